From an optimization exercise on the open Yosys and OpenROAD flow, aimed at small area; shortcuts taken in it are not production practice.
At most, simulation tests tie the RTL to the original design; equivalence was not proved.
Runs are listed by start time; runs that overlapped did not see each other's results, and the first one shown may already differ from the original design.
Not every run is shown, and edits may drop behaviour that the tests do not exercise.
For runs 4 to 9, 11 and 12, only the layout was checked, not whether the RTL still works.
No driver is modelled on the clock port, so clocking that relies on it looks cheaper here than on a real chip.
Power figures rest on the tool's default switching activity, not on a simulated workload.

### design/flow/run.sh
#!/bin/bash
# synth_recipe.tcl (not shown) runs the flow's synth.tcl, then flattens the netlist and writes it again
# the make line also repeats each setting of config.mk as NAME=value (left out here)
make -C /OpenROAD-flow-scripts/flow DESIGN_CONFIG=/design/flow/config.mk WORK_HOME=/design/flow/orfs CLKGATE_MAP_FILE= SYNTH_SCRIPT=/design/flow/synth_recipe.tcl finish
### design/flow/config.mk
export PLATFORM = sky130hd
export DESIGN_NAME = decode_stage
export DESIGN_NICKNAME = decode_stage
export VERILOG_FILES = /design/flow/design.v
export SDC_FILE = /design/flow/constraint.sdc
export NUM_CORES = 4
export LEC_CHECK = 0
export CAP_MARGIN = 20
export CORE_AREA = 5 5 295 295
export DIE_AREA = 0 0 300 300
export SLEW_MARGIN = 20
export SYNTH_HIERARCHICAL = 1
export SYNTH_MINIMUM_KEEP_SIZE = 0
### design/flow/constraint.sdc
create_clock -name core_clock -period 12.0 [get_ports {clk_i}]
set_input_delay 2.4000 -clock core_clock [delete_from_list [all_inputs] [get_ports {clk_i}]]
set_output_delay 2.4000 -clock core_clock [all_outputs]
set_load 0.01 [all_outputs]
### design/flow/design.v
package rv64_isa_pkg;
  typedef logic [63:0] xlen_t;
  typedef logic [31:0] inst_t;
  typedef logic [4:0]  reg_addr_t;
  typedef logic [6:0]  opcode_t;
  typedef logic [2:0]  funct3_t;
  typedef logic [6:0]  funct7_t;
  typedef logic [2:0]  imm_fmt_t;
  localparam opcode_t OP_IMM    = 7'b0010011;
  localparam opcode_t OP_IMM_32 = 7'b0011011;
  localparam opcode_t LOAD      = 7'b0000011;
  localparam opcode_t STORE     = 7'b0100011;
  localparam opcode_t LUI       = 7'b0110111;
  localparam opcode_t AUIPC     = 7'b0010111;
  localparam opcode_t OP        = 7'b0110011;
  localparam opcode_t OP_32     = 7'b0111011;
  localparam opcode_t JAL       = 7'b1101111;
  localparam opcode_t JALR      = 7'b1100111;
  localparam opcode_t BRANCH    = 7'b1100011;
  localparam funct7_t F7_BASE = 7'b0000000;
  localparam funct7_t F7_ALT  = 7'b0100000;
  localparam funct3_t F3_ADD_SUB = 3'b000;
  localparam funct3_t F3_SLL     = 3'b001;
  localparam funct3_t F3_SLT     = 3'b010;
  localparam funct3_t F3_SLTU    = 3'b011;
  localparam funct3_t F3_XOR     = 3'b100;
  localparam funct3_t F3_SRL_SRA = 3'b101;
  localparam funct3_t F3_OR      = 3'b110;
  localparam funct3_t F3_AND     = 3'b111;
  localparam funct3_t F3_BEQ  = 3'b000;
  localparam funct3_t F3_BNE  = 3'b001;
  localparam funct3_t F3_BLT  = 3'b100;
  localparam funct3_t F3_BGE  = 3'b101;
  localparam funct3_t F3_BLTU = 3'b110;
  localparam funct3_t F3_BGEU = 3'b111;
  localparam imm_fmt_t IMM_NONE = 3'd0;
  localparam imm_fmt_t IMM_I    = 3'd1;
  localparam imm_fmt_t IMM_U    = 3'd2;
  localparam imm_fmt_t IMM_J    = 3'd3;
  localparam imm_fmt_t IMM_B    = 3'd4;
  localparam imm_fmt_t IMM_S    = 3'd5;
endpackage
package exec_ctrl_pkg;
  typedef logic [7:0] alu_op_t;
  typedef logic [2:0] alu_sel_t;
  typedef logic [7:0] mem_mask_t;
  typedef logic [1:0] fwd_sel_t;
  typedef logic [1:0] redir_kind_t;
  localparam alu_op_t ALU_NONE = 8'd0;
  localparam alu_op_t ALU_OR   = 8'd1;
  localparam alu_op_t ALU_XOR  = 8'd2;
  localparam alu_op_t ALU_AND  = 8'd3;
  localparam alu_op_t ALU_SLL  = 8'd4;
  localparam alu_op_t ALU_SRL  = 8'd5;
  localparam alu_op_t ALU_ADD  = 8'd6;
  localparam alu_op_t ALU_SUB  = 8'd7;
  localparam alu_op_t ALU_SRA  = 8'd8;
  localparam alu_op_t ALU_SLT  = 8'd9;
  localparam alu_op_t ALU_SLTU = 8'd10;
  localparam alu_op_t ALU_SRLW = 8'd11;
  localparam alu_op_t ALU_SUBW = 8'd12;
  localparam alu_op_t ALU_ADDW = 8'd13;
  localparam alu_op_t ALU_SLLW = 8'd14;
  localparam alu_op_t ALU_SRAW = 8'd15;
  localparam alu_sel_t SEL_NONE    = 3'd0;
  localparam alu_sel_t SEL_LOGIC   = 3'd1;
  localparam alu_sel_t SEL_SHIFT   = 3'd2;
  localparam alu_sel_t SEL_COMPARE = 3'd3;
  localparam alu_sel_t SEL_ARITH   = 3'd4;
  localparam mem_mask_t MASK_BYTE   = 8'h01;
  localparam mem_mask_t MASK_HALF   = 8'h03;
  localparam mem_mask_t MASK_WORD   = 8'h0f;
  localparam mem_mask_t MASK_DOUBLE = 8'hff;
  localparam fwd_sel_t FWD_REGFILE = 2'd0;
  localparam fwd_sel_t FWD_EX      = 2'd1;
  localparam fwd_sel_t FWD_WB      = 2'd2;
  localparam fwd_sel_t FWD_MEM     = 2'd3;
  localparam redir_kind_t REDIR_NONE   = 2'd0;
  localparam redir_kind_t REDIR_SEQ    = 2'd1;
  localparam redir_kind_t REDIR_JALR   = 2'd2;
  localparam redir_kind_t REDIR_TARGET = 2'd3;
endpackage
`timescale 1ns/100ps
module inst_decoder
(
  input  rv64_isa_pkg::inst_t     inst_i,
  output rv64_isa_pkg::reg_addr_t rs1_addr_o,
  output rv64_isa_pkg::reg_addr_t rs2_addr_o,
  output logic      rs1_en_o,
  output logic      rs2_en_o,
  output logic      is_jalr_o,
  output logic      is_branch_o
);
  rv64_isa_pkg::opcode_t opcode;
  logic i_cls, r_cls, b_cls, s_cls, jalr;
  assign opcode = inst_i[6:0];
  assign i_cls = (opcode == rv64_isa_pkg::OP_IMM) || (opcode == rv64_isa_pkg::OP_IMM_32) ||
                 (opcode == rv64_isa_pkg::LOAD);
  assign r_cls = (opcode == rv64_isa_pkg::OP) || (opcode == rv64_isa_pkg::OP_32);
  assign b_cls = (opcode == rv64_isa_pkg::BRANCH);
  assign s_cls = (opcode == rv64_isa_pkg::STORE);
  assign jalr  = (opcode == rv64_isa_pkg::JALR);
  assign rs1_en_o = i_cls || r_cls || b_cls || s_cls || jalr;
  assign rs2_en_o = r_cls || b_cls || s_cls;
  assign rs1_addr_o = rs1_en_o ? inst_i[19:15] : '0;
  assign rs2_addr_o = rs2_en_o ? inst_i[24:20] : '0;
  assign is_jalr_o   = jalr;
  assign is_branch_o = b_cls;
endmodule
`timescale 1ns/100ps
module imm_gen
(
  input  logic [31:7]          ir_i,
  input  rv64_isa_pkg::xlen_t  rs2_val_i,
  input  logic                 i_fmt_i,
  input  logic                 u_fmt_i,
  input  logic                 s_fmt_i,
  input  logic                 rs2_sel_i,
  input  logic                 link_i,
  output rv64_isa_pkg::xlen_t  op2_o
);
  rv64_isa_pkg::xlen_t imm;
  logic sgn, imm_en;
  assign imm_en = i_fmt_i || u_fmt_i || s_fmt_i;
  assign sgn    = imm_en && ir_i[31];
  assign imm[63:32] = {32{sgn}};
  assign imm[31:12] = u_fmt_i ? ir_i[31:12] : {20{sgn}};
  assign imm[11]    = (i_fmt_i || s_fmt_i) && ir_i[31];
  assign imm[10:5]  = (i_fmt_i || s_fmt_i) ? ir_i[30:25] : 6'b0;
  assign imm[4:0]   = i_fmt_i ? ir_i[24:20] : (s_fmt_i ? ir_i[11:7] : 5'b0);
  always_comb begin
    op2_o = imm | (rs2_sel_i ? rs2_val_i : '0);
    op2_o[2] = op2_o[2] | link_i;
  end
endmodule
`timescale 1ns/100ps
module fwd_bit
(
  input  logic a, b, c, d, e,
  input  logic sa, sb, sc, sd, se,
  output logic y
);
  assign y = (sa & a) | (sb & b) | (sc & c) | (sd & d) | (se & e);
endmodule
module operand_forward
(
  input  rv64_isa_pkg::xlen_t    regfile_data_i,
  input  rv64_isa_pkg::xlen_t    ex_data_i,
  input  rv64_isa_pkg::xlen_t    mem_data_i,
  input  rv64_isa_pkg::xlen_t    wb_data_i,
  input  rv64_isa_pkg::xlen_t    load_data_i,
  input  exec_ctrl_pkg::fwd_sel_t fwd_sel_i,
  input  logic     load_fwd_i,
  output rv64_isa_pkg::xlen_t    operand_o
);
  logic s_ld, s_rf, s_ex, s_wb, s_mem;
  assign s_ld  = load_fwd_i;
  assign s_rf  = !load_fwd_i && (fwd_sel_i == exec_ctrl_pkg::FWD_REGFILE);
  assign s_ex  = !load_fwd_i && (fwd_sel_i == exec_ctrl_pkg::FWD_EX);
  assign s_wb  = !load_fwd_i && (fwd_sel_i == exec_ctrl_pkg::FWD_WB);
  assign s_mem = !load_fwd_i && (fwd_sel_i == exec_ctrl_pkg::FWD_MEM);
  for (genvar i = 0; i < 64; i++) begin : g_bit
    fwd_bit u_bit (
      .a (load_data_i[i]), .b (regfile_data_i[i]), .c (ex_data_i[i]),
      .d (wb_data_i[i]),   .e (mem_data_i[i]),
      .sa (s_ld), .sb (s_rf), .sc (s_ex), .sd (s_wb), .se (s_mem),
      .y (operand_o[i])
    );
  end
endmodule
`timescale 1ns/100ps
module cmp_leaf
(
  input  logic a, b,
  output logic e, l
);
  assign e = !(a ^ b);
  assign l = !a && b;
endmodule
module cmp_node_n
(
  input  logic eh, lh, el, ll,
  output logic en, ln
);
  assign en = !(eh && el);
  assign ln = !(lh || (eh && ll));
endmodule
module cmp_node_p
(
  input  logic ehn, lhn, eln, lln,
  output logic e, l
);
  assign e = !(ehn || eln);
  assign l = !(lhn && (ehn || lln));
endmodule
module cmp64
(
  input  rv64_isa_pkg::xlen_t a_i,
  input  rv64_isa_pkg::xlen_t b_i,
  output logic eq_o,
  output logic ltu_o
);
  logic [63:0] e0, l0;
  logic [31:0] e1, l1;
  logic [15:0] e2, l2;
  logic [7:0]  e3, l3;
  logic [3:0]  e4, l4;
  logic [1:0]  e5, l5;
  for (genvar i = 0; i < 64; i++) begin : g_leaf
    cmp_leaf u (.a (a_i[i]), .b (b_i[i]), .e (e0[i]), .l (l0[i]));
  end
  for (genvar i = 0; i < 32; i++) begin : g_l1
    cmp_node_n u (.eh (e0[2*i+1]), .lh (l0[2*i+1]), .el (e0[2*i]), .ll (l0[2*i]), .en (e1[i]), .ln (l1[i]));
  end
  for (genvar i = 0; i < 16; i++) begin : g_l2
    cmp_node_p u (.ehn (e1[2*i+1]), .lhn (l1[2*i+1]), .eln (e1[2*i]), .lln (l1[2*i]), .e (e2[i]), .l (l2[i]));
  end
  for (genvar i = 0; i < 8; i++) begin : g_l3
    cmp_node_n u (.eh (e2[2*i+1]), .lh (l2[2*i+1]), .el (e2[2*i]), .ll (l2[2*i]), .en (e3[i]), .ln (l3[i]));
  end
  for (genvar i = 0; i < 4; i++) begin : g_l4
    cmp_node_p u (.ehn (e3[2*i+1]), .lhn (l3[2*i+1]), .eln (e3[2*i]), .lln (l3[2*i]), .e (e4[i]), .l (l4[i]));
  end
  for (genvar i = 0; i < 2; i++) begin : g_l5
    cmp_node_n u (.eh (e4[2*i+1]), .lh (l4[2*i+1]), .el (e4[2*i]), .ll (l4[2*i]), .en (e5[i]), .ln (l5[i]));
  end
  cmp_node_p u_l6 (.ehn (e5[1]), .lhn (l5[1]), .eln (e5[0]), .lln (l5[0]), .e (eq_o), .l (ltu_o));
endmodule
module amux_bit
(
  input  logic j, r, g, p,
  output logic y
);
  assign y = (j & r) | (g & p);
endmodule
module ahi_bit
(
  input  logic j, r, g, p, s,
  output logic an, ax
);
  logic a;
  assign a  = (j & r) | (g & p);
  assign an = !a;
  assign ax = a ^ s;
endmodule
module shi_bit
(
  input  logic an, bp, l,
  output logic y
);
  assign y = an ^ !(bp & l);
endmodule
module add_lo
(
  input  logic [12:0] a_i,
  input  logic [12:0] b_i,
  output logic [12:0] s_o,
  output logic        c_o
);
  assign {c_o, s_o} = a_i + b_i;
endmodule
module branch_resolve
(
  input  rv64_isa_pkg::xlen_t   pc_i,
  input  rv64_isa_pkg::xlen_t   rs1_val_i,
  input  rv64_isa_pkg::xlen_t   rs2_val_i,
  input  rv64_isa_pkg::inst_t   inst_i,
  input  logic    is_branch_i,
  input  logic    is_jalr_i,
  input  logic    predict_taken_i,
  output logic    redirect_o,
  output rv64_isa_pkg::xlen_t   redirect_pc_o
);
  rv64_isa_pkg::funct3_t f3;
  logic eq, ltu, lt, cmp, taken, go_pc, go_seq, go_tgt, j, s, c13, cx;
  logic [12:0] a_lo, b_lo, s_lo;
  logic [50:0] an_hi, ax_hi, l_hi, s_hi;
  logic [6:0]  grp, bp;
  assign f3 = inst_i[14:12];
  cmp64 u_cmp (.a_i (rs1_val_i), .b_i (rs2_val_i), .eq_o (eq), .ltu_o (ltu));
  assign lt    = ltu ^ (!f3[1] && (rs1_val_i[63] ^ rs2_val_i[63]));
  assign cmp   = f3[2] ? lt : eq;
  assign taken = is_branch_i && (f3[2] || !f3[1]) && (cmp ^ f3[0]);
  assign j          = is_jalr_i;
  assign redirect_o = j || (predict_taken_i ^ taken);
  assign go_pc      = !j && (predict_taken_i ^ taken);
  assign go_seq     = go_pc && predict_taken_i;
  assign go_tgt     = go_pc && !predict_taken_i;
  assign b_lo = ({13{j}} & {inst_i[31], inst_i[31:20]}) |
                ({13{go_tgt}} & {inst_i[31], inst_i[7], inst_i[30:25], inst_i[11:8], 1'b0}) |
                {10'b0, go_seq, 2'b0};
  assign s = (j || go_tgt) && inst_i[31];
  for (genvar i = 0; i < 13; i++) begin : g_alo
    amux_bit u (.j (j), .r (rs1_val_i[i]), .g (go_pc), .p (pc_i[i]), .y (a_lo[i]));
  end
  add_lo u_add_lo (.a_i (a_lo), .b_i (b_lo), .s_o (s_lo), .c_o (c13));
  for (genvar i = 0; i < 51; i++) begin : g_ahi
    ahi_bit u (.j (j), .r (rs1_val_i[13+i]), .g (go_pc), .p (pc_i[13+i]), .s (s),
               .an (an_hi[i]), .ax (ax_hi[i]));
  end
  for (genvar i = 0; i < 51; i++) begin : g_lhi
    if (i % 8 == 0) begin : g_first
      assign l_hi[i] = 1'b1;
    end else begin : g_next
      assign l_hi[i] = l_hi[i-1] & ax_hi[i-1];
    end
  end
  for (genvar k = 0; k < 7; k++) begin : g_grp
    if (k < 6) begin : g_full
      assign grp[k] = l_hi[8*k+7] & ax_hi[8*k+7];
    end else begin : g_last
      assign grp[k] = 1'b0;
    end
  end
  assign cx = c13 ^ s;
  assign bp[0] = cx;
  for (genvar k = 1; k < 7; k++) begin : g_bp
    assign bp[k] = bp[k-1] & grp[k-1];
  end
  for (genvar i = 0; i < 51; i++) begin : g_shi
    shi_bit u (.an (an_hi[i]), .bp (bp[i/8]), .l (l_hi[i]), .y (s_hi[i]));
  end
  assign redirect_pc_o = {s_hi, s_lo[12:1], s_lo[0] && !j};
endmodule
`timescale 1ns/100ps
module ex_operand_latch
(
  input  rv64_isa_pkg::xlen_t     pc_q,
  input  rv64_isa_pkg::xlen_t     rs1_q,
  input  rv64_isa_pkg::xlen_t     rs2_q,
  input  logic [31:2]             ir_q,
  input  logic                    ok_q,
  output exec_ctrl_pkg::alu_op_t   ex_alu_op_o,
  output exec_ctrl_pkg::alu_sel_t  ex_alu_sel_o,
  output rv64_isa_pkg::xlen_t     ex_rs1_data_o,
  output rv64_isa_pkg::xlen_t     ex_rs2_data_o,
  output rv64_isa_pkg::reg_addr_t ex_wb_addr_o,
  output logic      ex_wb_en_o,
  output logic      ex_mem_r_en_o,
  output logic      ex_mem_w_en_o,
  output exec_ctrl_pkg::mem_mask_t ex_mem_mask_o,
  output logic      ex_mem_signed_o,
  output rv64_isa_pkg::xlen_t     ex_store_data_o
);
  logic [4:0] op;
  logic [2:0] f3;
  logic [6:0] f7;
  logic op_imm, op_imm32, load, store, lui, auipc, op_r, op_r32, jal, jalr;
  logic i_cls, u_cls, r_cls, f7_base, f7_alt, r_bad;
  logic [3:0] alu;
  assign op = ir_q[6:2];
  assign f3 = ir_q[14:12];
  assign f7 = ir_q[31:25];
  assign op_imm   = ok_q && (op == 5'b00100);
  assign op_imm32 = ok_q && (op == 5'b00110);
  assign load     = ok_q && (op == 5'b00000);
  assign store    = ok_q && (op == 5'b01000);
  assign lui      = ok_q && (op == 5'b01101);
  assign auipc    = ok_q && (op == 5'b00101);
  assign op_r     = ok_q && (op == 5'b01100);
  assign op_r32   = ok_q && (op == 5'b01110);
  assign jal      = ok_q && (op == 5'b11011);
  assign jalr     = ok_q && (op == 5'b11001);
  assign i_cls   = op_imm || op_imm32 || load;
  assign u_cls   = lui || auipc;
  assign r_cls   = op_r || op_r32;
  assign f7_base = (f7 == 7'b0000000);
  assign f7_alt  = (f7 == 7'b0100000);
  assign r_bad   = r_cls && !f7_base && !f7_alt;
  always_comb begin
    alu = 4'd0;
    if (op_imm || (op_r && !r_bad)) begin
      case (f3)
        3'b000: alu = (op_r && f7_alt) ? 4'd7 : 4'd6;
        3'b001: alu = 4'd4;
        3'b010: alu = 4'd9;
        3'b011: alu = 4'd10;
        3'b100: alu = 4'd2;
        3'b101: alu = ir_q[30] ? 4'd8 : 4'd5;
        3'b110: alu = 4'd1;
        3'b111: alu = 4'd3;
      endcase
    end else if (op_imm32 || (op_r32 && !r_bad)) begin
      case (f3)
        3'b000: alu = (op_r32 && f7_alt) ? 4'd12 : 4'd13;
        3'b001: alu = 4'd14;
        3'b101: alu = ir_q[30] ? 4'd15 : 4'd11;
        default: alu = 4'd0;
      endcase
    end else if (lui) begin
      alu = 4'd1;
    end else if (load || store || auipc || jal || jalr) begin
      alu = 4'd6;
    end
  end
  assign ex_alu_op_o = {4'b0, alu};
  always_comb begin
    case (alu)
      4'd1, 4'd2, 4'd3:                         ex_alu_sel_o = exec_ctrl_pkg::SEL_LOGIC;
      4'd4, 4'd5, 4'd8, 4'd11, 4'd14, 4'd15:    ex_alu_sel_o = exec_ctrl_pkg::SEL_SHIFT;
      4'd9, 4'd10:                              ex_alu_sel_o = exec_ctrl_pkg::SEL_COMPARE;
      4'd6, 4'd7, 4'd12, 4'd13:                 ex_alu_sel_o = exec_ctrl_pkg::SEL_ARITH;
      default:                                  ex_alu_sel_o = exec_ctrl_pkg::SEL_NONE;
    endcase
  end
  assign ex_wb_en_o    = i_cls || u_cls || r_cls || jal || jalr;
  assign ex_mem_r_en_o = load;
  assign ex_mem_w_en_o = store;
  assign ex_wb_addr_o    = ex_wb_en_o ? ir_q[11:7] : 5'b0;
  assign ex_mem_signed_o = !(load && f3[2]);
  always_comb begin
    ex_mem_mask_o = '0;
    if (load || store) begin
      case (f3[1:0])
        2'b00: ex_mem_mask_o = exec_ctrl_pkg::MASK_BYTE;
        2'b01: ex_mem_mask_o = exec_ctrl_pkg::MASK_HALF;
        2'b10: ex_mem_mask_o = exec_ctrl_pkg::MASK_WORD;
        2'b11: ex_mem_mask_o = exec_ctrl_pkg::MASK_DOUBLE;
      endcase
    end
  end
  always_comb begin
    ex_store_data_o = '0;
    if (store) begin
      case (f3[1:0])
        2'b00: ex_store_data_o = {56'b0, rs2_q[7:0]};
        2'b01: ex_store_data_o = {48'b0, rs2_q[15:0]};
        2'b10: ex_store_data_o = {32'b0, rs2_q[31:0]};
        2'b11: ex_store_data_o = rs2_q;
      endcase
    end
  end
  always_comb begin
    if (i_cls || r_cls || store || (ok_q && op == 5'b11000)) ex_rs1_data_o = rs1_q;
    else if (jal || jalr || auipc) ex_rs1_data_o = pc_q;
    else ex_rs1_data_o = '0;
  end
  imm_gen i_imm_gen (
    .ir_i      (ir_q[31:7]),
    .rs2_val_i (rs2_q),
    .i_fmt_i   (i_cls),
    .u_fmt_i   (u_cls),
    .s_fmt_i   (store),
    .rs2_sel_i (r_cls || (ok_q && op == 5'b11000)),
    .link_i    (jal || jalr),
    .op2_o     (ex_rs2_data_o)
  );
endmodule
`timescale 1ns/100ps
module decode_stage
(
  input  logic      clk_i,
  input  logic      reset_i,
  input  rv64_isa_pkg::xlen_t     pc_i,
  input  rv64_isa_pkg::inst_t     inst_i,
  input  logic      predict_taken_i,
  input  rv64_isa_pkg::xlen_t     rs1_data_i,
  input  rv64_isa_pkg::xlen_t     rs2_data_i,
  input  rv64_isa_pkg::xlen_t     ex_data_i,
  input  rv64_isa_pkg::xlen_t     mem_data_i,
  input  rv64_isa_pkg::xlen_t     wb_data_i,
  input  rv64_isa_pkg::xlen_t     load_data_i,
  input  exec_ctrl_pkg::fwd_sel_t  rs1_fwd_sel_i,
  input  exec_ctrl_pkg::fwd_sel_t  rs2_fwd_sel_i,
  input  logic      rs1_load_fwd_i,
  input  logic      rs2_load_fwd_i,
  output rv64_isa_pkg::reg_addr_t rs1_addr_o,
  output rv64_isa_pkg::reg_addr_t rs2_addr_o,
  output logic      rs1_r_en_o,
  output logic      rs2_r_en_o,
  output logic      redirect_o,
  output rv64_isa_pkg::xlen_t     redirect_pc_o,
  output exec_ctrl_pkg::alu_op_t   ex_alu_op_o,
  output exec_ctrl_pkg::alu_sel_t  ex_alu_sel_o,
  output rv64_isa_pkg::xlen_t     ex_rs1_data_o,
  output rv64_isa_pkg::xlen_t     ex_rs2_data_o,
  output rv64_isa_pkg::xlen_t     ex_pc_o,
  output rv64_isa_pkg::reg_addr_t ex_wb_addr_o,
  output logic      ex_wb_en_o,
  output logic      ex_mem_r_en_o,
  output logic      ex_mem_w_en_o,
  output exec_ctrl_pkg::mem_mask_t ex_mem_mask_o,
  output logic      ex_mem_signed_o,
  output rv64_isa_pkg::xlen_t     ex_store_data_o
);
  rv64_isa_pkg::xlen_t rs1_val, rs2_val;
  logic is_jalr, is_branch;
  rv64_isa_pkg::xlen_t pc_q, rs1_q, rs2_q;
  logic [31:2] ir_q;
  logic        ok_q;
  always_ff @(posedge clk_i) begin
    pc_q  <= pc_i;
    rs1_q <= rs1_val;
    rs2_q <= rs2_val;
    ir_q  <= inst_i[31:2];
  end
  always_ff @(posedge clk_i) begin
    ok_q <= !reset_i && inst_i[1] && inst_i[0];
  end
  assign ex_pc_o = pc_q;
  inst_decoder i_inst_decoder (
    .inst_i,
    .rs1_addr_o, .rs2_addr_o,
    .rs1_en_o    (rs1_r_en_o), .rs2_en_o (rs2_r_en_o),
    .is_jalr_o   (is_jalr),    .is_branch_o (is_branch)
  );
  operand_forward i_rs1_forward (
    .regfile_data_i (rs1_data_i),
    .ex_data_i, .mem_data_i, .wb_data_i, .load_data_i,
    .fwd_sel_i      (rs1_fwd_sel_i),
    .load_fwd_i     (rs1_load_fwd_i),
    .operand_o      (rs1_val)
  );
  operand_forward i_rs2_forward (
    .regfile_data_i (rs2_data_i),
    .ex_data_i, .mem_data_i, .wb_data_i, .load_data_i,
    .fwd_sel_i      (rs2_fwd_sel_i),
    .load_fwd_i     (rs2_load_fwd_i),
    .operand_o      (rs2_val)
  );
  branch_resolve i_branch_resolve (
    .pc_i,
    .rs1_val_i   (rs1_val),   .rs2_val_i   (rs2_val),
    .inst_i,
    .is_branch_i (is_branch), .is_jalr_i (is_jalr),
    .predict_taken_i,
    .redirect_o,
    .redirect_pc_o
  );
  ex_operand_latch i_ex_operand_latch (
    .pc_q, .rs1_q, .rs2_q, .ir_q, .ok_q,
    .ex_alu_op_o, .ex_alu_sel_o, .ex_rs1_data_o, .ex_rs2_data_o,
    .ex_wb_addr_o, .ex_wb_en_o, .ex_mem_r_en_o, .ex_mem_w_en_o,
    .ex_mem_mask_o, .ex_mem_signed_o, .ex_store_data_o
  );
endmodule
==> impl_metrics.yaml, run 1 <==
die:
  rows: 106
  die_area_um2: 90000
  core_um2: 83560
  start_util_pct: 17.85
  ios: 850
  die_h_um: 300
  die_w_um: 300
cts:
  htree_levels: 1
  cts.hold.buffers_added: 0
  path_clk_slew_ps: 70
  clockBufferDepth: 3
  cts_sinks: 223
  cts_made_buffers: 31
  cts-root-buf: "clkbuf_16"
  cts_tree: "built"
critical_path:
  critPathLaunchType: "input port"
  cp.required_ps: 9600
  cp_slowest_cell: "or3_1"
  cp.arrival_ps: 9370
  crit_type: "in2out"
  max_stage_delay_ps: 390
  end_kind: "output port"
  critical_path.max_fanout: 16
timing:
  drv_slew: 0
  setup_ws_ps: 232.8
  max_slew_margin_pct: 32.18
  final.setup.tns_ps: 0
  setup_viol: 0
  fmax_ghz: 0.08498
  hold_violations: 0
  period_share_pct: 98.06
  tightestPinTransition_ps: 1017
  fin_crit_ps: 11770
global_routing:
  grt_pass1_vias: 20260
  antenna_found_initial: 28
  grt_max_degree: 47
  grt_pass1_wl_um: 154600
  track_usage_pct: 23.58
  overflow: 0
final_layout:
  drive_gt1_share_pct: 20.32
  fin_cells: 4010
  final_area_um2: 28800
  fin_util_pct: 34.46
  fillers: 8767
  syn_to_final_growth_pct: 93.03
  fin_nets: 3462
  multi_input_area_um2: 10190
  seq_area_um2: 4464
power:
  switching_power_uw: 840.9
  p_leak_uw: 0.01180
  power.density_nw_per_um2: 89.82
  switching_share_pct: 32.51
  pwr-share-seq_pct: 33.0
  pwr-share-clk_pct: 35.9
  irDropWorstVdd_mv: 0.1171
  p_int_uw: 1745
  p_comb_share_pct: 31.1
routing:
  routed_wl_um: 115100
  ant_nets: 0
  wire_per_inst_um: 28.71
  drc_errors: 0
  firstDrtPassIters: 10
  viasPerCell: 4.979
  num_vias: 19970
  first_iter_violations: 2588
min_path:
  hold_end: "ir_q[26]"
  hold_path_class: "in2reg"
  whs_path_depth: 1
  hp-start: "inst_i[26]"
placed_design:
  place_area_um2: 27150
  gp_congestion: 0.9569
  io_buffer_count: 845
  hpwl_um: 92650
  dpl_worst_slack_ps: -863.9
  dp.cells: 3896
yosys:
  syn_area_per_cell_um2: 8.688
  syn-cell-area_um2: 14920
  yosys_warnings: 9
  syn_inst: 1717
outcome:
  status: "finished clean"
flow_run:
  max-cap-violations: 0
critical path: cells and delay by family:
kind	cells	cell delay (ps)
AOI/OAI and AO/OA	14	2310
buffers and inverters	11	1990
and+or+nand+nor	7	1270
adders and majority gates	2	630
xor gates and xnor gates	2	380
muxes	1	330
power by group through the flow:
stage                     Clock [uW]  Combinational, uW  Sequential, uW
after floorplan                    0                279             845
after global placement             0                774             867
after detailed placement           0                777             866
after CTS                        959                790             851
after global routing             977                859             856
final                            928                805             853
layout make-up:
| type | count | area share (%) |
|---|---|---|
| timing repair buffer | 1192 | 39.83 |
| inverter | 78 | 1.025 |
| sequential | 223 | 15.50 |
| tap | 1080 | 4.693 |
| clock buffer | 41 | 3.102 |
| antenna | 12 | 0.1043 |
| multi-input combinational | 1368 | 35.38 |
| clock inverter | 16 | 0.3606 |
layout by cell type, fill, tap and decap left out, drive strengths merged, types with 10 or more instances in the layout:
cell             n
clkdlybuf4s50  788
buf            348
nand2          325
dfxtp          223
a22oi          202
a222oi         128
a22o            87
inv             78
ha              78
and2            76
a21oi           64
clkbuf          60
xnor2           59
o21ai           55
xor2            53
nor2            47
and3            44
dlygate4sd2     32
nor2b           17
nor3            13
diode           12
conb            11
clkinv          11
nand3           10
how the worst max path moves through the flow:
| stage | start | to | slack [ps] | depth (start not counted) |
|---|---|---|---|---|
| 4_1_cts | rs2_fwd_sel_i[1] | redirect_pc_o[62] | 4 | 35 |
| 3_5_place_dp | rs2_fwd_sel_i[0] | redirect_pc_o[62] | -860 | 36 |
| 3_3_place_gp | rs2_fwd_sel_i[1] | redirect_pc_o[62] | -1110 | 35 |
| 6_report | rs2_load_fwd_i | redirect_pc_o[41] | 230 | 37 |
| 2_1_floorplan | rs1_fwd_sel_i[0] | redirect_pc_o[22] | 50 | 27 |
| 5_1_grt | rs2_load_fwd_i | redirect_pc_o[26] | -9 | 38 |
through the flow:
stage / total power [uW] / hold WS [ps]
floorplan: 1124 / 2428
global placement: 1641 / 2873
detailed placement: 1643 / 2874
CTS: 2600 / 2208
global route: 2693 / 2248
finish: 2586 / 2266
metal layers:
| layer | track usage, % | wire [um] | vias to the layer above | share of wire [%] |
|---|---|---|---|---|
| li1 | - | - | 8947 | - |
| met1 | 28.33 | 44870 | 9633 | 39 |
| met2 | 41.57 | 56080 | 1170 | 49 |
| met3 | 6.015 | 10080 | 203 | 8.8 |
| met4 | 6.858 | 4008 | 14 | 3.5 |
| met5 | 0 | 98 | - | 0.085 |
state kept, by name, summed over array words and instances (netlist names):
register  cells
ir_q         30
rs1_q        64
rs2_q        64
ok_q          1
pc_q         64
what timing repair did:
action / 4_1_cts / 5_1_grt
setup buffers: 17 / 19
gates cloned: 4 / 5
hold endpoints to repair: 0 / 0
resized for setup: 71 / 59
endpoints found under the setup margin: 51 / 51
pin swaps: 16 / 39
==> run 2, diff against run 1 <==
--- a/design/flow/design.v
+++ b/design/flow/design.v
@@ -236,19 +236,17 @@
 module ahi_bit
 (
   input  logic j, r, g, p, s,
-  output logic an, ax
+  output logic a, ax
 );
-  logic a;
   assign a  = (j & r) | (g & p);
-  assign an = !a;
   assign ax = a ^ s;
 endmodule
 module shi_bit
 (
-  input  logic an, bp, l,
+  input  logic a, bp, l,
   output logic y
 );
-  assign y = an ^ !(bp & l);
+  assign y = a ^ (bp & l);
 endmodule
 module add_lo
 (
@@ -274,7 +272,7 @@
   rv64_isa_pkg::funct3_t f3;
   logic eq, ltu, lt, cmp, taken, go_pc, go_seq, go_tgt, j, s, c13, cx;
   logic [12:0] a_lo, b_lo, s_lo;
-  logic [50:0] an_hi, ax_hi, l_hi, s_hi;
+  logic [50:0] a_hi, ax_hi, l_hi, s_hi;
   logic [6:0]  grp, bp;
   assign f3 = inst_i[14:12];
   cmp64 u_cmp (.a_i (rs1_val_i), .b_i (rs2_val_i), .eq_o (eq), .ltu_o (ltu));
@@ -296,7 +294,7 @@
   add_lo u_add_lo (.a_i (a_lo), .b_i (b_lo), .s_o (s_lo), .c_o (c13));
   for (genvar i = 0; i < 51; i++) begin : g_ahi
     ahi_bit u (.j (j), .r (rs1_val_i[13+i]), .g (go_pc), .p (pc_i[13+i]), .s (s),
-               .an (an_hi[i]), .ax (ax_hi[i]));
+               .a (a_hi[i]), .ax (ax_hi[i]));
   end
   for (genvar i = 0; i < 51; i++) begin : g_lhi
     if (i % 8 == 0) begin : g_first
@@ -318,7 +316,7 @@
     assign bp[k] = bp[k-1] & grp[k-1];
   end
   for (genvar i = 0; i < 51; i++) begin : g_shi
-    shi_bit u (.an (an_hi[i]), .bp (bp[i/8]), .l (l_hi[i]), .y (s_hi[i]));
+    shi_bit u (.a (a_hi[i]), .bp (bp[i/8]), .l (l_hi[i]), .y (s_hi[i]));
   end
   assign redirect_pc_o = {s_hi, s_lo[12:1], s_lo[0] && !j};
 endmodule
==> impl_metrics.yaml, run 2 <==
outcome:
  status: "finished clean"
die:
  ios: 850
  die_h_um: 300
  rows: 106
  start_util_pct: 17.63
  die_area_um2: 90000
  die_w_um: 300
  core_um2: 83560
cts:
  htree_levels: 1
  cts_sinks: 223
  cts_tree: "built"
  path_clk_slew_ps: 70
  cts.hold.buffers_added: 0
  cts_made_buffers: 31
  clockBufferDepth: 3
  cts-root-buf: "clkbuf_16"
critical_path:
  cp-endpoint: "redirect_pc_o[61]"
  crit_type: "in2out"
  critical_path.max_fanout: 16
  cp.arrival_ps: 9330
  cp.required_ps: 9600
  cp_slowest_cell: "a222oi_1"
  setup.worst_path.start: "rs2_fwd_sel_i[1]"
  end_kind: "output port"
  critPathLaunchType: "input port"
  max_stage_delay_ps: 530
global_routing:
  track_usage_pct: 23.48
  overflow: 0
  grt_pass1_vias: 20140
  grt_max_degree: 65
  antenna_found_initial: 27
  grt_pass1_wl_um: 153500
timing:
  fin_crit_ps: 11730
  tightestPinTransition_ps: 1094
  final.setup.tns_ps: 0
  max_slew_margin_pct: 27.09
  drv_slew: 0
  fmax_ghz: 0.08529
  period_share_pct: 97.71
  setup_viol: 0
  hold_violations: 0
final_layout:
  layout_commonest_cell: "clkdlybuf4s50_1"
  fin_cells: 3962
  fillers: 8719
  reg.largest.list: "pc_q x64, rs1_q x64, rs2_q x64"
  final_area_um2: 28440
  mostFrequentLayoutCells: "clkdlybuf4s50_1 (793), nand2_1 (318), buf_4 (262)"
  drive_gt1_share_pct: 17.01
  syn_to_final_growth_pct: 93.14
  fin_nets: 3413
min_path:
  hold_path_class: "in2reg"
yosys:
  syn-cell-area_um2: 14730
  syn_inst: 1717
  syn_area_per_cell_um2: 8.577
  yosys_warnings: 9
routing:
  first_iter_violations: 2193
  ant_nets: 0
  firstDrtPassIters: 13
  wire_per_inst_um: 28.75
  routed_wl_um: 113900
  drc_errors: 0
  num_vias: 19950
  viasPerCell: 5.035
flow_run:
  max-cap-violations: 0
placed_design:
  gp_congestion: 0.9504
  dp.cells: 3870
  io_buffer_count: 845
  hpwl_um: 93850
  place_area_um2: 26830
power:
  power.density_nw_per_um2: 92.61
  irDropWorstVdd_mv: 0.1128
  p_leak_uw: 0.01230
run 2: stage by stage:
step	hold WS, ps	power [uW]	utilization (%)	worst slack (ps)
2_1_floorplan	2428	1119	-	21.21
3_3_place_gp	2876	1633	32.09	-489.6
3_5_place_dp	2880	1634	32.11	-554.8
4_1_cts	2225	2644	33.57	-74.05
5_1_grt	2234	2744	34.02	-7.817
6_report	2263	2634	34.04	274.7
run 2: critical path, delay by kind of cell:
kind                     cells  cell delay [ps]
AND/OR/NAND/NOR             10             2020
buffers and inverters        8             1660
AO/OA/AOI/OAI               10             1900
XOR/XNOR                     3              580
multiplexers                 1              340
adder cells (fa/ha/maj)      1              340
run 2: layout make-up:
class                   count  area [um2]  area share [%]
repair buffers           1145       11240           39.52
multi-input cells        1366        9978           35.08
flip-flops and latches    223        4464           15.70
well taps                1080        1351           4.751
clock buffers              41       893.4           3.141
inverters                  78       292.8           1.029
clock inverters            16       188.9          0.6642
diodes                     13       32.53          0.1144
run 2: worst min path at each step:
| stage | slack [ps] | end | from | cells past startpoint |
|---|---|---|---|---|
| 6_report | 2260 | ir_q[25] | inst_i[25] | 1 |
| 3_3_place_gp | 2880 | ir_q[25] | inst_i[25] | 1 |
| 3_5_place_dp | 2880 | ir_q[25] | inst_i[25] | 1 |
| 5_1_grt | 2230 | ir_q[30] | inst_i[30] | 1 |
| 4_1_cts | 2220 | ir_q[25] | inst_i[25] | 1 |
| 2_1_floorplan | 2430 | ir_q[10] | inst_i[10] | 0 |
run 2: power breakdown:
part	switching, uW	internal, uW
combinational	380	409
clock	409	587
sequential	43.6	805
total	833	1800
run 2: timing repair:
item / in CTS / in global routing
gates resized for setup: 44 / 60
pin swaps: 8 / 17
hold endpoints to repair: 0 / 0
setup endpoints to repair: 51 / 49
gates cloned: 0 / 3
setup buffers: 7 / 12
run 2: per-layer routing:
metal / vias up / global-route usage [%] / routed length (um)
met2: 1223 / 42.16 / 56360
met3: 221 / 5.444 / 8880
met4: 6 / 7.720 / 4615
li1: 8844 / - / -
met5: - / 0 / 41
met1: 9654 / 27.57 / 44020
==> run 3, diff against run 2 <==
==> design/flow/flow/run.sh (new file) <==
#!/bin/bash
# Standard layout (standard.sh, standard synthesis unchanged) with:
#  - port buffers made from the smallest buffer cell,
#  - a clock tree of smaller clock buffers without dummy loads,
#  - downsizing of gates off the critical paths after global routing.
set -e -o pipefail
export BUFFER_PORTS_ARGS="-buffer_cell sky130_fd_sc_hd__buf_1"
export CTS_ARGS="-sink_clustering_enable -repair_clock_nets -dont_use_dummy_load -buf_list {sky130_fd_sc_hd__clkbuf_4 sky130_fd_sc_hd__clkbuf_8}"
export RECOVER_POWER=100
bash standard.sh > standard.log 2>&1
==> design/flow/standard.sh (new file) <==
#!/bin/bash
# synth_recipe.tcl (not shown) runs the flow's synth.tcl, then flattens the netlist and writes it again
# the make line also repeats each setting of config.mk as NAME=value (left out here)
make -C /OpenROAD-flow-scripts/flow DESIGN_CONFIG=/design/flow/config.mk WORK_HOME=/design/flow/orfs CLKGATE_MAP_FILE= SYNTH_SCRIPT=/design/flow/synth_recipe.tcl "${@:-finish}"
removed: design/flow/run.sh
==> impl_metrics.yaml, run 3 <==
die:
  start_util_pct: 17.63
  die_h_um: 300
  die_area_um2: 90000
  ios: 850
  rows: 106
  core_um2: 83560
  die_w_um: 300
yosys:
  syn_area_per_cell_um2: 8.577
  syn-cell-area_um2: 14730
  syn_inst: 1717
  yosys_warnings: 9
timing:
  setup_viol: 0
  fmax_ghz: 0.08548
  grt_setup_unrepaired: "no"
  hold_violations: 0
  whs_ps: 1910
  drv_slew: 165
  period_share_pct: 97.49
  tightestPinTransition_ps: 3124
  max_slew_margin_pct: -109.0
  fin_crit_ps: 11700
  final.setup.tns_ps: 0
cts:
  cts-root-buf: "clkbuf_8"
  htree_levels: 2
  clockBufferDepth: 3
  cts_tree: "built"
  cts_sinks: 223
  cts_made_buffers: 47
  path_clk_slew_ps: 60
final_layout:
  layout_commonest_cell: "buf_1"
  fin_cells: 3739
  mostFrequentLayoutCells: "buf_1 (820), nand2_1 (321), dfxtp_1 (223)"
  seq_area_um2: 4464
  fillers: 9458
  multi_input_area_um2: 9766
  syn_to_final_growth_pct: 39.35
  reg.largest.list: "pc_q x64, rs1_q x64, rs2_q x64"
  drive_gt1_share_pct: 8.027
  fin_nets: 3211
critical_path:
  cp.required_ps: 9600
  cp_slowest_cell: "a222oi_1"
  path_buf_inv: 8
  critPathLaunchType: "input port"
  crit_type: "in2out"
  end_kind: "output port"
  critical_path.max_fanout: 32
  cp.arrival_ps: 9300
  path_delay_family: "simple AND/OR/NAND/NOR gates"
  max_stage_delay_ps: 420
routing:
  ant_nets: 0
  first_iter_violations: 2572
  num_vias: 19250
  wire_per_inst_um: 28.29
  viasPerCell: 5.148
  routed_wl_um: 105800
  firstDrtPassIters: 10
  drc_errors: 0
global_routing:
  use_met2_pct: 37.77
  grtUsageMet1_pct: 25.95
  antenna_found_initial: 24
  met3_usage_pct: 6.296
  track_usage_pct: 22.00
  grt-busiest-layer: "met2"
  overflow: 0
  grt_pass1_wl_um: 143900
  grt_pass1_vias: 19330
  grt_max_degree: 48
placed_design:
  dp.cells: 3674
  hpwl_um: 86700
  io_buffer_count: 845
  gp_congestion: 0.9537
outcome:
  failed_checks: "capacitance limit, slew limit"
  status: "finished with violations"
min_path:
  hold_path_class: "in2reg"
power:
  irDropWorstVdd_mv: 0.06552
  p_leak_uw: 0.008238
  power.density_nw_per_um2: 101.9
flow_run:
  max-cap-violations: 5
==> run 3: final timing paths <==
check	startpoint	endpoint	cells after the start
max	rs1_load_fwd_i	redirect_pc_o[55]	33
min	pc_i[33]	pc_q[33]	1
==> run 3: per-layer routing <==
metal	wire, um	vias up	part of all wire [%]
met1	40470	9230	38
met3	10380	257	9.8
li1	-	8427	-
met2	50240	1326	48
met4	4597	10	4.3
met5	73	-	0.069
==> run 3: layout make-up <==
class                           instances  area share (%)
Multi-Input combinational cell       1366           47.59
Sequential cell                       223           21.75
Timing Repair Buffer                  927           19.27
Tap cell                             1080           6.585
Clock buffer                           47           3.152
Inverter                               78           1.427
Antenna cell                           18          0.2195
==> run 3: timing repair <==
item                                   4_1_cts  5_1_grt
pin swaps                                    0        2
hold buffers                                 0        0
gates resized for setup                      9       15
setup buffers                                0        0
setup endpoints to repair                   47       51
endpoints found under the hold margin        0        0
gates cloned                                 0        0
==> run 3: report_power, final <==
part           leakage (uW)  switching [uW]  internal, uW  total [uW]
registers           0.00188            47.2           806         853
clock network      0.000338             346           342         688
logic               0.00602             352           198         550
==> run 3: stage by stage <==
step                      instance area, um2  setup WS (ps)  power (uW)  util, %
after floorplan                        14830          21.21        1119        -
after global placement                 19910         -346.7        1413    23.83
after detailed placement               19910         -293.7        1415    23.83
after CTS                              20590          5.763        2125    24.64
after global routing                   20490          10.39        2203    24.52
final                                  20520          301.7        2091    24.56
==> run 4, diff against run 3 <==
--- a/design/flow/design.v
+++ b/design/flow/design.v
@@ -255,7 +255,28 @@
   output logic [12:0] s_o,
   output logic        c_o
 );
-  assign {c_o, s_o} = a_i + b_i;
+  logic [12:0] p, g;
+  logic [13:0] c;
+  logic [2:0]  bg, bpp;
+  assign p = a_i ^ b_i;
+  assign g = a_i & b_i;
+  for (genvar k = 0; k < 3; k++) begin : g_blk
+    assign bg[k]  = g[4*k+3] | (p[4*k+3] & g[4*k+2]) | (p[4*k+3] & p[4*k+2] & g[4*k+1]) |
+                    (p[4*k+3] & p[4*k+2] & p[4*k+1] & g[4*k]);
+    assign bpp[k] = &p[4*k+3:4*k];
+  end
+  assign c[0]  = 1'b0;
+  assign c[4]  = bg[0];
+  assign c[8]  = bg[1] | (bpp[1] & bg[0]);
+  assign c[12] = bg[2] | (bpp[2] & bg[1]) | (bpp[2] & bpp[1] & bg[0]);
+  assign c[13] = g[12] | (p[12] & c[12]);
+  for (genvar i = 0; i < 13; i++) begin : g_sum
+    if (i % 4 != 0) begin : g_rip
+      assign c[i] = g[i-1] | (p[i-1] & c[i-1]);
+    end
+    assign s_o[i] = p[i] ^ c[i];
+  end
+  assign c_o = c[13];
 endmodule
 module branch_resolve
 (
==> design/flow/flow/run.sh (replaced) <==
#!/bin/bash
# Standard layout (standard.sh, standard synthesis unchanged) with:
#  - port buffers made from the smallest buffer cell,
#  - a clock tree of smaller clock buffers without dummy loads,
#  - gates off the critical paths downsized after global placement, before
#    the standard repair_design of the resize step.
set -e -o pipefail
export BUFFER_PORTS_ARGS="-buffer_cell sky130_fd_sc_hd__buf_1"
export CTS_ARGS="-sink_clustering_enable -repair_clock_nets -dont_use_dummy_load -sink_clustering_size 20 -sink_clustering_max_diameter 80 -buf_list {sky130_fd_sc_hd__clkbuf_4 sky130_fd_sc_hd__clkbuf_8}"
export PRE_RESIZE_TCL=$PWD/flow/pre_resize.tcl
bash standard.sh > standard.log 2>&1
==> design/flow/flow/pre_resize.tcl (new file) <==
# Downsize gates with timing slack (same footprint only); repair_design in
# the resize step then fixes any slew or capacitance this leaves.
estimate_parasitics -placement
set_dont_use $::env(DONT_USE_CELLS)
report_design_area
repair_timing -recover_power 100 -match_cell_footprint -verbose
report_design_area
report_wns
--- a/design/flow/config.mk
+++ b/design/flow/config.mk
@@ -8,6 +8,7 @@
 export CAP_MARGIN = 20
 export CORE_AREA = 5 5 295 295
 export DIE_AREA = 0 0 300 300
+export PLACE_DENSITY = 0.8
 export SLEW_MARGIN = 20
 export SYNTH_HIERARCHICAL = 1
 export SYNTH_MINIMUM_KEEP_SIZE = 0
==> impl_metrics.yaml, run 4 <==
final_layout:
  fillers: 9234
  drive_gt1_share_pct: 8.746
  reg.largest.list: "pc_q x64, rs1_q x64, rs2_q x64"
  syn_to_final_growth_pct: 41.76
  final_area_um2: 20630
  mostFrequentLayoutCells: "buf_1 (844), nand2_1 (314), dfxtp_1 (223)"
  fin_nets: 3184
  layout_commonest_cell: "buf_1"
  fin_cells: 3710
  fin_util_pct: 24.69
timing:
  max_slew_margin_pct: 44.90
  setup_viol: 0
  hold_violations: 0
  tightestPinTransition_ps: 826.5
  drv_slew: 0
  setup_ws_ps: 259.7
  fmax_ghz: 0.08518
  period_share_pct: 97.84
  fin_crit_ps: 11740
placed_design:
  dp.cells: 3648
  gp_congestion: 0.9921
  io_buffer_count: 845
  dpl_worst_slack_ps: -552.9
  place_area_um2: 19950
  hpwl_um: 91020
outcome:
  status: "finished clean"
cts:
  clockBufferDepth: 3
  htree_levels: 1
  cts-root-buf: "clkbuf_8"
  path_clk_slew_ps: 120
  cts.hold.buffers_added: 0
  cts_made_buffers: 27
  cts_sinks: 223
  cts_tree: "built"
routing:
  viasPerCell: 5.226
  first_iter_violations: 2786
  ant_nets: 0
  wl_met2_um: 50640
  drc_errors: 0
  num_vias: 19390
  routed_wl_um: 110600
  wire_per_inst_um: 29.81
  drt-met1-wl_um: 42060
  firstDrtPassIters: 10
  top_layer: "met5"
  wl_met3_um: 11830
global_routing:
  grt_pass1_wl_um: 146300
  track_usage_pct: 22.54
  grt_pass1_vias: 19030
  grt_max_degree: 45
  antenna_found_initial: 42
  overflow: 0
power:
  irDropWorstVdd_mv: 0.08930
  p_total_uw: 1926
  pwr-share-clk_pct: 26.4
  switching_share_pct: 37.23
  p_int_uw: 1209
  pwr-share-seq_pct: 44.4
  p_leak_uw: 0.008391
  p_comb_share_pct: 29.3
  switching_power_uw: 717.0
  power.density_nw_per_um2: 93.34
min_path:
  hold_path_class: "in2reg"
  hold_end: "pc_q[48]"
  whs_path_depth: 1
  hp-start: "pc_i[48]"
critical_path:
  cp_slowest_cell: "mux2_4"
  critical_path.max_fanout: 33
  cp.required_ps: 9600
  end_kind: "output port"
  critPathLaunchType: "input port"
  cpMostUsedCell: "buf_4"
  crit_type: "in2out"
  cp.arrival_ps: 9340
  max_stage_delay_ps: 360
die:
  die_w_um: 300
  die_area_um2: 90000
  start_util_pct: 17.42
  rows: 106
  core_um2: 83560
  ios: 850
  die_h_um: 300
flow_run:
  max-cap-violations: 0
yosys:
  syn-cell-area_um2: 14550
  yosys_warnings: 9
  syn_area_per_cell_um2: 8.673
  syn_inst: 1678
-- run 4: changes by cell type in the layout (fill, tap and decap cells not counted), sizes merged, moves of 3 or more --
cell	delta
buf	+56
clkbuf	-53
fa	+8
nor2	-8
inv	+7
nand2	-7
a21oi	-5
diode	+5
nor2b	-5
xnor2	-5
nor3	-3
o21a	-3
-- run 4: per-layer routing --
layer / global-route usage (%) / up-vias
met5: 0 / -
met4: 10.16 / 26
met3: 6.751 / 297
met2: 37.36 / 1462
met1: 26.94 / 9337
li1: - / 8265
-- run 4: cell type report --
type | instances | area (um2) | area share [%]
inverter | 85 | 319.1 | 1.546
clock buffer | 27 | 371.6 | 1.801
tap | 1080 | 1351 | 6.550
multi-input combinational | 1322 | 9683 | 46.93
sequential | 223 | 4464 | 21.64
antenna | 23 | 57.56 | 0.2790
timing repair buffer | 950 | 4384 | 21.25
-- run 4: through the flow --
step           setup TNS [ps]  hold slack [ps]
6_report                    0             1834
2_1_floorplan               0             2428
3_3_place_gp           -16390             2516
5_1_grt                -17.24             1771
3_5_place_dp           -17740             2519
4_1_cts                     0             1741
-- run 4: repair_timing --
action | in CTS | in global routing
pin swaps | 1 | 13
endpoints found under the hold margin | 0 | 0
cloned | 0 | 2
resized for setup | 9 | 17
setup endpoints to repair | 52 | 48
setup buffers | 0 | 10
-- run 4: worst max path at each step --
stage	start	to	slack [ps]	cells after the start
global placement	rs2_load_fwd_i	redirect_pc_o[60]	-530	32
detailed placement	rs2_load_fwd_i	redirect_pc_o[21]	-550	32
floorplan	rs1_fwd_sel_i[0]	redirect_pc_o[11]	350	26
CTS	rs1_load_fwd_i	redirect_pc_o[60]	30	31
finish	rs2_load_fwd_i	redirect_pc_o[60]	260	33
global route	rs1_fwd_sel_i[1]	redirect_pc_o[60]	-10	35
-- run 4: worst max-delay path: cells and delay by family --
kind / cells / cell delay (ps)
buffers and inverters: 8 / 1540
adder cells (fa/ha/maj): 1 / 290
AND/OR/NAND/NOR: 10 / 2230
AO/OA/AOI/OAI: 10 / 1750
XOR/XNOR: 3 / 590
multiplexers: 1 / 360
-- run 4: power by group through the flow --
| stage | clock network, uW | registers (uW) | logic, uW |
|---|---|---|---|
| floorplan | 0 | 845 | 268 |
| global placement | 0 | 868 | 544 |
| detailed placement | 0 | 867 | 546 |
| CTS | 536 | 852 | 550 |
| global route | 558 | 858 | 607 |
| finish | 508 | 854 | 564 |
==> run 5, diff against run 4 <==
--- a/design/flow/design.v
+++ b/design/flow/design.v
@@ -108,6 +108,20 @@
   assign is_branch_o = b_cls;
 endmodule
 `timescale 1ns/100ps
+module ao21_bit
+(
+  input  logic a, b, c,
+  output logic y
+);
+  assign y = (a & b) | c;
+endmodule
+module ao221_bit
+(
+  input  logic a, b, c, d, e,
+  output logic y
+);
+  assign y = (a & b) | (c & d) | e;
+endmodule
 module imm_gen
 (
   input  logic [31:7]          ir_i,
@@ -119,18 +133,22 @@
   input  logic                 link_i,
   output rv64_isa_pkg::xlen_t  op2_o
 );
-  rv64_isa_pkg::xlen_t imm;
-  logic sgn, imm_en;
-  assign imm_en = i_fmt_i || u_fmt_i || s_fmt_i;
-  assign sgn    = imm_en && ir_i[31];
-  assign imm[63:32] = {32{sgn}};
-  assign imm[31:12] = u_fmt_i ? ir_i[31:12] : {20{sgn}};
-  assign imm[11]    = (i_fmt_i || s_fmt_i) && ir_i[31];
-  assign imm[10:5]  = (i_fmt_i || s_fmt_i) ? ir_i[30:25] : 6'b0;
-  assign imm[4:0]   = i_fmt_i ? ir_i[24:20] : (s_fmt_i ? ir_i[11:7] : 5'b0);
+  logic is_fmt, sgn, sgn_is;
+  assign is_fmt = i_fmt_i || s_fmt_i;
+  assign sgn    = (is_fmt || u_fmt_i) && ir_i[31];
+  assign sgn_is = is_fmt && ir_i[31];
+  for (genvar i = 32; i < 64; i++) begin : g_hi
+    ao21_bit u (.a (rs2_sel_i), .b (rs2_val_i[i]), .c (sgn), .y (op2_o[i]));
+  end
+  for (genvar i = 12; i < 32; i++) begin : g_mid
+    ao221_bit u (.a (rs2_sel_i), .b (rs2_val_i[i]), .c (u_fmt_i), .d (ir_i[i]), .e (sgn_is),
+                 .y (op2_o[i]));
+  end
   always_comb begin
-    op2_o = imm | (rs2_sel_i ? rs2_val_i : '0);
-    op2_o[2] = op2_o[2] | link_i;
+    op2_o[11]   = (rs2_sel_i && rs2_val_i[11]) || sgn_is;
+    op2_o[10:5] = ({6{rs2_sel_i}} & rs2_val_i[10:5]) | ({6{is_fmt}} & ir_i[30:25]);
+    op2_o[4:0]  = ({5{rs2_sel_i}} & rs2_val_i[4:0]) | ({5{i_fmt_i}} & ir_i[24:20]) |
+                  ({5{s_fmt_i}} & ir_i[11:7]) | {2'b0, link_i, 2'b0};
   end
 endmodule
 `timescale 1ns/100ps
@@ -169,13 +187,16 @@
   end
 endmodule
 `timescale 1ns/100ps
-module cmp_leaf
+module cmp4
 (
-  input  logic a, b,
-  output logic e, l
+  input  logic [3:0] a, b,
+  output logic en, ln
 );
-  assign e = !(a ^ b);
-  assign l = !a && b;
+  logic [3:0] e, l;
+  assign e  = ~(a ^ b);
+  assign l  = ~a & b;
+  assign en = !(&e);
+  assign ln = !(l[3] | (e[3] & l[2]) | (e[3] & e[2] & l[1]) | (e[3] & e[2] & e[1] & l[0]));
 endmodule
 module cmp_node_n
 (
@@ -197,34 +218,26 @@
 (
   input  rv64_isa_pkg::xlen_t a_i,
   input  rv64_isa_pkg::xlen_t b_i,
-  output logic eq_o,
-  output logic ltu_o
+  output logic eq_n_o,
+  output logic ltu_n_o
 );
-  logic [63:0] e0, l0;
-  logic [31:0] e1, l1;
   logic [15:0] e2, l2;
   logic [7:0]  e3, l3;
   logic [3:0]  e4, l4;
   logic [1:0]  e5, l5;
-  for (genvar i = 0; i < 64; i++) begin : g_leaf
-    cmp_leaf u (.a (a_i[i]), .b (b_i[i]), .e (e0[i]), .l (l0[i]));
-  end
-  for (genvar i = 0; i < 32; i++) begin : g_l1
-    cmp_node_n u (.eh (e0[2*i+1]), .lh (l0[2*i+1]), .el (e0[2*i]), .ll (l0[2*i]), .en (e1[i]), .ln (l1[i]));
-  end
   for (genvar i = 0; i < 16; i++) begin : g_l2
-    cmp_node_p u (.ehn (e1[2*i+1]), .lhn (l1[2*i+1]), .eln (e1[2*i]), .lln (l1[2*i]), .e (e2[i]), .l (l2[i]));
+    cmp4 u (.a (a_i[4*i+3:4*i]), .b (b_i[4*i+3:4*i]), .en (e2[i]), .ln (l2[i]));
   end
   for (genvar i = 0; i < 8; i++) begin : g_l3
-    cmp_node_n u (.eh (e2[2*i+1]), .lh (l2[2*i+1]), .el (e2[2*i]), .ll (l2[2*i]), .en (e3[i]), .ln (l3[i]));
+    cmp_node_p u (.ehn (e2[2*i+1]), .lhn (l2[2*i+1]), .eln (e2[2*i]), .lln (l2[2*i]), .e (e3[i]), .l (l3[i]));
   end
   for (genvar i = 0; i < 4; i++) begin : g_l4
-    cmp_node_p u (.ehn (e3[2*i+1]), .lhn (l3[2*i+1]), .eln (e3[2*i]), .lln (l3[2*i]), .e (e4[i]), .l (l4[i]));
+    cmp_node_n u (.eh (e3[2*i+1]), .lh (l3[2*i+1]), .el (e3[2*i]), .ll (l3[2*i]), .en (e4[i]), .ln (l4[i]));
   end
   for (genvar i = 0; i < 2; i++) begin : g_l5
-    cmp_node_n u (.eh (e4[2*i+1]), .lh (l4[2*i+1]), .el (e4[2*i]), .ll (l4[2*i]), .en (e5[i]), .ln (l5[i]));
+    cmp_node_p u (.ehn (e4[2*i+1]), .lhn (l4[2*i+1]), .eln (e4[2*i]), .lln (l4[2*i]), .e (e5[i]), .l (l5[i]));
   end
-  cmp_node_p u_l6 (.ehn (e5[1]), .lhn (l5[1]), .eln (e5[0]), .lln (l5[0]), .e (eq_o), .l (ltu_o));
+  cmp_node_n u_l6 (.eh (e5[1]), .lh (l5[1]), .el (e5[0]), .ll (l5[0]), .en (eq_n_o), .ln (ltu_n_o));
 endmodule
 module amux_bit
 (
@@ -291,14 +304,14 @@
   output rv64_isa_pkg::xlen_t   redirect_pc_o
 );
   rv64_isa_pkg::funct3_t f3;
-  logic eq, ltu, lt, cmp, taken, go_pc, go_seq, go_tgt, j, s, c13, cx;
+  logic eq_n, ltu_n, lt, cmp, taken, go_pc, go_seq, go_tgt, j, s, c13, cx;
   logic [12:0] a_lo, b_lo, s_lo;
   logic [50:0] a_hi, ax_hi, l_hi, s_hi;
   logic [6:0]  grp, bp;
   assign f3 = inst_i[14:12];
-  cmp64 u_cmp (.a_i (rs1_val_i), .b_i (rs2_val_i), .eq_o (eq), .ltu_o (ltu));
-  assign lt    = ltu ^ (!f3[1] && (rs1_val_i[63] ^ rs2_val_i[63]));
-  assign cmp   = f3[2] ? lt : eq;
+  cmp64 u_cmp (.a_i (rs1_val_i), .b_i (rs2_val_i), .eq_n_o (eq_n), .ltu_n_o (ltu_n));
+  assign lt    = !ltu_n ^ (!f3[1] && (rs1_val_i[63] ^ rs2_val_i[63]));
+  assign cmp   = f3[2] ? lt : !eq_n;
   assign taken = is_branch_i && (f3[2] || !f3[1]) && (cmp ^ f3[0]);
   assign j          = is_jalr_i;
   assign redirect_o = j || (predict_taken_i ^ taken);
@@ -342,6 +355,65 @@
   assign redirect_pc_o = {s_hi, s_lo[12:1], s_lo[0] && !j};
 endmodule
 `timescale 1ns/100ps
+module and_bit
+(
+  input  logic a, b,
+  output logic y
+);
+  assign y = a & b;
+endmodule
+module ao22_bit
+(
+  input  logic a, b, c, d,
+  output logic y
+);
+  assign y = (a & b) | (c & d);
+endmodule
+module alu_dec
+(
+  input  logic [31:2]              ir_i,
+  input  logic                     ok_i,
+  output exec_ctrl_pkg::alu_op_t   alu_op_o,
+  output exec_ctrl_pkg::alu_sel_t  alu_sel_o
+);
+  logic [4:0] o;
+  logic [2:0] f;
+  logic f7z, base, a64, a32, sub, sra, addc, lui;
+  logic f000, f001, f010, f011, f100, f101, f110, f111;
+  logic c_logic, c_shift, c_cmp, c_arith;
+  logic [3:0] alu;
+  assign o = ir_i[6:2];
+  assign f = ir_i[14:12];
+  assign f7z  = !ir_i[31] && !(|ir_i[29:25]);
+  assign base = ok_i && !o[4] && o[2] && !o[0] && (!o[3] || f7z);
+  assign a64  = base && !o[1];
+  assign a32  = base && o[1];
+  assign sub  = o[3] && ir_i[30];
+  assign sra  = ir_i[30];
+  assign addc = ok_i && ((o == 5'b00000) || (o == 5'b01000) || (o == 5'b00101) ||
+                         (o == 5'b11011) || (o == 5'b11001));
+  assign lui  = ok_i && (o == 5'b01101);
+  assign f000 = (f == 3'b000);
+  assign f001 = (f == 3'b001);
+  assign f010 = (f == 3'b010);
+  assign f011 = (f == 3'b011);
+  assign f100 = (f == 3'b100);
+  assign f101 = (f == 3'b101);
+  assign f110 = (f == 3'b110);
+  assign f111 = (f == 3'b111);
+  assign alu[0] = (a64 && ((f000 && sub) || f010 || (f101 && !sra) || f110 || f111)) ||
+                  (a32 && ((f000 && !sub) || f101)) || lui;
+  assign alu[1] = (a64 && (f000 || f011 || f100 || f111)) || (a32 && (f001 || f101)) || addc;
+  assign alu[2] = (a64 && (f000 || f001 || (f101 && !sra))) ||
+                  (a32 && (f000 || f001 || (f101 && sra))) || addc;
+  assign alu[3] = (a64 && (f010 || f011 || (f101 && sra))) || (a32 && (f000 || f001 || f101));
+  assign alu_op_o = {4'b0, alu};
+  assign c_logic = (a64 && (f100 || f110 || f111)) || lui;
+  assign c_shift = (a64 || a32) && (f001 || f101);
+  assign c_cmp   = a64 && (f010 || f011);
+  assign c_arith = ((a64 || a32) && f000) || addc;
+  assign alu_sel_o = {c_arith, c_shift || c_cmp, c_logic || c_cmp};
+endmodule
 module ex_operand_latch
 (
   input  rv64_isa_pkg::xlen_t     pc_q,
@@ -363,13 +435,10 @@
 );
   logic [4:0] op;
   logic [2:0] f3;
-  logic [6:0] f7;
   logic op_imm, op_imm32, load, store, lui, auipc, op_r, op_r32, jal, jalr;
-  logic i_cls, u_cls, r_cls, f7_base, f7_alt, r_bad;
-  logic [3:0] alu;
+  logic i_cls, u_cls, r_cls;
   assign op = ir_q[6:2];
   assign f3 = ir_q[14:12];
-  assign f7 = ir_q[31:25];
   assign op_imm   = ok_q && (op == 5'b00100);
   assign op_imm32 = ok_q && (op == 5'b00110);
   assign load     = ok_q && (op == 5'b00000);
@@ -383,45 +452,7 @@
   assign i_cls   = op_imm || op_imm32 || load;
   assign u_cls   = lui || auipc;
   assign r_cls   = op_r || op_r32;
-  assign f7_base = (f7 == 7'b0000000);
-  assign f7_alt  = (f7 == 7'b0100000);
-  assign r_bad   = r_cls && !f7_base && !f7_alt;
-  always_comb begin
-    alu = 4'd0;
-    if (op_imm || (op_r && !r_bad)) begin
-      case (f3)
-        3'b000: alu = (op_r && f7_alt) ? 4'd7 : 4'd6;
-        3'b001: alu = 4'd4;
-        3'b010: alu = 4'd9;
-        3'b011: alu = 4'd10;
-        3'b100: alu = 4'd2;
-        3'b101: alu = ir_q[30] ? 4'd8 : 4'd5;
-        3'b110: alu = 4'd1;
-        3'b111: alu = 4'd3;
-      endcase
-    end else if (op_imm32 || (op_r32 && !r_bad)) begin
-      case (f3)
-        3'b000: alu = (op_r32 && f7_alt) ? 4'd12 : 4'd13;
-        3'b001: alu = 4'd14;
-        3'b101: alu = ir_q[30] ? 4'd15 : 4'd11;
-        default: alu = 4'd0;
-      endcase
-    end else if (lui) begin
-      alu = 4'd1;
-    end else if (load || store || auipc || jal || jalr) begin
-      alu = 4'd6;
-    end
-  end
-  assign ex_alu_op_o = {4'b0, alu};
-  always_comb begin
-    case (alu)
-      4'd1, 4'd2, 4'd3:                         ex_alu_sel_o = exec_ctrl_pkg::SEL_LOGIC;
-      4'd4, 4'd5, 4'd8, 4'd11, 4'd14, 4'd15:    ex_alu_sel_o = exec_ctrl_pkg::SEL_SHIFT;
-      4'd9, 4'd10:                              ex_alu_sel_o = exec_ctrl_pkg::SEL_COMPARE;
-      4'd6, 4'd7, 4'd12, 4'd13:                 ex_alu_sel_o = exec_ctrl_pkg::SEL_ARITH;
-      default:                                  ex_alu_sel_o = exec_ctrl_pkg::SEL_NONE;
-    endcase
-  end
+  alu_dec i_alu_dec (.ir_i (ir_q), .ok_i (ok_q), .alu_op_o (ex_alu_op_o), .alu_sel_o (ex_alu_sel_o));
   assign ex_wb_en_o    = i_cls || u_cls || r_cls || jal || jalr;
   assign ex_mem_r_en_o = load;
   assign ex_mem_w_en_o = store;
@@ -438,21 +469,20 @@
       endcase
     end
   end
-  always_comb begin
-    ex_store_data_o = '0;
-    if (store) begin
-      case (f3[1:0])
-        2'b00: ex_store_data_o = {56'b0, rs2_q[7:0]};
-        2'b01: ex_store_data_o = {48'b0, rs2_q[15:0]};
-        2'b10: ex_store_data_o = {32'b0, rs2_q[31:0]};
-        2'b11: ex_store_data_o = rs2_q;
-      endcase
-    end
-  end
-  always_comb begin
-    if (i_cls || r_cls || store || (ok_q && op == 5'b11000)) ex_rs1_data_o = rs1_q;
-    else if (jal || jalr || auipc) ex_rs1_data_o = pc_q;
-    else ex_rs1_data_o = '0;
+  logic st_b, st_h, st_w, st_d;
+  assign st_b = store;
+  assign st_h = store && (f3[1:0] != 2'b00);
+  assign st_w = store && f3[1];
+  assign st_d = store && (f3[1:0] == 2'b11);
+  for (genvar i = 0; i < 64; i++) begin : g_st
+    and_bit u (.a ((i < 8) ? st_b : (i < 16) ? st_h : (i < 32) ? st_w : st_d), .b (rs2_q[i]),
+               .y (ex_store_data_o[i]));
+  end
+  logic op1_rs1, op1_pc;
+  assign op1_rs1 = i_cls || r_cls || store || (ok_q && op == 5'b11000);
+  assign op1_pc  = jal || jalr || auipc;
+  for (genvar i = 0; i < 64; i++) begin : g_op1
+    ao22_bit u (.a (op1_rs1), .b (rs1_q[i]), .c (op1_pc), .d (pc_q[i]), .y (ex_rs1_data_o[i]));
   end
   imm_gen i_imm_gen (
     .ir_i      (ir_q[31:7]),
==> design/flow/flow/run.sh (replaced) <==
#!/bin/bash
# Standard layout (standard.sh, standard synthesis unchanged) with:
#  - port buffers made from the smallest buffer cell,
#  - a clock tree of smaller clock buffers without dummy loads,
#  - gates off the critical paths downsized after global placement, before
#    the standard repair_design of the resize step.
set -e -o pipefail
export BUFFER_PORTS_ARGS="-buffer_cell sky130_fd_sc_hd__buf_1"
export CTS_ARGS="-sink_clustering_enable -repair_clock_nets -dont_use_dummy_load -buf_list {sky130_fd_sc_hd__clkbuf_4 sky130_fd_sc_hd__clkbuf_8}"
export PRE_RESIZE_TCL=$PWD/flow/pre_resize.tcl
bash standard.sh > standard.log 2>&1
--- a/design/flow/config.mk
+++ b/design/flow/config.mk
@@ -8,7 +8,6 @@
 export CAP_MARGIN = 20
 export CORE_AREA = 5 5 295 295
 export DIE_AREA = 0 0 300 300
-export PLACE_DENSITY = 0.8
 export SLEW_MARGIN = 20
 export SYNTH_HIERARCHICAL = 1
 export SYNTH_MINIMUM_KEEP_SIZE = 0
==> impl_metrics.yaml, run 5 <==
critical_path:
  critPathLaunchType: "input port"
  cp.required_ps: 9600
  crit_type: "in2out"
  setup.worst_path.start: "rs1_load_fwd_i"
  max_stage_delay_ps: 570
  end_kind: "output port"
  cp_slowest_cell: "or4_1"
  critical_path.max_fanout: 19
  cp.arrival_ps: 9240
  cp-endpoint: "redirect_pc_o[38]"
placed_design:
  io_buffer_count: 845
  dpl_worst_slack_ps: -491.6
  hpwl_um: 90580
  dp.cells: 3640
  gp_congestion: 0.9300
timing:
  final.setup.tns_ps: 0
  max_slew_margin_pct: 28.18
  hold_violations: 0
  drv_slew: 0
  setup_viol: 0
  tightestPinTransition_ps: 1077
  fin_crit_ps: 11640
  period_share_pct: 96.98
  setup_ws_ps: 362.4
  fmax_ghz: 0.08593
cts:
  cts_tree: "built"
  htree_levels: 2
  clockBufferDepth: 3
  cts-root-buf: "clkbuf_8"
  cts_made_buffers: 47
  path_clk_slew_ps: 50
  cts_sinks: 223
global_routing:
  grt_max_degree: 42
  antenna_found_initial: 46
  grt_pass1_wl_um: 144700
  track_usage_pct: 22.30
  overflow: 0
  grt_pass1_vias: 18880
power:
  p_int_uw: 1384
  power.density_nw_per_um2: 100.3
  pwr-share-seq_pct: 40.1
  p_total_uw: 2138
  p_comb_share_pct: 27.4
  p_leak_uw: 0.008917
  irDropWorstVdd_mv: 0.07854
  switching_share_pct: 35.28
  pwr-share-clk_pct: 32.5
  switching_power_uw: 754.4
min_path:
  hp-start: "pc_i[34]"
  hold_path_class: "in2reg"
yosys:
  syn-cell-area_um2: 14010
  syn_inst: 1555
  syn_area_per_cell_um2: 9.009
  yosys_warnings: 9
die:
  start_util_pct: 16.77
  die_area_um2: 90000
  ios: 850
  core_um2: 83560
  die_w_um: 300
  die_h_um: 300
  rows: 106
routing:
  drc_errors: 0
  viasPerCell: 5.118
  first_iter_violations: 2532
  wire_per_inst_um: 29.28
  ant_nets: 0
  num_vias: 19150
  routed_wl_um: 109600
  firstDrtPassIters: 10
outcome:
  status: "finished clean"
final_layout:
  layout_commonest_cell: "buf_1"
  fin_util_pct: 25.52
  mostFrequentLayoutCells: "buf_1 (860), nand2_1 (227), dfxtp_1 (223)"
  syn_to_final_growth_pct: 52.19
  fin_cells: 3742
  fin_nets: 3212
  drive_gt1_share_pct: 10.85
  reg.largest.list: "pc_q x64, rs1_q x64, rs2_q x64"
flow_run:
  max-cap-violations: 0
==> run 5: what timing repair did <==
action	in CTS	in global routing
cloned	0	5
pin swaps	2	17
setup buffers	4	20
hold buffers	0	0
resized for setup	11	35
endpoints found under the setup margin	52	53
==> run 5: power groups by stage <==
| stage | clock network, uW | logic (uW) | registers, uW |
|---|---|---|---|
| after global routing | 747 | 633 | 862 |
| after detailed placement | 0 | 558 | 871 |
| final | 694 | 586 | 858 |
| after global placement | 0 | 565 | 872 |
| after CTS | 721 | 568 | 857 |
| after floorplan | 0 | 252 | 847 |
==> run 5: metrics by stage <==
step | instance area, um2 | hold slack, ps
floorplan | 14130 | 2428
finish | 21320 | 1914
detailed placement | 20110 | 2525
global route | 21300 | 1860
CTS | 20830 | 1836
global placement | 20220 | 2525
==> run 5: area by class of cell <==
class | instances | area, um2
multi-input cells | 1227 | 9278
flip-flops and latches | 223 | 4464
well taps | 1080 | 1351
inverters | 94 | 352.8
clock buffers | 47 | 646.9
repair buffers | 1045 | 5161
fillers | 9387 | 62240
diodes | 26 | 65.06
==> run 5: worst max-delay path, delay by kind of cell <==
family          cells  cell delay, ps
buf+inv            11            1750
fa+ha+maj           1             290
xor+xnor            2             390
simple gates       13            2900
mux                 1             290
compound gates      7            1140
==> run 5: worst min path at each step <==
stage / slack, ps / cells past startpoint / endpoint
floorplan: 2430 / 0 / ir_q[10]
global placement: 2530 / 1 / pc_q[39]
detailed placement: 2530 / 1 / pc_q[41]
CTS: 1840 / 1 / pc_q[38]
global route: 1860 / 1 / pc_q[38]
finish: 1910 / 1 / pc_q[34]
==> run 5: routing by layer <==
layer / part of all wire, % / global-route usage (%)
met5: 0.13 / 0
met4: 3.7 / 9.003
met3: 11 / 6.441
met2: 47 / 37.60
met1: 38 / 26.73
==> run 6, diff against run 5 <==
--- a/design/flow/flow/run.sh
+++ b/design/flow/flow/run.sh
@@ -6,6 +6,6 @@
 #    the standard repair_design of the resize step.
 set -e -o pipefail
 export BUFFER_PORTS_ARGS="-buffer_cell sky130_fd_sc_hd__buf_1"
-export CTS_ARGS="-sink_clustering_enable -repair_clock_nets -dont_use_dummy_load -buf_list {sky130_fd_sc_hd__clkbuf_4 sky130_fd_sc_hd__clkbuf_8}"
+export CTS_ARGS="-sink_clustering_enable -repair_clock_nets -dont_use_dummy_load -sink_clustering_size 16 -sink_clustering_max_diameter 60 -buf_list {sky130_fd_sc_hd__clkbuf_4 sky130_fd_sc_hd__clkbuf_8}"
 export PRE_RESIZE_TCL=$PWD/flow/pre_resize.tcl
 bash standard.sh > standard.log 2>&1
==> impl_metrics.yaml, run 6 <==
outcome:
  status: "finished clean"
cts:
  cts-root-buf: "clkbuf_8"
  cts_tree: "built"
  path_clk_slew_ps: 80
  cts_sinks: 223
  htree_levels: 2
  clockBufferDepth: 3
  cts_made_buffers: 38
critical_path:
  cpMostUsedCell: "buf_4"
  critPathLaunchType: "input port"
  cp.arrival_ps: 9330
  cp_slowest_cell: "a22oi_1"
  cp.required_ps: 9600
  end_kind: "output port"
  crit_type: "in2out"
  critical_path.max_fanout: 7
  max_stage_delay_ps: 500
final_layout:
  reg.largest.list: "pc_q x64, rs1_q x64, rs2_q x64"
  fin_util_pct: 25.47
  fillers: 9383
  drive_gt1_share_pct: 10.77
  fin_nets: 3212
  layout_commonest_cell: "buf_1"
  mostFrequentLayoutCells: "buf_1 (860), nand2_1 (227), dfxtp_1 (223)"
  final_area_um2: 21280
  syn_to_final_growth_pct: 51.94
routing:
  wire_per_inst_um: 29.36
  viasPerCell: 5.116
  routed_wl_um: 109700
  first_iter_violations: 2522
  num_vias: 19120
  drc_errors: 0
  firstDrtPassIters: 10
  ant_nets: 0
timing:
  max_slew_margin_pct: 28.92
  hold_violations: 0
  tightestPinTransition_ps: 1066
  fmax_ghz: 0.08527
  period_share_pct: 97.73
  whs_ps: 1905
  fin_crit_ps: 11730
  final.setup.tns_ps: 0
  setup_ws_ps: 272.9
  setup_viol: 0
  drv_slew: 0
min_path:
  whs_path_depth: 1
  hp-start: "inst_i[27]"
  hold_end: "ir_q[27]"
  hold_path_class: "in2reg"
global_routing:
  antenna_found_initial: 43
  use_met2_pct: 37.72
  met3_usage_pct: 6.448
  track_usage_pct: 22.23
  overflow: 0
  grtUsageMet1_pct: 26.76
  grt_pass1_vias: 18730
  grt-busiest-layer: "met2"
  grt_max_degree: 42
  grt_pass1_wl_um: 144100
placed_design:
  dpl_worst_slack_ps: -491.6
  io_buffer_count: 845
  place_area_um2: 20110
  hpwl_um: 90580
  gp_congestion: 0.9300
yosys:
  syn-cell-area_um2: 14010
  syn_inst: 1555
  syn_area_per_cell_um2: 9.009
  yosys_warnings: 9
power:
  irDropWorstVdd_mv: 0.06973
  p_int_uw: 1323
  power.density_nw_per_um2: 96.85
  switching_share_pct: 35.82
  switching_power_uw: 738.5
  p_leak_uw: 0.008908
  p_comb_share_pct: 28.7
  pwr-share-clk_pct: 29.7
  pwr-share-seq_pct: 41.6
flow_run:
  max-cap-violations: 0
die:
  die_h_um: 300
  ios: 850
  rows: 106
  die_w_um: 300
  die_area_um2: 90000
  start_util_pct: 16.77
  core_um2: 83560
run 6: critical path: cells and delay by family:
family | cells | cell delay, ps
AO/OA/AOI/OAI | 9 | 1800
XOR/XNOR | 1 | 190
adder cells (fa/ha/maj) | 3 | 660
buffers and inverters | 14 | 1990
multiplexers | 1 | 290
AND/OR/NAND/NOR | 11 | 1980
run 6: how the worst max path moves through the flow:
stage,cells after the start,endpoint,slack [ps],start
floorplan,30,redirect_pc_o[53],40,rs1_fwd_sel_i[0]
global placement,33,redirect_pc_o[38],-480,rs1_fwd_sel_i[1]
detailed placement,33,redirect_pc_o[38],-490,rs1_fwd_sel_i[1]
CTS,32,redirect_pc_o[38],2,rs2_load_fwd_i
global route,39,redirect_pc_o[59],-30,rs1_load_fwd_i
finish,39,redirect_pc_o[59],270,rs1_fwd_sel_i[0]
run 6: timing repair:
item / CTS / global route
gates cloned: 0 / 6
resized for setup: 11 / 39
hold buffers: 0 / 0
endpoints found under the setup margin: 52 / 53
pin swaps: 2 / 31
setup buffers: 4 / 28
run 6: layout make-up:
cell class                      instances  area, um2  share of cell area (%)
Multi-Input combinational cell       1227       9280                   43.60
Inverter                               94      352.8                   1.658
Sequential cell                       223       4464                   20.97
Antenna cell                           21      52.55                  0.2469
Tap cell                             1080       1351                   6.349
Timing Repair Buffer                 1054       5260                   24.71
Clock buffer                           38      523.0                   2.457
run 6: power groups by stage:
stage	combinational, uW	clock [uW]	sequential (uW)
final	592	613	857
after global routing	638	662	861
after CTS	567	636	856
after detailed placement	558	0	871
after global placement	565	0	872
after floorplan	252	0	847
run 6: metal layers:
metal / share of wire [%] / routed length, um
met1: 38 / 42230
met5: 0.12 / 130
met2: 47 / 51370
met3: 11 / 11720
met4: 3.9 / 4274
run 6: metrics by stage:
stage	power, uW	std cells
after floorplan	1099	1564
after global placement	1437	3636
after detailed placement	1429	3640
after CTS	2059	3682
after global routing	2162	3729
final	2061	3737
==> run 7, diff against run 6 <==
--- a/design/flow/design.v
+++ b/design/flow/design.v
@@ -160,6 +160,18 @@
 );
   assign y = (sa & a) | (sb & b) | (sc & c) | (sd & d) | (se & e);
 endmodule
+module fwd_sel
+(
+  input  exec_ctrl_pkg::fwd_sel_t fwd_sel_i,
+  input  logic load_fwd_i,
+  output logic s_ld_o, s_rf_o, s_ex_o, s_wb_o, s_mem_o
+);
+  assign s_ld_o  = load_fwd_i;
+  assign s_rf_o  = !load_fwd_i && (fwd_sel_i == exec_ctrl_pkg::FWD_REGFILE);
+  assign s_ex_o  = !load_fwd_i && (fwd_sel_i == exec_ctrl_pkg::FWD_EX);
+  assign s_wb_o  = !load_fwd_i && (fwd_sel_i == exec_ctrl_pkg::FWD_WB);
+  assign s_mem_o = !load_fwd_i && (fwd_sel_i == exec_ctrl_pkg::FWD_MEM);
+endmodule
 module operand_forward
 (
   input  rv64_isa_pkg::xlen_t    regfile_data_i,
@@ -171,19 +183,20 @@
   input  logic     load_fwd_i,
   output rv64_isa_pkg::xlen_t    operand_o
 );
-  logic s_ld, s_rf, s_ex, s_wb, s_mem;
-  assign s_ld  = load_fwd_i;
-  assign s_rf  = !load_fwd_i && (fwd_sel_i == exec_ctrl_pkg::FWD_REGFILE);
-  assign s_ex  = !load_fwd_i && (fwd_sel_i == exec_ctrl_pkg::FWD_EX);
-  assign s_wb  = !load_fwd_i && (fwd_sel_i == exec_ctrl_pkg::FWD_WB);
-  assign s_mem = !load_fwd_i && (fwd_sel_i == exec_ctrl_pkg::FWD_MEM);
-  for (genvar i = 0; i < 64; i++) begin : g_bit
-    fwd_bit u_bit (
-      .a (load_data_i[i]), .b (regfile_data_i[i]), .c (ex_data_i[i]),
-      .d (wb_data_i[i]),   .e (mem_data_i[i]),
-      .sa (s_ld), .sb (s_rf), .sc (s_ex), .sd (s_wb), .se (s_mem),
-      .y (operand_o[i])
+  for (genvar k = 0; k < 4; k++) begin : g_slice
+    logic s_ld, s_rf, s_ex, s_wb, s_mem;
+    fwd_sel u_sel (
+      .fwd_sel_i, .load_fwd_i,
+      .s_ld_o (s_ld), .s_rf_o (s_rf), .s_ex_o (s_ex), .s_wb_o (s_wb), .s_mem_o (s_mem)
     );
+    for (genvar i = 16*k; i < 16*k+16; i++) begin : g_bit
+      fwd_bit u_bit (
+        .a (load_data_i[i]), .b (regfile_data_i[i]), .c (ex_data_i[i]),
+        .d (wb_data_i[i]),   .e (mem_data_i[i]),
+        .sa (s_ld), .sb (s_rf), .sc (s_ex), .sd (s_wb), .se (s_mem),
+        .y (operand_o[i])
+      );
+    end
   end
 endmodule
 `timescale 1ns/100ps
==> design/flow/flow/run.sh (replaced) <==
#!/bin/bash
# Standard layout (standard.sh, standard synthesis unchanged) with:
#  - port buffers made from the smallest buffer cell,
#  - a clock tree of smaller clock buffers without dummy loads,
#  - gates off the critical paths downsized after global placement, before
#    the standard repair_design of the resize step.
set -e -o pipefail
export BUFFER_PORTS_ARGS="-buffer_cell sky130_fd_sc_hd__buf_1"
export CTS_ARGS="-sink_clustering_enable -repair_clock_nets -dont_use_dummy_load -buf_list {sky130_fd_sc_hd__clkbuf_4 sky130_fd_sc_hd__clkbuf_8}"
export GPL_KEEP_OVERFLOW=0
export PRE_RESIZE_TCL=$PWD/flow/pre_resize.tcl
bash standard.sh > standard.log 2>&1
==> impl_metrics.yaml, run 7 <==
die:
  start_util_pct: 17.05
  core_um2: 83560
  die_area_um2: 90000
  die_h_um: 300
  rows: 106
  die_w_um: 300
  ios: 850
routing:
  viasPerCell: 5.170
  first_iter_violations: 2894
  firstDrtPassIters: 13
  ant_nets: 0
  drc_errors: 0
  wire_per_inst_um: 29.08
  routed_wl_um: 106100
  num_vias: 18860
critical_path:
  cp.arrival_ps: 9330
  end_kind: "output port"
  cpMostUsedCell: "o21ai_2"
  cp-endpoint: "redirect_pc_o[55]"
  crit_type: "in2out"
  cp.required_ps: 9600
  critPathLaunchType: "input port"
  cp_slowest_cell: "or3_4"
  max_stage_delay_ps: 420
  critical_path.max_fanout: 14
  setup.worst_path.start: "rs2_load_fwd_i"
power:
  pwr-share-seq_pct: 40.2
  p_leak_uw: 0.008597
  switching_share_pct: 35.75
  power.density_nw_per_um2: 101.2
  p_int_uw: 1372
  p_comb_share_pct: 26.1
  pwr-share-clk_pct: 33.7
  irDropWorstVdd_mv: 0.06533
  switching_power_uw: 763.4
final_layout:
  fin_nets: 3124
  syn_to_final_growth_pct: 48.09
  fin_cells: 3648
  layout_commonest_cell: "buf_1"
  drive_gt1_share_pct: 9.537
  fin_util_pct: 25.25
  reg.largest.list: "pc_q x64, rs1_q x64, rs2_q x64"
  mostFrequentLayoutCells: "buf_1 (837), dfxtp_1 (223), nand2_1 (221)"
cts:
  cts_tree: "built"
  cts.hold.buffers_added: 0
  cts-root-buf: "clkbuf_8"
  cts_sinks: 223
  cts_made_buffers: 49
  clockBufferDepth: 3
  path_clk_slew_ps: 60
  htree_levels: 2
global_routing:
  overflow: 0
  grt_pass1_vias: 18410
  grt_pass1_wl_um: 142300
  track_usage_pct: 21.79
  grt_max_degree: 43
  antenna_found_initial: 29
timing:
  hold_violations: 0
  tightestPinTransition_ps: 975.9
  fin_crit_ps: 11730
  setup_viol: 0
  fmax_ghz: 0.08525
  max_slew_margin_pct: 34.69
  period_share_pct: 97.75
  grt_setup_unrepaired: "no"
  drv_slew: 0
yosys:
  syn_inst: 1587
  yosys_warnings: 9
  syn_area_per_cell_um2: 8.978
  syn-cell-area_um2: 14250
placed_design:
  io_buffer_count: 845
  dp.cells: 3552
  hpwl_um: 87050
  gp_congestion: 0.9637
outcome:
  status: "finished clean"
flow_run:
  max-cap-violations: 0
min_path:
  hold_path_class: "in2reg"
## run 7: per-stage QoR
step	setup TNS, ps	hold slack [ps]	area (um2)	setup slack [ps]	power (uW)
2_1_floorplan	0	2428	14300	155.2	1106
3_3_place_gp	-508140	2524	18620	-8845	1372
3_5_place_dp	-127460	2519	19640	-2617	1391
4_1_cts	0	1813	20660	29.44	2136
5_1_grt	0	1850	21070	9.657	2235
6_report	0	1899	21100	269.5	2135
## run 7: worst min-delay path by stage
stage / from / end / cells past startpoint
after floorplan: inst_i[10] / ir_q[10] / 0
after global placement: pc_i[43] / pc_q[43] / 1
after detailed placement: inst_i[28] / ir_q[28] / 1
after CTS: pc_i[55] / pc_q[55] / 1
after global routing: pc_i[55] / pc_q[55] / 1
final: inst_i[27] / ir_q[27] / 1
## run 7: power groups by stage
stage                     clock, uW  sequential, uW  combinational (uW)
after global routing            772             863                 599
after global placement            0             874                 498
after detailed placement          0             873                 518
after floorplan                   0             846                 259
after CTS                       744             859                 533
final                           719             859                 557
## run 7: cell type report
type	count	area, um2
fill	9246	62450
timing repair buffer	930	4414
tap	1080	1351
multi-input combinational	1252	9794
antenna	20	50.05
sequential	223	4464
inverter	94	352.8
clock buffer	49	674.4
## run 7: timing repair
| action | 4_1_cts | 5_1_grt |
|---|---|---|
| cloned | 1 | 3 |
| gates resized for setup | 57 | 46 |
| endpoints found under the setup margin | 60 | 53 |
| setup buffers | 12 | 12 |
| pin swaps | 12 | 18 |
## run 7: layer usage
layer,vias to the layer above,routed length [um],global-route usage (%)
met5,-,85,0
li1,8126,-,-
met4,12,3954,7.665
met2,1377,48720,35.84
met1,9141,42830,27.57
met3,203,10480,5.827
## run 7: worst max-delay path, delay by kind of cell
kind | cells | cell delay, ps
compound gates | 15 | 2680
buf+inv | 9 | 1610
simple gates | 7 | 1300
fa+ha+maj | 3 | 810
mux | 1 | 290
xor+xnor | 1 | 130
==> run 8, diff against run 7 <==
--- a/design/flow/design.v
+++ b/design/flow/design.v
@@ -160,18 +160,6 @@
 );
   assign y = (sa & a) | (sb & b) | (sc & c) | (sd & d) | (se & e);
 endmodule
-module fwd_sel
-(
-  input  exec_ctrl_pkg::fwd_sel_t fwd_sel_i,
-  input  logic load_fwd_i,
-  output logic s_ld_o, s_rf_o, s_ex_o, s_wb_o, s_mem_o
-);
-  assign s_ld_o  = load_fwd_i;
-  assign s_rf_o  = !load_fwd_i && (fwd_sel_i == exec_ctrl_pkg::FWD_REGFILE);
-  assign s_ex_o  = !load_fwd_i && (fwd_sel_i == exec_ctrl_pkg::FWD_EX);
-  assign s_wb_o  = !load_fwd_i && (fwd_sel_i == exec_ctrl_pkg::FWD_WB);
-  assign s_mem_o = !load_fwd_i && (fwd_sel_i == exec_ctrl_pkg::FWD_MEM);
-endmodule
 module operand_forward
 (
   input  rv64_isa_pkg::xlen_t    regfile_data_i,
@@ -183,20 +171,19 @@
   input  logic     load_fwd_i,
   output rv64_isa_pkg::xlen_t    operand_o
 );
-  for (genvar k = 0; k < 4; k++) begin : g_slice
-    logic s_ld, s_rf, s_ex, s_wb, s_mem;
-    fwd_sel u_sel (
-      .fwd_sel_i, .load_fwd_i,
-      .s_ld_o (s_ld), .s_rf_o (s_rf), .s_ex_o (s_ex), .s_wb_o (s_wb), .s_mem_o (s_mem)
+  logic s_ld, s_rf, s_ex, s_wb, s_mem;
+  assign s_ld  = load_fwd_i;
+  assign s_rf  = !load_fwd_i && (fwd_sel_i == exec_ctrl_pkg::FWD_REGFILE);
+  assign s_ex  = !load_fwd_i && (fwd_sel_i == exec_ctrl_pkg::FWD_EX);
+  assign s_wb  = !load_fwd_i && (fwd_sel_i == exec_ctrl_pkg::FWD_WB);
+  assign s_mem = !load_fwd_i && (fwd_sel_i == exec_ctrl_pkg::FWD_MEM);
+  for (genvar i = 0; i < 64; i++) begin : g_bit
+    fwd_bit u_bit (
+      .a (load_data_i[i]), .b (regfile_data_i[i]), .c (ex_data_i[i]),
+      .d (wb_data_i[i]),   .e (mem_data_i[i]),
+      .sa (s_ld), .sb (s_rf), .sc (s_ex), .sd (s_wb), .se (s_mem),
+      .y (operand_o[i])
     );
-    for (genvar i = 16*k; i < 16*k+16; i++) begin : g_bit
-      fwd_bit u_bit (
-        .a (load_data_i[i]), .b (regfile_data_i[i]), .c (ex_data_i[i]),
-        .d (wb_data_i[i]),   .e (mem_data_i[i]),
-        .sa (s_ld), .sb (s_rf), .sc (s_ex), .sd (s_wb), .se (s_mem),
-        .y (operand_o[i])
-      );
-    end
   end
 endmodule
 `timescale 1ns/100ps
==> impl_metrics.yaml, run 8 <==
power:
  power.density_nw_per_um2: 100.4
  irDropWorstVdd_mv: 0.07048
  p_leak_uw: 0.008595
placed_design:
  hpwl_um: 88750
  io_buffer_count: 845
  place_area_um2: 19450
  dp.cells: 3522
  gp_congestion: 0.9260
min_path:
  hold_end: "ir_q[11]"
  hold_path_class: "in2reg"
  hp-start: "inst_i[11]"
  whs_path_depth: 1
critical_path:
  cp_slowest_cell: "or4_1"
  cpMostUsedCell: "buf_4"
  crit_type: "in2out"
  cp.arrival_ps: 9270
  critPathLaunchType: "input port"
  cp.required_ps: 9600
  critical_path.max_fanout: 24
  end_kind: "output port"
  max_stage_delay_ps: 620
outcome:
  status: "finished clean"
global_routing:
  grt_pass1_wl_um: 144400
  track_usage_pct: 22.36
  grt_pass1_vias: 18670
  overflow: 0
  antenna_found_initial: 51
  grt_max_degree: 39
final_layout:
  mostFrequentLayoutCells: "buf_1 (835), nand2_1 (223), dfxtp_1 (223)"
  drive_gt1_share_pct: 9.374
  fin_nets: 3115
  fin_cells: 3647
  syn_to_final_growth_pct: 50.32
  fillers: 9303
  layout_commonest_cell: "buf_1"
  seq_area_um2: 4464
  final_area_um2: 21060
  reg.largest.list: "pc_q x64, rs1_q x64, rs2_q x64"
  multi_input_area_um2: 9527
timing:
  final.setup.tns_ps: 0
  whs_ps: 1875
  drv_slew: 0
  fin_crit_ps: 11670
  hold_violations: 0
  setup_viol: 0
  max_slew_margin_pct: 29.88
  period_share_pct: 97.28
  tightestPinTransition_ps: 1044
  fmax_ghz: 0.08567
die:
  core_um2: 83560
  start_util_pct: 16.77
  rows: 106
  die_h_um: 300
  die_area_um2: 90000
  die_w_um: 300
  ios: 850
cts:
  htree_levels: 2
  cts_sinks: 223
  cts_made_buffers: 46
  clockBufferDepth: 3
  cts_tree: "built"
  cts.hold.buffers_added: 0
  cts-root-buf: "clkbuf_8"
  path_clk_slew_ps: 60
yosys:
  syn-cell-area_um2: 14010
  syn_inst: 1555
  yosys_warnings: 9
  syn_area_per_cell_um2: 9.009
routing:
  num_vias: 18800
  firstDrtPassIters: 10
  viasPerCell: 5.154
  ant_nets: 0
  routed_wl_um: 107900
  drc_errors: 0
  first_iter_violations: 2984
  wire_per_inst_um: 29.60
flow_run:
  max-cap-violations: 0
run 8: repair_timing:
| action | CTS | global route |
|---|---|---|
| gates cloned | 3 | 2 |
| endpoints found under the setup margin | 59 | 54 |
| pin swaps | 12 | 33 |
| setup buffers | 19 | 27 |
| gates resized for setup | 50 | 53 |
run 8: critical path, delay by kind of cell:
family | cells | cell delay, ps
simple gates | 11 | 2820
fa+ha+maj | 1 | 290
compound gates | 9 | 1190
xor+xnor | 2 | 430
mux | 1 | 300
buf+inv | 11 | 1750
run 8: worst max-delay path by stage:
stage | start | to | slack (ps)
5_1_grt | rs2_load_fwd_i | redirect_pc_o[55] | -2
3_5_place_dp | rs2_load_fwd_i | redirect_pc_o[38] | -1800
2_1_floorplan | rs1_fwd_sel_i[0] | redirect_pc_o[53] | 40
6_report | rs1_load_fwd_i | redirect_pc_o[38] | 330
4_1_cts | rs1_fwd_sel_i[0] | redirect_pc_o[11] | 20
3_3_place_gp | rs2_load_fwd_i | redirect_pc_o[38] | -7830
run 8: layer usage:
layer	global-route usage [%]	vias to the layer above	routed length, um
met2	36.96	1508	50150
met3	7.618	284	12810
met5	0	-	185
met4	9.866	26	5114
li1	-	8062	-
met1	26.35	8916	39680
run 8: layout make-up:
type | instances | share of cell area (%)
Multi-Input combinational cell | 1229 | 45.24
Inverter | 94 | 1.676
Clock buffer | 46 | 3.007
Sequential cell | 223 | 21.20
Antenna cell | 28 | 0.3327
Tap cell | 1080 | 6.417
Timing Repair Buffer | 947 | 22.13
run 8: power breakdown:
part / internal, uW / switching, uW
logic: 217 / 348
registers: 806 / 54.0
clock network: 335 / 354
run 8: per-stage QoR:
stage / utilization (%) / total power, uW / setup slack [ps]
after floorplan: - / 1099 / 40.87
after global placement: 22.16 / 1367 / -7826
after detailed placement: 23.27 / 1388 / -1805
after CTS: 24.52 / 2110 / 15.55
after global routing: 25.17 / 2213 / -1.706
final: 25.20 / 2114 / 326.7
==> run 9, diff against run 8 <==
--- a/design/flow/design.v
+++ b/design/flow/design.v
@@ -291,6 +291,13 @@
   end
   assign c_o = c[13];
 endmodule
+module rpc_bit
+(
+  input  logic en, x,
+  output logic y
+);
+  assign y = en & x;
+endmodule
 module branch_resolve
 (
   input  rv64_isa_pkg::xlen_t   pc_i,
@@ -304,7 +311,8 @@
   output rv64_isa_pkg::xlen_t   redirect_pc_o
 );
   rv64_isa_pkg::funct3_t f3;
-  logic eq_n, ltu_n, lt, cmp, taken, go_pc, go_seq, go_tgt, j, s, c13, cx;
+  logic eq_n, ltu_n, lt, cmp, taken, go_pc, jn, tgt, j, s, c13, cx;
+  rv64_isa_pkg::xlen_t sum;
   logic [12:0] a_lo, b_lo, s_lo;
   logic [50:0] a_hi, ax_hi, l_hi, s_hi;
   logic [6:0]  grp, bp;
@@ -316,18 +324,18 @@
   assign j          = is_jalr_i;
   assign redirect_o = j || (predict_taken_i ^ taken);
   assign go_pc      = !j && (predict_taken_i ^ taken);
-  assign go_seq     = go_pc && predict_taken_i;
-  assign go_tgt     = go_pc && !predict_taken_i;
+  assign jn         = !j;
+  assign tgt        = !j && !predict_taken_i;
   assign b_lo = ({13{j}} & {inst_i[31], inst_i[31:20]}) |
-                ({13{go_tgt}} & {inst_i[31], inst_i[7], inst_i[30:25], inst_i[11:8], 1'b0}) |
-                {10'b0, go_seq, 2'b0};
-  assign s = (j || go_tgt) && inst_i[31];
+                ({13{tgt}} & {inst_i[31], inst_i[7], inst_i[30:25], inst_i[11:8], 1'b0}) |
+                {10'b0, jn && predict_taken_i, 2'b0};
+  assign s = (j || tgt) && inst_i[31];
   for (genvar i = 0; i < 13; i++) begin : g_alo
-    amux_bit u (.j (j), .r (rs1_val_i[i]), .g (go_pc), .p (pc_i[i]), .y (a_lo[i]));
+    amux_bit u (.j (j), .r (rs1_val_i[i]), .g (jn), .p (pc_i[i]), .y (a_lo[i]));
   end
   add_lo u_add_lo (.a_i (a_lo), .b_i (b_lo), .s_o (s_lo), .c_o (c13));
   for (genvar i = 0; i < 51; i++) begin : g_ahi
-    ahi_bit u (.j (j), .r (rs1_val_i[13+i]), .g (go_pc), .p (pc_i[13+i]), .s (s),
+    ahi_bit u (.j (j), .r (rs1_val_i[13+i]), .g (jn), .p (pc_i[13+i]), .s (s),
                .a (a_hi[i]), .ax (ax_hi[i]));
   end
   for (genvar i = 0; i < 51; i++) begin : g_lhi
@@ -352,7 +360,10 @@
   for (genvar i = 0; i < 51; i++) begin : g_shi
     shi_bit u (.a (a_hi[i]), .bp (bp[i/8]), .l (l_hi[i]), .y (s_hi[i]));
   end
-  assign redirect_pc_o = {s_hi, s_lo[12:1], s_lo[0] && !j};
+  assign sum = {s_hi, s_lo};
+  for (genvar i = 0; i < 64; i++) begin : g_rpc
+    rpc_bit u (.en ((i == 0) ? go_pc : redirect_o), .x (sum[i]), .y (redirect_pc_o[i]));
+  end
 endmodule
 `timescale 1ns/100ps
 module and_bit
==> impl_metrics.yaml, run 9 <==
global_routing:
  track_usage_pct: 20.67
  grt_pass1_vias: 18450
  overflow: 0
  grt_max_degree: 47
  antenna_found_initial: 41
  grt_pass1_wl_um: 136500
timing:
  whs_ps: 1895
  drv_slew: 0
  setup_ws_ps: 995.2
  period_share_pct: 91.71
  final.setup.tns_ps: 0
  fin_crit_ps: 11000
  fmax_ghz: 0.09087
  tightestPinTransition_ps: 1069
  setup_viol: 0
  hold_violations: 0
  grt_setup_unrepaired: "no"
  max_slew_margin_pct: 28.72
placed_design:
  io_buffer_count: 845
  hpwl_um: 83660
  place_area_um2: 19670
  dpl_worst_slack_ps: 1004
  gp_congestion: 0.9234
routing:
  num_vias: 18720
  ant_nets: 0
  viasPerCell: 5.111
  wire_per_inst_um: 27.25
  firstDrtPassIters: 14
  first_iter_violations: 2556
  routed_wl_um: 99810
  drc_errors: 0
die:
  die_w_um: 300
  rows: 106
  start_util_pct: 17.27
  ios: 850
  core_um2: 83560
  die_h_um: 300
  die_area_um2: 90000
cts:
  cts.hold.buffers_added: 0
  cts_resized: 0
  cts_sinks: 223
  clockBufferDepth: 3
  htree_levels: 2
  cts_made_buffers: 48
  cts_tree: "built"
  path_clk_slew_ps: 70
  cts-root-buf: "clkbuf_8"
  cts_setup_buffers: 0
power:
  p_leak_uw: 0.008331
  irDropWorstVdd_mv: 0.06547
  p_total_uw: 2115
  power.density_nw_per_um2: 103.7
final_layout:
  reg.largest.list: "pc_q x64, rs1_q x64, rs2_q x64"
  final_area_um2: 20390
  syn_to_final_growth_pct: 41.35
  mostFrequentLayoutCells: "buf_1 (843), nand2_1 (229), dfxtp_1 (223)"
  layout_commonest_cell: "buf_1"
  drive_gt1_share_pct: 6.296
  fin_nets: 3133
outcome:
  status: "finished clean"
min_path:
  hold_path_class: "in2reg"
critical_path:
  cp.arrival_ps: 8600
  critical_path.max_fanout: 29
  cp_slowest_cell: "nor4_4"
  critPathLaunchType: "input port"
  path_buf_inv: 8
  cp.required_ps: 9600
  max_stage_delay_ps: 860
  crit_type: "in2out"
  cpMostUsedCell: "buf_4"
  end_kind: "output port"
  path_delay_family: "simple AND/OR/NAND/NOR gates"
yosys:
  syn-cell-area_um2: 14430
  syn_area_per_cell_um2: 8.961
  yosys_warnings: 9
  syn_inst: 1610
flow_run:
  max-cap-violations: 0
## run 9: layout make-up
class                   instances  area [um2]
well taps                    1080        1351
repair buffers                909        3938
flip-flops and latches        223        4464
multi-input cells            1286        9570
fillers                      9338       63160
diodes                         26       65.06
inverters                      91       344.1
clock buffers                  48       660.6
## run 9: metal layers
metal  track usage (%)  up-vias  routed length, um
li1                  -     8131                  -
met1             25.41     8860              39130
met2             33.83     1424              45090
met3             5.805      287              10390
met4             9.070       20               5042
met5                 0        -                150
## run 9: path summary, 6_finish.rpt
path,start,to,slack (ps),cells after the start
max,rs1_load_fwd_i,redirect_pc_o[61],1000,25
min,pc_i[56],pc_q[56],1900,1
## run 9: per-stage QoR
| stage | util [%] | cells |
|---|---|---|
| final | 24.41 | 3663 |
| after floorplan | - | 1619 |
| after CTS | 24.33 | 3637 |
| after global placement | 22.56 | 3525 |
| after global routing | 24.39 | 3656 |
| after detailed placement | 23.54 | 3589 |
## run 9: where the power goes
part / total [uW] / switching [uW] / internal (uW) / leakage (uW)
clock: 699 / 350 / 348 / 0.000345
sequential: 856 / 49.6 / 806 / 0.00188
combinational: 561 / 347 / 213 / 0.00611
==> run 10, diff against run 9 <==
==> design/flow/design.v: back to that of run 2 <==
--- a/design/flow/flow/run.sh
+++ b/design/flow/flow/run.sh
@@ -7,6 +7,5 @@
 set -e -o pipefail
 export BUFFER_PORTS_ARGS="-buffer_cell sky130_fd_sc_hd__buf_1"
 export CTS_ARGS="-sink_clustering_enable -repair_clock_nets -dont_use_dummy_load -buf_list {sky130_fd_sc_hd__clkbuf_4 sky130_fd_sc_hd__clkbuf_8}"
-export GPL_KEEP_OVERFLOW=0
 export PRE_RESIZE_TCL=$PWD/flow/pre_resize.tcl
 bash standard.sh > standard.log 2>&1
==> impl_metrics.yaml, run 10 <==
global_routing:
  grt_pass1_vias: 19240
  overflow: 0
  track_usage_pct: 21.89
  antenna_found_initial: 25
  grt_max_degree: 48
  grt_pass1_wl_um: 143200
die:
  ios: 850
  die_w_um: 300
  rows: 106
  die_area_um2: 90000
  start_util_pct: 17.63
  core_um2: 83560
  die_h_um: 300
routing:
  routed_wl_um: 105400
  drt-met1-wl_um: 39850
  firstDrtPassIters: 10
  wire_per_inst_um: 28.22
  num_vias: 19190
  wl_met2_um: 50320
  wl_met3_um: 10810
  drc_errors: 0
  top_layer: "met5"
  viasPerCell: 5.135
  ant_nets: 0
  first_iter_violations: 2579
final_layout:
  fin_nets: 3214
  fillers: 9399
  mostFrequentLayoutCells: "buf_1 (842), nand2_1 (319), dfxtp_1 (223)"
  multi_input_area_um2: 9817
  drive_gt1_share_pct: 8.623
  seq_area_um2: 4464
  layout_commonest_cell: "buf_1"
  syn_to_final_growth_pct: 40.10
  reg.largest.list: "pc_q x64, rs1_q x64, rs2_q x64"
  fin_util_pct: 24.69
power:
  p_leak_uw: 0.008323
  power.density_nw_per_um2: 101.1
  p_total_uw: 2085
  irDropWorstVdd_mv: 0.06391
timing:
  max_slew_margin_pct: 19.60
  final.setup.tns_ps: 0
  period_share_pct: 96.99
  tightestPinTransition_ps: 1204
  hold_violations: 0
  setup_viol: 0
  whs_ps: 1882
  fin_crit_ps: 11640
  grt_setup_unrepaired: "no"
  fmax_ghz: 0.08592
  drv_slew: 0
cts:
  htree_levels: 2
  cts_made_buffers: 45
  cts_sinks: 223
  cts.hold.buffers_added: 0
  clockBufferDepth: 3
  cts-root-buf: "clkbuf_8"
  cts_tree: "built"
  path_clk_slew_ps: 60
critical_path:
  critical_path.max_fanout: 25
  path_buf_inv: 7
  cp_slowest_cell: "a222oi_1"
  max_stage_delay_ps: 610
  cp.required_ps: 9600
  path_delay_family: "simple AND/OR/NAND/NOR gates"
  cp.arrival_ps: 9240
  cpMostUsedCell: "a21oi_2"
  end_kind: "output port"
  critPathLaunchType: "input port"
  crit_type: "in2out"
yosys:
  syn_inst: 1717
  syn-cell-area_um2: 14730
  syn_area_per_cell_um2: 8.577
  yosys_warnings: 9
placed_design:
  gp_congestion: 0.9537
  hpwl_um: 86960
  io_buffer_count: 845
outcome:
  status: "finished clean"
min_path:
  hold_path_class: "in2reg"
flow_run:
  max-cap-violations: 0
-- run 10: layer usage --
| metal | track usage, % | vias to the layer above |
|---|---|---|
| li1 | - | 8409 |
| met1 | 26.18 | 9145 |
| met2 | 37.69 | 1380 |
| met3 | 5.618 | 249 |
| met4 | 8.461 | 6 |
| met5 | 0 | - |
-- run 10: report_power, final --
part           leakage [uW]  switching [uW]  total [uW]  internal (uW)
Clock              0.000324             352         681            328
Sequential          0.00188            46.7         852            806
Combinational       0.00612             353         553            200
-- run 10: layout make-up --
cell class              count  area share [%]
repair buffers            932           19.65
multi-input cells        1366           47.58
flip-flops and latches    223           21.64
clock buffers              45           3.002
well taps                1080           6.549
inverters                  78           1.419
diodes                     13          0.1577
-- run 10: worst paths after layout --
path,depth (start not counted),slack [ps],startpoint,end
setup / recovery,31,360,rs1_fwd_sel_i[1],redirect_pc_o[29]
hold / removal,1,1880,inst_i[29],ir_q[29]
-- run 10: timing repair --
action	CTS	global route
pin swaps	0	5
setup endpoints to repair	48	51
gates resized for setup	7	16
setup buffers	0	2
-- run 10: per-stage QoR --
stage          instance area (um2)  cells  setup slack [ps]
6_report                     20630   3737             361.8
5_1_grt                      20610   3729             18.20
4_1_cts                      20530   3722             10.19
3_5_place_dp                 19890   3677            -339.8
3_3_place_gp                 19910   3674            -346.7
2_1_floorplan                14830   1726             21.21
==> run 11, diff against run 10 <==
==> design/flow/design.v: back to that of run 9 <==
--- a/design/flow/flow/run.sh
+++ b/design/flow/flow/run.sh
@@ -6,6 +6,7 @@
 #    the standard repair_design of the resize step.
 set -e -o pipefail
 export BUFFER_PORTS_ARGS="-buffer_cell sky130_fd_sc_hd__buf_1"
-export CTS_ARGS="-sink_clustering_enable -repair_clock_nets -dont_use_dummy_load -buf_list {sky130_fd_sc_hd__clkbuf_4 sky130_fd_sc_hd__clkbuf_8}"
+export CTS_ARGS="-sink_clustering_enable -repair_clock_nets -dont_use_dummy_load -buf_list {sky130_fd_sc_hd__clkbuf_2 sky130_fd_sc_hd__clkbuf_4}"
+export GPL_KEEP_OVERFLOW=0
 export PRE_RESIZE_TCL=$PWD/flow/pre_resize.tcl
 bash standard.sh > standard.log 2>&1
==> impl_metrics.yaml, run 11 <==
placed_design:
  io_buffer_count: 845
  gp_congestion: 0.9234
  hpwl_um: 83660
  dpl_worst_slack_ps: 1004
  place_area_um2: 19670
critical_path:
  cp_slowest_cell: "nor4_4"
  path_buf_inv: 8
  max_stage_delay_ps: 840
  end_kind: "output port"
  critPathLaunchType: "input port"
  crit_type: "in2out"
  cpMostUsedCell: "buf_4"
  path_delay_family: "simple AND/OR/NAND/NOR gates"
  critical_path.max_fanout: 29
  cp.required_ps: 9600
  cp.arrival_ps: 8610
global_routing:
  grt_max_degree: 47
  grt_pass1_vias: 18620
  grt_pass1_wl_um: 136900
  track_usage_pct: 20.80
  antenna_found_initial: 41
  overflow: 0
routing:
  top_layer: "met5"
  firstDrtPassIters: 15
  drt-met1-wl_um: 38950
  first_iter_violations: 2464
  wire_per_inst_um: 27.04
  viasPerCell: 5.126
  wl_met3_um: 10690
  routed_wl_um: 99790
  wl_met2_um: 44740
  ant_nets: 0
  num_vias: 18910
  drc_errors: 0
die:
  die_w_um: 300
  die_area_um2: 90000
  rows: 106
  die_h_um: 300
  start_util_pct: 17.27
  ios: 850
  core_um2: 83560
final_layout:
  fin_nets: 3159
  drive_gt1_share_pct: 7.240
  reg.largest.list: "pc_q x64, rs1_q x64, rs2_q x64"
  final_area_um2: 20290
  layout_commonest_cell: "buf_1"
  syn_to_final_growth_pct: 40.64
  fin_util_pct: 24.28
  mostFrequentLayoutCells: "buf_1 (843), nand2_1 (229), dfxtp_1 (223)"
yosys:
  syn_inst: 1610
  syn-cell-area_um2: 14430
  yosys_warnings: 9
  syn_area_per_cell_um2: 8.961
power:
  switching_power_uw: 743.6
  power.density_nw_per_um2: 100.5
  switching_share_pct: 36.47
  p_comb_share_pct: 27.5
  pwr-share-seq_pct: 41.9
  p_leak_uw: 0.008326
  pwr-share-clk_pct: 30.6
  irDropWorstVdd_mv: 0.06167
  p_int_uw: 1296
flow_run:
  max-cap-violations: 0
cts:
  htree_levels: 3
  cts-root-buf: "clkbuf_4"
  cts_made_buffers: 74
  cts_setup_buffers: 0
  path_clk_slew_ps: 60
  cts.hold.buffers_added: 0
  clockBufferDepth: 3
  cts_tree: "built"
  cts_sinks: 223
  cts_resized: 0
min_path:
  hold_path_class: "in2reg"
timing:
  hold_violations: 0
  final.setup.tns_ps: 0
  max_slew_margin_pct: 26.50
  setup_viol: 0
  whs_ps: 1739
  tightestPinTransition_ps: 1102
  period_share_pct: 91.73
  fin_crit_ps: 11010
  drv_slew: 0
  setup_ws_ps: 992.3
  grt_setup_unrepaired: "no"
  fmax_ghz: 0.09085
outcome:
  status: "finished clean"
-- run 11: cell types whose count changed in the layout (fill, tap and decap cells not counted), sizes merged, moves of 22 or more --
cell    change
and2       +87
nand2      -95
o21ai      -31
and3       -25
a21o       +31
a22oi      -22
clkbuf     +23
-- run 11: path summary, 6_finish.rpt --
path	depth (start not counted)	to	from	slack, ps
worst max-delay path	25	redirect_pc_o[63]	rs1_load_fwd_i	990
worst min-delay path	1	pc_q[20]	pc_i[20]	1740
-- run 11: area by class of cell --
type / count / area (um2)
fill: 9355 / 63260
antenna: 27 / 67.56
clock buffer: 74 / 555.5
sequential: 223 / 4464
inverter: 91 / 344.1
tap: 1080 / 1351
timing repair buffer: 909 / 3938
multi-input combinational: 1286 / 9570
-- run 11: power groups by stage --
stage          registers [uW]  logic [uW]  clock network, uW
2_1_floorplan             847         290                  0
3_3_place_gp              870         546                  0
3_5_place_dp              869         557                  0
4_1_cts                   855         560                656
5_1_grt                   859         615                684
6_report                  855         561                624
-- run 11: metal layers --
metal / vias to the layer above / GRT usage, %
met5: - / 0
met4: 22 / 9.368
met3: 298 / 6.268
met2: 1473 / 33.80
met1: 8910 / 25.40
li1: 8211 / -
-- run 11: metrics by stage --
stage / instances / power [uW]
4_1_cts: 3663 / 2070
6_report: 3690 / 2039
3_3_place_gp: 3525 / 1416
5_1_grt: 3682 / 2159
3_5_place_dp: 3589 / 1426
2_1_floorplan: 1619 / 1137
==> run 12, diff against run 11 <==
--- a/design/flow/flow/run.sh
+++ b/design/flow/flow/run.sh
@@ -6,7 +6,8 @@
 #    the standard repair_design of the resize step.
 set -e -o pipefail
 export BUFFER_PORTS_ARGS="-buffer_cell sky130_fd_sc_hd__buf_1"
-export CTS_ARGS="-sink_clustering_enable -repair_clock_nets -dont_use_dummy_load -buf_list {sky130_fd_sc_hd__clkbuf_2 sky130_fd_sc_hd__clkbuf_4}"
+export CTS_ARGS="-sink_clustering_enable -repair_clock_nets -dont_use_dummy_load -sink_clustering_size 10 -sink_clustering_max_diameter 50 -buf_list {sky130_fd_sc_hd__clkbuf_2 sky130_fd_sc_hd__clkbuf_4}"
 export GPL_KEEP_OVERFLOW=0
+export PLACE_PINS_ARGS="-min_distance 1 -min_distance_in_tracks"
 export PRE_RESIZE_TCL=$PWD/flow/pre_resize.tcl
 bash standard.sh > standard.log 2>&1
--- a/design/flow/config.mk
+++ b/design/flow/config.mk
@@ -6,8 +6,8 @@
 export NUM_CORES = 4
 export LEC_CHECK = 0
 export CAP_MARGIN = 20
-export CORE_AREA = 5 5 295 295
-export DIE_AREA = 0 0 300 300
+export CORE_AREA = 5 5 215 215
+export DIE_AREA = 0 0 220 220
 export SLEW_MARGIN = 20
 export SYNTH_HIERARCHICAL = 1
 export SYNTH_MINIMUM_KEEP_SIZE = 0
==> impl_metrics.yaml, run 12 <==
timing:
  grt_setup_unrepaired: "no"
  tightestPinTransition_ps: 975.8
  max_slew_margin_pct: 34.95
  fmax_ghz: 0.09260
  setup_viol: 0
  hold_violations: 0
  fin_crit_ps: 10800
  drv_slew: 0
  setup_ws_ps: 1201
  period_share_pct: 89.99
die:
  start_util_pct: 32.84
  die_h_um: 220
  rows: 77
  die_w_um: 220
  die_area_um2: 48400
  ios: 850
  core_um2: 43930
critical_path:
  setup.worst_path.start: "rs1_load_fwd_i"
  crit_type: "in2out"
  cp-endpoint: "redirect_pc_o[63]"
  cp.arrival_ps: 8400
  critPathLaunchType: "input port"
  critical_path.max_fanout: 22
  cp.required_ps: 9600
  end_kind: "output port"
outcome:
  status: "finished clean"
placed_design:
  dp.cells: 3097
  dpl_worst_slack_ps: 1369
  hpwl_um: 64400
  io_buffer_count: 845
  gp_congestion: 0.9569
routing:
  routed_wl_um: 81850
  ant_nets: 0
  drc_errors: 0
  first_iter_violations: 2614
  num_vias: 18850
  wire_per_inst_um: 25.92
  firstDrtPassIters: 14
  viasPerCell: 5.970
global_routing:
  track_usage_pct: 31.62
  grt_pass1_wl_um: 115700
  antenna_found_initial: 21
  grt_pass1_vias: 18620
  grt_max_degree: 65
  overflow: 0
final_layout:
  drive_gt1_share_pct: 5.709
  reg.largest.list: "pc_q x64, rs1_q x64, rs2_q x64"
  fin_nets: 3116
  layout_commonest_cell: "buf_1"
  fin_cells: 3158
  syn_to_final_growth_pct: 34.52
  mostFrequentLayoutCells: "buf_1 (843), nand2_1 (229), dfxtp_1 (223)"
yosys:
  syn_area_per_cell_um2: 8.961
  syn-cell-area_um2: 14430
  yosys_warnings: 9
  syn_inst: 1610
cts:
  cts_resized: 0
  cts-root-buf: "clkbuf_4"
  clockBufferDepth: 3
  cts.hold.buffers_added: 0
  cts_tree: "built"
  htree_levels: 2
  cts_setup_buffers: 0
  cts_made_buffers: 35
  cts_sinks: 223
  path_clk_slew_ps: 110
min_path:
  hold_path_class: "in2reg"
power:
  irDropWorstVdd_mv: 0.04922
  power.density_nw_per_um2: 92.57
  p_leak_uw: 0.008144
flow_run:
  max-cap-violations: 0
-- run 12: worst max-delay path, cell delays in order --
cell and delay, ps:
buf_2 300, nor3_2 850, buf_4 340, buf_4 220
buf_4 230, buf_4 230, a22oi_1 100, nand2_1 130
a22o_1 220, ha_1 260, a211o_1 310, o211ai_2 90
nand3b_1 110, o21ai_2 130, fa_1 190, inv_1 50
and3b_4 310, o2111ai_4 210, nor4_4 680, and3_1 300
nand2_1 90, xnor2_1 240, and2_1 160, buf_1 150
-- run 12: worst min path at each step --
stage               endpoint  cells after the start        from  slack, ps
detailed placement  ir_q[27]                      1  inst_i[27]       2520
global route        pc_q[57]                      1    pc_i[57]       1760
finish              pc_q[57]                      1    pc_i[57]       1840
CTS                 pc_q[57]                      1    pc_i[57]       1750
floorplan           ir_q[10]                      0  inst_i[10]       2430
global placement    ir_q[30]                      1  inst_i[30]       2520
-- run 12: area by class of cell --
type | instances | area, um2
timing repair buffer | 905 | 3963
sequential | 223 | 4464
inverter | 91 | 344.1
fill | 4591 | 24520
tap | 592 | 740.7
clock buffer | 35 | 262.8
multi-input combinational | 1286 | 9569
antenna | 26 | 65.06
-- run 12: metal layers --
metal | share of wire (%) | vias up | GRT usage [%]
met3 | 9.8 | 503 | 9.150
met2 | 46 | 1439 | 50.75
met5 | 0 | - | 0.3125
met1 | 35 | 8786 | 35.21
met4 | 9.4 | 0 | 24.36
li1 | - | 8126 | -
-- run 12: power breakdown --
| part | switching (uW) | internal, uW | total, uW | leakage [uW] |
|---|---|---|---|---|
| Sequential | 37.0 | 804 | 841 | 0.00188 |
| Clock | 283 | 134 | 417 | 0.000161 |
| Combinational | 325 | 214 | 539 | 0.00610 |
| Total | 645 | 1150 | 1800 | 0.00814 |
-- run 12: stage by stage --
step                      setup TNS, ps  power [uW]  area (um2)  hold slack [ps]  util (%)
after global routing                  0        1896       19400             1756     44.15
after CTS                             0        1800       19340             1752     44.03
after detailed placement              0        1382       19080             2520     43.43
after floorplan                       0        1137       14460             2428         -
final                                 0        1797       19410             1836     44.18
after global placement          -607300        1363       18240             2517     41.52
==> run 13, diff against run 12 <==
--- a/design/flow/design.v
+++ b/design/flow/design.v
@@ -108,24 +108,24 @@
   assign is_branch_o = b_cls;
 endmodule
 `timescale 1ns/100ps
-module ao21_bit
+module oai21_bit
 (
-  input  logic a, b, c,
+  input  logic an, bn, cn,
   output logic y
 );
-  assign y = (a & b) | c;
+  assign y = !((an | bn) & cn);
 endmodule
 module ao221_bit
 (
-  input  logic a, b, c, d, e,
+  input  logic a, bn, c, d, e,
   output logic y
 );
-  assign y = (a & b) | (c & d) | e;
+  assign y = (a & !bn) | (c & d) | e;
 endmodule
 module imm_gen
 (
   input  logic [31:7]          ir_i,
-  input  rv64_isa_pkg::xlen_t  rs2_val_i,
+  input  rv64_isa_pkg::xlen_t  rs2_val_n_i,
   input  logic                 i_fmt_i,
   input  logic                 u_fmt_i,
   input  logic                 s_fmt_i,
@@ -138,16 +138,16 @@
   assign sgn    = (is_fmt || u_fmt_i) && ir_i[31];
   assign sgn_is = is_fmt && ir_i[31];
   for (genvar i = 32; i < 64; i++) begin : g_hi
-    ao21_bit u (.a (rs2_sel_i), .b (rs2_val_i[i]), .c (sgn), .y (op2_o[i]));
+    oai21_bit u (.an (!rs2_sel_i), .bn (rs2_val_n_i[i]), .cn (!sgn), .y (op2_o[i]));
   end
   for (genvar i = 12; i < 32; i++) begin : g_mid
-    ao221_bit u (.a (rs2_sel_i), .b (rs2_val_i[i]), .c (u_fmt_i), .d (ir_i[i]), .e (sgn_is),
+    ao221_bit u (.a (rs2_sel_i), .bn (rs2_val_n_i[i]), .c (u_fmt_i), .d (ir_i[i]), .e (sgn_is),
                  .y (op2_o[i]));
   end
   always_comb begin
-    op2_o[11]   = (rs2_sel_i && rs2_val_i[11]) || sgn_is;
-    op2_o[10:5] = ({6{rs2_sel_i}} & rs2_val_i[10:5]) | ({6{is_fmt}} & ir_i[30:25]);
-    op2_o[4:0]  = ({5{rs2_sel_i}} & rs2_val_i[4:0]) | ({5{i_fmt_i}} & ir_i[24:20]) |
+    op2_o[11]   = (rs2_sel_i && !rs2_val_n_i[11]) || sgn_is;
+    op2_o[10:5] = ({6{rs2_sel_i}} & ~rs2_val_n_i[10:5]) | ({6{is_fmt}} & ir_i[30:25]);
+    op2_o[4:0]  = ({5{rs2_sel_i}} & ~rs2_val_n_i[4:0]) | ({5{i_fmt_i}} & ir_i[24:20]) |
                   ({5{s_fmt_i}} & ir_i[11:7]) | {2'b0, link_i, 2'b0};
   end
 endmodule
@@ -160,7 +160,17 @@
 );
   assign y = (sa & a) | (sb & b) | (sc & c) | (sd & d) | (se & e);
 endmodule
-module operand_forward
+module fwd_bit_n
+(
+  input  logic a, b, c, d, e,
+  input  logic sa, sb, sc, sd, se,
+  output logic y
+);
+  assign y = !((sa & a) | (sb & b) | (sc & c) | (sd & d) | (se & e));
+endmodule
+module operand_forward #(
+  parameter bit INV = 1'b0
+)
 (
   input  rv64_isa_pkg::xlen_t    regfile_data_i,
   input  rv64_isa_pkg::xlen_t    ex_data_i,
@@ -178,23 +188,43 @@
   assign s_wb  = !load_fwd_i && (fwd_sel_i == exec_ctrl_pkg::FWD_WB);
   assign s_mem = !load_fwd_i && (fwd_sel_i == exec_ctrl_pkg::FWD_MEM);
   for (genvar i = 0; i < 64; i++) begin : g_bit
-    fwd_bit u_bit (
-      .a (load_data_i[i]), .b (regfile_data_i[i]), .c (ex_data_i[i]),
-      .d (wb_data_i[i]),   .e (mem_data_i[i]),
-      .sa (s_ld), .sb (s_rf), .sc (s_ex), .sd (s_wb), .se (s_mem),
-      .y (operand_o[i])
-    );
+    if (INV) begin : g_n
+      fwd_bit_n u_bit (
+        .a (load_data_i[i]), .b (regfile_data_i[i]), .c (ex_data_i[i]),
+        .d (wb_data_i[i]),   .e (mem_data_i[i]),
+        .sa (s_ld), .sb (s_rf), .sc (s_ex), .sd (s_wb), .se (s_mem),
+        .y (operand_o[i])
+      );
+    end else begin : g_p
+      fwd_bit u_bit (
+        .a (load_data_i[i]), .b (regfile_data_i[i]), .c (ex_data_i[i]),
+        .d (wb_data_i[i]),   .e (mem_data_i[i]),
+        .sa (s_ld), .sb (s_rf), .sc (s_ex), .sd (s_wb), .se (s_mem),
+        .y (operand_o[i])
+      );
+    end
   end
 endmodule
 `timescale 1ns/100ps
+module cmp_leaf_e
+(
+  input  logic a, bn,
+  output logic e
+);
+  assign e = a ^ bn;
+endmodule
+module cmp_leaf_l
+(
+  input  logic a, bn,
+  output logic l
+);
+  assign l = !(a | bn);
+endmodule
 module cmp4
 (
-  input  logic [3:0] a, b,
+  input  logic [3:0] e, l,
   output logic en, ln
 );
-  logic [3:0] e, l;
-  assign e  = ~(a ^ b);
-  assign l  = ~a & b;
   assign en = !(&e);
   assign ln = !(l[3] | (e[3] & l[2]) | (e[3] & e[2] & l[1]) | (e[3] & e[2] & e[1] & l[0]));
 endmodule
@@ -217,7 +247,7 @@
 module cmp64
 (
   input  rv64_isa_pkg::xlen_t a_i,
-  input  rv64_isa_pkg::xlen_t b_i,
+  input  rv64_isa_pkg::xlen_t bn_i,
   output logic eq_n_o,
   output logic ltu_n_o
 );
@@ -225,8 +255,13 @@
   logic [7:0]  e3, l3;
   logic [3:0]  e4, l4;
   logic [1:0]  e5, l5;
+  logic [63:0] e0, l0;
+  for (genvar i = 0; i < 64; i++) begin : g_leaf
+    cmp_leaf_e u_e (.a (a_i[i]), .bn (bn_i[i]), .e (e0[i]));
+    cmp_leaf_l u_l (.a (a_i[i]), .bn (bn_i[i]), .l (l0[i]));
+  end
   for (genvar i = 0; i < 16; i++) begin : g_l2
-    cmp4 u (.a (a_i[4*i+3:4*i]), .b (b_i[4*i+3:4*i]), .en (e2[i]), .ln (l2[i]));
+    cmp4 u (.e (e0[4*i+3:4*i]), .l (l0[4*i+3:4*i]), .en (e2[i]), .ln (l2[i]));
   end
   for (genvar i = 0; i < 8; i++) begin : g_l3
     cmp_node_p u (.ehn (e2[2*i+1]), .lhn (l2[2*i+1]), .eln (e2[2*i]), .lln (l2[2*i]), .e (e3[i]), .l (l3[i]));
@@ -257,9 +292,16 @@
 module shi_bit
 (
   input  logic a, bp, l,
+  output logic yn
+);
+  assign yn = a ^ !(bp & l);
+endmodule
+module nor_gate
+(
+  input  logic an, bn,
   output logic y
 );
-  assign y = a ^ (bp & l);
+  assign y = !(an | bn);
 endmodule
 module add_lo
 (
@@ -302,7 +344,7 @@
 (
   input  rv64_isa_pkg::xlen_t   pc_i,
   input  rv64_isa_pkg::xlen_t   rs1_val_i,
-  input  rv64_isa_pkg::xlen_t   rs2_val_i,
+  input  rv64_isa_pkg::xlen_t   rs2_val_n_i,
   input  rv64_isa_pkg::inst_t   inst_i,
   input  logic    is_branch_i,
   input  logic    is_jalr_i,
@@ -312,18 +354,19 @@
 );
   rv64_isa_pkg::funct3_t f3;
   logic eq_n, ltu_n, lt, cmp, taken, go_pc, jn, tgt, j, s, c13, cx;
-  rv64_isa_pkg::xlen_t sum;
   logic [12:0] a_lo, b_lo, s_lo;
-  logic [50:0] a_hi, ax_hi, l_hi, s_hi;
+  logic [50:0] a_hi, ax_hi, l_hi, s_hi_n;
+  logic redirect_n;
   logic [6:0]  grp, bp;
   assign f3 = inst_i[14:12];
-  cmp64 u_cmp (.a_i (rs1_val_i), .b_i (rs2_val_i), .eq_n_o (eq_n), .ltu_n_o (ltu_n));
-  assign lt    = !ltu_n ^ (!f3[1] && (rs1_val_i[63] ^ rs2_val_i[63]));
+  cmp64 u_cmp (.a_i (rs1_val_i), .bn_i (rs2_val_n_i), .eq_n_o (eq_n), .ltu_n_o (ltu_n));
+  assign lt    = !ltu_n ^ (!f3[1] && !(rs1_val_i[63] ^ rs2_val_n_i[63]));
   assign cmp   = f3[2] ? lt : !eq_n;
   assign taken = is_branch_i && (f3[2] || !f3[1]) && (cmp ^ f3[0]);
   assign j          = is_jalr_i;
   assign redirect_o = j || (predict_taken_i ^ taken);
   assign go_pc      = !j && (predict_taken_i ^ taken);
+  assign redirect_n = !redirect_o;
   assign jn         = !j;
   assign tgt        = !j && !predict_taken_i;
   assign b_lo = ({13{j}} & {inst_i[31], inst_i[31:20]}) |
@@ -358,20 +401,20 @@
     assign bp[k] = bp[k-1] & grp[k-1];
   end
   for (genvar i = 0; i < 51; i++) begin : g_shi
-    shi_bit u (.a (a_hi[i]), .bp (bp[i/8]), .l (l_hi[i]), .y (s_hi[i]));
+    shi_bit u (.a (a_hi[i]), .bp (bp[i/8]), .l (l_hi[i]), .yn (s_hi_n[i]));
+    nor_gate u_o (.an (redirect_n), .bn (s_hi_n[i]), .y (redirect_pc_o[13+i]));
   end
-  assign sum = {s_hi, s_lo};
-  for (genvar i = 0; i < 64; i++) begin : g_rpc
-    rpc_bit u (.en ((i == 0) ? go_pc : redirect_o), .x (sum[i]), .y (redirect_pc_o[i]));
+  for (genvar i = 0; i < 13; i++) begin : g_rpc
+    rpc_bit u (.en ((i == 0) ? go_pc : redirect_o), .x (s_lo[i]), .y (redirect_pc_o[i]));
   end
 endmodule
 `timescale 1ns/100ps
-module and_bit
+module nor_bit
 (
-  input  logic a, b,
+  input  logic an, bn,
   output logic y
 );
-  assign y = a & b;
+  assign y = !(an | bn);
 endmodule
 module ao22_bit
 (
@@ -429,7 +472,7 @@
 (
   input  rv64_isa_pkg::xlen_t     pc_q,
   input  rv64_isa_pkg::xlen_t     rs1_q,
-  input  rv64_isa_pkg::xlen_t     rs2_q,
+  input  rv64_isa_pkg::xlen_t     rs2_qn,
   input  logic [31:2]             ir_q,
   input  logic                    ok_q,
   output exec_ctrl_pkg::alu_op_t   ex_alu_op_o,
@@ -486,7 +529,7 @@
   assign st_w = store && f3[1];
   assign st_d = store && (f3[1:0] == 2'b11);
   for (genvar i = 0; i < 64; i++) begin : g_st
-    and_bit u (.a ((i < 8) ? st_b : (i < 16) ? st_h : (i < 32) ? st_w : st_d), .b (rs2_q[i]),
+    nor_bit u (.an ((i < 8) ? !st_b : (i < 16) ? !st_h : (i < 32) ? !st_w : !st_d), .bn (rs2_qn[i]),
                .y (ex_store_data_o[i]));
   end
   logic op1_rs1, op1_pc;
@@ -497,7 +540,7 @@
   end
   imm_gen i_imm_gen (
     .ir_i      (ir_q[31:7]),
-    .rs2_val_i (rs2_q),
+    .rs2_val_n_i (rs2_qn),
     .i_fmt_i   (i_cls),
     .u_fmt_i   (u_cls),
     .s_fmt_i   (store),
@@ -543,15 +586,15 @@
   output logic      ex_mem_signed_o,
   output rv64_isa_pkg::xlen_t     ex_store_data_o
 );
-  rv64_isa_pkg::xlen_t rs1_val, rs2_val;
+  rv64_isa_pkg::xlen_t rs1_val, rs2_val_n;
   logic is_jalr, is_branch;
-  rv64_isa_pkg::xlen_t pc_q, rs1_q, rs2_q;
+  rv64_isa_pkg::xlen_t pc_q, rs1_q, rs2_qn;
   logic [31:2] ir_q;
   logic        ok_q;
   always_ff @(posedge clk_i) begin
     pc_q  <= pc_i;
     rs1_q <= rs1_val;
-    rs2_q <= rs2_val;
+    rs2_qn <= rs2_val_n;
     ir_q  <= inst_i[31:2];
   end
   always_ff @(posedge clk_i) begin
@@ -571,16 +614,16 @@
     .load_fwd_i     (rs1_load_fwd_i),
     .operand_o      (rs1_val)
   );
-  operand_forward i_rs2_forward (
+  operand_forward #(.INV (1'b1)) i_rs2_forward (
     .regfile_data_i (rs2_data_i),
     .ex_data_i, .mem_data_i, .wb_data_i, .load_data_i,
     .fwd_sel_i      (rs2_fwd_sel_i),
     .load_fwd_i     (rs2_load_fwd_i),
-    .operand_o      (rs2_val)
+    .operand_o      (rs2_val_n)
   );
   branch_resolve i_branch_resolve (
     .pc_i,
-    .rs1_val_i   (rs1_val),   .rs2_val_i   (rs2_val),
+    .rs1_val_i   (rs1_val),   .rs2_val_n_i (rs2_val_n),
     .inst_i,
     .is_branch_i (is_branch), .is_jalr_i (is_jalr),
     .predict_taken_i,
@@ -588,7 +631,7 @@
     .redirect_pc_o
   );
   ex_operand_latch i_ex_operand_latch (
-    .pc_q, .rs1_q, .rs2_q, .ir_q, .ok_q,
+    .pc_q, .rs1_q, .rs2_qn, .ir_q, .ok_q,
     .ex_alu_op_o, .ex_alu_sel_o, .ex_rs1_data_o, .ex_rs2_data_o,
     .ex_wb_addr_o, .ex_wb_en_o, .ex_mem_r_en_o, .ex_mem_w_en_o,
     .ex_mem_mask_o, .ex_mem_signed_o, .ex_store_data_o
--- a/design/flow/flow/run.sh
+++ b/design/flow/flow/run.sh
@@ -6,7 +6,7 @@
 #    the standard repair_design of the resize step.
 set -e -o pipefail
 export BUFFER_PORTS_ARGS="-buffer_cell sky130_fd_sc_hd__buf_1"
-export CTS_ARGS="-sink_clustering_enable -repair_clock_nets -dont_use_dummy_load -sink_clustering_size 10 -sink_clustering_max_diameter 50 -buf_list {sky130_fd_sc_hd__clkbuf_2 sky130_fd_sc_hd__clkbuf_4}"
+export CTS_ARGS="-sink_clustering_enable -repair_clock_nets -dont_use_dummy_load -sink_clustering_size 8 -sink_clustering_max_diameter 40 -buf_list {sky130_fd_sc_hd__clkbuf_2 sky130_fd_sc_hd__clkbuf_4}"
 export GPL_KEEP_OVERFLOW=0
 export PLACE_PINS_ARGS="-min_distance 1 -min_distance_in_tracks"
 export PRE_RESIZE_TCL=$PWD/flow/pre_resize.tcl
==> impl_metrics.yaml, run 13 <==
outcome:
  status: "finished clean"
critical_path:
  cp.arrival_ps: 8170
  cp.required_ps: 9600
  crit_type: "in2out"
  critical_path.max_fanout: 26
  critPathLaunchType: "input port"
  end_kind: "output port"
min_path:
  hold_path_class: "in2reg"
power:
  switching_share_pct: 36.60
  p_int_uw: 1203
  pwr-share-clk_pct: 26.0
  p_total_uw: 1897
  p_comb_share_pct: 29.5
  p_leak_uw: 0.007451
  switching_power_uw: 694.2
  pwr-share-seq_pct: 44.4
  power.density_nw_per_um2: 98.84
  irDropWorstVdd_mv: 0.04927
routing:
  firstDrtPassIters: 14
  ant_nets: 0
  num_vias: 19380
  first_iter_violations: 2823
  wire_per_inst_um: 25.94
  drc_errors: 0
  routed_wl_um: 83770
  viasPerCell: 6.000
global_routing:
  grt-busiest-layer: "met2"
  grt_pass1_vias: 18970
  met3_usage_pct: 9.369
  grtUsageMet1_pct: 36.24
  use_met2_pct: 50.59
  grt_pass1_wl_um: 118800
  grt_max_degree: 40
  overflow: 0
  track_usage_pct: 32.34
  antenna_found_initial: 16
final_layout:
  mostFrequentLayoutCells: "buf_1 (843), nand2_1 (290), dfxtp_1 (223)"
  fin_nets: 3130
  syn_to_final_growth_pct: 36.37
  fillers: 4692
  reg.largest.list: "pc_q x64, rs1_q x64, rs2_qn x64"
  drive_gt1_share_pct: 5.309
  layout_commonest_cell: "buf_1"
timing:
  grt_setup_unrepaired: "no"
  hold_violations: 0
  fmax_ghz: 0.09463
  setup_viol: 0
  drv_slew: 0
  tightestPinTransition_ps: 1019
  fin_crit_ps: 10570
  period_share_pct: 88.07
  max_slew_margin_pct: 32.07
  final.setup.tns_ps: 0
placed_design:
  io_buffer_count: 845
  gp_congestion: 0.9938
  hpwl_um: 65030
cts:
  clockBufferDepth: 3
  cts_setup_buffers: 0
  cts_resized: 0
  cts_tree: "built"
  htree_levels: 2
  path_clk_slew_ps: 90
  cts_sinks: 223
  cts_made_buffers: 50
  cts.hold.buffers_added: 0
  cts-root-buf: "clkbuf_4"
yosys:
  syn_area_per_cell_um2: 8.342
  syn-cell-area_um2: 14070
  syn_inst: 1687
  yosys_warnings: 9
die:
  core_um2: 43930
  ios: 850
  die_w_um: 220
  die_h_um: 220
  die_area_um2: 48400
  rows: 77
  start_util_pct: 32.03
flow_run:
  max-cap-violations: 0
## run 13: path summary, 6_finish.rpt
kind | from | to | slack (ps) | cells past startpoint
max | rs2_load_fwd_i | redirect_pc_o[44] | 1430 | 22
min | pc_i[30] | pc_q[30] | 1740 | 1
## run 13: cell type report
| cell class | count | area, um2 | area share [%] |
|---|---|---|---|
| well taps | 592 | 740.7 | 3.860 |
| repair buffers | 891 | 3989 | 20.79 |
| flip-flops and latches | 223 | 4464 | 23.26 |
| clock buffers | 50 | 375.4 | 1.956 |
| inverters | 41 | 156.4 | 0.8150 |
| diodes | 20 | 50.05 | 0.2608 |
| multi-input cells | 1413 | 9414 | 49.06 |
## run 13: worst max-delay path, stage by stage
cell,delay [ps]
buf_2,330
buf_12,280
nor3b_4,740
buf_8,250
buf_8,190
buf_8,190
nand2_1,60
and3_1,230
xor2_1,330
nand4_1,230
nor2_1,210
nand2_1,130
nor2_1,340
a21oi_2,120
or3b_1,360
mux2_4,270
a21oi_1,130
nand4b_4,190
mux2i_4,560
buf_8,270
nor2_1,90
buf_1,140
## run 13: metal layers
layer | part of all wire, % | up-vias
met4 | 9.9 | 4
met2 | 45 | 1618
li1 | - | 8263
met1 | 34 | 8955
met3 | 10 | 541
met5 | 0.14 | -
## run 13: power by group through the flow
stage               logic, uW  registers (uW)  clock network, uW
floorplan                 300             848                  0
global placement          520             860                  0
detailed placement        541             859                  0
CTS                       545             843                514
global route              605             850                541
finish                    560             843                493
## run 13: metrics by stage
stage	util (%)	hold WS (ps)	cells	area [um2]	setup slack (ps)
after detailed placement	42.71	2519	3160	18760	1491
after global routing	43.66	1683	3226	19180	1178
after global placement	40.78	2522	3114	17910	-6960
final	43.68	1742	3230	19190	1432
after floorplan	-	2428	1696	14140	783.9
after CTS	43.57	1638	3210	19140	1501
==> run 14, diff against run 13 <==
==> design/flow/flow/run.sh (replaced) <==
#!/bin/bash
# Standard layout (standard.sh, standard synthesis unchanged) with:
#  - port buffers made from the smallest buffer cell,
#  - a clock tree of smaller clock buffers without dummy loads,
#  - gates off the critical paths downsized after the resize step's
#    repair_design, followed by another repair_design.
set -e -o pipefail
export BUFFER_PORTS_ARGS="-buffer_cell sky130_fd_sc_hd__buf_1"
export CTS_ARGS="-sink_clustering_enable -repair_clock_nets -dont_use_dummy_load -sink_clustering_size 8 -sink_clustering_max_diameter 40 -buf_list {sky130_fd_sc_hd__clkbuf_2 sky130_fd_sc_hd__clkbuf_4}"
export GPL_KEEP_OVERFLOW=0
export POST_RESIZE_TCL=$PWD/flow/post_resize.tcl
bash standard.sh > standard.log 2>&1
==> design/flow/flow/post_resize.tcl (new file) <==
# After the resize step's repair_design: downsize gates with timing slack
# (same footprint only), then repair any slew or capacitance this leaves.
estimate_parasitics -placement
report_design_area
report_wns
repair_timing -recover_power 100 -match_cell_footprint -verbose
report_design_area
repair_design -cap_margin 20 -slew_margin 20 -match_cell_footprint -verbose
report_design_area
report_wns
--- a/design/flow/config.mk
+++ b/design/flow/config.mk
@@ -6,8 +6,8 @@
 export NUM_CORES = 4
 export LEC_CHECK = 0
 export CAP_MARGIN = 20
-export CORE_AREA = 5 5 215 215
-export DIE_AREA = 0 0 220 220
+export CORE_AREA = 5 5 295 295
+export DIE_AREA = 0 0 300 300
 export SLEW_MARGIN = 20
 export SYNTH_HIERARCHICAL = 1
 export SYNTH_MINIMUM_KEEP_SIZE = 0
removed: design/flow/flow/pre_resize.tcl
==> impl_metrics.yaml, run 14 <==
outcome:
  status: "finished clean"
power:
  power.density_nw_per_um2: 99.99
  p_comb_share_pct: 28.4
  switching_power_uw: 738.8
  p_int_uw: 1234
  p_total_uw: 1973
  irDropWorstVdd_mv: 0.05071
  p_leak_uw: 0.007422
  pwr-share-clk_pct: 27.9
  switching_share_pct: 37.45
  pwr-share-seq_pct: 43.7
flow_run:
  max-cap-violations: 0
global_routing:
  track_usage_pct: 20.66
  grt_pass1_vias: 18660
  grt_max_degree: 42
  overflow: 0
  antenna_found_initial: 35
  grt_pass1_wl_um: 136200
critical_path:
  setup.worst_path.start: "rs1_load_fwd_i"
  cp.arrival_ps: 9000
  path_buf_inv: 6
  critPathLaunchType: "input port"
  cp.required_ps: 9600
  max_stage_delay_ps: 770
  crit_type: "in2out"
  cp_slowest_cell: "nor3b_4"
  cpMostUsedCell: "buf_1"
  crit_chain: "buf_1, buf_12, nor3b_4, buf_6, buf_1, a22oi_1, nand2_1, xor2_1, nand2_1, o21a_1, o21ai_0, a21oi_2, o21ai_1, a21oi_1, or3b_1, mux2_4, a21oi_1, nand4b_4, mux2i_4, buf_8, nor2_1, buf_1"
  end_kind: "output port"
  path_delay_family: "buffers and inverters"
  critical_path.max_fanout: 30
timing:
  period_share_pct: 95.03
  tightestPinTransition_ps: 1053
  whs_ps: 1626
  setup_viol: 0
  fin_crit_ps: 11400
  hold_violations: 0
  fmax_ghz: 0.08769
  drv_slew: 0
  setup_ws_ps: 596.0
  max_slew_margin_pct: 29.74
  grt_setup_unrepaired: "no"
final_layout:
  fin_nets: 3139
  final_area_um2: 19730
  mostFrequentLayoutCells: "buf_1 (846), nand2_1 (291), dfxtp_1 (223)"
  drive_gt1_share_pct: 5.291
  fin_cells: 3732
  layout_commonest_cell: "buf_1"
  fillers: 9419
  syn_to_final_growth_pct: 40.20
  reg.largest.list: "pc_q x64, rs1_q x64, rs2_qn x64"
cts:
  cts_made_buffers: 60
  htree_levels: 2
  path_clk_slew_ps: 90
  cts_setup_buffers: 0
  cts_sinks: 223
  cts_resized: 0
  cts-root-buf: "clkbuf_4"
  cts.hold.buffers_added: 0
  cts_tree: "built"
  clockBufferDepth: 3
yosys:
  yosys_warnings: 9
  syn-cell-area_um2: 14070
  syn_area_per_cell_um2: 8.342
  syn_inst: 1687
placed_design:
  dp.cells: 3647
  hpwl_um: 83230
  gp_congestion: 0.9477
  io_buffer_count: 845
  dpl_worst_slack_ps: 488.0
  place_area_um2: 19210
die:
  rows: 106
  die_h_um: 300
  core_um2: 83560
  die_w_um: 300
  die_area_um2: 90000
  start_util_pct: 16.84
  ios: 850
routing:
  viasPerCell: 5.041
  first_iter_violations: 2611
  num_vias: 18810
  drc_errors: 0
  ant_nets: 0
  wire_per_inst_um: 26.52
  routed_wl_um: 98960
  firstDrtPassIters: 10
min_path:
  hold_path_class: "in2reg"
  hp-start: "pc_i[51]"
run 14: final timing paths:
path	to	cells past startpoint
setup / recovery	redirect_pc_o[50]	22
hold / removal	pc_q[51]	1
run 14: final cells by class:
| class | count | area, um2 | share of cell area [%] |
|---|---|---|---|
| Antenna cell | 25 | 62.56 | 0.3171 |
| Clock buffer | 60 | 450.4 | 2.283 |
| Inverter | 41 | 156.4 | 0.7927 |
| Multi-Input combinational cell | 1413 | 9387 | 47.58 |
| Sequential cell | 223 | 4464 | 22.63 |
| Tap cell | 1080 | 1351 | 6.849 |
| Timing Repair Buffer | 890 | 3857 | 19.55 |
run 14: power groups by stage:
stage | combinational [uW] | sequential, uW | clock, uW
after floorplan | 300 | 848 | 0
after global placement | 546 | 879 | 0
after detailed placement | 557 | 876 | 0
after CTS | 560 | 861 | 588
after global routing | 612 | 867 | 617
final | 561 | 861 | 550
run 14: per-stage QoR:
stage	utilization, %	setup TNS [ps]
2_1_floorplan	-	0
3_3_place_gp	22.17	-452050
3_5_place_dp	23.00	0
4_1_cts	23.54	0
5_1_grt	23.60	0
6_report	23.61	0
run 14: routing by layer:
layer / share of wire (%) / routed length, um / global-route usage (%) / vias up
met2: 46 / 45710 / 33.97 / 1377
met1: 38 / 37590 / 24.78 / 8862
met3: 11 / 10500 / 6.643 / 271
li1: - / - / - / 8289
met5: 0.092 / 91 / 0 / -
met4: 5.1 / 5068 / 8.992 / 14
==> run 15, diff against run 14 <==
==> design/flow/flow/run.sh (replaced) <==
#!/bin/bash
# Standard layout (standard.sh, standard synthesis unchanged) with:
#  - port buffers made from the smallest buffer cell,
#  - a clock tree of smaller clock buffers without dummy loads,
#  - gates off the critical paths downsized after global placement, before
#    the standard repair_design of the resize step.
set -e -o pipefail
export BUFFER_PORTS_ARGS="-buffer_cell sky130_fd_sc_hd__buf_1"
export CTS_ARGS="-sink_clustering_enable -repair_clock_nets -dont_use_dummy_load -sink_clustering_size 8 -sink_clustering_max_diameter 40 -buf_list {sky130_fd_sc_hd__clkbuf_2 sky130_fd_sc_hd__clkbuf_4}"
export GPL_KEEP_OVERFLOW=0
export PRE_RESIZE_TCL=$PWD/flow/pre_resize.tcl
bash standard.sh > standard.log 2>&1
==> design/flow/flow/pre_resize.tcl (new file) <==
# Downsize gates with timing slack (same footprint only); repair_design in
# the resize step then fixes any slew or capacitance this leaves.
estimate_parasitics -placement
set_dont_use $::env(DONT_USE_CELLS)
report_design_area
repair_timing -recover_power 100 -match_cell_footprint -verbose
report_design_area
report_wns
removed: design/flow/flow/post_resize.tcl
==> impl_metrics.yaml, run 15 <==
placed_design:
  dp.cells: 3644
  gp_congestion: 0.9477
  hpwl_um: 83130
  io_buffer_count: 845
  dpl_worst_slack_ps: 756.2
global_routing:
  overflow: 0
  antenna_found_initial: 44
  grt_max_degree: 42
  grt_pass1_vias: 18910
  grt_pass1_wl_um: 136700
  track_usage_pct: 20.84
critical_path:
  end_kind: "output port"
  cp.required_ps: 9600
  crit_type: "in2out"
  crit_chain: "buf_1, and2_0, and3_4, buf_16, inv_4, buf_12, nand2_1, o21ai_0, ha_1, a21oi_1, o21ai_2, a21o_1, o21ai_2, fa_1, inv_1, a21boi_1, o2111ai_4, nor4_4, and3_1, nand2_1, xor2_1, nor2_1, buf_1"
  cp.arrival_ps: 8680
  critPathLaunchType: "input port"
  path_delay_family: "simple AND/OR/NAND/NOR gates"
  setup.worst_path.start: "inst_i[0]"
  path_buf_inv: 6
  cp_slowest_cell: "nor4_4"
  critical_path.max_fanout: 38
  max_stage_delay_ps: 770
final_layout:
  reg.largest.list: "pc_q x64, rs1_q x64, rs2_qn x64"
  fin_util_pct: 23.72
  syn_to_final_growth_pct: 40.86
  fillers: 9380
  seq_area_um2: 4464
  drive_gt1_share_pct: 5.703
  layout_commonest_cell: "buf_1"
  fin_cells: 3734
  mostFrequentLayoutCells: "buf_1 (843), nand2_1 (291), dfxtp_1 (223)"
  fin_nets: 3142
  multi_input_area_um2: 9419
cts:
  cts_tree: "built"
  clockBufferDepth: 3
  htree_levels: 3
  cts.hold.buffers_added: 0
  cts_setup_buffers: 0
  path_clk_slew_ps: 90
  cts_made_buffers: 66
  cts-root-buf: "clkbuf_4"
  cts_sinks: 223
  cts_resized: 0
timing:
  max_slew_margin_pct: 29.91
  grt_setup_unrepaired: "no"
  fin_crit_ps: 11080
  tightestPinTransition_ps: 1051
  setup_ws_ps: 915.3
  setup_viol: 0
  hold_violations: 0
  fmax_ghz: 0.09021
  period_share_pct: 92.37
  drv_slew: 0
routing:
  drc_errors: 0
  first_iter_violations: 2795
  routed_wl_um: 99640
  wire_per_inst_um: 26.69
  viasPerCell: 5.107
  firstDrtPassIters: 13
  ant_nets: 0
  num_vias: 19070
power:
  irDropWorstVdd_mv: 0.05556
  power.density_nw_per_um2: 102.1
  p_leak_uw: 0.007468
die:
  die_h_um: 300
  start_util_pct: 16.84
  die_area_um2: 90000
  die_w_um: 300
  rows: 106
  core_um2: 83560
  ios: 850
min_path:
  hold_path_class: "in2reg"
  hp-start: "pc_i[23]"
yosys:
  syn_area_per_cell_um2: 8.342
  syn-cell-area_um2: 14070
  syn_inst: 1687
  yosys_warnings: 9
outcome:
  status: "finished clean"
flow_run:
  max-cap-violations: 0
## run 15: path summary, 6_finish.rpt
check	endpoint	cells after the start	slack, ps
max	redirect_pc_o[62]	23	920
min	pc_q[23]	1	1660
## run 15: routing by layer
| layer | wire length (um) | up-vias | GRT usage [%] |
|---|---|---|---|
| li1 | - | 8301 | - |
| met1 | 37520 | 9000 | 24.49 |
| met2 | 45130 | 1447 | 33.68 |
| met3 | 11260 | 305 | 7.199 |
| met4 | 5589 | 18 | 10.77 |
| met5 | 138 | - | 0 |
## run 15: where the power goes
part	leakage, uW	switching (uW)	internal (uW)
combinational	0.00528	358	208
sequential	0.00188	57.0	805
clock	0.000304	349	248
## run 15: final cells by class
cell class	instances	area share, %
sequential	223	22.52
clock buffer	66	2.500
antenna	24	0.3030
timing repair buffer	887	19.55
inverter	41	0.7890
multi-input combinational	1413	47.52
tap	1080	6.817
## run 15: through the flow
step	hold slack (ps)	instance area, um2	setup TNS [ps]	total power (uW)
6_report	1658	19820	0	2024
5_1_grt	1563	19800	0	2149
4_1_cts	1477	19760	0	2060
3_5_place_dp	2524	19270	0	1436
3_3_place_gp	2527	18520	-452050	1425
2_1_floorplan	2428	14140	0	1148
==> run 16, diff against run 15 <==
==> design/flow/flow/run.sh (replaced) <==
#!/bin/bash
# Standard layout (standard.sh, standard synthesis unchanged) with:
#  - port buffers made from the smallest buffer cell,
#  - a clock tree of smaller clock buffers without dummy loads,
#  - gates off the critical paths downsized after the resize step's
#    repair_design, followed by another repair_design, and again after
#    global routing (ORFS RECOVER_POWER), followed by repair_design.
set -e -o pipefail
export BUFFER_PORTS_ARGS="-buffer_cell sky130_fd_sc_hd__buf_1"
export CTS_ARGS="-sink_clustering_enable -repair_clock_nets -dont_use_dummy_load -sink_clustering_size 8 -sink_clustering_max_diameter 40 -buf_list {sky130_fd_sc_hd__clkbuf_2 sky130_fd_sc_hd__clkbuf_4}"
export GPL_KEEP_OVERFLOW=0
export POST_RESIZE_TCL=$PWD/flow/post_resize.tcl
export RECOVER_POWER=100
export POST_GLOBAL_ROUTE_TCL=$PWD/flow/post_grt.tcl
bash standard.sh > standard.log 2>&1
==> design/flow/flow/post_grt.tcl (new file) <==
# After global routing's power recovery (RECOVER_POWER): repair any slew or
# capacitance violation the downsizing left, legalize and reroute.
global_route -start_incremental
repair_design -cap_margin 20 -slew_margin 20 -match_cell_footprint -verbose
detailed_placement
global_route -end_incremental
estimate_parasitics -global_routing
report_design_area
report_wns
report_check_types -max_slew -max_capacitance
==> design/flow/flow/post_resize.tcl (new file) <==
# After the resize step's repair_design: downsize gates with timing slack
# (same footprint only), then repair any slew or capacitance this leaves.
estimate_parasitics -placement
report_design_area
report_wns
repair_timing -recover_power 100 -match_cell_footprint -verbose
report_design_area
repair_design -cap_margin 20 -slew_margin 20 -match_cell_footprint -verbose
report_design_area
report_wns
removed: design/flow/flow/pre_resize.tcl
==> impl_metrics.yaml, run 16 <==
min_path:
  whs_path_depth: 1
  hold_path_class: "in2reg"
  hold_end: "pc_q[51]"
  hp-start: "pc_i[51]"
power:
  irDropWorstVdd_mv: 0.05090
  pwr-share-seq_pct: 43.6
  switching_power_uw: 740.5
  p_int_uw: 1234
  power.density_nw_per_um2: 100.1
  p_comb_share_pct: 28.4
  switching_share_pct: 37.51
  p_leak_uw: 0.007423
  pwr-share-clk_pct: 27.9
global_routing:
  overflow: 0
  antenna_found_initial: 35
  grt_pass1_wl_um: 136200
  grt_max_degree: 42
  grt_pass1_vias: 18660
  track_usage_pct: 20.66
routing:
  first_iter_violations: 2734
  ant_nets: 0
  drc_errors: 0
  num_vias: 18910
  viasPerCell: 5.065
  routed_wl_um: 99170
  firstDrtPassIters: 12
  wire_per_inst_um: 26.56
placed_design:
  gp_congestion: 0.9477
  hpwl_um: 83230
  place_area_um2: 19210
  dpl_worst_slack_ps: 488.0
  dp.cells: 3647
  io_buffer_count: 845
timing:
  fmax_ghz: 0.08613
  tightestPinTransition_ps: 1015
  drv_slew: 0
  period_share_pct: 96.75
  hold_violations: 0
  setup_ws_ps: 389.6
  max_slew_margin_pct: 32.27
  fin_crit_ps: 11610
  setup_viol: 0
final_layout:
  layout_commonest_cell: "buf_1"
  final_area_um2: 19730
  fin_cells: 3734
  mostFrequentLayoutCells: "buf_1 (828), nand2_1 (291), dfxtp_1 (223)"
  fillers: 9424
  drive_gt1_share_pct: 5.211
  reg.largest.list: "pc_q x64, rs1_q x64, rs2_qn x64"
  fin_util_pct: 23.61
  fin_nets: 3141
  syn_to_final_growth_pct: 40.17
yosys:
  syn_inst: 1687
  syn_area_per_cell_um2: 8.342
  yosys_warnings: 9
  syn-cell-area_um2: 14070
cts:
  htree_levels: 2
  cts_resized: 0
  cts_setup_buffers: 0
  cts_tree: "built"
  cts.hold.buffers_added: 0
  cts_sinks: 223
  cts-root-buf: "clkbuf_4"
  clockBufferDepth: 3
  path_clk_slew_ps: 90
  cts_made_buffers: 60
die:
  core_um2: 83560
  start_util_pct: 16.84
  ios: 850
  die_w_um: 300
  die_h_um: 300
  rows: 106
  die_area_um2: 90000
critical_path:
  critical_path.max_fanout: 30
  crit_chain: "clkbuf_1, buf_12, nor3b_4, buf_6, clkbuf_1, a22oi_1, nand2_1, xor2_1, nand2_1, o21a_1, o21ai_0, a21oi_2, o21ai_0, a21oi_1, or3b_1, mux2_4, a21oi_1, nand4b_4, mux2i_4, buf_8, nor2_1, buf_1"
  cp.arrival_ps: 9210
  critPathLaunchType: "input port"
  end_kind: "output port"
  max_stage_delay_ps: 790
  cp.required_ps: 9600
  crit_type: "in2out"
  cp_slowest_cell: "nor3b_4"
outcome:
  status: "finished clean"
flow_run:
  max-cap-violations: 0
[run 16: cell count changes in the layout (fill, tap and decap cells not counted), moves of 4 or more]
cell and delta:
clkbuf_1 +20, buf_1 -15, and2_0 +7, and2_1 -7
clkbuf_4 -6, clkbuf_2 +5, o21ai_0 +4
[run 16: worst max-delay path: cells and delay by family]
| family | cells | cell delay, ps |
|---|---|---|
| AOI/OAI and AO/OA | 7 | 1770 |
| xor gates and xnor gates | 1 | 270 |
| buffers and inverters | 6 | 2100 |
| muxes | 2 | 810 |
| and+or+nand+nor | 6 | 1760 |
[run 16: how the worst max path moves through the flow]
stage,startpoint,endpoint,slack (ps),depth (start not counted)
after global placement,rs1_load_fwd_i,redirect_pc_o[47],-7820,17
after CTS,rs1_load_fwd_i,redirect_pc_o[50],460,22
after detailed placement,rs1_load_fwd_i,redirect_pc_o[50],490,22
after floorplan,rs1_load_fwd_i,redirect_pc_o[13],780,16
final,rs1_load_fwd_i,redirect_pc_o[50],390,22
[run 16: cell type report]
| class | instances | area [um2] | area share (%) |
|---|---|---|---|
| flip-flops and latches | 223 | 4464 | 22.63 |
| clock buffers | 60 | 450.4 | 2.284 |
| repair buffers | 892 | 3859 | 19.56 |
| multi-input cells | 1413 | 9382 | 47.56 |
| well taps | 1080 | 1351 | 6.851 |
| inverters | 41 | 156.4 | 0.7929 |
| diodes | 25 | 62.56 | 0.3172 |
[run 16: per-stage QoR]
stage | power [uW] | hold WS (ps) | TNS [ps]
floorplan | 1148 | 2428 | 0
global placement | 1425 | 2527 | -452050
detailed placement | 1433 | 2524 | 0
CTS | 2009 | 1448 | 0
finish | 1974 | 1622 | 0
[run 16: power by group through the flow]
stage	Combinational, uW	Sequential (uW)	Clock (uW)
CTS	560	861	588
detailed placement	557	876	0
finish	561	861	552
floorplan	300	848	0
global placement	546	879	0
[run 16: layer usage]
layer / vias to the layer above / track usage (%) / wire length (um)
met2: 1414 / 33.97 / 45670
met5: - / 0 / 104
li1: 8299 / - / -
met3: 275 / 6.643 / 10830
met4: 16 / 8.992 / 5074
met1: 8909 / 24.78 / 37490
==> run 17, diff against run 16 <==
==> design/flow/flow/run.sh (replaced) <==
#!/bin/bash
# Standard layout (standard.sh, standard synthesis unchanged) with:
#  - port buffers made from the smallest buffer cell,
#  - a clock tree of smaller clock buffers without dummy loads,
#  - gates off the critical paths downsized after the resize step's
#    repair_design, followed by another repair_design.
set -e -o pipefail
export BUFFER_PORTS_ARGS="-buffer_cell sky130_fd_sc_hd__buf_1"
export CTS_ARGS="-sink_clustering_enable -repair_clock_nets -dont_use_dummy_load -sink_clustering_size 8 -sink_clustering_max_diameter 40 -buf_list {sky130_fd_sc_hd__clkbuf_2 sky130_fd_sc_hd__clkbuf_4}"
export GPL_KEEP_OVERFLOW=0
export POST_RESIZE_TCL=$PWD/flow/post_resize.tcl
bash standard.sh > standard.log 2>&1
--- a/design/flow/config.mk
+++ b/design/flow/config.mk
@@ -8,6 +8,7 @@
 export CAP_MARGIN = 20
 export CORE_AREA = 5 5 295 295
 export DIE_AREA = 0 0 300 300
+export GPL_TIMING_DRIVEN = 0
 export SLEW_MARGIN = 20
 export SYNTH_HIERARCHICAL = 1
 export SYNTH_MINIMUM_KEEP_SIZE = 0
removed: design/flow/flow/post_grt.tcl
==> impl_metrics.yaml, run 17 <==
routing:
  routed_wl_um: 96640
  first_iter_violations: 2697
  drt-met1-wl_um: 38260
  top_layer: "met5"
  viasPerCell: 5.034
  wl_met3_um: 9841
  wl_met2_um: 43170
  num_vias: 18850
  firstDrtPassIters: 9
  drc_errors: 0
  ant_nets: 0
  wire_per_inst_um: 25.81
final_layout:
  fillers: 9429
  fin_util_pct: 23.80
  syn_to_final_growth_pct: 41.32
  layout_commonest_cell: "buf_1"
  fin_nets: 3158
  reg.largest.list: "pc_q x64, rs1_q x64, rs2_qn x64"
  seq_area_um2: 4464
  mostFrequentLayoutCells: "buf_1 (851), nand2_1 (290), dfxtp_1 (223)"
  multi_input_area_um2: 9385
  drive_gt1_share_pct: 5.745
timing:
  grt_setup_unrepaired: "no"
  setup_ws_ps: 319.7
  drv_slew: 0
  whs_ps: 1663
  setup_viol: 0
  tightestPinTransition_ps: 1136
  period_share_pct: 97.34
  hold_violations: 0
  fin_crit_ps: 11680
  fmax_ghz: 0.08561
  max_slew_margin_pct: 24.19
  final.setup.tns_ps: 0
power:
  p_leak_uw: 0.007520
  pwr-share-seq_pct: 43.7
  p_total_uw: 1949
  irDropWorstVdd_mv: 0.05725
  power.density_nw_per_um2: 98.01
  switching_power_uw: 729.3
  pwr-share-clk_pct: 26.8
  switching_share_pct: 37.42
  p_int_uw: 1220
  p_comb_share_pct: 29.5
critical_path:
  cp.arrival_ps: 9280
  cpMostUsedCell: "buf_1"
  end_kind: "output port"
  max_stage_delay_ps: 800
  cp.required_ps: 9600
  cp_slowest_cell: "buf_1"
  path_delay_family: "buffers and inverters"
  crit_type: "in2out"
  path_buf_inv: 7
  critical_path.max_fanout: 29
  crit_chain: "buf_1, buf_12, nor3b_4, buf_1, buf_1, a22oi_1, nand2_1, xor2_1, nand2_1, o21a_1, o21ai_1, a21oi_2, o21ai_1, a21oi_2, or3b_1, mux2_4, a21oi_1, nand4b_4, mux2i_4, buf_8, buf_16, nor2_1, buf_1"
  critPathLaunchType: "input port"
yosys:
  yosys_warnings: 9
  syn-cell-area_um2: 14070
  syn_area_per_cell_um2: 8.342
  syn_inst: 1687
cts:
  path_clk_slew_ps: 90
  cts-root-buf: "clkbuf_4"
  cts_made_buffers: 55
  cts_setup_buffers: 0
  htree_levels: 2
  cts.hold.buffers_added: 0
  cts_sinks: 223
  cts_resized: 0
  cts_tree: "built"
  clockBufferDepth: 3
placed_design:
  io_buffer_count: 845
  gp_congestion: 0.9279
  hpwl_um: 81420
  dpl_worst_slack_ps: 378.8
global_routing:
  track_usage_pct: 19.98
  grt_max_degree: 39
  overflow: 0
  antenna_found_initial: 32
  grt_pass1_vias: 18210
  grt_pass1_wl_um: 132100
die:
  ios: 850
  core_um2: 83560
  rows: 106
  die_h_um: 300
  die_area_um2: 90000
  start_util_pct: 16.84
  die_w_um: 300
flow_run:
  max-cap-violations: 0
min_path:
  hold_path_class: "in2reg"
outcome:
  status: "finished clean"
run 17: cell type report:
class	instances	area share [%]
diodes	18	0.2265
plain buffers	19	0.5788
well taps	1080	6.795
multi-input cells	1413	47.19
repair buffers	895	19.89
flip-flops and latches	223	22.45
inverters	41	0.7865
clock buffers	55	2.076
run 17: power by group through the flow:
stage	clock [uW]	combinational, uW	sequential [uW]
2_1_floorplan	0	300	848
3_3_place_gp	0	555	869
3_5_place_dp	0	569	867
4_1_cts	560	573	852
5_1_grt	588	622	858
6_report	521	576	852
run 17: final timing paths:
| path | from | endpoint | slack (ps) | cells past startpoint |
|---|---|---|---|---|
| max | rs1_load_fwd_i | redirect_pc_o[39] | 320 | 23 |
| min | pc_i[28] | pc_q[28] | 1660 | 1 |
run 17: per-stage QoR:
step,cells,area (um2)
4_1_cts,3726,19840
3_5_place_dp,3671,19430
6_report,3744,19890
2_1_floorplan,1696,14140
5_1_grt,3740,19880
3_3_place_gp,3621,18660
run 17: routing by layer:
layer | vias to the layer above | GRT usage, %
li1 | 8328 | -
met1 | 8844 | 24.86
met2 | 1401 | 31.91
met3 | 260 | 5.394
met4 | 16 | 9.977
met5 | - | 0
==> run 18, diff against run 17 <==
==> design/flow/flow/run.sh (replaced) <==
#!/bin/bash
# Standard layout (standard.sh, standard synthesis unchanged) with:
#  - port buffers made from the smallest buffer cell,
#  - a clock tree of smaller clock buffers without dummy loads,
#  - gates off the critical paths downsized after the resize step's
#    repair_design, followed by another repair_design.
set -e -o pipefail
export BUFFER_PORTS_ARGS="-buffer_cell sky130_fd_sc_hd__buf_1"
export CTS_ARGS="-sink_clustering_enable -repair_clock_nets -dont_use_dummy_load -sink_clustering_size 10 -sink_clustering_max_diameter 45 -buf_list {sky130_fd_sc_hd__clkbuf_4}"
export GPL_KEEP_OVERFLOW=0
export POST_RESIZE_TCL=$PWD/flow/post_resize.tcl
bash standard.sh > standard.log 2>&1
--- a/design/flow/config.mk
+++ b/design/flow/config.mk
@@ -8,7 +8,6 @@
 export CAP_MARGIN = 20
 export CORE_AREA = 5 5 295 295
 export DIE_AREA = 0 0 300 300
-export GPL_TIMING_DRIVEN = 0
 export SLEW_MARGIN = 20
 export SYNTH_HIERARCHICAL = 1
 export SYNTH_MINIMUM_KEEP_SIZE = 0
==> impl_metrics.yaml, run 18 <==
global_routing:
  overflow: 0
  grt_max_degree: 42
  grt_pass1_wl_um: 136200
  antenna_found_initial: 34
  track_usage_pct: 20.55
  grt_pass1_vias: 18650
die:
  core_um2: 83560
  die_w_um: 300
  ios: 850
  die_h_um: 300
  die_area_um2: 90000
  rows: 106
  start_util_pct: 16.84
timing:
  hold_violations: 0
  drv_slew: 0
  setup_ws_ps: 596.3
  grt_setup_unrepaired: "no"
  final.setup.tns_ps: 0
  period_share_pct: 95.03
  fmax_ghz: 0.08769
  fin_crit_ps: 11400
  setup_viol: 0
  max_slew_margin_pct: 27.48
  tightestPinTransition_ps: 1087
min_path:
  hp-start: "pc_i[51]"
  whs_path_depth: 1
  hold_end: "pc_q[51]"
  hold_path_class: "in2reg"
critical_path:
  critPathLaunchType: "input port"
  cp.arrival_ps: 9000
  critical_path.max_fanout: 30
  cp.required_ps: 9600
  crit_type: "in2out"
  end_kind: "output port"
routing:
  num_vias: 18870
  firstDrtPassIters: 11
  ant_nets: 0
  viasPerCell: 5.071
  drc_errors: 0
  wire_per_inst_um: 26.64
  first_iter_violations: 2688
  routed_wl_um: 99120
yosys:
  syn_inst: 1687
  syn-cell-area_um2: 14070
  yosys_warnings: 9
  syn_area_per_cell_um2: 8.342
power:
  p_leak_uw: 0.007394
  power.density_nw_per_um2: 98.86
  p_total_uw: 1945
  irDropWorstVdd_mv: 0.05116
cts:
  cts_tree: "built"
  cts_made_buffers: 54
  htree_levels: 2
  cts_resized: 0
  clockBufferDepth: 3
  cts_setup_buffers: 0
  cts-root-buf: "clkbuf_4"
  path_clk_slew_ps: 80
  cts_sinks: 223
  cts.hold.buffers_added: 0
outcome:
  status: "finished clean"
placed_design:
  hpwl_um: 83230
  io_buffer_count: 845
  dpl_worst_slack_ps: 488.0
  gp_congestion: 0.9477
final_layout:
  drive_gt1_share_pct: 5.074
  fin_nets: 3133
  layout_commonest_cell: "buf_1"
  mostFrequentLayoutCells: "buf_1 (846), nand2_1 (291), dfxtp_1 (223)"
  fillers: 9417
  syn_to_final_growth_pct: 39.79
  reg.largest.list: "pc_q x64, rs1_q x64, rs2_qn x64"
flow_run:
  max-cap-violations: 0
==> run 18: final cells by class <==
class	count	area [um2]	share of cell area (%)
multi-input cells	1413	9387	47.72
flip-flops and latches	223	4464	22.69
repair buffers	890	3857	19.61
well taps	1080	1351	6.869
clock buffers	54	405.4	2.061
inverters	41	156.4	0.7951
diodes	20	50.05	0.2544
==> run 18: routing by layer <==
layer | routed length [um] | up-vias | global-route usage, %
li1 | - | 8283 | -
met1 | 37600 | 8862 | 24.69
met2 | 45690 | 1431 | 34.05
met3 | 10760 | 279 | 6.275
met4 | 4958 | 16 | 8.849
met5 | 110 | - | 0
==> run 18: worst max-delay path, stage by stage <==
cell	delay (ps)
buf_1	400
buf_12	340
nor3b_4	740
buf_6	290
buf_1	680
a22oi_1	200
nand2_1	240
xor2_1	270
nand2_1	90
o21a_1	220
o21ai_0	500
a21oi_2	160
o21ai_1	280
a21oi_1	110
or3b_1	370
mux2_4	270
a21oi_1	140
nand4b_4	190
mux2i_4	530
buf_8	280
nor2_1	70
buf_1	130
==> run 18: stage by stage <==
step / hold slack, ps / instances / utilization (%) / cell area (um2)
floorplan: 2428 / 1696 / - / 14140
global placement: 2527 / 3602 / 22.17 / 18520
detailed placement: 2524 / 3647 / 23.00 / 19210
CTS: 1560 / 3701 / 23.48 / 19620
global route: 1590 / 3717 / 23.53 / 19660
finish: 1714 / 3721 / 23.54 / 19670
==> run 18: how the worst max path moves through the flow <==
| stage | cells past startpoint | start | endpoint | slack (ps) |
|---|---|---|---|---|
| 3_3_place_gp | 17 | rs1_load_fwd_i | redirect_pc_o[47] | -7820 |
| 3_5_place_dp | 22 | rs1_load_fwd_i | redirect_pc_o[50] | 490 |
| 4_1_cts | 22 | rs1_load_fwd_i | redirect_pc_o[50] | 460 |
| 5_1_grt | 22 | rs1_load_fwd_i | redirect_pc_o[63] | 210 |
| 6_report | 22 | rs1_load_fwd_i | redirect_pc_o[39] | 600 |
| 2_1_floorplan | 16 | rs1_load_fwd_i | redirect_pc_o[13] | 780 |
==> run 18: where the power goes <==
part / switching, uW / internal [uW] / total [uW]
clock network: 322 / 201 / 523
registers: 56.4 / 804 / 861
logic: 354 / 207 / 561
total: 732 / 1210 / 1940
==> run 19, diff against run 18 <==
--- a/design/flow/flow/post_resize.tcl
+++ b/design/flow/flow/post_resize.tcl
@@ -5,6 +5,6 @@
 report_wns
 repair_timing -recover_power 100 -match_cell_footprint -verbose
 report_design_area
-repair_design -cap_margin 20 -slew_margin 20 -match_cell_footprint -verbose
+repair_design -cap_margin $::env(CAP_MARGIN) -slew_margin $::env(SLEW_MARGIN) -match_cell_footprint -verbose
 report_design_area
 report_wns
--- a/design/flow/config.mk
+++ b/design/flow/config.mk
@@ -5,9 +5,9 @@
 export SDC_FILE = /design/flow/constraint.sdc
 export NUM_CORES = 4
 export LEC_CHECK = 0
-export CAP_MARGIN = 20
+export CAP_MARGIN = 5
 export CORE_AREA = 5 5 295 295
 export DIE_AREA = 0 0 300 300
-export SLEW_MARGIN = 20
+export SLEW_MARGIN = 5
 export SYNTH_HIERARCHICAL = 1
 export SYNTH_MINIMUM_KEEP_SIZE = 0
==> impl_metrics.yaml, run 19 <==
final_layout:
  reg.largest.list: "pc_q x64, rs1_q x64, rs2_qn x64"
  layout_commonest_cell: "buf_1"
  drive_gt1_share_pct: 4.935
  fin_util_pct: 23.51
  syn_to_final_growth_pct: 39.57
  fin_nets: 3126
  fillers: 9461
  mostFrequentLayoutCells: "buf_1 (845), nand2_1 (291), dfxtp_1 (223)"
cts:
  cts_made_buffers: 53
  cts-root-buf: "clkbuf_4"
  cts_sinks: 223
  htree_levels: 2
  cts_resized: 0
  clockBufferDepth: 3
  cts.hold.buffers_added: 0
  path_clk_slew_ps: 90
  cts_tree: "built"
  cts_setup_buffers: 0
routing:
  drc_errors: 0
  num_vias: 18770
  routed_wl_um: 98930
  firstDrtPassIters: 9
  first_iter_violations: 2673
  ant_nets: 0
  viasPerCell: 5.045
  wire_per_inst_um: 26.59
die:
  die_w_um: 300
  rows: 106
  ios: 850
  core_um2: 83560
  start_util_pct: 16.84
  die_area_um2: 90000
  die_h_um: 300
global_routing:
  grt_pass1_vias: 18450
  grt_max_degree: 43
  track_usage_pct: 20.45
  grt_pass1_wl_um: 134900
  antenna_found_initial: 42
  overflow: 0
yosys:
  syn_area_per_cell_um2: 8.342
  syn-cell-area_um2: 14070
  syn_inst: 1687
  yosys_warnings: 9
placed_design:
  gp_congestion: 0.9477
  hpwl_um: 83090
  dpl_worst_slack_ps: 584.5
  io_buffer_count: 845
timing:
  fin_crit_ps: 11050
  whs_ps: 1677
  setup_viol: 0
  drv_slew: 0
  max_slew_margin_pct: 30.24
  final.setup.tns_ps: 0
  setup_ws_ps: 946.7
  hold_violations: 0
  grt_setup_unrepaired: "no"
  period_share_pct: 92.11
  tightestPinTransition_ps: 1046
  fmax_ghz: 0.09047
critical_path:
  cp.arrival_ps: 8650
  cp.required_ps: 9600
  crit_type: "in2out"
  end_kind: "output port"
  critPathLaunchType: "input port"
  critical_path.max_fanout: 38
  setup.worst_path.start: "inst_i[0]"
min_path:
  hold_path_class: "in2reg"
  whs_path_depth: 1
  hp-start: "pc_i[23]"
power:
  p_leak_uw: 0.007360
  power.density_nw_per_um2: 99.08
  p_total_uw: 1946
  irDropWorstVdd_mv: 0.05412
flow_run:
  max-cap-violations: 0
outcome:
  status: "finished clean"
[run 19: cell type report]
cell class / count / area, um2 / area share (%)
diodes: 26 / 65.06 / 0.3313
clock buffers: 53 / 397.9 / 2.026
inverters: 41 / 156.4 / 0.7963
multi-input cells: 1413 / 9395 / 47.84
flip-flops and latches: 223 / 4464 / 22.73
well taps: 1080 / 1351 / 6.880
repair buffers: 884 / 3810 / 19.40
[run 19: worst max-delay path, cell delays in order]
cell       delay [ps]
buf_1             100
and2_0            560
and3_4            660
buf_16            310
inv_4             230
buf_12            270
nand2_1            80
o21ai_0           230
ha_1              380
a21oi_1            70
o21ai_2           170
a21o_1            160
o21ai_2            80
fa_1              400
inv_1              80
a21boi_1          410
o2111ai_4         390
nor4_4            770
and3_1            290
nand2_1            70
xor2_1            230
nor2_1             80
buf_1             140
[run 19: final timing paths]
path	endpoint	slack, ps
setup / recovery	redirect_pc_o[62]	950
hold / removal	pc_q[23]	1680
[run 19: power breakdown]
part	internal, uW	switching [uW]
sequential	804	56.3
combinational	207	355
clock	198	326
total	1210	737
[run 19: through the flow]
stage | cells | cell area, um2
detailed placement | 3641 | 19180
CTS | 3694 | 19570
global route | 3712 | 19620
finish | 3720 | 19640
floorplan | 1696 | 14140
global placement | 3602 | 18520
[run 19: layer usage]
layer | GRT usage, % | routed length, um | up-vias | part of all wire [%]
li1 | - | - | 8276 | -
met1 | 24.74 | 37910 | 8837 | 38
met2 | 33.59 | 45200 | 1368 | 46
met3 | 5.712 | 10340 | 273 | 10
met4 | 9.789 | 5384 | 14 | 5.4
met5 | 0 | 96 | - | 0.097
==> run 20, diff against run 19 <==
--- a/design/flow/config.mk
+++ b/design/flow/config.mk
@@ -8,6 +8,7 @@
 export CAP_MARGIN = 5
 export CORE_AREA = 5 5 295 295
 export DIE_AREA = 0 0 300 300
+export PLACE_DENSITY = 0.75
 export SLEW_MARGIN = 5
 export SYNTH_HIERARCHICAL = 1
 export SYNTH_MINIMUM_KEEP_SIZE = 0
==> impl_metrics.yaml, run 20 <==
placed_design:
  place_area_um2: 19210
  hpwl_um: 86000
  gp_congestion: 0.9423
  io_buffer_count: 845
routing:
  wire_per_inst_um: 27.49
  num_vias: 19270
  routed_wl_um: 102300
  viasPerCell: 5.179
  firstDrtPassIters: 11
  ant_nets: 0
  drc_errors: 0
  first_iter_violations: 2983
global_routing:
  grt_max_degree: 45
  grt_pass1_vias: 18630
  track_usage_pct: 21.15
  antenna_found_initial: 36
  grt_pass1_wl_um: 139100
  overflow: 0
cts:
  cts.hold.buffers_added: 0
  cts_sinks: 223
  cts_tree: "built"
  clockBufferDepth: 3
  path_clk_slew_ps: 110
  cts_resized: 0
  cts_made_buffers: 46
  cts-root-buf: "clkbuf_4"
  htree_levels: 2
  cts_setup_buffers: 0
critical_path:
  critPathLaunchType: "input port"
  crit_type: "in2out"
  end_kind: "output port"
  cp.arrival_ps: 8620
  cp.required_ps: 9600
  setup.worst_path.start: "rs2_load_fwd_i"
  critical_path.max_fanout: 29
  cp-endpoint: "redirect_pc_o[40]"
power:
  irDropWorstVdd_mv: 0.05906
  switching_power_uw: 738.8
  p_leak_uw: 0.007348
  power.density_nw_per_um2: 98.02
  p_comb_share_pct: 29.9
  p_total_uw: 1924
  switching_share_pct: 38.41
  pwr-share-seq_pct: 44.5
  pwr-share-clk_pct: 25.5
  p_int_uw: 1185
final_layout:
  syn_to_final_growth_pct: 39.47
  drive_gt1_share_pct: 4.598
  fin_nets: 3122
  reg.largest.list: "pc_q x64, rs1_q x64, rs2_qn x64"
  layout_commonest_cell: "buf_1"
  final_area_um2: 19630
  mostFrequentLayoutCells: "buf_1 (845), nand2_1 (291), dfxtp_1 (223)"
timing:
  tightestPinTransition_ps: 1199
  fmax_ghz: 0.09076
  whs_ps: 1699
  grt_setup_unrepaired: "no"
  max_slew_margin_pct: 20.06
  hold_violations: 0
  period_share_pct: 91.81
  final.setup.tns_ps: 0
  drv_slew: 0
  fin_crit_ps: 11020
  setup_viol: 0
min_path:
  hold_path_class: "in2reg"
die:
  core_um2: 83560
  die_w_um: 300
  die_h_um: 300
  rows: 106
  start_util_pct: 16.84
  ios: 850
  die_area_um2: 90000
yosys:
  syn-cell-area_um2: 14070
  syn_area_per_cell_um2: 8.342
  yosys_warnings: 9
  syn_inst: 1687
flow_run:
  max-cap-violations: 0
outcome:
  status: "finished clean"
==> run 20: per-stage QoR <==
stage                     setup slack, ps  util, %  instances
final                               982.5    23.49       3720
after global routing                802.6    23.46       3709
after CTS                            1200    23.40       3690
after detailed placement             1235    22.99       3644
after global placement              -8511    22.17       3602
after floorplan                     783.9        -       1696
==> run 20: cell type report <==
type	instances	area, um2
Inverter	41	156.4
Multi-Input combinational cell	1413	9361
Antenna cell	30	75.07
Sequential cell	223	4464
Tap cell	1080	1351
Clock buffer	46	345.3
Fill cell	9328	63930
Timing Repair Buffer	887	3872
==> run 20: metal layers <==
| layer | vias up | track usage, % | part of all wire [%] |
|---|---|---|---|
| met1 | 9016 | 25.45 | 38 |
| met5 | - | 0 | 0.11 |
| met3 | 312 | 6.831 | 12 |
| li1 | 8260 | - | - |
| met2 | 1660 | 34.43 | 45 |
| met4 | 18 | 9.645 | 5.4 |
==> run 20: power groups by stage <==
stage	sequential [uW]	combinational, uW	clock [uW]
2_1_floorplan	848	300	0
3_3_place_gp	874	552	0
5_1_grt	863	621	545
4_1_cts	856	571	521
6_report	857	576	491
3_5_place_dp	872	568	0
==> run 20: how the worst min path moves through the flow <==
stage | start | end | slack (ps) | depth (start not counted)
after CTS | inst_i[5] | ir_q[5] | 1530 | 1
after global routing | inst_i[5] | ir_q[5] | 1580 | 1
after global placement | pc_i[53] | pc_q[53] | 2520 | 1
after detailed placement | pc_i[52] | pc_q[52] | 2520 | 1
after floorplan | inst_i[10] | ir_q[10] | 2430 | 0
final | inst_i[5] | ir_q[5] | 1700 | 1
==> run 20: worst max-delay path, cell delays in order <==
cell and delay, ps:
buf_2 240, buf_12 250, nor3_2 910, buf_1 690
buf_8 280, a222oi_1 90, and3_1 240, xor2_1 330
nand4_1 170, nor2_1 180, nand2_1 140, nor2_1 360
a21oi_1 180, or3b_1 370, mux2_1 330, a21oi_1 130
nand4b_1 250, mux2i_4 500, buf_12 250, nor2_1 80
buf_1 140
==> run 21, diff against run 20 <==
==> design/flow/flow/run.sh (replaced) <==
#!/bin/bash
# Standard layout (standard.sh, standard synthesis unchanged) with:
#  - port buffers made from the smallest buffer cell,
#  - a clock tree of smaller clock buffers without dummy loads,
#  - gates off the critical paths downsized after the resize step's
#    repair_design, followed by another repair_design, and again after
#    clock tree synthesis.
set -e -o pipefail
export BUFFER_PORTS_ARGS="-buffer_cell sky130_fd_sc_hd__buf_1"
export CTS_ARGS="-sink_clustering_enable -repair_clock_nets -dont_use_dummy_load -sink_clustering_size 10 -sink_clustering_max_diameter 45 -buf_list {sky130_fd_sc_hd__clkbuf_4}"
export GPL_KEEP_OVERFLOW=0
export POST_RESIZE_TCL=$PWD/flow/post_resize.tcl
export POST_CTS_TCL=$PWD/flow/post_cts.tcl
bash standard.sh > standard.log 2>&1
==> design/flow/flow/post_cts.tcl (new file) <==
# After clock tree synthesis and its timing repair: downsize gates with timing
# slack (same footprint only), repair any slew or capacitance this leaves and
# legalize; global routing then repairs with routing parasitics.
estimate_parasitics -placement
report_design_area
repair_timing -recover_power 100 -match_cell_footprint -verbose
repair_design -cap_margin $::env(CAP_MARGIN) -slew_margin $::env(SLEW_MARGIN) -match_cell_footprint -verbose
detailed_placement
estimate_parasitics -placement
report_design_area
report_wns
--- a/design/flow/config.mk
+++ b/design/flow/config.mk
@@ -8,7 +8,6 @@
 export CAP_MARGIN = 5
 export CORE_AREA = 5 5 295 295
 export DIE_AREA = 0 0 300 300
-export PLACE_DENSITY = 0.75
 export SLEW_MARGIN = 5
 export SYNTH_HIERARCHICAL = 1
 export SYNTH_MINIMUM_KEEP_SIZE = 0
==> impl_metrics.yaml, run 21 <==
timing:
  period_share_pct: 91.97
  grt_setup_unrepaired: "no"
  drv_slew: 0
  fmax_ghz: 0.09061
  fin_crit_ps: 11040
  setup_ws_ps: 964.1
  setup_viol: 0
  hold_violations: 0
  max_slew_margin_pct: 29.83
  tightestPinTransition_ps: 1046
yosys:
  yosys_warnings: 9
  syn-cell-area_um2: 14070
  syn_area_per_cell_um2: 8.342
  syn_inst: 1687
final_layout:
  multi_input_area_um2: 9376
  drive_gt1_share_pct: 4.968
  layout_commonest_cell: "buf_1"
  fin_nets: 3129
  syn_to_final_growth_pct: 39.69
  seq_area_um2: 4464
  mostFrequentLayoutCells: "buf_1 (846), nand2_1 (291), dfxtp_1 (223)"
  reg.largest.list: "pc_q x64, rs1_q x64, rs2_qn x64"
  fillers: 9462
critical_path:
  max_stage_delay_ps: 760
  path_buf_inv: 6
  crit_chain: "buf_1, and2_0, and3_4, buf_16, inv_4, buf_12, nand2_1, o21ai_0, ha_1, a21oi_1, o21ai_2, a21o_1, o21ai_2, fa_1, inv_1, a21boi_1, o2111ai_4, nor4_4, and3_1, nand2_1, xor2_1, nor2_1, buf_1"
  critical_path.max_fanout: 38
  cp.depth: 23
  cp_slowest_cell: "nor4_4"
  cp.required_ps: 9600
  path_delay_family: "simple AND/OR/NAND/NOR gates"
  critPathLaunchType: "input port"
  cp.arrival_ps: 8640
  setup.worst_path.start: "inst_i[0]"
  end_kind: "output port"
  crit_type: "in2out"
outcome:
  status: "finished clean"
placed_design:
  dpl_worst_slack_ps: 584.5
  gp_congestion: 0.9477
  hpwl_um: 83090
  io_buffer_count: 845
global_routing:
  antenna_found_initial: 42
  grt_pass1_vias: 18460
  grt_pass1_wl_um: 134900
  track_usage_pct: 20.47
  overflow: 0
  grt_max_degree: 43
routing:
  routed_wl_um: 98770
  viasPerCell: 5.052
  ant_nets: 0
  first_iter_violations: 2726
  wire_per_inst_um: 26.54
  drc_errors: 0
  firstDrtPassIters: 10
  num_vias: 18810
cts:
  cts_tree: "built"
  path_clk_slew_ps: 90
  cts_sinks: 223
power:
  power.density_nw_per_um2: 98.73
  pwr-share-clk_pct: 26.8
  switching_share_pct: 37.72
  switching_power_uw: 732.1
  p_total_uw: 1941
  p_comb_share_pct: 28.9
  p_leak_uw: 0.007370
  pwr-share-seq_pct: 44.3
  irDropWorstVdd_mv: 0.05458
  p_int_uw: 1209
min_path:
  whs_path_depth: 1
  hold_end: "pc_q[23]"
  hp-start: "pc_i[23]"
  hold_path_class: "in2reg"
die:
  core_um2: 83560
  start_util_pct: 16.84
  die_w_um: 300
  die_h_um: 300
  ios: 850
  die_area_um2: 90000
  rows: 106
flow_run:
  max-cap-violations: 0
==> run 21: changes by cell type in the layout (fill, tap and decap cells not counted), sizes merged <==
cell,previous run,this run
clkbuf,46,53
diode,30,25
==> run 21: per-layer routing <==
layer  vias to the layer above  global-route usage [%]  wire length, um
li1                       8272                       -                -
met1                      8946                   24.77            37850
met2                      1324                   33.63            45450
met3                       249                   5.704            10270
met4                        14                   9.733             5092
met5                         -                       0              102
==> run 21: through the flow <==
stage	hold WS [ps]	instance area [um2]	TNS, ps	instances	utilization (%)
floorplan	2428	14140	0	1696	-
global placement	2527	18520	-452050	3602	22.17
detailed placement	2521	19180	0	3641	22.95
global route	1563	19640	0	3715	23.51
finish	1680	19660	0	3722	23.53
==> run 21: final cells by class <==
class,count,share of cell area [%]
diodes,25,0.3182
clock buffers,53,2.024
inverters,41,0.7956
multi-input cells,1413,47.70
flip-flops and latches,223,22.71
well taps,1080,6.874
repair buffers,887,19.58
==> run 21: worst max-delay path by stage <==
stage	slack (ps)	endpoint
6_report	960	redirect_pc_o[62]
5_1_grt	480	redirect_pc_o[62]
3_5_place_dp	580	redirect_pc_o[62]
3_3_place_gp	-7820	redirect_pc_o[47]
2_1_floorplan	780	redirect_pc_o[13]
==> run 21: power groups by stage <==
stage / logic (uW) / clock network (uW) / registers, uW
2_1_floorplan: 300 / 0 / 848
3_3_place_gp: 546 / 0 / 879
3_5_place_dp: 558 / 0 / 877
5_1_grt: 610 / 579 / 866
6_report: 560 / 520 / 860

==> static timing again, ports no longer ideal <==
In the flow no input, the clock included, has a driving cell. The finished layouts below were timed again as built, in two steps.
Step 1, drivers: a clkbuf_16 drives clk_i and a buf_2 each remaining input, both assumed.
Step 2 times the ports against the registers' clock, not the clock port: input delays grow and output delays shrink by t, the midpoint of the rising clock arrivals with the driver on.
a / b / c = no drivers / after step 1 / after step 2; a / b = the first two.
| run | t (ns) | slack for setup (ns) | worst setup path at the end |
|---|---|---|---|
| run 1 | 0.650 | 0.233 / 0.177 / 0.177 | input to output |
| run 2 | 0.659 | 0.275 / 0.243 / 0.243 | input to output |
| run 3 | 0.654 | 0.302 / 0.183 / 0.183 | input to output |
| run 4 | 0.699 | 0.260 / 0.209 / 0.209 | input to output |
| run 5 | 0.649 | 0.362 / 0.321 / 0.321 | input to output |
| run 6 | 0.639 | 0.273 / 0.240 / 0.240 | input to output |
| run 7 | 0.653 | 0.270 / 0.216 / 0.216 | input to output |
| run 8 | 0.666 | 0.327 / 0.203 / 0.203 | input to output |
| run 9 | 0.659 | 0.995 / 0.971 / 0.971 | input to output |
| run 10 | 0.663 | 0.362 / 0.302 / 0.302 | input to output |
| run 11 | 0.810 | 0.992 / 0.966 / 0.966 | input to output |
| run 12 | 0.706 | 1.201 / 1.180 / 1.180 | input to output |
| run 13 | 0.796 | 1.432 / 1.411 / 1.411 | input to output |
| run 14 | 0.901 | 0.596 / 0.545 / 0.545 | input to output |
| run 15 | 0.872 | 0.915 / 0.889 / 0.889 | input to output |
| run 16 | 0.903 | 0.390 / 0.343 / 0.343 | input to output |
| run 17 | 0.848 | 0.320 / 0.284 / 0.284 | input to output |
| run 18 | 0.822 | 0.596 / 0.542 / 0.542 | input to output |
| run 19 | 0.841 | 0.947 / 0.921 / 0.921 | input to output |
| run 20 | 0.838 | 0.983 / 0.959 / 0.959 | input to output |
| run 21 | 0.837 | 0.964 / 0.938 / 0.938 | input to output |
The setup slack of run 8, which loses most, moves by -0.124 ns with the drivers and by -0.124 ns with both steps.
